This design comes from an exercise in tuning for small area and a short achievable clock period on the open sky130 flow, not from production work.
RTL that was checked went through simulation tests only; none was proved equivalent to the original.
Order is by start time. A run may have started before the one above it ended, and the first run may already hold edits.
Some runs may be left out. An edit can pass the tests and still lose a function that they never use.
Function not checked in runs 2, 3, 5, 9 and 12: the RTL went through the layout flow alone.
No activity file was given, so power comes from the tool's default toggle rates.

--- design/flow/run.sh ---
#!/bin/bash
# synth_recipe.tcl (not shown) runs the flow's synth.tcl, then flattens the netlist and writes it again
# the make line also repeats each setting of config.mk as NAME=value (left out here)
make -C /OpenROAD-flow-scripts/flow DESIGN_CONFIG=/design/flow/config.mk WORK_HOME=/design/flow/orfs CLKGATE_MAP_FILE= SYNTH_SCRIPT=/design/flow/synth_recipe.tcl finish
--- design/flow/config.mk ---
export PLATFORM = sky130hd
export DESIGN_NAME = spi_ram_ctrl
export DESIGN_NICKNAME = spi_ram_ctrl
export VERILOG_FILES = /design/flow/design.v
export SDC_FILE = /design/flow/constraint.sdc
export NUM_CORES = 4
export LEC_CHECK = 0
export CAP_MARGIN = 20
export CORE_MARGIN = 2
export CORE_UTILIZATION = 50
export PLACE_DENSITY = 0.6
export SLEW_MARGIN = 20
--- design/flow/constraint.sdc ---
create_clock -name core_clock -period 4.5 [get_ports {clk}]
set_input_delay 0.9000 -clock core_clock [delete_from_list [all_inputs] [get_ports {clk}]]
set_output_delay 0.9000 -clock core_clock [all_outputs]
set_load 0.01 [all_outputs]
--- design/flow/design.v ---
package spi_ram_pkg;
    localparam logic [1:0] WR_ADDR = 2'b00;
    localparam logic [1:0] WR_DATA = 2'b01;
    localparam logic [1:0] RD_ADDR = 2'b10;
    localparam logic [1:0] RD_DATA = 2'b11;
    typedef enum logic [1:0] {
        StIdle    = 2'b00,
        StWrReady = 2'b01,
        StRdReady = 2'b10
    } state_e;
endpackage
module spi_ram_mem #(
    parameter int unsigned MEM_DEPTH = 256,
    parameter int unsigned ADDR_SIZE = 8
) (
    input  logic                 clk,
    input  logic                 rst_n,
    input  logic                 we_i,
    input  logic [ADDR_SIZE-1:0] waddr_i,
    input  logic [7:0]           wdata_i,
    input  logic                 re_i,
    input  logic [ADDR_SIZE-1:0] raddr_i,
    output logic [7:0]           rdata_o
);
    logic [7:0] mem_q [MEM_DEPTH];
    logic [7:0] rdata_q;
    always_ff @(posedge clk) begin
        if (we_i) begin
            mem_q[waddr_i] <= wdata_i;
        end
    end
    always_ff @(posedge clk) begin
        if (!rst_n) begin
            rdata_q <= 8'h00;
        end else if (re_i) begin
            rdata_q <= (we_i && (waddr_i == raddr_i)) ? wdata_i : mem_q[raddr_i];
        end
    end
    assign rdata_o = rdata_q;
endmodule
module spi_ram_ctrl #(
    parameter int unsigned MEM_DEPTH = 256,
    parameter int unsigned ADDR_SIZE = 8
) (
    input  logic       clk,
    input  logic       rst_n,
    input  logic [9:0] din,
    input  logic       rx_valid,
    output logic [7:0] dout,
    output logic       tx_valid
    ,
    output logic       err
);
    spi_ram_pkg::state_e               state_q;
    logic                 rx_q;
    logic [ADDR_SIZE-1:0] wr_addr_q;
    logic [ADDR_SIZE-1:0] rd_addr_q;
    logic                 tx_valid_q;
    logic                 err_q;
    logic                 cmd_illegal;
    logic                 cmd_edge;
    logic [1:0]           opcode;
    logic [ADDR_SIZE-1:0] addr_in;
    logic [ADDR_SIZE-1:0] wr_addr_next;
    logic                 wr_exec;
    logic                 rd_exec;
    function automatic logic [ADDR_SIZE-1:0] wrap_addr(input logic [ADDR_SIZE-1:0] a);
        wrap_addr = ADDR_SIZE'(32'(a) % MEM_DEPTH);
    endfunction
    always_comb begin
        cmd_edge     = rst_n && rx_valid && !rx_q;
        opcode       = din[9:8];
        addr_in      = wrap_addr(din[ADDR_SIZE-1:0]);
        wr_addr_next = (wr_addr_q == ADDR_SIZE'(MEM_DEPTH - 1)) ? '0
                                                                : wr_addr_q + ADDR_SIZE'(1);
        wr_exec     = cmd_edge && (opcode == spi_ram_pkg::WR_DATA) && (state_q == spi_ram_pkg::StWrReady);
        rd_exec     = cmd_edge && (opcode == spi_ram_pkg::RD_DATA) && (state_q == spi_ram_pkg::StRdReady);
        cmd_illegal = cmd_edge && (((opcode == spi_ram_pkg::WR_DATA) && (state_q != spi_ram_pkg::StWrReady)) ||
                                   ((opcode == spi_ram_pkg::RD_DATA) && (state_q != spi_ram_pkg::StRdReady)));
    end
    always_ff @(posedge clk) begin
        if (!rst_n) begin
            rx_q       <= 1'b0;
            state_q    <= spi_ram_pkg::StIdle;
            wr_addr_q  <= '0;
            rd_addr_q  <= '0;
            tx_valid_q <= 1'b0;
            err_q      <= 1'b0;
        end else begin
            rx_q       <= rx_valid;
            tx_valid_q <= rd_exec;
            if (cmd_edge) begin
                unique case (opcode)
                    spi_ram_pkg::WR_ADDR: begin
                        wr_addr_q <= addr_in;
                        state_q   <= spi_ram_pkg::StWrReady;
                    end
                    spi_ram_pkg::WR_DATA: begin
                        if (wr_exec) wr_addr_q <= wr_addr_next;
                    end
                    spi_ram_pkg::RD_ADDR: begin
                        rd_addr_q <= addr_in;
                        state_q   <= spi_ram_pkg::StRdReady;
                    end
                    spi_ram_pkg::RD_DATA: begin
                        if (rd_exec) state_q <= spi_ram_pkg::StIdle;
                    end
                endcase
            end
            if (cmd_illegal) err_q <= 1'b1;
        end
    end
    spi_ram_mem #(
        .MEM_DEPTH (MEM_DEPTH),
        .ADDR_SIZE (ADDR_SIZE)
    ) u_mem (
        .clk     (clk),
        .rst_n   (rst_n),
        .we_i    (wr_exec),
        .waddr_i (wr_addr_q),
        .wdata_i (din[7:0]),
        .re_i    (rd_exec),
        .raddr_i (rd_addr_q),
        .rdata_o (dout)
    );
    assign tx_valid = tx_valid_q;
    assign err = err_q;
endmodule
==> results.py, run 1 <==
metrics = {
    "status": {
        "status": "timing/DRC/antenna clean",
    },
    "placed_design": {
        "place_hpwl_mm": 143,
        "place_congestion": 0.947,
        "portBuffers": 22,
    },
    "yosys": {
        "synth_edf_count": 2048,
        "synth_nets": 3961,
        "postSynthCellCount": 3944,
        "synth.distinct_cells": 70,
        "ys.warnings.count": 2,
        "ys_seq_elements": 2077,
        "synth_area_mm2": 0.0811,
        "yosysSeqAreaShare_pct": 76.5,
        "ys.flop_type": "edfxtp_1",
        "async_flop_share_pct": 0,
        "post_synth.cell_area_avg_um2": 20.6,
    },
    "critical_path": {
        "worstPathRequired_ps": 5290,
        "reg2reg_depth": 9,
        "crit-reg2reg-capture": "u_mem.rdata_q[6]$_SDFFE_PN0P_",
        "slowest_delay_ps": 840,
        "crit_buf_inv": 2,
        "crit_chain": "buf_4, mux4_2, nand2_1, a21oi_1, a2111oi_0, buf_4, a2111oi_1, nand4_1, nand3_1",
        "crit_slowest_cell": "a2111oi_1",
        "cp-end-kind": "register",
        "crit_type": "reg -> reg",
        "reg2reg_slack_ps": 400,
        "cp_data_arrival_time_ps": 4890,
        "r2r_start": "rd_addr_q[1]$_SDFFE_PN0P_",
        "startpoint_type": "register",
        "path_common_cell": "buf_4",
        "cp_max_fo": 41,
        "crit_family": "compound AO/OA/AOI/OAI gates",
    },
    "sta": {
        "final_hold_viol_count": 0,
        "fmax_mhz": 244,
        "final-setup-viol-count": 0,
        "period_needed_ps": 4100,
        "maxSlewViolCount": 0,
        "tightest_slew_ps": 1200,
        "slew_headroom_pct": 19.7,
        "fin_setup_tns_ps": 0,
        "skew_ps": 29.4,
        "rsz0062_at_grt": "false",
        "finalCritPeriodShare_pct": 91.1,
    },
    "die": {
        "die_w_um": 407,
        "die_y_um": 407,
        "start_util_pct": 50.5,
        "io-pin-count": 23,
        "die_area_mm2": 0.165,
        "core_region_area_mm2": 0.161,
        "rows": 147,
    },
    "routing": {
        "drcViolationCount": 0,
        "top_layer": "met5",
        "wl_met1_mm": 91.5,
        "wl_met3_mm": 19.8,
        "dr.pass1.iters": 7,
        "drt-initial-drc-count": 5590,
        "via_per_inst": 6.27,
        "wl_per_cell_um": 33.2,
        "ant_nets": 0,
        "met2_wirelength_mm": 104,
        "dr_total_vias": 42000,
        "drt_wl_total_mm": 223,
    },
    "final_layout": {
        "layout_commonest_cell": "edfxtp_1",
        "utilization_pct": 57.7,
        "nets": 4392,
        "layout-drive-gt1-share_pct": 26.1,
        "layout_common_cells": "2048 x edfxtp_1, 435 x mux4_2, 407 x buf_4",
        "synthToLayoutAreaGrowth_pct": 14.3,
    },
    "cts": {
        "cts_buffer_depth": 3,
        "holdBufCountCts": 0,
        "clk_pin_slew_ps": 60,
        "insertion_delay_ps": 850,
        "post_cts_resized": 0,
        "clock_sinks": 2077,
        "numCtsBuffers": 203,
        "post_cts_buffers": 0,
        "cts_tree": "built",
        "h-tree-depth": 4,
        "cts_root_buf": "clkbuf_16",
    },
    "pwr": {
        "peakVddDrop_uv": 416,
        "p_sw_share_pct": 20.4,
        "p_per_area_mw_per_mm2": 417,
        "p_leak_nw": 28.5,
        "combinationalPowerShare_pct": 2.3,
        "intPower_mw": 30.8,
        "pwr-share-clk_pct": 42.7,
        "seq_power_share_pct": 54.9,
        "switchingPower_mw": 7.90,
        "power.total_mw": 38.7,
    },
    "hold_path": {
        "hold_path_depth": 1,
        "holdCritStartpoint": "err_q$_SDFFE_PN0P_",
        "hold_end": "err_q$_SDFFE_PN0P_",
        "min_path_type": "reg -> reg",
    },
    "grt": {
        "grt_first_pass_wirelength_mm": 314,
        "grt_max_degree": 106,
        "antenna_found_initial": 1,
        "track_usage_pct": 27.1,
        "grt_overflow": 0,
        "grt_pass1_vias": 41200,
    },
    "job": {
        "maxCapViolations": 0,
    },
}
-- how the worst max path moves through the flow --
stage | end | slack, ps | cells past startpoint | startpoint
CTS | u_mem.rdata_q[6]$_SDFFE_PN0P_ | 410 | 10 | rd_addr_q[0]$_SDFFE_PN0P_
floorplan | u_mem.mem_q[219][0]$_DFFE_PP_ | 1240 | 8 | din[9]
global route | u_mem.rdata_q[6]$_SDFFE_PN0P_ | 420 | 10 | rd_addr_q[0]$_SDFFE_PN0P_
global placement | u_mem.rdata_q[2]$_SDFFE_PN0P_ | 250 | 9 | rd_addr_q[0]$_SDFFE_PN0P_
finish | u_mem.rdata_q[6]$_SDFFE_PN0P_ | 400 | 9 | rd_addr_q[1]$_SDFFE_PN0P_
detailed placement | u_mem.rdata_q[5]$_SDFFE_PN0P_ | 220 | 9 | rst_n
-- cell usage after synthesis, drive strengths merged (6+ instances only) --
master   number  area (µm²)
a21boi       10        75.1
dfxtp        29         581
a311oi        8        70.1
a22o          6        52.6
buf         145        1270
o22ai        90         563
a211oi       26         195
mux2i       215        2150
nand2       122         458
nor4         15        93.8
nor2b        12        75.1
a2111oi      35         337
a211o         7        61.3
nor3         25         125
nand2b       11        68.8
o21ai        50         250
clkbuf       96         360
o221ai       35         307
and3          7        43.8
edfxtp     2048       61500
a31oi        10        62.6
mux4        442        9980
inv           6        22.5
nand3        32         160
nor2        310        1160
a22oi        31         233
a21oi        39         195
and2         20         125
-- kinds of logic after synthesis --
family	Yosys count	synth area share [%]
and+or+nand+nor	578	3.08
muxes	660	15.0
buffers and inverters	247	2.04
DFF	2077	76.5
adders and majority gates	4	0.0617
AOI/OAI and AO/OA	378	3.29
-- state kept, by name, summed over array words and instances (netlist names) --
register,flops
err_q,1
rd_addr_q,8
rx_q,1
state_q,2
tx_valid_q,1
u_mem.mem_q,2048
u_mem.rdata_q,8
wr_addr_q,8
-- power by group through the flow --
stage	Sequential, mW	Combinational (mW)	Clock, mW
after detailed placement	21.7	0.906	0
after floorplan	21.7	0.336	0
after CTS	21.3	0.906	16.7
after global routing	21.2	0.947	17.5
after global placement	21.7	0.895	0
final	21.3	0.904	16.5
-- layer usage --
metal | vias to the layer above | GRT usage [%]
li1 | 17200 | -
met1 | 22400 | 39.1
met2 | 2070 | 41.7
met3 | 328 | 5.74
met4 | 2 | 8.60
met5 | - | 0
-- cell type report --
cell class                 count  area (µm²)
fill                       11900       68000
sequential                  2077       62100
multi-input combinational   1620       17400
clock buffer                 250        5320
timing repair buffer         467        4060
tap                         2160        2700
clock inverter               125        1100
inverter                       6        27.5
antenna                        1        2.50
-- stage by stage --
step                cells  instance area (µm²)  hold WS (ps)  setup slack [ps]
floorplan            3944                81100           452              1240
global placement     6329                86300           453               254
detailed placement   6329                86300           463               220
CTS                  6704                92700           478               411
global route         6705                92700           502               418
finish               6706                92800           470               399
-- worst register-to-register path, stage by stage, from the launching register on --
cell and delay, ps:
dfxtp_4 760, buf_4 700, mux4_2 420, nand2_1 70, a21oi_1 310, a2111oi_0 140, buf_4 190, a2111oi_1 840
nand4_1 420, nand3_1 190
==> run 2, diff against run 1 <==
==> design/flow/design.v (replaced) <==
package spi_ram_pkg;
    localparam logic [1:0] WR_ADDR = 2'b00;
    localparam logic [1:0] WR_DATA = 2'b01;
    localparam logic [1:0] RD_ADDR = 2'b10;
    localparam logic [1:0] RD_DATA = 2'b11;
    typedef enum logic [1:0] {
        StIdle    = 2'b00,
        StWrReady = 2'b01,
        StRdReady = 2'b10
    } state_e;
endpackage
module spi_ram_mem #(
    parameter int unsigned MEM_DEPTH = 256,
    parameter int unsigned ADDR_SIZE = 8
) (
    input  logic                 clk,
    input  logic                 rst_n,
    input  logic                 we_i,
    input  logic                 wen_i,
    input  logic [ADDR_SIZE-1:0] waddr_i,
    input  logic [ADDR_SIZE-1:0] waddr_n_i,
    input  logic [7:0]           wdata_i,
    input  logic                 re_i,
    input  logic [ADDR_SIZE-1:0] raddr_i,
    output logic [7:0]           rdata_o
);
    logic [8*MEM_DEPTH-1:0] mem_q;
    logic [7:0]             rdata_q;
    logic [MEM_DEPTH-1:0]   wsel;
    logic [MEM_DEPTH-1:0]   wkeep;
    logic [MEM_DEPTH-1:0]   rsel;
    logic [7:0]             rd;
    always_comb begin
        for (int r = 0; r < MEM_DEPTH; r++) begin
            wsel[r]  = we_i && (waddr_i == ADDR_SIZE'(r));
            wkeep[r] = wen_i || (waddr_n_i != ~ADDR_SIZE'(r));
            rsel[r]  = (raddr_i == ADDR_SIZE'(r));
        end
    end
    always_ff @(posedge clk) begin
        for (int r = 0; r < MEM_DEPTH; r++)
            mem_q[8*r +: 8] <= ({8{wsel[r]}} & wdata_i) | ({8{wkeep[r]}} & mem_q[8*r +: 8]);
    end
    always_comb begin
        rd = '0;
        for (int r = 0; r < MEM_DEPTH; r++) rd = rd | ({8{rsel[r]}} & mem_q[8*r +: 8]);
    end
    always_ff @(posedge clk) begin
        if (!rst_n)    rdata_q <= 8'h00;
        else if (re_i) rdata_q <= rd;
    end
    assign rdata_o = rdata_q;
endmodule
module spi_ram_ctrl #(
    parameter int unsigned MEM_DEPTH = 256,
    parameter int unsigned ADDR_SIZE = 8
) (
    input  logic       clk,
    input  logic       rst_n,
    input  logic [9:0] din,
    input  logic       rx_valid,
    output logic [7:0] dout,
    output logic       tx_valid
    ,
    output logic       err
);
    logic                 rx_q;
    logic                 wr_rdy_q;
    logic                 rd_rdy_q;
    logic [ADDR_SIZE-1:0] wr_addr_q;
    logic [ADDR_SIZE-1:0] rd_addr_q;
    logic                 wpend_q;
    logic                 wpend_n_q;
    logic [ADDR_SIZE-1:0] wr_addr_n_q;
    logic [7:0]           wdata_q;
    logic                 tx_valid_q;
    logic                 err_q;
    logic                 cmd_edge;
    logic [1:0]           opcode;
    logic                 wr_exec;
    logic                 rd_exec;
    logic                 cmd_illegal;
    always_comb begin
        cmd_edge = rst_n && rx_valid && !rx_q;
        opcode   = din[9:8];
        wr_exec     = cmd_edge && (opcode == spi_ram_pkg::WR_DATA) && wr_rdy_q;
        rd_exec     = cmd_edge && (opcode == spi_ram_pkg::RD_DATA) && rd_rdy_q;
        cmd_illegal = cmd_edge && (((opcode == spi_ram_pkg::WR_DATA) && !wr_rdy_q) ||
                                   ((opcode == spi_ram_pkg::RD_DATA) && !rd_rdy_q));
    end
    always_ff @(posedge clk) begin
        wdata_q <= din[7:0];
        wpend_q <= wr_exec;
        wpend_n_q <= !wr_exec;
    end
    always_ff @(posedge clk) begin
        if (!rst_n)                                        wr_addr_n_q <= '1;
        else if (cmd_edge && opcode == spi_ram_pkg::WR_ADDR) wr_addr_n_q <= ~din[ADDR_SIZE-1:0];
        else if (wpend_q)                                  wr_addr_n_q <= wr_addr_n_q - 1'b1;
    end
    always_ff @(posedge clk) begin
        if (!rst_n) begin
            rx_q       <= 1'b0;
            wr_rdy_q   <= 1'b0;
            rd_rdy_q   <= 1'b0;
            wr_addr_q  <= '0;
            rd_addr_q  <= '0;
            tx_valid_q <= 1'b0;
            err_q      <= 1'b0;
        end else begin
            rx_q       <= rx_valid;
            tx_valid_q <= rd_exec;
            if (wpend_q) wr_addr_q <= wr_addr_q + 1'b1;
            if (cmd_edge) begin
                case (opcode)
                    spi_ram_pkg::WR_ADDR: begin
                        wr_addr_q <= din[ADDR_SIZE-1:0];
                        wr_rdy_q  <= 1'b1;
                        rd_rdy_q  <= 1'b0;
                    end
                    spi_ram_pkg::RD_ADDR: begin
                        rd_addr_q <= din[ADDR_SIZE-1:0];
                        wr_rdy_q  <= 1'b0;
                        rd_rdy_q  <= 1'b1;
                    end
                    spi_ram_pkg::RD_DATA: begin
                        if (rd_exec) rd_rdy_q <= 1'b0;
                    end
                    default: ;
                endcase
            end
            if (cmd_illegal) err_q <= 1'b1;
        end
    end
    spi_ram_mem #(
        .MEM_DEPTH (MEM_DEPTH),
        .ADDR_SIZE (ADDR_SIZE)
    ) u_mem (
        .clk     (clk),
        .rst_n   (rst_n),
        .we_i    (wpend_q),
        .wen_i   (wpend_n_q),
        .waddr_i (wr_addr_q),
        .waddr_n_i (wr_addr_n_q),
        .wdata_i (wdata_q),
        .re_i    (rd_exec),
        .raddr_i (rd_addr_q),
        .rdata_o (dout)
    );
    assign tx_valid = tx_valid_q;
    assign err = err_q;
endmodule
--- a/design/flow/config.mk
+++ b/design/flow/config.mk
@@ -10,3 +10,6 @@
 export CORE_UTILIZATION = 50
+export CTS_BUF_LIST = sky130_fd_sc_hd__clkbuf_4 sky130_fd_sc_hd__clkbuf_8 sky130_fd_sc_hd__clkbuf_16
+export CTS_CLUSTER_SIZE = 30
 export PLACE_DENSITY = 0.6
+export SETUP_SLACK_MARGIN = 1.5
 export SLEW_MARGIN = 20
==> run 2 against run 1 <==
Compared with the run above: the run now fails in 5_1_grt; synthesized cell count increased by 89%; area after synthesis is 2.8% lower.
==> results.py, run 2 <==
metrics = {
    "status": {
        "status": "aborted with a tool error",
        "failed_stage": "5_1_grt",
        "error": "[ERROR GRT-0116] Global routing finished with congestion. Check the congestion regions in the DRC Viewer.",
    },
    "grt": {
        "grt_overflow": 1086,
        "track_usage_pct": 86.4,
        "grt_first_pass_wirelength_mm": 964,
        "grt_max_degree": 104,
        "grt_pass1_vias": 93400,
    },
    "yosys": {
        "async_flop_share_pct": 0,
        "synth_top_area_share_pct": 53.2,
        "synth_most_common_cell": "dfxtp_1",
        "synth_commonest_cells": "2095 x dfxtp_1, 2083 x a22o_1, 486 x a22oi_1",
        "ys.warnings.count": 2,
        "post_synth.cell_area_avg_um2": 10.6,
        "postSynthCellCount": 7439,
        "synth_nets": 7461,
        "ys.flop_type": "dfxtp_1",
        "synth.distinct_cells": 69,
        "synth_top_area_cell": "dfxtp_1",
        "synth_area_mm2": 0.0788,
        "synth_edf_count": 0,
        "yosysSeqAreaShare_pct": 53.2,
        "synthTopCellsByArea": "dfxtp_1 53%, a22o_1 23%, a22oi_1 4.6%",
        "ys_seq_elements": 2095,
    },
    "cts": {
        "cts_root_buf": "clkbuf_16",
        "numCtsBuffers": 212,
        "clock_sinks": 2095,
        "cts_buffer_depth": 3,
        "h-tree-depth": 4,
    },
    "die": {
        "io-pin-count": 23,
        "die_w_um": 401,
        "start_util_pct": 50.4,
        "die_y_um": 401,
        "rows": 145,
    },
    "placed_design": {
        "portBuffers": 22,
        "place_hpwl_mm": 457,
        "place_congestion": 1.39,
        "dp_cells": 9443,
        "dp_slack_ps": -611,
    },
}
==> run 2: cell types whose count changed after synthesis, moves of 115 or more <==
cell	previous run	this run
a22o_1	6	2083
a22oi_1	31	486
a32oi_1	4	200
clkbuf_1	96	418
dfxtp_1	29	2095
edfxtp_1	2048	0
mux2i_1	215	9
mux4_2	435	0
nand2_1	122	367
nand3_1	32	318
nand4_1	3	118
==> run 2: worst max-delay path by stage <==
| stage | cells past startpoint | start | slack, ps | end |
|---|---|---|---|---|
| floorplan | 8 | rst_n | 1930 | u_mem.rdata_q[5]$_SDFFE_PN0P_ |
| global placement | 8 | din[9] | -1070 | u_mem.rdata_q[6]$_SDFFE_PN0P_ |
| detailed placement | 8 | din[9] | -610 | u_mem.rdata_q[6]$_SDFFE_PN0P_ |
| CTS | 10 | rd_addr_q[0]$_SDFFE_PN0P_ | 1100 | u_mem.rdata_q[6]$_SDFFE_PN0P_ |
==> run 2: cell families after synthesis <==
| kind of cell | Yosys count | synth area share, % |
|---|---|---|
| buffers and inverters | 623 | 3.32 |
| flip-flops | 2095 | 53.2 |
| adder cells (fa/ha/maj) | 9 | 0.143 |
| multiplexers | 9 | 0.114 |
| AND/OR/NAND/NOR | 1511 | 9.39 |
| XOR/XNOR | 14 | 0.156 |
| AO/OA/AOI/OAI | 3178 | 33.7 |
==> run 2: routing by layer <==
layer	GRT overflow	global-route usage, %
met1	88	88.2
met2	523	92.4
met3	101	81.5
met4	361	80.5
met5	13	68.9
==> run 2: stage by stage <==
step	instance area (µm²)	hold slack, ps	TNS, ps
after global placement	84500	455	-1480
after floorplan	78800	441	0
after CTS	93800	376	0
after detailed placement	84500	456	-704
==> run 2: power by group through the flow <==
| stage | clock, mW | combinational, mW | sequential [mW] |
|---|---|---|---|
| after CTS | 18.2 | 0.841 | 18.7 |
| after detailed placement | 0 | 0.793 | 19.1 |
| after global placement | 0 | 0.796 | 19.1 |
| after floorplan | 0 | 0.387 | 19.0 |
==> run 2: what timing repair did <==
item                                    CTS
hold buffers                              0
setup buffers                            98
gates resized for setup                 188
pin swaps                                51
endpoints found under the setup margin  172
cloned                                   15
==> run 3, diff against run 2 <==
--- a/design/flow/design.v
+++ b/design/flow/design.v
@@ -18,5 +18,3 @@
     input  logic                 we_i,
-    input  logic                 wen_i,
     input  logic [ADDR_SIZE-1:0] waddr_i,
-    input  logic [ADDR_SIZE-1:0] waddr_n_i,
     input  logic [7:0]           wdata_i,
@@ -27,13 +25,12 @@
     logic [8*MEM_DEPTH-1:0] mem_q;
+    logic [31:0]            cand_q;
     logic [7:0]             rdata_q;
-    logic [MEM_DEPTH-1:0]   wsel;
-    logic [MEM_DEPTH-1:0]   wkeep;
-    logic [MEM_DEPTH-1:0]   rsel;
-    logic [7:0]             rd;
+    logic [15:0]          whi, wlo;
+    logic [MEM_DEPTH-1:0] wsel;
     always_comb begin
-        for (int r = 0; r < MEM_DEPTH; r++) begin
-            wsel[r]  = we_i && (waddr_i == ADDR_SIZE'(r));
-            wkeep[r] = wen_i || (waddr_n_i != ~ADDR_SIZE'(r));
-            rsel[r]  = (raddr_i == ADDR_SIZE'(r));
+        for (int i = 0; i < 16; i++) begin
+            whi[i] = we_i && (waddr_i[7:4] == 4'(i));
+            wlo[i] = (waddr_i[3:0] == 4'(i));
         end
+        for (int r = 0; r < MEM_DEPTH; r++) wsel[r] = whi[r / 16] && wlo[r % 16];
     end
@@ -41,11 +38,25 @@
         for (int r = 0; r < MEM_DEPTH; r++)
-            mem_q[8*r +: 8] <= ({8{wsel[r]}} & wdata_i) | ({8{wkeep[r]}} & mem_q[8*r +: 8]);
+            if (wsel[r]) mem_q[8*r +: 8] <= wdata_i;
     end
+    logic [7:0]  s0, s1;
+    logic [7:0]  l1 [32];
+    logic [31:0] cand;
     always_comb begin
-        rd = '0;
-        for (int r = 0; r < MEM_DEPTH; r++) rd = rd | ({8{rsel[r]}} & mem_q[8*r +: 8]);
+        for (int i = 0; i < 8; i++) begin
+            s0[i] = (raddr_i[2:0] == 3'(i));
+            s1[i] = (raddr_i[5:3] == 3'(i));
+        end
+        for (int g = 0; g < 32; g++) begin
+            l1[g] = '0;
+            for (int i = 0; i < 8; i++) l1[g] = l1[g] | ({8{s0[i]}} & mem_q[8*(8*g+i) +: 8]);
+        end
+        for (int c = 0; c < 4; c++) begin
+            cand[8*c +: 8] = '0;
+            for (int i = 0; i < 8; i++) cand[8*c +: 8] = cand[8*c +: 8] | ({8{s1[i]}} & l1[8*c+i]);
+        end
     end
+    always_ff @(posedge clk) cand_q <= cand;
     always_ff @(posedge clk) begin
         if (!rst_n)    rdata_q <= 8'h00;
-        else if (re_i) rdata_q <= rd;
+        else if (re_i) rdata_q <= cand_q[8*raddr_i[7:6] +: 8];
     end
@@ -72,4 +83,2 @@
     logic                 wpend_q;
-    logic                 wpend_n_q;
-    logic [ADDR_SIZE-1:0] wr_addr_n_q;
     logic [7:0]           wdata_q;
@@ -93,8 +102,2 @@
         wpend_q <= wr_exec;
-        wpend_n_q <= !wr_exec;
-    end
-    always_ff @(posedge clk) begin
-        if (!rst_n)                                        wr_addr_n_q <= '1;
-        else if (cmd_edge && opcode == spi_ram_pkg::WR_ADDR) wr_addr_n_q <= ~din[ADDR_SIZE-1:0];
-        else if (wpend_q)                                  wr_addr_n_q <= wr_addr_n_q - 1'b1;
     end
@@ -141,5 +144,3 @@
         .we_i    (wpend_q),
-        .wen_i   (wpend_n_q),
         .waddr_i (wr_addr_q),
-        .waddr_n_i (wr_addr_n_q),
         .wdata_i (wdata_q),
--- a/design/flow/config.mk
+++ b/design/flow/config.mk
@@ -10,6 +10,4 @@
 export CORE_UTILIZATION = 50
-export CTS_BUF_LIST = sky130_fd_sc_hd__clkbuf_4 sky130_fd_sc_hd__clkbuf_8 sky130_fd_sc_hd__clkbuf_16
-export CTS_CLUSTER_SIZE = 30
 export PLACE_DENSITY = 0.6
-export SETUP_SLACK_MARGIN = 1.5
+export SETUP_SLACK_MARGIN = 2.0
 export SLEW_MARGIN = 20
==> run 3 against run 2 <==
Compared with the run above: the run now finishes clean; synthesized cell count shrank 38%; area after synthesis grew 1.3%.
==> results.py, run 3 <==
metrics = {
    "status": {
        "status": "timing/DRC/antenna clean",
    },
    "critical_path": {
        "cp_max_fo": 11,
        "crit_type": "reg -> reg",
        "crit_family": "compound AO/OA/AOI/OAI gates",
        "worstPathRequired_ps": 5170,
        "crit_slowest_cell": "o31ai_4",
        "cp-end-kind": "register",
        "crit_start": "rd_addr_q[1]$_SDFFE_PN0P_",
        "r2r_start": "rd_addr_q[1]$_SDFFE_PN0P_",
        "crit_chain": "buf_12, buf_12, buf_12, buf_12, and3b_1, a22oi_2, a41oi_4, o31ai_4, nand4_1",
        "startpoint_type": "register",
        "path_common_cell": "buf_12",
        "slowest_delay_ps": 490,
        "crit_buf_inv": 4,
        "cp_data_arrival_time_ps": 3450,
    },
    "yosys": {
        "synth_commonest_cells": "2048 x edfxtp_1, 506 x a22oi_1, 387 x nor2_1",
        "ys.warnings.count": 3,
        "ys.flop_type": "edfxtp_1",
        "post_synth.cell_area_avg_um2": 17.3,
        "synth_area_mm2": 0.0798,
        "synth_top_area_cell": "edfxtp_1",
        "synth_edf_count": 2048,
        "async_flop_share_pct": 0,
        "synth_top_area_share_pct": 77.0,
        "yosysSeqAreaShare_pct": 78.8,
        "synth_most_common_cell": "edfxtp_1",
        "synth_nets": 4628,
        "synth.distinct_cells": 53,
        "synthTopCellsByArea": "edfxtp_1 77%, a22oi_1 4.8%, a221oi_1 2.8%",
        "postSynthCellCount": 4611,
        "ys_seq_elements": 2118,
    },
    "sta": {
        "final-setup-viol-count": 0,
        "slew_headroom_pct": 23.7,
        "tightest_slew_ps": 1140,
        "maxSlewViolCount": 0,
        "finalWorstSetupSlack_ps": 1720,
        "finalCritPeriodShare_pct": 61.7,
        "period_needed_ps": 2780,
        "rsz0062_at_grt": "true",
        "final_hold_viol_count": 0,
        "fmax_mhz": 360,
        "fin_setup_tns_ps": 0,
        "skew_ps": 30.0,
    },
    "routing": {
        "drcViolationCount": 0,
        "drt-initial-drc-count": 7156,
        "via_per_inst": 6.80,
        "drt_wl_total_mm": 249,
        "wl_per_cell_um": 35.2,
        "dr_total_vias": 48200,
        "dr.pass1.iters": 6,
        "ant_nets": 0,
    },
    "die": {
        "rows": 146,
        "die_y_um": 404,
        "core_region_area_mm2": 0.159,
        "die_area_mm2": 0.163,
        "die_w_um": 404,
        "io-pin-count": 23,
        "start_util_pct": 50.4,
    },
    "final_layout": {
        "multi_input_area_mm2": 0.0197,
        "top_register": "u_mem.mem_q",
        "fillerInstances": 11200,
        "layout-drive-gt1-share_pct": 27.7,
        "largest_reg_flops": 2048,
        "nets": 4854,
        "top_regs": "u_mem.mem_q: 2048 flops, u_mem.cand_q: 32 flops",
        "utilization_pct": 61.0,
        "final_area_mm2": 0.0967,
        "ff_latch_area_mm2": 0.0630,
        "synthToLayoutAreaGrowth_pct": 21.1,
        "layout_commonest_cell": "edfxtp_1",
        "layout_common_cells": "2048 x edfxtp_1, 453 x a22oi_1, 230 x clkbuf_16",
    },
    "placed_design": {
        "place_congestion": 0.871,
        "place_hpwl_mm": 131,
        "portBuffers": 22,
        "dp_slack_ps": 782,
        "placed_cell_area_mm2": 0.0831,
    },
    "pwr": {
        "combinationalPowerShare_pct": 2.9,
        "power.total_mw": 39.9,
        "seq_power_share_pct": 54.5,
        "switchingPower_mw": 8.23,
        "pwr-share-clk_pct": 42.6,
        "p_sw_share_pct": 20.6,
        "p_per_area_mw_per_mm2": 413,
        "intPower_mw": 31.7,
        "peakVddDrop_uv": 411,
        "p_leak_nw": 29.4,
    },
    "cts": {
        "cts_root_buf": "clkbuf_16",
        "clock_sinks": 2118,
        "cts_buffer_depth": 3,
        "clk_pin_slew_ps": 70,
        "cts_tree": "built",
        "insertion_delay_ps": 840,
        "h-tree-depth": 4,
        "numCtsBuffers": 206,
    },
    "grt": {
        "grt_pass1_vias": 45200,
        "grt_max_degree": 173,
        "grt_overflow": 0,
        "track_usage_pct": 29.1,
        "grt_first_pass_wirelength_mm": 338,
        "antenna_found_initial": 6,
    },
    "job": {
        "maxCapViolations": 0,
    },
    "hold_path": {
        "min_path_type": "reg -> reg",
        "holdCritStartpoint": "u_mem.rdata_q[3]$_SDFFE_PN0P_",
    },
}
[run 3: cell types whose count changed after synthesis, sizes merged, moves of 83 or more]
cell	before	now
dfxtp	2095	70
edfxtp	0	2048
a221oi	24	254
nand4	118	35
buf	197	88
nand3	318	43
a32oi	200	2
clkbuf	419	293
nand3b	0	126
nand2	367	32
a22o	2083	64
[run 3: cell families after synthesis]
logic type,after synthesis,share of synthesized area (%)
AOI/OAI and AO/OA,1288,12.3
adders and majority gates,4,0.0627
muxes,94,2.31
xor gates and xnor gates,7,0.0768
buffers and inverters,389,1.93
DFF,2118,78.8
and+or+nand+nor,711,4.58
[run 3: stage by stage]
| stage | instances | hold WS [ps] |
|---|---|---|
| final | 7087 | 505 |
| after global routing | 7086 | 525 |
| after CTS | 7018 | 501 |
| after detailed placement | 6513 | 491 |
| after global placement | 6513 | 484 |
| after floorplan | 4611 | 467 |
[run 3: repair_timing]
item	4_1_cts	5_1_grt
gates resized for setup	599	392
setup buffers	85	42
gates cloned	35	25
endpoints found under the setup margin	1822	1882
hold buffers	0	0
pin swaps	88	128
[run 3: worst paths after layout]
check,endpoint,slack [ps],cells past startpoint
setup reg to reg,u_mem.cand_q[18]$_DFF_P_,1720,9
hold / removal,u_mem.rdata_q[3]$_SDFFE_PN0P_,500,2
hold reg to reg,u_mem.rdata_q[3]$_SDFFE_PN0P_,500,2
setup / recovery,u_mem.cand_q[18]$_DFF_P_,1720,9
[run 3: layer usage]
layer,up-vias,global-route usage [%],share of wire [%]
met2,2972,44.5,45
li1,19800,-,-
met4,6,10.7,4.2
met1,24900,41.7,39
met5,-,0,0.012
met3,498,6.08,11
[run 3: worst min-delay path, delay by kind of cell (launching register included)]
family           cells  cell delay (ps)
DFF                  1              330
muxes                1               70
and+or+nand+nor      1               70
[run 3: layout make-up]
| type | instances | area share [%] |
|---|---|---|
| flip-flops and latches | 2118 | 65.1 |
| multi-input cells | 2124 | 20.4 |
| clock buffers | 267 | 5.77 |
| repair buffers | 379 | 4.94 |
| well taps | 2072 | 2.68 |
| clock inverters | 118 | 1.05 |
| inverters | 8 | 0.0311 |
| diodes | 1 | 0.00259 |
[run 3: power by group through the flow]
stage	Combinational (mW)	Clock (mW)	Sequential, mW
final	1.14	17.0	21.8
after CTS	1.01	17.1	21.8
after global routing	1.18	17.9	21.7
after detailed placement	0.870	0	22.2
after floorplan	0.340	0	22.2
after global placement	0.858	0	22.2
==> run 4, diff against run 3 <==
--- a/design/flow/design.v
+++ b/design/flow/design.v
@@ -24,39 +24,10 @@
 );
-    logic [8*MEM_DEPTH-1:0] mem_q;
-    logic [31:0]            cand_q;
-    logic [7:0]             rdata_q;
-    logic [15:0]          whi, wlo;
-    logic [MEM_DEPTH-1:0] wsel;
-    always_comb begin
-        for (int i = 0; i < 16; i++) begin
-            whi[i] = we_i && (waddr_i[7:4] == 4'(i));
-            wlo[i] = (waddr_i[3:0] == 4'(i));
-        end
-        for (int r = 0; r < MEM_DEPTH; r++) wsel[r] = whi[r / 16] && wlo[r % 16];
+    logic [7:0] mem_q [MEM_DEPTH];
+    logic [7:0] rdata_q;
+    always_ff @(posedge clk) begin
+        if (we_i) mem_q[waddr_i] <= wdata_i;
     end
     always_ff @(posedge clk) begin
-        for (int r = 0; r < MEM_DEPTH; r++)
-            if (wsel[r]) mem_q[8*r +: 8] <= wdata_i;
-    end
-    logic [7:0]  s0, s1;
-    logic [7:0]  l1 [32];
-    logic [31:0] cand;
-    always_comb begin
-        for (int i = 0; i < 8; i++) begin
-            s0[i] = (raddr_i[2:0] == 3'(i));
-            s1[i] = (raddr_i[5:3] == 3'(i));
-        end
-        for (int g = 0; g < 32; g++) begin
-            l1[g] = '0;
-            for (int i = 0; i < 8; i++) l1[g] = l1[g] | ({8{s0[i]}} & mem_q[8*(8*g+i) +: 8]);
-        end
-        for (int c = 0; c < 4; c++) begin
-            cand[8*c +: 8] = '0;
-            for (int i = 0; i < 8; i++) cand[8*c +: 8] = cand[8*c +: 8] | ({8{s1[i]}} & l1[8*c+i]);
-        end
-    end
-    always_ff @(posedge clk) cand_q <= cand;
-    always_ff @(posedge clk) begin
         if (!rst_n)    rdata_q <= 8'h00;
-        else if (re_i) rdata_q <= cand_q[8*raddr_i[7:6] +: 8];
+        else if (re_i) rdata_q <= mem_q[raddr_i];
     end
==> run 4 against run 3 <==
Compared with the run above: worst setup slack got worse by 86 ps; final cell count decreased by 4.5%; register-to-register slack got worse by 90 ps; core utilization decreased by 0.77 points; hold slack got worse by 47 ps; clock power about the same; via count decreased by 11%; synthesized cell count decreased by 12%; clock-buffer cell count unchanged; total power decreased by 1.7%; highest routed layer unchanged.
==> results.py, run 4 <==
metrics = {
    "sta": {
        "tightest_slew_ps": 1090,
        "skew_ps": 79.0,
        "rsz0062_at_grt": "true",
        "final-setup-viol-count": 0,
        "final_hold_viol_count": 0,
        "fin_setup_tns_ps": 0,
        "finalCritPeriodShare_pct": 63.6,
        "period_needed_ps": 2860,
        "maxSlewViolCount": 0,
        "fin_hold_ws_ps": 458,
        "fmax_mhz": 349,
        "slew_headroom_pct": 27.4,
    },
    "final_layout": {
        "utilization_pct": 60.2,
        "synthToLayoutAreaGrowth_pct": 19.2,
        "largest_reg_flops": 2048,
        "layout_common_cells": "2048 x edfxtp_1, 349 x mux4_2, 327 x mux2i_1",
        "antenna_cells": 0,
        "fillerInstances": 11400,
        "top_register": "u_mem.mem_q",
        "nets": 4444,
        "layout-drive-gt1-share_pct": 32.7,
        "final_cell_count_no_fill": 6766,
        "layout_commonest_cell": "edfxtp_1",
    },
    "die": {
        "start_util_pct": 50.5,
        "die_w_um": 407,
        "die_y_um": 407,
        "core_region_area_mm2": 0.161,
        "io-pin-count": 23,
        "rows": 147,
        "die_area_mm2": 0.166,
    },
    "routing": {
        "dr.pass1.iters": 6,
        "drt-initial-drc-count": 5346,
        "dr_total_vias": 43100,
        "drcViolationCount": 0,
        "via_per_inst": 6.37,
        "ant_nets": 0,
        "drt_wl_total_mm": 227,
        "wl_per_cell_um": 33.6,
    },
    "pwr": {
        "p_leak_nw": 29.0,
        "peakVddDrop_uv": 449,
        "p_per_area_mw_per_mm2": 405,
    },
    "yosys": {
        "post_synth.cell_area_avg_um2": 20.0,
        "synth.distinct_cells": 58,
        "synth_edf_count": 2048,
        "synth_area_mm2": 0.0813,
        "synth_nets": 4075,
        "ys.flop_type": "edfxtp_1",
        "synth_top_area_share_pct": 75.7,
        "synth_most_common_cell": "edfxtp_1",
        "yosysSeqAreaShare_pct": 76.6,
        "synth_top_area_cell": "edfxtp_1",
        "synthTopCellsByArea": "edfxtp_1 76%, mux4_2 9.7%, mux2i_1 4.0%",
        "async_flop_share_pct": 0,
        "postSynthCellCount": 4058,
        "ys.warnings.count": 2,
        "synth_commonest_cells": "2048 x edfxtp_1, 349 x mux4_2, 328 x mux2i_1",
        "ys_seq_elements": 2086,
    },
    "hold_path": {
        "min_path_type": "reg -> reg",
    },
    "critical_path": {
        "crit_chain": "buf_12, buf_6, buf_12, buf_8, nand2b_4, buf_12, buf_12, buf_4, o221ai_1, o22ai_1, o21ai_2, nand3_2, o211ai_1",
        "cp-end-kind": "register",
        "crit_slowest_cell": "dfxtp_4",
        "reg2reg_slack_ps": 1640,
        "crit_end": "u_mem.rdata_q[7]$_SDFFE_PN0P_",
        "slowest_delay_ps": 350,
        "cp_data_arrival_time_ps": 3660,
        "reg2reg_depth": 13,
        "cp_max_fo": 9,
        "crit-reg2reg-capture": "u_mem.rdata_q[7]$_SDFFE_PN0P_",
        "crit_start": "rd_addr_q[1]$_SDFFE_PN0P_",
        "r2r_start": "rd_addr_q[1]$_SDFFE_PN0P_",
        "path_common_cell": "buf_12",
        "crit_type": "reg -> reg",
        "startpoint_type": "register",
        "worstPathRequired_ps": 5290,
    },
    "cts": {
        "clk_pin_slew_ps": 60,
        "h-tree-depth": 4,
        "cts_tree": "built",
        "cts_root_buf": "clkbuf_16",
        "insertion_delay_ps": 890,
        "cts_buffer_depth": 3,
        "numCtsBuffers": 209,
        "clock_sinks": 2086,
    },
    "job": {
        "maxCapViolations": 0,
    },
    "status": {
        "status": "timing/DRC/antenna clean",
    },
    "grt": {
        "grt_overflow": 0,
        "track_usage_pct": 27.2,
        "grt_first_pass_wirelength_mm": 321,
        "grt_pass1_vias": 42000,
        "grt_max_degree": 191,
        "antenna_found_initial": 11,
    },
    "placed_design": {
        "portBuffers": 22,
        "dp_cells": 6205,
        "place_congestion": 0.867,
        "place_hpwl_mm": 132,
    },
}
[run 4: worst max-delay path, delay by kind of cell (launching register included)]
kind            cells  cell delay (ps)
compound gates      4             1000
buf+inv             7             1000
flops               1              350
simple gates        2              380
[run 4: kinds of logic after synthesis]
family	count (synthesis)	share of synthesized area [%]
buf+inv	259	1.88
simple gates	515	2.80
flops	2086	76.6
compound gates	445	3.94
fa+ha+maj	4	0.0616
mux	742	14.6
xor+xnor	7	0.0755
[run 4: stage by stage]
stage	power (mW)	setup WS (ps)	area [µm²]
2_1_floorplan	22.3	2020	81300
3_3_place_gp	22.6	634	84700
3_5_place_dp	22.6	571	84700
4_1_cts	39.3	1490	95500
5_1_grt	40.2	1620	96900
6_report	39.2	1640	96900
[run 4: per-layer routing]
metal / share of wire, % / vias up / track usage [%] / routed length (µm)
met2: 47 / 2100 / 41.6 / 107000
met5: 0.033 / - / 0 / 76
li1: - / 17600 / - / -
met1: 41 / 23000 / 39.8 / 93700
met3: 8.4 / 354 / 4.89 / 19200
met4: 3.2 / 12 / 9.32 / 7170
[run 4: worst min-delay path by stage]
stage	slack, ps	endpoint	cells past startpoint	from
finish	460	wpend_q$_DFF_P_	2	wr_rdy_q$_SDFFE_PN0P_
global route	500	wpend_q$_DFF_P_	2	wr_rdy_q$_SDFFE_PN0P_
CTS	450	wpend_q$_DFF_P_	2	wr_rdy_q$_SDFFE_PN0P_
detailed placement	460	wpend_q$_DFF_P_	2	wr_rdy_q$_SDFFE_PN0P_
global placement	450	wpend_q$_DFF_P_	2	wr_rdy_q$_SDFFE_PN0P_
floorplan	420	wpend_q$_DFF_P_	2	wr_rdy_q$_SDFFE_PN0P_
[run 4: final cells by class]
| type | instances | area, µm² | share of cell area, % |
|---|---|---|---|
| Clock buffer | 267 | 5530 | 5.71 |
| Clock inverter | 123 | 1120 | 1.16 |
| Inverter | 5 | 25.0 | 0.0258 |
| Multi-Input combinational cell | 1714 | 20100 | 20.8 |
| Sequential cell | 2086 | 62300 | 64.4 |
| Tap cell | 2160 | 2700 | 2.79 |
| Timing Repair Buffer | 411 | 5030 | 5.19 |
[run 4: power by group]
part / internal [mW] / total [mW] / switching (mW)
Sequential: 21.3 / 21.4 / 0.0731
Combinational: 0.326 / 0.998 / 0.672
Clock: 9.32 / 16.8 / 7.50
[run 4: timing repair]
action                      CTS  global route
setup buffers                91            45
setup endpoints to repair  1723          1360
resized for setup           565           197
hold buffers                  0             0
pin swaps                    45            39
cloned                       33             2
==> run 5, diff against run 4 <==
--- a/design/flow/design.v
+++ b/design/flow/design.v
@@ -24,10 +24,39 @@
 );
-    logic [7:0] mem_q [MEM_DEPTH];
-    logic [7:0] rdata_q;
-    always_ff @(posedge clk) begin
-        if (we_i) mem_q[waddr_i] <= wdata_i;
+    logic [8*MEM_DEPTH-1:0] mem_q;
+    logic [31:0]            cand_q;
+    logic [7:0]             rdata_q;
+    logic [15:0]          whi, wlo;
+    logic [MEM_DEPTH-1:0] wsel;
+    always_comb begin
+        for (int i = 0; i < 16; i++) begin
+            whi[i] = we_i && (waddr_i[7:4] == 4'(i));
+            wlo[i] = (waddr_i[3:0] == 4'(i));
+        end
+        for (int r = 0; r < MEM_DEPTH; r++) wsel[r] = whi[r / 16] && wlo[r % 16];
     end
     always_ff @(posedge clk) begin
+        for (int r = 0; r < MEM_DEPTH; r++)
+            if (wsel[r]) mem_q[8*r +: 8] <= wdata_i;
+    end
+    logic [7:0]  s0, s1;
+    logic [7:0]  l1 [32];
+    logic [31:0] cand;
+    always_comb begin
+        for (int i = 0; i < 8; i++) begin
+            s0[i] = (raddr_i[2:0] == 3'(i));
+            s1[i] = (raddr_i[5:3] == 3'(i));
+        end
+        for (int g = 0; g < 32; g++) begin
+            l1[g] = '0;
+            for (int i = 0; i < 8; i++) l1[g] = l1[g] | ({8{s0[i]}} & mem_q[8*(8*g+i) +: 8]);
+        end
+        for (int c = 0; c < 4; c++) begin
+            cand[8*c +: 8] = '0;
+            for (int i = 0; i < 8; i++) cand[8*c +: 8] = cand[8*c +: 8] | ({8{s1[i]}} & l1[8*c+i]);
+        end
+    end
+    always_ff @(posedge clk) cand_q <= cand;
+    always_ff @(posedge clk) begin
         if (!rst_n)    rdata_q <= 8'h00;
-        else if (re_i) rdata_q <= mem_q[raddr_i];
+        else if (re_i) rdata_q <= cand_q[8*raddr_i[7:6] +: 8];
     end
--- a/design/flow/config.mk
+++ b/design/flow/config.mk
@@ -9,4 +9,7 @@
 export CORE_MARGIN = 2
-export CORE_UTILIZATION = 50
-export PLACE_DENSITY = 0.6
+export CORE_UTILIZATION = 60
+export CTS_BUF_LIST = sky130_fd_sc_hd__clkbuf_16
+export CTS_CLUSTER_DIAMETER = 60
+export CTS_CLUSTER_SIZE = 20
+export PLACE_DENSITY = 0.68
 export SETUP_SLACK_MARGIN = 2.0
==> run 5 against run 4 <==
Compared with the run above: still clean; sequential share of layout area increased by 4.1 points; synthesized cell count rose by 14%; wire length grew 1.5%; worst setup slack improved by 170 ps; core utilization up 9.6 points; total power is 8.0% lower; combinational power hardly changed; non-clock buffer count decreased by 139; first-iteration DRC count is 58% higher; clock-buffer cell count decreased by 120; design area down 5.1%; hold slack better by 64 ps.
==> results.py, run 5 <==
metrics = {
    "sta": {
        "finalCritPeriodShare_pct": 59.8,
        "tightest_slew_ps": 1190,
        "fin_setup_tns_ps": 0,
        "maxSlewViolCount": 0,
        "skew_ps": 32.3,
        "fmax_mhz": 371,
        "fin_hold_ws_ps": 522,
        "final_hold_viol_count": 0,
        "rsz0062_at_grt": "true",
        "slew_headroom_pct": 20.7,
        "final-setup-viol-count": 0,
        "period_needed_ps": 2690,
    },
    "cts": {
        "cts_root_buf": "clkbuf_16",
        "clock_sinks": 2118,
        "insertion_delay_ps": 820,
        "numCtsBuffers": 138,
        "cts_buffer_depth": 3,
        "cts_tree": "built",
        "clk_pin_slew_ps": 80,
        "holdBufCountCts": 0,
        "h-tree-depth": 4,
    },
    "yosys": {
        "synth_nets": 4628,
        "synth_most_common_cell": "edfxtp_1",
        "synth_top_area_cell": "edfxtp_1",
        "postSynthCellCount": 4611,
        "yosysSeqAreaShare_pct": 78.8,
        "post_synth.cell_area_avg_um2": 17.3,
        "synth_edf_count": 2048,
        "synthTopCellsByArea": "edfxtp_1 77%, a22oi_1 4.8%, a221oi_1 2.8%",
        "synth_top_area_share_pct": 77.0,
        "ys.flop_type": "edfxtp_1",
        "ys.warnings.count": 3,
        "synth_area_mm2": 0.0798,
        "ys_seq_elements": 2118,
        "async_flop_share_pct": 0,
        "synth_commonest_cells": "2048 x edfxtp_1, 506 x a22oi_1, 387 x nor2_1",
        "synth.distinct_cells": 53,
    },
    "final_layout": {
        "multi_input_area_mm2": 0.0190,
        "layout_commonest_cell": "edfxtp_1",
        "nets": 4672,
        "ff_latch_area_mm2": 0.0630,
        "synthToLayoutAreaGrowth_pct": 15.2,
        "fillerInstances": 8186,
        "final_cell_count_no_fill": 6511,
        "largest_reg_flops": 2048,
        "top_register": "u_mem.mem_q",
        "layout_common_cells": "2048 x edfxtp_1, 477 x a22oi_1, 193 x a221oi_1",
        "top_regs": "u_mem.mem_q: 2048 flops, u_mem.cand_q: 32 flops",
        "layout-drive-gt1-share_pct": 23.4,
    },
    "pwr": {
        "peakVddDrop_uv": 376,
        "p_leak_nw": 27.5,
        "power.total_mw": 36.1,
        "p_per_area_mw_per_mm2": 392,
    },
    "grt": {
        "grt_pass1_vias": 44800,
        "track_usage_pct": 33.0,
        "antenna_found_initial": 6,
        "grt_max_degree": 129,
        "grt_first_pass_wirelength_mm": 322,
        "grt_overflow": 0,
    },
    "routing": {
        "via_per_inst": 7.34,
        "drt_wl_total_mm": 230,
        "wl_per_cell_um": 35.4,
        "dr.pass1.iters": 8,
        "ant_nets": 0,
        "dr_total_vias": 47800,
        "drcViolationCount": 0,
        "drt-initial-drc-count": 8471,
    },
    "die": {
        "die_w_um": 369,
        "die_area_mm2": 0.136,
        "core_region_area_mm2": 0.132,
        "io-pin-count": 23,
        "start_util_pct": 60.6,
        "die_y_um": 369,
        "rows": 133,
    },
    "critical_path": {
        "startpoint_type": "register",
        "reg2reg_slack_ps": 1810,
        "worstPathRequired_ps": 4940,
        "cp_data_arrival_time_ps": 3140,
        "crit_chain": "nor2_1, nand2_2, nor2_2",
        "crit_slowest_cell": "nand2_2",
        "crit_type": "reg -> reg",
        "slowest_delay_ps": 630,
        "cp_max_fo": 16,
        "cp-end-kind": "register",
    },
    "placed_design": {
        "place_congestion": 0.877,
        "dp_cells": 6145,
        "portBuffers": 22,
        "place_hpwl_mm": 126,
    },
    "job": {
        "maxCapViolations": 0,
    },
    "status": {
        "status": "timing/DRC/antenna clean",
    },
    "hold_path": {
        "min_path_type": "reg -> reg",
    },
}
run 5: area by class of cell:
cell class | count | share of cell area [%]
Sequential cell | 2118 | 68.5
Multi-Input combinational cell | 2117 | 20.6
Clock buffer | 147 | 4.00
Timing Repair Buffer | 272 | 3.55
Tap cell | 1755 | 2.39
Clock inverter | 93 | 0.936
Inverter | 8 | 0.0381
Antenna cell | 1 | 0.00272
run 5: logic make-up (layout without fill, tap and decap cells):
group | after synthesis | count (layout) | share of synthesized area (%)
simple gates | 711 | 724 | 4.58
fa+ha+maj | 4 | 4 | 0.0627
buf+inv | 389 | 520 | 1.93
xor+xnor | 7 | 7 | 0.0768
mux | 94 | 94 | 2.31
other cells | 0 | 1 | 0
flops | 2118 | 2118 | 78.8
compound gates | 1288 | 1288 | 12.3
run 5: final timing paths:
path                            from                    endpoint  cells past startpoint
min reg2reg    rd_rdy_q$_SDFFE_PN0P_       rd_rdy_q$_SDFFE_PN0P_                      2
min            rd_rdy_q$_SDFFE_PN0P_       rd_rdy_q$_SDFFE_PN0P_                      2
max reg2reg  wr_addr_q[6]$_SDFF_PN0_  u_mem.mem_q[407]$_DFFE_PP_                      3
max          wr_addr_q[6]$_SDFF_PN0_  u_mem.mem_q[407]$_DFFE_PP_                      3
run 5: worst max-delay path: cells and delay by family, from the launching register on:
family	cells	cell delay (ps)
and+or+nand+nor	3	1790
DFF	1	500
run 5: power breakdown:
group / internal, mW / switching (mW)
registers: 21.6 / 0.141
clock network: 6.70 / 6.64
logic: 0.281 / 0.736
run 5: per-stage QoR:
step | setup WS, ps | utilization (%) | area [µm²]
final | 1810 | 69.8 | 92000
after global routing | 1720 | 69.8 | 92000
after CTS | 1610 | 68.4 | 90200
after detailed placement | 705 | 62.4 | 82300
after global placement | 802 | 62.4 | 82300
after floorplan | 2020 | - | 79800
run 5: routing by layer:
metal	vias to the layer above	GRT usage (%)	wire [µm]
met5	-	0	33
met2	3546	49.2	106000
met1	24500	48.1	85900
li1	19300	-	-
met4	6	14.6	11000
met3	538	6.25	27900
run 5: what timing repair did:
item,in CTS,in global routing
gates resized for setup,545,272
gates cloned,21,8
setup buffers,67,29
endpoints found under the setup margin,1922,1807
pin swaps,48,53
==> run 6, diff against run 5 <==
--- a/design/flow/design.v
+++ b/design/flow/design.v
@@ -21,3 +21,5 @@
     input  logic                 re_i,
-    input  logic [ADDR_SIZE-1:0] raddr_i,
+    input  logic [7:0]           rsel0_i,
+    input  logic [7:0]           rsel1_i,
+    input  logic [1:0]           rhi_i,
     output logic [7:0]           rdata_o
@@ -40,3 +42,2 @@
     end
-    logic [7:0]  s0, s1;
     logic [7:0]  l1 [32];
@@ -44,9 +45,5 @@
     always_comb begin
-        for (int i = 0; i < 8; i++) begin
-            s0[i] = (raddr_i[2:0] == 3'(i));
-            s1[i] = (raddr_i[5:3] == 3'(i));
-        end
         for (int g = 0; g < 32; g++) begin
             l1[g] = '0;
-            for (int i = 0; i < 8; i++) l1[g] = l1[g] | ({8{s0[i]}} & mem_q[8*(8*g+i) +: 8]);
+            for (int i = 0; i < 8; i++) l1[g] = l1[g] | ({8{rsel0_i[i]}} & mem_q[8*(8*g+i) +: 8]);
         end
@@ -54,3 +51,3 @@
             cand[8*c +: 8] = '0;
-            for (int i = 0; i < 8; i++) cand[8*c +: 8] = cand[8*c +: 8] | ({8{s1[i]}} & l1[8*c+i]);
+            for (int i = 0; i < 8; i++) cand[8*c +: 8] = cand[8*c +: 8] | ({8{rsel1_i[i]}} & l1[8*c+i]);
         end
@@ -60,3 +57,3 @@
         if (!rst_n)    rdata_q <= 8'h00;
-        else if (re_i) rdata_q <= cand_q[8*raddr_i[7:6] +: 8];
+        else if (re_i) rdata_q <= cand_q[8*rhi_i +: 8];
     end
@@ -81,3 +78,5 @@
     logic [ADDR_SIZE-1:0] wr_addr_q;
-    logic [ADDR_SIZE-1:0] rd_addr_q;
+    logic [7:0]           rd_s0_q;
+    logic [7:0]           rd_s1_q;
+    logic [1:0]           rd_hi_q;
     logic                 wpend_q;
@@ -109,3 +108,5 @@
             wr_addr_q  <= '0;
-            rd_addr_q  <= '0;
+            rd_s0_q    <= 8'h01;
+            rd_s1_q    <= 8'h01;
+            rd_hi_q    <= 2'b00;
             tx_valid_q <= 1'b0;
@@ -124,3 +125,5 @@
                     spi_ram_pkg::RD_ADDR: begin
-                        rd_addr_q <= din[ADDR_SIZE-1:0];
+                        rd_s0_q   <= 8'h01 << din[2:0];
+                        rd_s1_q   <= 8'h01 << din[5:3];
+                        rd_hi_q   <= din[7:6];
                         wr_rdy_q  <= 1'b0;
@@ -147,3 +150,5 @@
         .re_i    (rd_exec),
-        .raddr_i (rd_addr_q),
+        .rsel0_i (rd_s0_q),
+        .rsel1_i (rd_s1_q),
+        .rhi_i   (rd_hi_q),
         .rdata_o (dout)
==> design/flow/flow/run.sh (new file) <==
#!/bin/bash
set -euo pipefail
export MAKEFLAGS='BUFFER_PORTS_ARGS=-buffer_cell\ sky130_fd_sc_hd__buf_4'
bash standard.sh finish > flow_make.log 2>&1
==> design/flow/standard.sh (new file) <==
#!/bin/bash
# synth_recipe.tcl (not shown) runs the flow's synth.tcl, then flattens the netlist and writes it again
# the make line also repeats each setting of config.mk as NAME=value (left out here)
make -C /OpenROAD-flow-scripts/flow DESIGN_CONFIG=/design/flow/config.mk WORK_HOME=/design/flow/orfs CLKGATE_MAP_FILE= SYNTH_SCRIPT=/design/flow/synth_recipe.tcl "${@:-finish}"
removed: design/flow/run.sh
==> run 6 against run 5 <==
Compared with the run above: largest cell class unchanged; total power is 2.6% lower; sequential share of layout area is 6.5 points higher; worst setup slack worse by 79 ps; core utilization is 3.7 points lower; largest power group unchanged; area after synthesis is 3.5% lower; non-clock buffer count is 157 lower; sequential power hardly changed; first-iteration DRC count is 21% lower; highest routed layer unchanged; clock-buffer cell count is 5 lower; synthesized cell count is 6.2% lower; design area is 8.4% lower.
==> results.py, run 6 <==
metrics = {
    "cts": {
        "cts_tree": "built",
        "holdBufCountCts": 0,
        "clk_pin_slew_ps": 80,
        "h-tree-depth": 4,
        "numCtsBuffers": 135,
        "insertion_delay_ps": 790,
        "cts_root_buf": "clkbuf_16",
        "clock_sinks": 2128,
        "cts_buffer_depth": 3,
    },
    "final_layout": {
        "layout_commonest_cell": "edfxtp_1",
        "largest_reg_flops": 2048,
        "utilization_pct": 66.1,
        "fillerInstances": 8403,
        "layout_common_cells": "2048 x edfxtp_1, 1152 x a22oi_1, 294 x nand4_1",
        "synthToLayoutAreaGrowth_pct": 9.31,
        "antenna_cells": 0,
        "nets": 4274,
        "top_register": "u_mem.mem_q",
        "layout-drive-gt1-share_pct": 13.1,
        "top_regs": "u_mem.mem_q: 2048 flops, u_mem.cand_q: 32 flops",
    },
    "yosys": {
        "synth_top_area_cell": "edfxtp_1",
        "yosysSeqAreaShare_pct": 81.9,
        "muxShareOfSynthArea_pct": 0.351,
        "synth_edf_count": 2048,
        "post_synth.cell_area_avg_um2": 17.8,
        "synthTopCellsByArea": "edfxtp_1 80%, a22oi_1 11%, nand4_1 2.4%",
        "postSynthCellCount": 4324,
        "ys.flop_type": "edfxtp_1",
        "async_flop_share_pct": 0,
        "synth_fa_ha_area_share_pct": 0.0649,
        "synth_comb_area_leader": "compound AO/OA/AOI/OAI gates",
        "synth_compound_area_share_pct": 11.5,
        "synth_most_common_cell": "edfxtp_1",
        "synth_area_mm2": 0.0771,
        "synth_commonest_cells": "2048 x edfxtp_1, 1152 x a22oi_1, 294 x nand4_1",
        "synth.distinct_cells": 46,
        "ys.warnings.count": 3,
        "synth_nets": 4341,
        "yosys.area_share.simple_pct": 4.39,
        "ys_seq_elements": 2128,
        "synth_top_area_share_pct": 79.8,
        "synth_xor_area_share_pct": 0.0795,
    },
    "grt": {
        "grt_pass1_vias": 40100,
        "grt_max_degree": 162,
        "grt_overflow": 0,
        "antenna_found_initial": 3,
        "grt_first_pass_wirelength_mm": 281,
        "track_usage_pct": 29.7,
    },
    "pwr": {
        "p_leak_nw": 24.6,
        "peakVddDrop_uv": 415,
        "p_per_area_mw_per_mm2": 417,
    },
    "hold_path": {
        "hold_path_depth": 1,
        "hold_end": "wdata_q[6]$_DFF_P_",
        "min_path_type": "in -> reg",
        "holdCritStartpoint": "din[6]",
    },
    "die": {
        "start_util_pct": 60.4,
        "die_w_um": 362,
        "die_y_um": 362,
        "io-pin-count": 23,
        "die_area_mm2": 0.131,
        "rows": 131,
        "core_region_area_mm2": 0.128,
    },
    "sta": {
        "fin_setup_tns_ps": 0,
        "slew_headroom_pct": 26.7,
        "maxSlewViolCount": 0,
        "tightest_slew_ps": 1100,
        "period_needed_ps": 2770,
        "final_hold_viol_count": 0,
        "fmax_mhz": 361,
        "final-setup-viol-count": 0,
        "finalCritPeriodShare_pct": 61.6,
        "skew_ps": 25.5,
        "rsz0062_at_grt": "true",
    },
    "routing": {
        "wl_per_cell_um": 32.9,
        "dr_total_vias": 42400,
        "drt_wl_total_mm": 197,
        "drt-initial-drc-count": 6666,
        "drcViolationCount": 0,
        "dr.pass1.iters": 6,
        "ant_nets": 0,
        "via_per_inst": 7.07,
    },
    "critical_path": {
        "crit_slowest_cell": "nor2_2",
        "slowest_delay_ps": 710,
        "cp-end-kind": "register",
        "reg2reg_depth": 3,
        "crit_buf_inv": 0,
        "crit_chain": "and3_1, nand2_1, nor2_2",
        "worstPathRequired_ps": 4920,
        "crit-reg2reg-capture": "u_mem.mem_q[945]$_DFFE_PP_",
        "reg2reg_slack_ps": 1730,
        "startpoint_type": "register",
        "cp_data_arrival_time_ps": 3190,
        "crit_family": "simple AND/OR/NAND/NOR gates",
        "crit_type": "reg -> reg",
        "cp_max_fo": 15,
        "r2r_start": "wpend_q$_DFF_P_",
    },
    "placed_design": {
        "place_congestion": 0.862,
        "portBuffers": 22,
        "place_hpwl_mm": 114,
    },
    "job": {
        "maxCapViolations": 0,
    },
    "status": {
        "status": "timing/DRC/antenna clean",
    },
}
-- run 6: layout make-up --
cell class	count	area (µm²)	share of cell area, %
timing repair buffer	115	1310	1.55
inverter	4	15.0	0.0178
clock inverter	70	686	0.814
sequential	2128	63200	75.0
tap	1662	2080	2.47
multi-input combinational	1873	13400	16.0
clock buffer	142	3550	4.22
-- run 6: worst reg2reg max path: stages, from the launching register on --
cell     delay, ps
dfxtp_1        510
and3_1         480
nand2_1        690
nor2_2         730
-- run 6: cell families (layout without fill, tap and decap cells) --
group / after synthesis / count (layout)
AND/OR/NAND/NOR: 662 / 662
multiplexers: 17 / 17
buffers and inverters: 323 / 331
adder cells (fa/ha/maj): 4 / 4
flip-flops: 2128 / 2128
XOR/XNOR: 7 / 7
AO/OA/AOI/OAI: 1183 / 1183
-- run 6: power by group --
| part | internal (mW) | total [mW] | switching, mW |
|---|---|---|---|
| sequential | 21.7 | 21.8 | 0.140 |
| clock | 6.39 | 12.7 | 6.30 |
| combinational | 0.138 | 0.640 | 0.503 |
-- run 6: what timing repair did --
| item | in CTS | in global routing |
|---|---|---|
| endpoints found under the setup margin | 1498 | 1368 |
| setup buffers | 0 | 3 |
| resized for setup | 142 | 128 |
-- run 6: per-layer routing --
layer,up-vias,wire [µm],track usage (%)
met1,21700,78400,43.5
li1,17800,-,-
met2,2531,93500,46.5
met5,-,24,0
met4,4,5430,8.93
met3,288,19600,5.31
-- run 6: worst max-delay path by stage --
stage | startpoint | end | cells past startpoint
5_1_grt | wpend_q$_DFF_P_ | u_mem.mem_q[656]$_DFFE_PP_ | 4
2_1_floorplan | wdata_q[0]$_DFF_P_ | u_mem.mem_q[0]$_DFFE_PP_ | 0
4_1_cts | wpend_q$_DFF_P_ | u_mem.mem_q[1935]$_DFFE_PP_ | 3
3_5_place_dp | wr_addr_q[3]$_SDFF_PN0_ | u_mem.mem_q[835]$_DFFE_PP_ | 3
6_report | wpend_q$_DFF_P_ | u_mem.mem_q[945]$_DFFE_PP_ | 3
3_3_place_gp | wr_addr_q[3]$_SDFF_PN0_ | u_mem.mem_q[851]$_DFFE_PP_ | 4
-- run 6: stage by stage --
step	power, mW	cell area [µm²]	hold slack [ps]	std cells	worst slack [ps]
detailed placement	22.9	79100	493	5778	1580
floorplan	22.5	77100	464	4324	2020
global placement	22.9	79100	493	5778	1650
global route	36.0	84300	290	5994	1640
CTS	35.3	83800	258	5990	1730
finish	35.1	84300	301	5994	1730
==> run 7, diff against run 6 <==
==> design/flow/run.sh (new file) <==
#!/bin/bash
# synth_recipe.tcl (not shown) runs the flow's synth.tcl, then flattens the netlist and writes it again
# the make line also repeats each setting of config.mk as NAME=value (left out here)
make -C /OpenROAD-flow-scripts/flow DESIGN_CONFIG=/design/flow/config.mk WORK_HOME=/design/flow/orfs CLKGATE_MAP_FILE= SYNTH_SCRIPT=/design/flow/synth_recipe.tcl finish
removed: design/flow/flow/run.sh
removed: design/flow/standard.sh
==> run 7 against run 6 <==
Compared with the run above: still clean on timing, DRC and antenna; hold slack better by 230 ps; design area increased by 0.61%; register-to-register slack better by 30 ps; clock-buffer cell count up 8; worst setup slack improved by 30 ps; non-clock buffer count is 2 lower; synthesized cell count stayed put; global-route usage hardly changed; wire length up 0.91%; combinational power increased by 7.0%; die area stayed put; critical endpoint is now u_mem.mem_q[944]$_DFFE_PP_.
==> results.py, run 7 <==
metrics = {
    "cts": {
        "cts_root_buf": "clkbuf_16",
        "cts_buffer_depth": 3,
        "numCtsBuffers": 139,
        "cts_tree": "built",
        "insertion_delay_ps": 810,
        "h-tree-depth": 4,
        "clk_pin_slew_ps": 80,
        "clock_sinks": 2128,
    },
    "placed_design": {
        "dp_cells": 5770,
        "place_congestion": 0.872,
        "place_hpwl_mm": 113,
        "placed_cell_area_mm2": 0.0791,
        "portBuffers": 22,
    },
    "final_layout": {
        "largest_reg_flops": 2048,
        "fillerInstances": 8388,
        "final_area_mm2": 0.0848,
        "synthToLayoutAreaGrowth_pct": 9.98,
        "nets": 4276,
        "layout_common_cells": "2048 x edfxtp_1, 1152 x a22oi_1, 294 x nand4_1",
        "utilization_pct": 66.5,
        "top_register": "u_mem.mem_q",
        "layout_commonest_cell": "edfxtp_1",
        "final_cell_count_no_fill": 6018,
        "layout-drive-gt1-share_pct": 13.9,
        "top_regs": "u_mem.mem_q: 2048 flops, u_mem.cand_q: 32 flops",
    },
    "sta": {
        "tightest_slew_ps": 1130,
        "period_needed_ps": 2740,
        "fin_setup_tns_ps": 0,
        "rsz0062_at_grt": "true",
        "skew_ps": 30.0,
        "finalCritPeriodShare_pct": 60.9,
        "fmax_mhz": 365,
        "final_hold_viol_count": 0,
        "final-setup-viol-count": 0,
        "maxSlewViolCount": 0,
        "slew_headroom_pct": 24.5,
    },
    "yosys": {
        "synth_top_area_cell": "edfxtp_1",
        "synth_area_mm2": 0.0771,
        "ys.flop_type": "edfxtp_1",
        "synth_nets": 4341,
        "ys_seq_elements": 2128,
        "synth.distinct_cells": 46,
        "ys.warnings.count": 3,
        "async_flop_share_pct": 0,
        "synth_commonest_cells": "2048 x edfxtp_1, 1152 x a22oi_1, 294 x nand4_1",
        "postSynthCellCount": 4324,
        "synth_most_common_cell": "edfxtp_1",
        "synth_edf_count": 2048,
        "post_synth.cell_area_avg_um2": 17.8,
        "yosysSeqAreaShare_pct": 81.9,
        "synth_top_area_share_pct": 79.8,
        "synthTopCellsByArea": "edfxtp_1 80%, a22oi_1 11%, nand4_1 2.4%",
    },
    "critical_path": {
        "r2r_start": "wr_addr_q[6]$_SDFF_PN0_",
        "cp_max_fo": 15,
        "crit_chain": "nor2b_1, nand2_2, nor2_2",
        "crit_type": "reg -> reg",
        "slowest_delay_ps": 640,
        "cp_data_arrival_time_ps": 3170,
        "crit_slowest_cell": "dfxtp_1",
        "worstPathRequired_ps": 4930,
        "cp-end-kind": "register",
        "crit_start": "wr_addr_q[6]$_SDFF_PN0_",
        "startpoint_type": "register",
    },
    "die": {
        "rows": 131,
        "die_w_um": 362,
        "start_util_pct": 60.4,
        "die_y_um": 362,
        "die_area_mm2": 0.131,
        "core_region_area_mm2": 0.128,
        "io-pin-count": 23,
    },
    "grt": {
        "antenna_found_initial": 8,
        "grt_first_pass_wirelength_mm": 280,
        "grt_max_degree": 161,
        "track_usage_pct": 29.7,
        "grt_overflow": 0,
        "grt_pass1_vias": 40000,
    },
    "pwr": {
        "switchingPower_mw": 7.12,
        "p_sw_share_pct": 20.1,
        "combinationalPowerShare_pct": 1.9,
        "p_per_area_mw_per_mm2": 419,
        "p_leak_nw": 24.7,
        "intPower_mw": 28.4,
        "seq_power_share_pct": 61.3,
        "power.total_mw": 35.5,
        "pwr-share-clk_pct": 36.8,
        "peakVddDrop_uv": 452,
    },
    "routing": {
        "met2_wirelength_mm": 91.1,
        "wl_met1_mm": 79.6,
        "dr.pass1.iters": 6,
        "top_layer": "met5",
        "drcViolationCount": 0,
        "wl_per_cell_um": 33.0,
        "drt-initial-drc-count": 7074,
        "wl_met3_mm": 22.1,
        "via_per_inst": 7.06,
        "ant_nets": 0,
        "drt_wl_total_mm": 199,
        "dr_total_vias": 42500,
    },
    "job": {
        "maxCapViolations": 0,
    },
    "hold_path": {
        "holdCritStartpoint": "wr_rdy_q$_SDFFE_PN0P_",
        "min_path_type": "reg -> reg",
    },
    "status": {
        "status": "timing/DRC/antenna clean",
    },
}
==> run 7: cell counts after synthesis <==
Identical to the previous run, type by type.
==> run 7: critical path: cells and delay by family, from the launching register on <==
family | cells | cell delay (ps)
simple gates | 3 | 1710
flops | 1 | 640
==> run 7: power groups by stage <==
stage	registers [mW]	clock network [mW]	logic, mW
finish	21.8	13.1	0.685
global route	21.8	13.9	0.721
CTS	21.8	13.2	0.636
detailed placement	22.3	0	0.627
global placement	22.2	0	0.619
floorplan	22.3	0	0.199
==> run 7: layout make-up <==
type	count	area (µm²)	share of cell area, %
clock buffer	150	3750	4.43
clock inverter	85	756	0.891
inverter	4	15.0	0.0177
timing repair buffer	113	1350	1.59
sequential	2128	63200	74.5
antenna	3	7.51	0.00886
multi-input combinational	1873	13600	16.1
tap	1662	2080	2.45
==> run 7: cell families after synthesis <==
logic type	synth area share (%)
flops	81.9
compound gates	11.5
simple gates	4.39
buf+inv	1.78
mux	0.351
xor+xnor	0.0795
fa+ha+maj	0.0649
==> run 7: repair_timing <==
| action | in CTS | in global routing |
|---|---|---|
| hold buffers | 0 | 0 |
| setup endpoints to repair | 1791 | 1764 |
| setup buffers | 1 | 6 |
| gates resized for setup | 240 | 106 |
==> run 7: final timing paths <==
path	end	slack [ps]	depth (start not counted)
hold / removal	wpend_q$_DFF_P_	530	1
setup reg to reg	u_mem.mem_q[944]$_DFFE_PP_	1760	3
hold reg to reg	wpend_q$_DFF_P_	530	1
setup / recovery	u_mem.mem_q[944]$_DFFE_PP_	1760	3
==> run 7: metrics by stage <==
stage                     setup slack [ps]  hold WS [ps]
after global placement                1370           499
final                                 1760           534
after floorplan                       2020           464
after CTS                             1720           524
after global routing                  1680           543
after detailed placement              1320           494
==> run 7: per-layer routing <==
metal / vias up / GRT usage, %
met5: - / 0
met4: 6 / 9.95
met3: 351 / 5.82
met2: 2630 / 44.2
met1: 21700 / 44.8
li1: 17800 / -
==> run 8, diff against run 7 <==
--- a/design/flow/design.v
+++ b/design/flow/design.v
@@ -17,4 +17,4 @@
     input  logic                 rst_n,
-    input  logic                 we_i,
-    input  logic [ADDR_SIZE-1:0] waddr_i,
+    input  logic [15:0]          whi_n_i,
+    input  logic [15:0]          wlo_n_i,
     input  logic [7:0]           wdata_i,
@@ -29,10 +29,5 @@
     logic [7:0]             rdata_q;
-    logic [15:0]          whi, wlo;
     logic [MEM_DEPTH-1:0] wsel;
     always_comb begin
-        for (int i = 0; i < 16; i++) begin
-            whi[i] = we_i && (waddr_i[7:4] == 4'(i));
-            wlo[i] = (waddr_i[3:0] == 4'(i));
-        end
-        for (int r = 0; r < MEM_DEPTH; r++) wsel[r] = whi[r / 16] && wlo[r % 16];
+        for (int r = 0; r < MEM_DEPTH; r++) wsel[r] = !whi_n_i[r / 16] && !wlo_n_i[r % 16];
     end
@@ -82,2 +77,4 @@
     logic                 wpend_q;
+    logic [15:0]          whi_n_q;    
+    logic [15:0]          wlo_n_q;    
     logic [7:0]           wdata_q;
@@ -101,2 +98,6 @@
         wpend_q <= wr_exec;
+        for (int i = 0; i < 16; i++) begin
+            whi_n_q[i] <= !(wr_exec && (wr_addr_q[7:4] == 4'(i)));
+            wlo_n_q[i] <= (wr_addr_q[3:0] != 4'(i));
+        end
     end
@@ -146,4 +147,4 @@
         .rst_n   (rst_n),
-        .we_i    (wpend_q),
-        .waddr_i (wr_addr_q),
+        .whi_n_i (whi_n_q),
+        .wlo_n_i (wlo_n_q),
         .wdata_i (wdata_q),
==> design/flow/flow/run.sh (new file) <==
#!/bin/bash
set -euo pipefail
export MAKEFLAGS='BUFFER_PORTS_ARGS=-buffer_cell\ sky130_fd_sc_hd__buf_4'
bash standard.sh finish > flow_make.log 2>&1
==> design/flow/standard.sh (new file) <==
#!/bin/bash
# synth_recipe.tcl (not shown) runs the flow's synth.tcl, then flattens the netlist and writes it again
# the make line also repeats each setting of config.mk as NAME=value (left out here)
make -C /OpenROAD-flow-scripts/flow DESIGN_CONFIG=/design/flow/config.mk WORK_HOME=/design/flow/orfs CLKGATE_MAP_FILE= SYNTH_SCRIPT=/design/flow/synth_recipe.tcl "${@:-finish}"
removed: design/flow/run.sh
==> run 8 against run 7 <==
Compared with the run above: total power is 0.42% higher; non-clock buffer count shrank 28; clock power about the same; clock skew increased by 11 ps; register-to-register slack better by 300 ps; global-route usage is 0.48 points higher; largest cell class unchanged; critical path depth fell by 2; still clean on timing, DRC and antenna; combinational power decreased by about 20%; design area shrank 0.86%.
==> results.py, run 8 <==
metrics = {
    "cts": {
        "cts_buffer_depth": 3,
        "clock_sinks": 2160,
        "cts_tree": "built",
        "numCtsBuffers": 137,
        "insertion_delay_ps": 800,
        "holdBufCountCts": 0,
        "h-tree-depth": 4,
        "cts_root_buf": "clkbuf_16",
        "clk_pin_slew_ps": 80,
    },
    "yosys": {
        "synth_commonest_cells": "2048 x edfxtp_1, 1152 x a22oi_1, 293 x nand4_1",
        "synth_top_area_share_pct": 79.2,
        "ys.flop_type": "edfxtp_1",
        "synth_top_area_cell": "edfxtp_1",
        "synth_nets": 4410,
        "synthTopCellsByArea": "edfxtp_1 79%, a22oi_1 11%, dfxtp_1 2.9%",
        "synth_area_mm2": 0.0777,
        "ys.warnings.count": 3,
        "ys_seq_elements": 2160,
        "synth.distinct_cells": 37,
        "async_flop_share_pct": 0,
        "yosysSeqAreaShare_pct": 82.1,
        "postSynthCellCount": 4393,
        "synth_most_common_cell": "edfxtp_1",
        "post_synth.cell_area_avg_um2": 17.7,
        "synth_edf_count": 2048,
    },
    "grt": {
        "grt_pass1_vias": 40500,
        "grt_max_degree": 153,
        "track_usage_pct": 30.2,
        "grt_first_pass_wirelength_mm": 286,
        "antenna_found_initial": 7,
        "grt_overflow": 0,
    },
    "critical_path": {
        "cp_max_fo": 2,
        "worstPathRequired_ps": 3600,
        "startpoint_type": "register",
        "crit_family": "flip-flops",
        "crit_buf_inv": 1,
        "slowest_delay_ps": 550,
        "crit_chain": "buf_4",
        "crit_type": "reg -> out",
        "cp-end-kind": "output pin",
        "cp_data_arrival_time_ps": 1550,
        "crit_slowest_cell": "dfxtp_1",
    },
    "routing": {
        "via_per_inst": 7.05,
        "wl_per_cell_um": 32.9,
        "ant_nets": 0,
        "met2_wirelength_mm": 92.3,
        "dr_total_vias": 43100,
        "drcViolationCount": 0,
        "top_layer": "met5",
        "drt_wl_total_mm": 201,
        "dr.pass1.iters": 6,
        "wl_met3_mm": 22.8,
        "wl_met1_mm": 78.9,
        "drt-initial-drc-count": 7070,
    },
    "sta": {
        "maxSlewViolCount": 0,
        "final-setup-viol-count": 0,
        "fin_setup_tns_ps": 0,
        "finalWorstSetupSlack_ps": 2050,
        "fmax_mhz": 409,
        "rsz0062_at_grt": "false",
        "finalCritPeriodShare_pct": 54.4,
        "period_needed_ps": 2450,
        "final_hold_viol_count": 0,
        "slew_headroom_pct": 16.2,
        "skew_ps": 40.6,
        "tightest_slew_ps": 1260,
    },
    "die": {
        "die_w_um": 364,
        "start_util_pct": 60.2,
        "rows": 132,
        "core_region_area_mm2": 0.129,
        "die_y_um": 364,
        "die_area_mm2": 0.132,
        "io-pin-count": 23,
    },
    "pwr": {
        "p_per_area_mw_per_mm2": 424,
        "peakVddDrop_uv": 450,
        "p_leak_nw": 24.6,
    },
    "placed_design": {
        "dp_slack_ps": 1880,
        "place_hpwl_mm": 112,
        "portBuffers": 22,
        "place_congestion": 0.855,
    },
    "final_layout": {
        "fillerInstances": 8637,
        "layout_commonest_cell": "edfxtp_1",
        "multi_input_area_mm2": 0.0126,
        "top_regs": "u_mem.mem_q: 2048 flops, u_mem.cand_q: 32 flops",
        "layout-drive-gt1-share_pct": 7.50,
        "layout_common_cells": "2048 x edfxtp_1, 1150 x a22oi_1, 293 x nand4_1",
        "top_register": "u_mem.mem_q",
        "largest_reg_flops": 2048,
        "nets": 4286,
        "ff_latch_area_mm2": 0.0638,
        "synthToLayoutAreaGrowth_pct": 8.21,
    },
    "hold_path": {
        "min_path_type": "in -> reg",
    },
    "status": {
        "status": "timing/DRC/antenna clean",
    },
    "job": {
        "maxCapViolations": 0,
    },
}
[run 8: worst paths after layout]
check	startpoint	endpoint	slack (ps)	depth (start not counted)
worst min register to register	err_q$_SDFFE_PN0P_	err_q$_SDFFE_PN0P_	490	2
worst max register to register	rd_s0_q[1]$_SDFFE_PN0P_	u_mem.cand_q[12]$_DFF_P_	2060	5
worst min-delay path	din[7]	wdata_q[7]$_DFF_P_	250	1
worst max-delay path	u_mem.rdata_q[4]$_SDFFE_PN0P_	dout[4]	2050	1
[run 8: cell type report]
class	instances	share of cell area [%]
diodes	4	0.0119
clock buffers	145	4.32
clock inverters	99	0.929
inverters	5	0.0223
multi-input cells	1880	15.0
flip-flops and latches	2160	76.0
well taps	1742	2.59
repair buffers	85	1.20
[run 8: cells by family after synthesis]
| group | after synthesis | synth area share (%) |
|---|---|---|
| adders and majority gates | 4 | 0.0644 |
| and+or+nand+nor | 669 | 4.37 |
| AOI/OAI and AO/OA | 1191 | 11.4 |
| muxes | 9 | 0.245 |
| buffers and inverters | 353 | 1.75 |
| DFF | 2160 | 82.1 |
| xor gates and xnor gates | 7 | 0.0789 |
[run 8: repair_timing]
| action | 4_1_cts | 5_1_grt |
|---|---|---|
| setup buffers | 0 | 1 |
| gates resized for setup | 0 | 5 |
| setup endpoints to repair | 0 | 13 |
| endpoints found under the hold margin | 0 | 0 |
[run 8: power breakdown]
group,switching [mW],internal (mW)
logic,0.421,0.124
registers,0.171,22.0
clock network,6.55,6.44
[run 8: stage by stage]
stage,total power [mW],util (%),hold WS (ps),cells,instance area [µm²]
global placement,23.1,61.7,473,5869,79500
detailed placement,23.1,61.7,467,5870,79600
global route,36.6,65.1,223,6116,84000
CTS,35.8,65.1,201,6114,84000
finish,35.7,65.2,248,6120,84000
floorplan,22.8,-,467,4393,77700
[run 8: layer usage]
| metal | up-vias | global-route usage [%] |
|---|---|---|
| li1 | 17900 | - |
| met1 | 22300 | 45.2 |
| met2 | 2639 | 44.8 |
| met3 | 341 | 6.50 |
| met4 | 6 | 10.3 |
| met5 | - | 0 |
==> run 9, diff against run 8 <==
--- a/design/flow/design.v
+++ b/design/flow/design.v
@@ -19,2 +19,4 @@
     input  logic [15:0]          wlo_n_i,
+    input  logic [15:0]          whi_i,
+    input  logic [15:0]          wlo_i,
     input  logic [7:0]           wdata_i,
@@ -29,5 +31,8 @@
     logic [7:0]             rdata_q;
-    logic [MEM_DEPTH-1:0] wsel;
+    logic [MEM_DEPTH-1:0] wsel, wkeep;
     always_comb begin
-        for (int r = 0; r < MEM_DEPTH; r++) wsel[r] = !whi_n_i[r / 16] && !wlo_n_i[r % 16];
+        for (int r = 0; r < MEM_DEPTH; r++) begin
+            wsel[r]  = !whi_n_i[r / 16] && !wlo_n_i[r % 16];
+            wkeep[r] = !(whi_i[r / 16] && wlo_i[r % 16]);
+        end
     end
@@ -35,3 +40,3 @@
         for (int r = 0; r < MEM_DEPTH; r++)
-            if (wsel[r]) mem_q[8*r +: 8] <= wdata_i;
+            mem_q[8*r +: 8] <= ({8{wsel[r]}} & wdata_i) | ({8{wkeep[r]}} & mem_q[8*r +: 8]);
     end
@@ -79,2 +84,4 @@
     logic [15:0]          wlo_n_q;    
+    logic [15:0]          whi_q;      
+    logic [15:0]          wlo_q;
     logic [7:0]           wdata_q;
@@ -101,2 +108,4 @@
             wlo_n_q[i] <= (wr_addr_q[3:0] != 4'(i));
+            whi_q[i]   <= wr_exec && (wr_addr_q[7:4] == 4'(i));
+            wlo_q[i]   <= (wr_addr_q[3:0] == 4'(i));
         end
@@ -149,2 +158,4 @@
         .wlo_n_i (wlo_n_q),
+        .whi_i   (whi_q),
+        .wlo_i   (wlo_q),
         .wdata_i (wdata_q),
==> run 9 against run 8 <==
Compared with the run above: non-clock buffer count increased by 20; core utilization decreased by 0.60 points; sequential share of layout area decreased by 23 points; synthesized cell count increased by 61%; combinational power increased by 19%; worst setup slack got worse by 84 ps; area after synthesis increased by 0.45%; critical endpoint is now u_mem.cand_q[3]$_DFF_P_; total power decreased by 5.7%; clock skew decreased by 16 ps; final cell count increased by 39%; via count increased by 48%.
==> results.py, run 9 <==
metrics = {
    "pwr": {
        "power.total_mw": 33.6,
        "seq_power_share_pct": 58.3,
        "p_per_area_mw_per_mm2": 403,
        "pwr-share-clk_pct": 39.8,
        "combinationalPowerShare_pct": 1.9,
        "peakVddDrop_uv": 366,
        "intPower_mw": 25.9,
        "p_leak_nw": 30.1,
        "p_sw_share_pct": 22.9,
        "switchingPower_mw": 7.71,
    },
    "yosys": {
        "postSynthCellCount": 7061,
        "synth_edf_count": 0,
        "synth_commonest_cells": "2192 x dfxtp_1, 2048 x a22o_1, 1152 x a22oi_1",
        "ys.warnings.count": 3,
        "post_synth.cell_area_avg_um2": 11.0,
        "yosysSeqAreaShare_pct": 56.2,
        "synthTopCellsByArea": "dfxtp_1 56%, a22o_1 23%, a22oi_1 11%",
        "synth.distinct_cells": 42,
        "synth_nets": 7078,
        "ys.flop_type": "dfxtp_1",
        "async_flop_share_pct": 0,
        "synth_top_area_cell": "dfxtp_1",
        "synth_area_mm2": 0.0780,
        "ys_seq_elements": 2192,
        "synth_top_area_share_pct": 56.2,
        "synth_most_common_cell": "dfxtp_1",
    },
    "die": {
        "start_util_pct": 60.3,
        "die_area_mm2": 0.133,
        "die_w_um": 365,
        "io-pin-count": 23,
        "core_region_area_mm2": 0.129,
        "rows": 132,
        "die_y_um": 365,
    },
    "critical_path": {
        "slowest_delay_ps": 660,
        "crit_start": "rd_s0_q[7]$_SDFFE_PN0P_",
        "startpoint_type": "register",
        "crit_slowest_cell": "a22oi_1",
        "cp_max_fo": 121,
        "crit_chain": "buf_12, a22oi_1, nand4_1, a22oi_1, nand4_1",
        "worstPathRequired_ps": 5150,
        "cp_data_arrival_time_ps": 3180,
        "cp-end-kind": "register",
        "reg2reg_slack_ps": 1970,
        "crit_type": "reg -> reg",
        "r2r_start": "rd_s0_q[7]$_SDFFE_PN0P_",
    },
    "final_layout": {
        "top_register": "u_mem.mem_q",
        "largest_reg_flops": 2048,
        "layout_common_cells": "2140 x dfxtp_1, 2048 x a22o_1, 1150 x a22oi_1",
        "layout_commonest_cell": "dfxtp_1",
        "synthToLayoutAreaGrowth_pct": 6.99,
        "layout-drive-gt1-share_pct": 5.65,
        "nets": 6690,
        "top_regs": "u_mem.mem_q: 2048 flops, u_mem.cand_q: 32 flops",
    },
    "routing": {
        "ant_nets": 0,
        "drcViolationCount": 0,
        "dr.pass1.iters": 9,
        "wl_per_cell_um": 32.6,
        "dr_total_vias": 64000,
        "drt_wl_total_mm": 278,
        "drt-initial-drc-count": 9602,
        "via_per_inst": 7.52,
    },
    "hold_path": {
        "holdCritStartpoint": "din[7]",
        "min_path_type": "in -> reg",
    },
    "sta": {
        "final-setup-viol-count": 0,
        "fmax_mhz": 395,
        "fin_setup_tns_ps": 0,
        "final_hold_viol_count": 0,
        "period_needed_ps": 2530,
        "maxSlewViolCount": 0,
        "rsz0062_at_grt": "true",
        "finalCritPeriodShare_pct": 56.3,
        "slew_headroom_pct": 17.5,
        "tightest_slew_ps": 1240,
        "skew_ps": 25.0,
    },
    "job": {
        "maxCapViolations": 0,
    },
    "cts": {
        "insertion_delay_ps": 800,
        "clock_sinks": 2192,
        "numCtsBuffers": 145,
        "cts_buffer_depth": 3,
        "clk_pin_slew_ps": 80,
        "cts_tree": "built",
        "h-tree-depth": 4,
        "cts_root_buf": "clkbuf_16",
        "holdBufCountCts": 0,
    },
    "placed_design": {
        "place_congestion": 0.914,
        "portBuffers": 22,
        "place_hpwl_mm": 165,
    },
    "grt": {
        "grt_overflow": 0,
        "grt_first_pass_wirelength_mm": 406,
        "grt_pass1_vias": 59400,
        "track_usage_pct": 40.5,
        "grt_max_degree": 138,
        "antenna_found_initial": 18,
    },
    "status": {
        "status": "timing/DRC/antenna clean",
    },
}
run 9: cell count changes in the layout (fill, tap and decap cells not counted), sizes merged, moves of 2 or more:
cell / before / now
a22o: 0 / 2048
buf: 84 / 105
clkinv: 27 / 48
clkinvlp: 4 / 18
dfxtp: 112 / 2192
edfxtp: 2048 / 0
inv: 64 / 42
nand2: 62 / 320
nand3: 12 / 14
nor2: 271 / 282
nor3: 2 / 6
run 9: path summary, 6_finish.rpt:
check	cells past startpoint	endpoint
max reg2reg	5	u_mem.cand_q[3]$_DFF_P_
min	1	wdata_q[7]$_DFF_P_
max	5	u_mem.cand_q[3]$_DFF_P_
min reg2reg	2	u_mem.rdata_q[0]$_SDFFE_PN0P_
run 9: area by class of cell:
cell class,count,area [µm²]
antenna,4,10.0
clock inverter,95,772
clock buffer,145,3630
tap,1742,2180
inverter,21,78.8
timing repair buffer,105,1220
fill,10300,45800
sequential,2192,44000
multi-input combinational,4208,31600
run 9: kinds of logic (layout without fill, tap and decap cells):
logic type	count (synthesis)	after routing	share of synthesized area, %
mux	9	9	0.244
buf+inv	661	366	3.28
xor+xnor	7	7	0.0786
compound gates	3240	3240	34.4
flops	2192	2192	56.2
other cells	0	4	0
simple gates	948	948	5.72
fa+ha+maj	4	4	0.0641
run 9: per-stage QoR:
step / area (µm²) / util [%] / setup WS [ps] / std cells / hold slack (ps)
after floorplan: 78000 / - / 2540 / 7061 / 401
after global placement: 78900 / 61.0 / 1960 / 8262 / 450
after detailed placement: 78900 / 61.0 / 1940 / 8263 / 451
after CTS: 83400 / 64.5 / 2080 / 8505 / 221
after global routing: 83500 / 64.5 / 1960 / 8508 / 242
final: 83500 / 64.6 / 1970 / 8512 / 257
run 9: routing by layer:
metal  vias to the layer above  track usage (%)  share of wire (%)
met5                         -                0              0.040
met4                        18             19.6                5.3
met3                       698             9.74                 12
met2                      4077             58.6                 42
met1                     32000             56.7                 40
li1                      27200                -                  -
run 9: critical path: cells and delay by family, from the launching register on:
kind            cells  cell delay [ps]
simple gates        2              380
buf+inv             1              360
flops               1              550
compound gates      2              970
run 9: power by group through the flow:
stage	combinational, mW	clock (mW)	sequential, mW
after floorplan	0.393	0	19.9
after global placement	0.610	0	20.0
after detailed placement	0.621	0	20.0
after CTS	0.623	13.4	19.6
after global routing	0.654	14.2	19.6
final	0.650	13.4	19.6
run 9: timing repair:
| action | CTS | global route |
|---|---|---|
| pin swaps | 0 | 0 |
| resized for setup | 1 | 2 |
| setup endpoints to repair | 13 | 3 |
| setup buffers | 2 | 1 |
==> run 10, diff against run 9 <==
--- a/design/flow/design.v
+++ b/design/flow/design.v
@@ -19,4 +19,2 @@
     input  logic [15:0]          wlo_n_i,
-    input  logic [15:0]          whi_i,
-    input  logic [15:0]          wlo_i,
     input  logic [7:0]           wdata_i,
@@ -31,8 +29,5 @@
     logic [7:0]             rdata_q;
-    logic [MEM_DEPTH-1:0] wsel, wkeep;
+    logic [MEM_DEPTH-1:0] wsel;
     always_comb begin
-        for (int r = 0; r < MEM_DEPTH; r++) begin
-            wsel[r]  = !whi_n_i[r / 16] && !wlo_n_i[r % 16];
-            wkeep[r] = !(whi_i[r / 16] && wlo_i[r % 16]);
-        end
+        for (int r = 0; r < MEM_DEPTH; r++) wsel[r] = !whi_n_i[r / 16] && !wlo_n_i[r % 16];
     end
@@ -40,3 +35,3 @@
         for (int r = 0; r < MEM_DEPTH; r++)
-            mem_q[8*r +: 8] <= ({8{wsel[r]}} & wdata_i) | ({8{wkeep[r]}} & mem_q[8*r +: 8]);
+            if (wsel[r]) mem_q[8*r +: 8] <= wdata_i;
     end
@@ -84,4 +79,2 @@
     logic [15:0]          wlo_n_q;    
-    logic [15:0]          whi_q;      
-    logic [15:0]          wlo_q;
     logic [7:0]           wdata_q;
@@ -108,4 +101,2 @@
             wlo_n_q[i] <= (wr_addr_q[3:0] != 4'(i));
-            whi_q[i]   <= wr_exec && (wr_addr_q[7:4] == 4'(i));
-            wlo_q[i]   <= (wr_addr_q[3:0] == 4'(i));
         end
@@ -158,4 +149,2 @@
         .wlo_n_i (wlo_n_q),
-        .whi_i   (whi_q),
-        .wlo_i   (wlo_q),
         .wdata_i (wdata_q),
--- a/design/flow/config.mk
+++ b/design/flow/config.mk
@@ -14,3 +14,3 @@
 export PLACE_DENSITY = 0.68
-export SETUP_SLACK_MARGIN = 2.0
+export SETUP_SLACK_MARGIN = 2.6
 export SLEW_MARGIN = 20
==> run 10 against run 9 <==
Compared with the run above: still clean on timing, DRC and antenna; hold slack better by 14 ps; area after synthesis is 0.45% lower; synthesized cell count down 38%; register-to-register slack better by 560 ps; design area is 3.1% higher.
==> results.py, run 10 <==
metrics = {
    "final_layout": {
        "largest_reg_flops": 2048,
        "top_register": "u_mem.mem_q",
        "layout_common_cells": "2048 x edfxtp_1, 1025 x a22oi_1, 293 x nand4_1",
        "layout-drive-gt1-share_pct": 12.4,
        "utilization_pct": 66.7,
        "synthToLayoutAreaGrowth_pct": 10.8,
        "fillerInstances": 8316,
        "multi_input_area_mm2": 0.0133,
        "layout_commonest_cell": "edfxtp_1",
        "ff_latch_area_mm2": 0.0639,
        "top_regs": "u_mem.mem_q: 2048 flops, u_mem.cand_q: 32 flops",
        "nets": 4347,
    },
    "yosys": {
        "synth_nets": 4410,
        "yosysSeqAreaShare_pct": 82.1,
        "postSynthCellCount": 4393,
        "ys.flop_type": "edfxtp_1",
        "synth_compound_area_share_pct": 11.4,
        "synth_commonest_cells": "2048 x edfxtp_1, 1152 x a22oi_1, 293 x nand4_1",
        "async_flop_share_pct": 0,
        "post_synth.cell_area_avg_um2": 17.7,
        "synth_area_mm2": 0.0777,
        "ys.warnings.count": 3,
        "synth_edf_count": 2048,
        "synth_most_common_cell": "edfxtp_1",
        "synth_top_area_cell": "edfxtp_1",
        "synth_comb_area_leader": "compound AO/OA/AOI/OAI gates",
        "yosys.area_share.simple_pct": 4.37,
        "ys_seq_elements": 2160,
        "synthTopCellsByArea": "edfxtp_1 79%, a22oi_1 11%, dfxtp_1 2.9%",
        "synth_xor_area_share_pct": 0.0789,
        "synth_top_area_share_pct": 79.2,
        "synth.distinct_cells": 37,
        "synth_fa_ha_area_share_pct": 0.0644,
        "muxShareOfSynthArea_pct": 0.245,
    },
    "hold_path": {
        "hold_end": "wdata_q[7]$_DFF_P_",
        "min_path_type": "in -> reg",
        "holdCritStartpoint": "din[7]",
        "hold_path_depth": 1,
    },
    "cts": {
        "h-tree-depth": 4,
        "clk_pin_slew_ps": 80,
        "clock_sinks": 2160,
        "cts_tree": "built",
        "cts_buffer_depth": 3,
        "numCtsBuffers": 137,
        "insertion_delay_ps": 800,
        "cts_root_buf": "clkbuf_16",
    },
    "critical_path": {
        "crit_type": "reg -> out",
        "cp.depth": 1,
        "worstPathRequired_ps": 3600,
        "crit_family": "flip-flops",
        "crit_chain": "buf_6",
        "startpoint_type": "register",
        "crit_buf_inv": 1,
        "reg2reg_slack_ps": 2530,
        "cp_data_arrival_time_ps": 1320,
        "crit_slowest_cell": "dfxtp_4",
        "slowest_delay_ps": 410,
        "cp_max_fo": 2,
        "cp-end-kind": "output pin",
        "r2r_start": "wlo_n_q[8]$_DFF_P_",
        "reg2reg_depth": 1,
        "crit-reg2reg-capture": "u_mem.mem_q[583]$_DFFE_PP_",
        "crit_start": "u_mem.rdata_q[4]$_SDFFE_PN0P_",
    },
    "routing": {
        "via_per_inst": 7.13,
        "dr_total_vias": 44000,
        "ant_nets": 0,
        "drt_wl_total_mm": 212,
        "dr.pass1.iters": 8,
        "wl_per_cell_um": 34.3,
        "drcViolationCount": 0,
        "drt-initial-drc-count": 7187,
    },
    "pwr": {
        "p_leak_nw": 25.3,
        "peakVddDrop_uv": 520,
        "p_per_area_mw_per_mm2": 418,
    },
    "grt": {
        "grt_pass1_vias": 41500,
        "grt_max_degree": 145,
        "grt_first_pass_wirelength_mm": 298,
        "grt_overflow": 0,
        "antenna_found_initial": 10,
        "track_usage_pct": 31.8,
    },
    "placed_design": {
        "place_hpwl_mm": 109,
        "place_congestion": 0.811,
        "portBuffers": 22,
    },
    "job": {
        "maxCapViolations": 0,
    },
    "die": {
        "io-pin-count": 23,
        "die_area_mm2": 0.132,
        "die_y_um": 364,
        "core_region_area_mm2": 0.129,
        "start_util_pct": 60.2,
        "die_w_um": 364,
        "rows": 132,
    },
    "sta": {
        "finalCritPeriodShare_pct": 49.3,
        "fmax_mhz": 451,
        "rsz0062_at_grt": "true",
        "final-setup-viol-count": 0,
        "skew_ps": 27.2,
        "final_hold_viol_count": 0,
        "slew_headroom_pct": 5.53,
        "period_needed_ps": 2220,
        "fin_setup_tns_ps": 0,
        "maxSlewViolCount": 0,
        "tightest_slew_ps": 1420,
    },
    "status": {
        "status": "timing/DRC/antenna clean",
    },
}
-- run 10: cell count changes after synthesis, moves of 36 or more --
cell / previous run / this run
nand2_1: 320 / 62
buf_2: 63 / 27
a22o_1: 2048 / 0
dfxtp_1: 2192 / 112
edfxtp_1: 0 / 2048
clkbuf_1: 541 / 291
-- run 10: metal layers --
metal	part of all wire [%]	vias to the layer above	GRT usage, %
li1	-	18000	-
met1	37	22500	46.5
met2	46	3069	48.2
met3	13	375	7.03
met4	3.3	6	10.4
met5	0.019	-	0
-- run 10: what timing repair did --
item	4_1_cts	5_1_grt
gates cloned	11	4
hold buffers	0	0
setup buffers	50	7
pin swaps	10	35
setup endpoints to repair	692	315
gates resized for setup	112	98
-- run 10: logic make-up after synthesis --
logic type,Yosys count
compound gates,1191
xor+xnor,7
fa+ha+maj,4
buf+inv,353
flops,2160
mux,9
simple gates,669
-- run 10: layout make-up --
type	instances	area share, %
clock inverters	91	1.03
diodes	2	0.00581
multi-input cells	1880	15.4
inverters	5	0.0218
flip-flops and latches	2160	74.2
clock buffers	145	4.22
repair buffers	146	2.56
well taps	1742	2.53
-- run 10: per-stage QoR --
step	instances	power, mW	worst slack [ps]	cell area, µm²	hold WS [ps]
floorplan	4393	22.8	2550	77700	467
global placement	5859	23.1	1850	79500	459
detailed placement	5861	23.1	1820	79500	465
CTS	6158	36.1	2240	85500	218
global route	6170	36.8	2260	86100	244
finish	6171	36.0	2280	86100	271
-- run 10: report_power, final --
| part | internal, mW | total [mW] | leakage (nW) | switching, mW |
|---|---|---|---|---|
| logic | 0.152 | 0.616 | 3.63 | 0.464 |
| registers | 21.9 | 22.1 | 19.3 | 0.160 |
| clock network | 6.76 | 13.3 | 2.31 | 6.51 |
| total | 28.9 | 36.0 | 25.3 | 7.13 |
-- run 10: how the worst max path moves through the flow --
stage	end	slack, ps
global placement	u_mem.rdata_q[6]$_SDFFE_PN0P_	1850
floorplan	rd_s0_q[1]$_SDFFE_PN0P_	2550
detailed placement	u_mem.rdata_q[5]$_SDFFE_PN0P_	1820
finish	dout[4]	2280
CTS	dout[4]	2240
global route	dout[4]	2260
==> run 11, diff against run 10 <==
--- a/design/flow/config.mk
+++ b/design/flow/config.mk
@@ -14,3 +14,3 @@
 export PLACE_DENSITY = 0.68
-export SETUP_SLACK_MARGIN = 2.6
+export SETUP_SLACK_MARGIN = 2.3
 export SLEW_MARGIN = 20
==> run 11 against run 10 <==
Compared with the run above: global-route usage down 1.2 points; via count decreased by 2.6%; clock skew grew 3.1 ps; register-to-register slack worse by 220 ps; largest cell class unchanged; highest routed layer unchanged.
==> results.py, run 11 <==
metrics = {
    "status": {
        "status": "timing/DRC/antenna clean",
    },
    "routing": {
        "drt-initial-drc-count": 6717,
        "dr_total_vias": 42800,
        "met2_wirelength_mm": 94.7,
        "via_per_inst": 6.99,
        "wl_met3_mm": 22.5,
        "drt_wl_total_mm": 203,
        "wl_per_cell_um": 33.1,
        "drcViolationCount": 0,
        "dr.pass1.iters": 6,
        "top_layer": "met5",
        "wl_met1_mm": 78.4,
        "ant_nets": 0,
    },
    "job": {
        "maxCapViolations": 0,
    },
    "sta": {
        "tightest_slew_ps": 1320,
        "finalWorstSetupSlack_ps": 2240,
        "skew_ps": 30.2,
        "fin_setup_tns_ps": 0,
        "fmax_mhz": 442,
        "final_hold_viol_count": 0,
        "slew_headroom_pct": 12.3,
        "maxSlewViolCount": 0,
        "rsz0062_at_grt": "true",
        "final-setup-viol-count": 0,
        "period_needed_ps": 2260,
        "finalCritPeriodShare_pct": 50.3,
    },
    "yosys": {
        "async_flop_share_pct": 0,
        "yosysSeqAreaShare_pct": 82.1,
        "synth_most_common_cell": "edfxtp_1",
        "synth_top_area_cell": "edfxtp_1",
        "synth_top_area_share_pct": 79.2,
        "synth.distinct_cells": 37,
        "synth_nets": 4410,
        "ys.warnings.count": 3,
        "synthTopCellsByArea": "edfxtp_1 79%, a22oi_1 11%, dfxtp_1 2.9%",
        "synth_edf_count": 2048,
        "post_synth.cell_area_avg_um2": 17.7,
        "postSynthCellCount": 4393,
        "ys.flop_type": "edfxtp_1",
        "synth_area_mm2": 0.0777,
        "synth_commonest_cells": "2048 x edfxtp_1, 1152 x a22oi_1, 293 x nand4_1",
        "ys_seq_elements": 2160,
    },
    "critical_path": {
        "crit_chain": "buf_6",
        "worstPathRequired_ps": 3600,
        "crit_slowest_cell": "dfxtp_4",
        "crit_family": "flip-flops",
        "slowest_delay_ps": 430,
        "cp-end-kind": "output pin",
        "crit_type": "reg -> out",
        "startpoint_type": "register",
        "cp_max_fo": 2,
        "crit_buf_inv": 1,
        "cp_data_arrival_time_ps": 1360,
    },
    "cts": {
        "clock_sinks": 2160,
        "numCtsBuffers": 139,
        "h-tree-depth": 4,
        "cts_root_buf": "clkbuf_16",
        "cts_buffer_depth": 3,
        "clk_pin_slew_ps": 80,
        "insertion_delay_ps": 810,
        "holdBufCountCts": 0,
        "cts_tree": "built",
    },
    "die": {
        "start_util_pct": 60.2,
        "io-pin-count": 23,
        "rows": 132,
        "die_w_um": 364,
        "die_y_um": 364,
        "die_area_mm2": 0.132,
        "core_region_area_mm2": 0.129,
    },
    "pwr": {
        "intPower_mw": 28.9,
        "p_per_area_mw_per_mm2": 426,
        "p_sw_share_pct": 19.7,
        "power.total_mw": 36.1,
        "peakVddDrop_uv": 446,
        "pwr-share-clk_pct": 37.1,
        "switchingPower_mw": 7.12,
        "combinationalPowerShare_pct": 1.5,
        "p_leak_nw": 24.8,
        "seq_power_share_pct": 61.4,
    },
    "final_layout": {
        "largest_reg_flops": 2048,
        "nets": 4293,
        "top_regs": "u_mem.mem_q: 2048 flops, u_mem.cand_q: 32 flops",
        "utilization_pct": 65.6,
        "synthToLayoutAreaGrowth_pct": 8.92,
        "layout_common_cells": "2048 x edfxtp_1, 1140 x a22oi_1, 293 x nand4_1",
        "layout-drive-gt1-share_pct": 8.27,
        "layout_commonest_cell": "edfxtp_1",
        "fillerInstances": 8550,
        "top_register": "u_mem.mem_q",
        "final_area_mm2": 0.0846,
    },
    "placed_design": {
        "portBuffers": 22,
        "place_congestion": 0.822,
        "dp_slack_ps": 1870,
        "place_hpwl_mm": 110,
        "placed_cell_area_mm2": 0.0795,
    },
    "grt": {
        "antenna_found_initial": 7,
        "grt_first_pass_wirelength_mm": 288,
        "track_usage_pct": 30.5,
        "grt_max_degree": 129,
        "grt_overflow": 0,
        "grt_pass1_vias": 40400,
    },
    "hold_path": {
        "min_path_type": "in -> reg",
    },
}
[run 11: cell count changes in the layout (fill, tap and decap cells not counted), sizes merged]
cell	change
buf	-50
diode	+3
inv	+3
bufbuf	-2
bufinv	-1
clkinv	+1
clkinvlp	+1
[run 11: power groups by stage]
stage	clock network (mW)	registers [mW]	logic, mW
after floorplan	0	22.6	0.192
after global placement	0	22.6	0.496
after detailed placement	0	22.6	0.516
after CTS	13.5	22.1	0.528
after global routing	14.2	22.1	0.589
final	13.4	22.1	0.547
[run 11: per-stage QoR]
stage / std cells / hold WS (ps)
global placement: 5861 / 520
finish: 6126 / 274
global route: 6121 / 244
floorplan: 4393 / 467
CTS: 6114 / 221
detailed placement: 5862 / 518
[run 11: area by class of cell]
type | instances | area [µm²] | area share, %
Clock buffer | 149 | 3730 | 4.41
Timing Repair Buffer | 90 | 1280 | 1.51
Tap cell | 1742 | 2180 | 2.58
Antenna cell | 5 | 12.5 | 0.0148
Clock inverter | 95 | 887 | 1.05
Multi-Input combinational cell | 1880 | 12600 | 14.9
Sequential cell | 2160 | 63900 | 75.5
Inverter | 5 | 18.8 | 0.0222
[run 11: path summary, 6_finish.rpt]
kind	from	to	slack, ps	depth (start not counted)
min	din[6]	wdata_q[6]$_DFF_P_	270	1
min reg2reg	u_mem.rdata_q[7]$_SDFFE_PN0P_	u_mem.rdata_q[7]$_SDFFE_PN0P_	540	2
max	u_mem.rdata_q[0]$_SDFFE_PN0P_	dout[0]	2240	1
max reg2reg	rd_s0_q[5]$_SDFFE_PN0P_	u_mem.cand_q[6]$_DFF_P_	2310	5
[run 11: layer usage]
| layer | GRT usage (%) | vias to the layer above |
|---|---|---|
| li1 | - | 17900 |
| met1 | 44.3 | 22000 |
| met2 | 46.4 | 2533 |
| met3 | 7.09 | 355 |
| met4 | 9.99 | 12 |
| met5 | 0.436 | - |
[run 11: cells by family after synthesis]
| logic type | synth area share, % |
|---|---|
| AND/OR/NAND/NOR | 4.37 |
| buffers and inverters | 1.75 |
| multiplexers | 0.245 |
| adder cells (fa/ha/maj) | 0.0644 |
| XOR/XNOR | 0.0789 |
| flip-flops | 82.1 |
| AO/OA/AOI/OAI | 11.4 |
[run 11: timing repair]
action                     CTS  global route
setup buffers                7             4
gates resized for setup     34            14
gates cloned                 1             0
setup endpoints to repair   42            48
==> run 12, diff against run 11 <==
--- a/design/flow/design.v
+++ b/design/flow/design.v
@@ -19,2 +19,4 @@
     input  logic [15:0]          wlo_n_i,
+    input  logic [15:0]          whi_i,
+    input  logic [15:0]          wlo_i,
     input  logic [7:0]           wdata_i,
@@ -29,5 +31,8 @@
     logic [7:0]             rdata_q;
-    logic [MEM_DEPTH-1:0] wsel;
+    logic [MEM_DEPTH-1:0] wsel, wkeep;
     always_comb begin
-        for (int r = 0; r < MEM_DEPTH; r++) wsel[r] = !whi_n_i[r / 16] && !wlo_n_i[r % 16];
+        for (int r = 0; r < MEM_DEPTH; r++) begin
+            wsel[r]  = !whi_n_i[r / 16] && !wlo_n_i[r % 16];
+            wkeep[r] = !(whi_i[r / 16] && wlo_i[r % 16]);
+        end
     end
@@ -35,3 +40,3 @@
         for (int r = 0; r < MEM_DEPTH; r++)
-            if (wsel[r]) mem_q[8*r +: 8] <= wdata_i;
+            mem_q[8*r +: 8] <= ({8{wsel[r]}} & wdata_i) | ({8{wkeep[r]}} & mem_q[8*r +: 8]);
     end
@@ -79,2 +84,4 @@
     logic [15:0]          wlo_n_q;    
+    logic [15:0]          whi_q;      
+    logic [15:0]          wlo_q;
     logic [7:0]           wdata_q;
@@ -101,2 +108,4 @@
             wlo_n_q[i] <= (wr_addr_q[3:0] != 4'(i));
+            whi_q[i]   <= wr_exec && (wr_addr_q[7:4] == 4'(i));
+            wlo_q[i]   <= (wr_addr_q[3:0] == 4'(i));
         end
@@ -149,2 +158,4 @@
         .wlo_n_i (wlo_n_q),
+        .whi_i   (whi_q),
+        .wlo_i   (wlo_q),
         .wdata_i (wdata_q),
--- a/design/flow/config.mk
+++ b/design/flow/config.mk
@@ -11,6 +11,6 @@
 export CTS_BUF_LIST = sky130_fd_sc_hd__clkbuf_16
-export CTS_CLUSTER_DIAMETER = 60
-export CTS_CLUSTER_SIZE = 20
+export CTS_CLUSTER_DIAMETER = 90
+export CTS_CLUSTER_SIZE = 30
 export PLACE_DENSITY = 0.68
-export SETUP_SLACK_MARGIN = 2.3
+export SETUP_SLACK_MARGIN = 2.5
 export SLEW_MARGIN = 20
==> run 12 against run 11 <==
Compared with the run above: critical path type unchanged; sequential cell count increased by 32; largest power group unchanged; total power decreased by 17%; combinational power increased by 28%.
==> results.py, run 12 <==
metrics = {
    "yosys": {
        "post_synth.cell_area_avg_um2": 11.0,
        "synth_nets": 7078,
        "synth_commonest_cells": "2192 x dfxtp_1, 2048 x a22o_1, 1152 x a22oi_1",
        "synth_most_common_cell": "dfxtp_1",
        "async_flop_share_pct": 0,
        "synth_top_area_cell": "dfxtp_1",
        "ys.warnings.count": 3,
        "synth_top_area_share_pct": 56.2,
        "postSynthCellCount": 7061,
        "ys_seq_elements": 2192,
        "synth.distinct_cells": 42,
        "synthTopCellsByArea": "dfxtp_1 56%, a22o_1 23%, a22oi_1 11%",
        "yosysSeqAreaShare_pct": 56.2,
        "synth_edf_count": 0,
        "ys.flop_type": "dfxtp_1",
        "synth_area_mm2": 0.0780,
    },
    "cts": {
        "h-tree-depth": 3,
        "cts_tree": "built",
        "clk_pin_slew_ps": 120,
        "cts_buffer_depth": 3,
        "cts_root_buf": "clkbuf_16",
        "clock_sinks": 2192,
        "insertion_delay_ps": 760,
        "numCtsBuffers": 83,
    },
    "sta": {
        "maxSlewViolCount": 0,
        "final-setup-viol-count": 0,
        "fin_hold_ws_ps": 297,
        "fmax_mhz": 453,
        "final_hold_viol_count": 0,
        "skew_ps": 41.1,
        "period_needed_ps": 2210,
        "rsz0062_at_grt": "true",
        "slew_headroom_pct": 20.0,
        "finalWorstSetupSlack_ps": 2290,
        "fin_setup_tns_ps": 0,
        "finalCritPeriodShare_pct": 49.1,
        "tightest_slew_ps": 1200,
    },
    "job": {
        "maxCapViolations": 0,
    },
    "final_layout": {
        "top_register": "u_mem.mem_q",
        "layout-drive-gt1-share_pct": 5.44,
        "top_regs": "u_mem.mem_q: 2048 flops, u_mem.cand_q: 32 flops",
        "nets": 6669,
        "largest_reg_flops": 2048,
        "synthToLayoutAreaGrowth_pct": 5.63,
        "layout_commonest_cell": "dfxtp_1",
        "layout_common_cells": "2127 x dfxtp_1, 2048 x a22o_1, 1104 x a22oi_1",
    },
    "hold_path": {
        "hold_path_depth": 1,
        "min_path_type": "in -> reg",
        "holdCritStartpoint": "din[7]",
    },
    "grt": {
        "grt_overflow": 0,
        "grt_pass1_vias": 59400,
        "grt_first_pass_wirelength_mm": 413,
        "grt_max_degree": 131,
        "antenna_found_initial": 27,
        "track_usage_pct": 41.3,
    },
    "critical_path": {
        "crit_start": "u_mem.rdata_q[2]$_SDFFE_PN0P_",
        "crit_buf_inv": 1,
        "cp-end-kind": "output pin",
        "cp_max_fo": 2,
        "cp.depth": 1,
        "crit_slowest_cell": "dfxtp_4",
        "r2r_start": "rd_s0_q[7]$_SDFFE_PN0P_",
        "cp_data_arrival_time_ps": 1310,
        "reg2reg_depth": 5,
        "worstPathRequired_ps": 3600,
        "crit_chain": "buf_6",
        "slowest_delay_ps": 420,
        "startpoint_type": "register",
        "crit_family": "flip-flops",
        "crit_type": "reg -> out",
    },
    "pwr": {
        "p_leak_nw": 29.4,
        "pwr-share-clk_pct": 32.2,
        "intPower_mw": 23.1,
        "peakVddDrop_uv": 346,
        "switchingPower_mw": 6.78,
        "power.total_mw": 29.9,
        "seq_power_share_pct": 65.5,
        "p_per_area_mw_per_mm2": 363,
        "p_sw_share_pct": 22.7,
        "combinationalPowerShare_pct": 2.3,
    },
    "die": {
        "start_util_pct": 60.3,
        "rows": 132,
        "io-pin-count": 23,
        "die_area_mm2": 0.133,
        "core_region_area_mm2": 0.129,
        "die_w_um": 365,
        "die_y_um": 365,
    },
    "routing": {
        "wl_per_cell_um": 33.9,
        "met2_wirelength_mm": 119,
        "drt_wl_total_mm": 285,
        "drt-initial-drc-count": 9963,
        "ant_nets": 0,
        "via_per_inst": 7.66,
        "wl_met1_mm": 115,
        "dr_total_vias": 64500,
        "drcViolationCount": 0,
        "wl_met3_mm": 34.9,
        "dr.pass1.iters": 6,
        "top_layer": "met5",
    },
    "placed_design": {
        "dp_slack_ps": 1940,
        "place_hpwl_mm": 165,
        "portBuffers": 22,
        "place_congestion": 0.914,
    },
    "status": {
        "status": "timing/DRC/antenna clean",
    },
}
run 12: worst paths after layout:
| check | slack, ps | endpoint |
|---|---|---|
| setup / recovery | 2290 | dout[2] |
| hold / removal | 300 | wdata_q[7]$_DFF_P_ |
| setup reg to reg | 2340 | u_mem.cand_q[3]$_DFF_P_ |
| hold reg to reg | 480 | u_mem.rdata_q[0]$_SDFFE_PN0P_ |
run 12: kinds of logic (layout without fill, tap and decap cells):
logic type	count (synthesis)	count (layout)	share of synthesized area, %
AO/OA/AOI/OAI	3240	3240	34.4
XOR/XNOR	7	7	0.0786
adder cells (fa/ha/maj)	4	4	0.0641
buffers and inverters	661	268	3.28
flip-flops	2192	2192	56.2
multiplexers	9	9	0.244
other	0	9	0
AND/OR/NAND/NOR	948	948	5.72
run 12: final cells by class:
class,instances,area (µm²)
timing repair buffer,146,1970
tap,1742,2180
inverter,21,78.8
antenna,9,22.5
clock inverter,12,71.3
clock buffer,89,2230
sequential,2192,44000
multi-input combinational,4208,31800
fill,10300,46900
run 12: power by group through the flow:
stage,clock (mW),sequential [mW],combinational (mW)
6_report,9.62,19.6,0.702
5_1_grt,10.3,19.6,0.700
4_1_cts,9.64,19.6,0.648
3_5_place_dp,0,20.0,0.621
3_3_place_gp,0,20.0,0.610
2_1_floorplan,0,19.9,0.393
run 12: routing by layer:
layer / track usage (%) / vias up
met3: 10.6 / 817
met2: 59.3 / 4316
met4: 21.0 / 40
met1: 57.3 / 32200
met5: 0 / -
li1: - / 27100
run 12: timing repair:
action,in CTS,in global routing
resized for setup,71,23
hold buffers,0,0
setup endpoints to repair,212,91
cloned,5,0
pin swaps,3,5
setup buffers,27,12
run 12: per-stage QoR:
stage	instance area, µm²	std cells	utilization [%]
5_1_grt	82400	8411	63.7
3_3_place_gp	78900	8262	61.0
6_report	82400	8419	63.7
4_1_cts	82100	8396	63.5
3_5_place_dp	78900	8263	61.0
2_1_floorplan	78000	7061	-
==> run 13, diff against run 12 <==
--- a/design/flow/design.v
+++ b/design/flow/design.v
@@ -19,4 +19,2 @@
     input  logic [15:0]          wlo_n_i,
-    input  logic [15:0]          whi_i,
-    input  logic [15:0]          wlo_i,
     input  logic [7:0]           wdata_i,
@@ -31,8 +29,5 @@
     logic [7:0]             rdata_q;
-    logic [MEM_DEPTH-1:0] wsel, wkeep;
+    logic [MEM_DEPTH-1:0] wsel;
     always_comb begin
-        for (int r = 0; r < MEM_DEPTH; r++) begin
-            wsel[r]  = !whi_n_i[r / 16] && !wlo_n_i[r % 16];
-            wkeep[r] = !(whi_i[r / 16] && wlo_i[r % 16]);
-        end
+        for (int r = 0; r < MEM_DEPTH; r++) wsel[r] = !whi_n_i[r / 16] && !wlo_n_i[r % 16];
     end
@@ -40,3 +35,3 @@
         for (int r = 0; r < MEM_DEPTH; r++)
-            mem_q[8*r +: 8] <= ({8{wsel[r]}} & wdata_i) | ({8{wkeep[r]}} & mem_q[8*r +: 8]);
+            if (wsel[r]) mem_q[8*r +: 8] <= wdata_i;
     end
@@ -84,4 +79,2 @@
     logic [15:0]          wlo_n_q;    
-    logic [15:0]          whi_q;      
-    logic [15:0]          wlo_q;
     logic [7:0]           wdata_q;
@@ -108,4 +101,2 @@
             wlo_n_q[i] <= (wr_addr_q[3:0] != 4'(i));
-            whi_q[i]   <= wr_exec && (wr_addr_q[7:4] == 4'(i));
-            wlo_q[i]   <= (wr_addr_q[3:0] == 4'(i));
         end
@@ -158,4 +149,2 @@
         .wlo_n_i (wlo_n_q),
-        .whi_i   (whi_q),
-        .wlo_i   (wlo_q),
         .wdata_i (wdata_q),
==> run 13 against run 12 <==
Compared with the run above: still clean on timing, DRC and antenna; combinational power is 16% lower; final cell count is 28% lower; total power is 6.8% higher; critical endpoint is now dout[3]; largest cell class unchanged.
==> results.py, run 13 <==
metrics = {
    "final_layout": {
        "largest_reg_flops": 2048,
        "synthToLayoutAreaGrowth_pct": 6.92,
        "layout_commonest_cell": "edfxtp_1",
        "layout_common_cells": "2048 x edfxtp_1, 1109 x a22oi_1, 293 x nand4_1",
        "layout-drive-gt1-share_pct": 7.33,
        "top_register": "u_mem.mem_q",
        "nets": 4259,
        "final_cell_count_no_fill": 6052,
        "top_regs": "u_mem.mem_q: 2048 flops, u_mem.cand_q: 32 flops",
    },
    "critical_path": {
        "crit_chain": "buf_6",
        "crit_slowest_cell": "dfxtp_4",
        "slowest_delay_ps": 450,
        "worstPathRequired_ps": 3600,
        "crit_buf_inv": 1,
        "crit_family": "flip-flops",
        "cp_max_fo": 2,
        "crit_type": "reg -> out",
        "cp_data_arrival_time_ps": 1310,
        "cp-end-kind": "output pin",
        "startpoint_type": "register",
    },
    "cts": {
        "numCtsBuffers": 82,
        "clock_sinks": 2160,
        "insertion_delay_ps": 730,
        "cts_tree": "built",
        "cts_buffer_depth": 3,
        "clk_pin_slew_ps": 110,
        "h-tree-depth": 3,
        "cts_root_buf": "clkbuf_16",
    },
    "yosys": {
        "synth_most_common_cell": "edfxtp_1",
        "synth_area_mm2": 0.0777,
        "synth.distinct_cells": 37,
        "ys.flop_type": "edfxtp_1",
        "ys.warnings.count": 3,
        "synth_comb_area_leader": "compound AO/OA/AOI/OAI gates",
        "yosys.area_share.simple_pct": 4.37,
        "yosysSeqAreaShare_pct": 82.1,
        "postSynthCellCount": 4393,
        "post_synth.cell_area_avg_um2": 17.7,
        "synth_nets": 4410,
        "synthTopCellsByArea": "edfxtp_1 79%, a22oi_1 11%, dfxtp_1 2.9%",
        "synth_xor_area_share_pct": 0.0789,
        "synth_top_area_share_pct": 79.2,
        "muxShareOfSynthArea_pct": 0.245,
        "synth_edf_count": 2048,
        "synth_compound_area_share_pct": 11.4,
        "synth_commonest_cells": "2048 x edfxtp_1, 1152 x a22oi_1, 293 x nand4_1",
        "ys_seq_elements": 2160,
        "synth_fa_ha_area_share_pct": 0.0644,
        "synth_top_area_cell": "edfxtp_1",
        "async_flop_share_pct": 0,
    },
    "sta": {
        "maxSlewViolCount": 0,
        "slew_headroom_pct": 19.7,
        "finalWorstSetupSlack_ps": 2290,
        "period_needed_ps": 2210,
        "fmax_mhz": 453,
        "finalCritPeriodShare_pct": 49.1,
        "skew_ps": 33.1,
        "fin_setup_tns_ps": 0,
        "final-setup-viol-count": 0,
        "final_hold_viol_count": 0,
        "rsz0062_at_grt": "true",
        "tightest_slew_ps": 1200,
    },
    "placed_design": {
        "place_hpwl_mm": 110,
        "dp_cells": 5862,
        "place_congestion": 0.822,
        "portBuffers": 22,
        "dp_slack_ps": 1870,
    },
    "routing": {
        "dr_total_vias": 42900,
        "via_per_inst": 7.09,
        "drt-initial-drc-count": 7260,
        "drt_wl_total_mm": 206,
        "wl_per_cell_um": 34.0,
        "dr.pass1.iters": 6,
        "drcViolationCount": 0,
        "ant_nets": 0,
    },
    "hold_path": {
        "min_path_type": "in -> reg",
    },
    "die": {
        "die_area_mm2": 0.132,
        "io-pin-count": 23,
        "die_y_um": 364,
        "rows": 132,
        "start_util_pct": 60.2,
        "core_region_area_mm2": 0.129,
        "die_w_um": 364,
    },
    "grt": {
        "track_usage_pct": 30.8,
        "grt_overflow": 0,
        "antenna_found_initial": 8,
        "grt_max_degree": 129,
        "grt_pass1_vias": 40100,
        "grt_first_pass_wirelength_mm": 290,
    },
    "pwr": {
        "peakVddDrop_uv": 353,
        "p_per_area_mw_per_mm2": 385,
        "p_leak_nw": 24.1,
    },
    "job": {
        "maxCapViolations": 0,
    },
    "status": {
        "status": "timing/DRC/antenna clean",
    },
}
==> run 13: area by class of cell <==
type / instances / area [µm²]
Inverter: 5 / 18.8
Sequential cell: 2160 / 63900
Multi-Input combinational cell: 1880 / 12800
Fill cell: 8733 / 45900
Clock inverter: 68 / 332
Tap cell: 1742 / 2180
Clock buffer: 83 / 2080
Antenna cell: 1 / 2.50
Timing Repair Buffer: 113 / 1740
==> run 13: path summary, 6_finish.rpt <==
kind	startpoint	end	slack, ps	cells after the start
worst max-delay path	u_mem.rdata_q[3]$_SDFFE_PN0P_	dout[3]	2290	1
worst min-delay path	din[6]	wdata_q[6]$_DFF_P_	340	1
worst max register to register	wlo_n_q[4]$_DFF_P_	u_mem.mem_q[1956]$_DFFE_PP_	2440	1
worst min register to register	u_mem.rdata_q[7]$_SDFFE_PN0P_	u_mem.rdata_q[7]$_SDFFE_PN0P_	550	2
==> run 13: layer usage <==
metal  track usage [%]  routed length, µm  share of wire [%]  vias to the layer above
li1                  -                  -                  -                    17800
met1              45.4              79200                 39                    22100
met2              47.1              95700                 47                     2700
met3              6.06              23600                 11                      318
met4              9.65               7070                3.4                       10
met5             0.436                131              0.064                        -
==> run 13: cells by family after synthesis <==
| family | after synthesis |
|---|---|
| flip-flops | 2160 |
| XOR/XNOR | 7 |
| AO/OA/AOI/OAI | 1191 |
| adder cells (fa/ha/maj) | 4 |
| multiplexers | 9 |
| AND/OR/NAND/NOR | 669 |
| buffers and inverters | 353 |
==> run 13: what timing repair did <==
| item | CTS | global route |
|---|---|---|
| resized for setup | 84 | 21 |
| setup buffers | 20 | 12 |
| setup endpoints to repair | 370 | 177 |
| hold buffers | 0 | 0 |
| gates cloned | 4 | 0 |
| pin swaps | 1 | 3 |
==> run 13: where the power goes <==
| part | internal (mW) | switching [mW] |
|---|---|---|
| sequential | 22.0 | 0.166 |
| clock | 3.46 | 5.79 |
| combinational | 0.141 | 0.449 |
==> run 13: through the flow <==
step	cell area [µm²]	total power [mW]	util [%]	hold WS [ps]
finish	83000	32.0	64.4	336
global route	83000	32.7	64.4	325
detailed placement	79500	23.1	61.6	518
CTS	82700	32.0	64.1	307
global placement	79400	23.1	61.6	520
floorplan	77700	22.8	-	467
==> run 14, diff against run 13 <==
--- a/design/flow/config.mk
+++ b/design/flow/config.mk
@@ -9,3 +9,3 @@
 export CORE_MARGIN = 2
-export CORE_UTILIZATION = 60
+export CORE_UTILIZATION = 70
 export CTS_BUF_LIST = sky130_fd_sc_hd__clkbuf_16
@@ -13,3 +13,3 @@
 export CTS_CLUSTER_SIZE = 30
-export PLACE_DENSITY = 0.68
+export PLACE_DENSITY = 0.78
 export SETUP_SLACK_MARGIN = 2.5
==> run 14 against run 13 <==
Compared with the run above: area after synthesis is the same; total power shrank 0.39%; combinational power shrank 2%; register-to-register slack lost 30 ps; worst setup slack gained 20 ps; core utilization grew 11 points; critical path type unchanged.
==> results.py, run 14 <==
metrics = {
    "placed_design": {
        "place_congestion": 0.842,
        "placed_cell_area_mm2": 0.0792,
        "place_hpwl_mm": 105,
        "portBuffers": 22,
    },
    "critical_path": {
        "cp-end-kind": "output pin",
        "crit_chain": "buf_6",
        "reg2reg_slack_ps": 2410,
        "crit_family": "flip-flops",
        "cp_max_fo": 2,
        "crit_buf_inv": 1,
        "crit_type": "reg -> out",
        "worstPathRequired_ps": 3600,
        "crit-reg2reg-capture": "u_mem.mem_q[1479]$_DFFE_PP_",
        "startpoint_type": "register",
        "cp_data_arrival_time_ps": 1290,
        "r2r_start": "wlo_n_q[8]$_DFF_P_",
        "slowest_delay_ps": 450,
        "reg2reg_depth": 1,
        "crit_slowest_cell": "dfxtp_4",
    },
    "yosys": {
        "ys_seq_elements": 2160,
        "ys.flop_type": "edfxtp_1",
        "postSynthCellCount": 4393,
        "yosysSeqAreaShare_pct": 82.1,
        "synthTopCellsByArea": "edfxtp_1 79%, a22oi_1 11%, dfxtp_1 2.9%",
        "async_flop_share_pct": 0,
        "post_synth.cell_area_avg_um2": 17.7,
        "ys.warnings.count": 3,
        "synth_nets": 4410,
        "synth.distinct_cells": 37,
        "synth_top_area_share_pct": 79.2,
        "synth_top_area_cell": "edfxtp_1",
        "synth_most_common_cell": "edfxtp_1",
        "synth_area_mm2": 0.0777,
        "synth_edf_count": 2048,
        "synth_commonest_cells": "2048 x edfxtp_1, 1152 x a22oi_1, 293 x nand4_1",
    },
    "routing": {
        "dr.pass1.iters": 8,
        "drt_wl_total_mm": 200,
        "drt-initial-drc-count": 7886,
        "wl_per_cell_um": 34.5,
        "ant_nets": 0,
        "drcViolationCount": 0,
        "via_per_inst": 7.52,
        "dr_total_vias": 43600,
    },
    "final_layout": {
        "layout_commonest_cell": "edfxtp_1",
        "utilization_pct": 74.9,
        "layout_common_cells": "2048 x edfxtp_1, 1105 x a22oi_1, 293 x nand4_1",
        "layout-drive-gt1-share_pct": 7.25,
        "top_regs": "u_mem.mem_q: 2048 flops, u_mem.cand_q: 32 flops",
        "nets": 4263,
        "top_register": "u_mem.mem_q",
        "final_area_mm2": 0.0827,
        "largest_reg_flops": 2048,
        "synthToLayoutAreaGrowth_pct": 6.45,
    },
    "cts": {
        "cts_tree": "built",
        "holdBufCountCts": 0,
        "h-tree-depth": 3,
        "cts_root_buf": "clkbuf_16",
        "numCtsBuffers": 81,
        "cts_buffer_depth": 3,
        "clk_pin_slew_ps": 120,
        "insertion_delay_ps": 720,
        "clock_sinks": 2160,
    },
    "pwr": {
        "intPower_mw": 25.6,
        "p_per_area_mw_per_mm2": 385,
        "seq_power_share_pct": 69.5,
        "p_leak_nw": 24.0,
        "switchingPower_mw": 6.19,
        "power.total_mw": 31.8,
        "combinationalPowerShare_pct": 1.8,
        "pwr-share-clk_pct": 28.7,
        "peakVddDrop_uv": 361,
        "p_sw_share_pct": 19.4,
    },
    "die": {
        "die_y_um": 337,
        "io-pin-count": 23,
        "die_w_um": 337,
        "die_area_mm2": 0.114,
        "core_region_area_mm2": 0.110,
        "rows": 122,
        "start_util_pct": 70.4,
    },
    "sta": {
        "fin_hold_ws_ps": 330,
        "slew_headroom_pct": 16.1,
        "skew_ps": 34.9,
        "rsz0062_at_grt": "true",
        "final_hold_viol_count": 0,
        "period_needed_ps": 2190,
        "fin_setup_tns_ps": 0,
        "tightest_slew_ps": 1260,
        "fmax_mhz": 457,
        "finalCritPeriodShare_pct": 48.6,
        "maxSlewViolCount": 0,
        "final-setup-viol-count": 0,
    },
    "grt": {
        "grt_max_degree": 147,
        "grt_overflow": 0,
        "antenna_found_initial": 7,
        "grt_pass1_vias": 41200,
        "track_usage_pct": 35.0,
        "grt_first_pass_wirelength_mm": 283,
    },
    "hold_path": {
        "holdCritStartpoint": "din[6]",
        "hold_path_depth": 1,
        "hold_end": "wdata_q[6]$_DFF_P_",
        "min_path_type": "in -> reg",
    },
    "job": {
        "maxCapViolations": 0,
    },
    "status": {
        "status": "timing/DRC/antenna clean",
    },
}
==> run 14: cell counts after synthesis <==
No cell type changed its count.
==> run 14: what timing repair did <==
action                                  in CTS  in global routing
gates resized for setup                     70                 19
setup buffers                               19                 18
pin swaps                                    2                  3
endpoints found under the setup margin     123                143
cloned                                       5                  1
==> run 14: how the worst max path moves through the flow <==
| stage | startpoint | to | cells after the start |
|---|---|---|---|
| final | u_mem.rdata_q[7]$_SDFFE_PN0P_ | dout[7] | 1 |
| after global routing | u_mem.rdata_q[7]$_SDFFE_PN0P_ | dout[7] | 1 |
| after CTS | u_mem.rdata_q[7]$_SDFFE_PN0P_ | dout[7] | 1 |
| after detailed placement | din[8] | u_mem.rdata_q[1]$_SDFFE_PN0P_ | 6 |
| after global placement | din[8] | u_mem.rdata_q[0]$_SDFFE_PN0P_ | 6 |
| after floorplan | din[8] | rd_s0_q[1]$_SDFFE_PN0P_ | 4 |
==> run 14: layout make-up <==
cell class              instances  area [µm²]
repair buffers                118        1720
clock buffers                  87        2180
fillers                      6050       27700
clock inverters                55         211
flip-flops and latches       2160       63900
inverters                       5        18.8
multi-input cells            1880       12800
well taps                    1488        1860
diodes                          5        12.5
==> run 14: kinds of logic after synthesis <==
kind of cell | synth area share [%]
multiplexers | 0.245
adder cells (fa/ha/maj) | 0.0644
AND/OR/NAND/NOR | 4.37
buffers and inverters | 1.75
XOR/XNOR | 0.0789
AO/OA/AOI/OAI | 11.4
flip-flops | 82.1
==> run 14: metal layers <==
metal / wire (µm) / part of all wire [%] / vias up / GRT usage (%)
met1: 69000 / 34 / 21800 / 50.0
li1: - / - / 17800 / -
met2: 93200 / 47 / 3530 / 53.1
met5: 37 / 0.018 / - / 0
met4: 8740 / 4.4 / 4 / 14.6
met3: 29100 / 15 / 471 / 8.12
==> run 14: power groups by stage <==
stage | sequential [mW] | combinational [mW] | clock, mW
after detailed placement | 22.6 | 0.491 | 0
after global placement | 22.6 | 0.470 | 0
final | 22.1 | 0.579 | 9.14
after CTS | 22.1 | 0.544 | 9.12
after global routing | 22.1 | 0.613 | 9.71
after floorplan | 22.6 | 0.192 | 0
==> run 14: per-stage QoR <==
step	setup slack (ps)	instances
2_1_floorplan	2540	4393
3_3_place_gp	1940	5608
3_5_place_dp	1920	5608
4_1_cts	2300	5774
5_1_grt	2290	5795
6_report	2310	5798
==> run 15, diff against run 14 <==
--- a/design/flow/design.v
+++ b/design/flow/design.v
@@ -17,4 +17,5 @@
     input  logic                 rst_n,
-    input  logic [15:0]          whi_n_i,
-    input  logic [15:0]          wlo_n_i,
+    input  logic                 we_i,
+    input  logic [ADDR_SIZE-1:0] waddr_i,
+    input  logic                 wpend_i,
     input  logic [7:0]           wdata_i,
@@ -27,7 +28,19 @@
     logic [8*MEM_DEPTH-1:0] mem_q;
+    logic                   t_q;
+    logic [15:0]            whi_n_q;    
+    logic [15:0]            wlo_n_q;    
+    logic [7:0]             col_q;
     logic [31:0]            cand_q;
     logic [7:0]             rdata_q;
-    logic [MEM_DEPTH-1:0] wsel;
+    always_ff @(posedge clk) begin
+        t_q <= !t_q;
+        for (int i = 0; i < 16; i++) begin
+            whi_n_q[i] <= !((we_i && (waddr_i[7:4] == 4'(i))) || (wpend_i && !whi_n_q[i]));
+            wlo_n_q[i] <= wpend_i ? wlo_n_q[i] : (waddr_i[3:0] != 4'(i));
+        end
+        for (int b = 0; b < 8; b++) col_q[b] <= !wpend_i || (wdata_i[b] ^ !t_q);
+    end
+    logic [MEM_DEPTH-1:0] row;
     always_comb begin
-        for (int r = 0; r < MEM_DEPTH; r++) wsel[r] = !whi_n_i[r / 16] && !wlo_n_i[r % 16];
+        for (int r = 0; r < MEM_DEPTH; r++) row[r] = !whi_n_q[r / 16] && !wlo_n_q[r % 16];
     end
@@ -35,3 +48,4 @@
         for (int r = 0; r < MEM_DEPTH; r++)
-            if (wsel[r]) mem_q[8*r +: 8] <= wdata_i;
+            for (int b = 0; b < 8; b++)
+                mem_q[8*r + b] <= !((row[r] && col_q[b]) || mem_q[8*r + b]);
     end
@@ -52,3 +66,3 @@
         if (!rst_n)    rdata_q <= 8'h00;
-        else if (re_i) rdata_q <= cand_q[8*rhi_i +: 8];
+        else if (re_i) rdata_q <= cand_q[8*rhi_i +: 8] ^ {8{!t_q}};
     end
@@ -76,6 +90,4 @@
     logic [1:0]           rd_hi_q;
-    logic                 wpend_q;
-    logic [15:0]          whi_n_q;    
-    logic [15:0]          wlo_n_q;    
-    logic [7:0]           wdata_q;
+    logic                 wpend_q;    
+    logic [7:0]           wdata_q;    
     logic                 tx_valid_q;
@@ -98,6 +110,2 @@
         wpend_q <= wr_exec;
-        for (int i = 0; i < 16; i++) begin
-            whi_n_q[i] <= !(wr_exec && (wr_addr_q[7:4] == 4'(i)));
-            wlo_n_q[i] <= (wr_addr_q[3:0] != 4'(i));
-        end
     end
@@ -147,4 +155,5 @@
         .rst_n   (rst_n),
-        .whi_n_i (whi_n_q),
-        .wlo_n_i (wlo_n_q),
+        .we_i    (wr_exec),
+        .waddr_i (wr_addr_q),
+        .wpend_i (wpend_q),
         .wdata_i (wdata_q),
--- a/design/flow/config.mk
+++ b/design/flow/config.mk
@@ -9,3 +9,3 @@
 export CORE_MARGIN = 2
-export CORE_UTILIZATION = 70
+export CORE_UTILIZATION = 60
 export CTS_BUF_LIST = sky130_fd_sc_hd__clkbuf_16
@@ -13,3 +13,3 @@
 export CTS_CLUSTER_SIZE = 30
-export PLACE_DENSITY = 0.78
+export PLACE_DENSITY = 0.68
 export SETUP_SLACK_MARGIN = 2.5
==> run 15 against run 14 <==
Compared with the run above: die area grew 3.5%; maximum frequency grew 4.5%; area after synthesis shrank 11%; synthesized cell count grew 53%; sequential power shrank 13%; combinational power shrank 12%; register-to-register slack gained 40 ps; total power shrank 8.6%; sequential cell count grew 9; largest power group unchanged.
==> results.py, run 15 <==
metrics = {
    "routing": {
        "ant_nets": 0,
        "drt_wl_total_mm": 224,
        "dr_total_vias": 55000,
        "wl_per_cell_um": 28.3,
        "drcViolationCount": 0,
        "drt-initial-drc-count": 8477,
        "dr.pass1.iters": 6,
        "via_per_inst": 6.96,
    },
    "cts": {
        "cts_root_buf": "clkbuf_16",
        "insertion_delay_ps": 720,
        "h-tree-depth": 3,
        "numCtsBuffers": 82,
        "cts_buffer_depth": 3,
        "cts_tree": "built",
        "holdBufCountCts": 0,
        "clk_pin_slew_ps": 110,
        "clock_sinks": 2169,
    },
    "sta": {
        "slew_headroom_pct": 11.7,
        "final_hold_viol_count": 0,
        "tightest_slew_ps": 1320,
        "fmax_mhz": 478,
        "final-setup-viol-count": 0,
        "skew_ps": 36.5,
        "maxSlewViolCount": 0,
        "rsz0062_at_grt": "true",
        "fin_setup_tns_ps": 0,
        "finalWorstSetupSlack_ps": 2410,
        "finalCritPeriodShare_pct": 46.5,
        "period_needed_ps": 2090,
    },
    "critical_path": {
        "cp_max_fo": 2,
        "slowest_delay_ps": 380,
        "crit_slowest_cell": "dfxtp_2",
        "crit_type": "reg -> out",
        "worstPathRequired_ps": 3600,
        "startpoint_type": "register",
        "cp_data_arrival_time_ps": 1190,
        "cp-end-kind": "output pin",
        "crit_family": "flip-flops",
        "crit_chain": "buf_6",
        "crit_buf_inv": 1,
    },
    "final_layout": {
        "largest_reg_flops": 2048,
        "layout_common_cells": "2117 x dfxtp_1, 2068 x a21oi_1, 1125 x a22oi_1",
        "synthToLayoutAreaGrowth_pct": 6.23,
        "layout-drive-gt1-share_pct": 5.60,
        "nets": 6378,
        "top_register": "u_mem.mem_q",
        "final_area_mm2": 0.0732,
        "top_regs": "u_mem.mem_q: 2048 flops, u_mem.cand_q: 32 flops",
        "layout_commonest_cell": "dfxtp_1",
        "utilization_pct": 64.1,
    },
    "yosys": {
        "synth_top_area_cell": "dfxtp_1",
        "postSynthCellCount": 6709,
        "post_synth.cell_area_avg_um2": 10.3,
        "synth_most_common_cell": "dfxtp_1",
        "ys_seq_elements": 2169,
        "ys.warnings.count": 3,
        "synthTopCellsByArea": "dfxtp_1 63%, a21oi_1 15%, a22oi_1 13%",
        "synth_area_mm2": 0.0689,
        "synth_nets": 6726,
        "async_flop_share_pct": 0,
        "synth.distinct_cells": 41,
        "synth_commonest_cells": "2153 x dfxtp_1, 2068 x a21oi_1, 1152 x a22oi_1",
        "synth_top_area_share_pct": 62.5,
        "synth_edf_count": 16,
        "yosysSeqAreaShare_pct": 63.2,
        "ys.flop_type": "dfxtp_1",
    },
    "die": {
        "die_y_um": 343,
        "io-pin-count": 23,
        "core_region_area_mm2": 0.114,
        "die_area_mm2": 0.118,
        "rows": 124,
        "start_util_pct": 60.4,
        "die_w_um": 343,
    },
    "grt": {
        "met1_usage_pct": 51.6,
        "grt.busiest_layer": "met2",
        "grt_use_met3_pct": 6.48,
        "grt_first_pass_wirelength_mm": 325,
        "track_usage_pct": 36.0,
        "grt_max_degree": 145,
        "antenna_found_initial": 15,
        "grt_overflow": 0,
        "grt_pass1_vias": 50800,
        "grt_use_met2_pct": 54.2,
    },
    "hold_path": {
        "min_path_type": "in -> reg",
    },
    "pwr": {
        "combinationalPowerShare_pct": 1.8,
        "p_leak_nw": 28.9,
        "pwr-share-clk_pct": 31.8,
        "power.total_mw": 29.1,
        "intPower_mw": 22.9,
        "switchingPower_mw": 6.14,
        "p_sw_share_pct": 21.1,
        "p_per_area_mw_per_mm2": 397,
        "peakVddDrop_uv": 341,
        "seq_power_share_pct": 66.4,
    },
    "placed_design": {
        "dp_slack_ps": 1960,
        "portBuffers": 22,
        "place_hpwl_mm": 120,
        "placed_cell_area_mm2": 0.0696,
        "place_congestion": 0.841,
    },
    "status": {
        "status": "timing/DRC/antenna clean",
    },
    "job": {
        "maxCapViolations": 0,
    },
}
## run 15: cell count changes after synthesis, sizes merged, moves of 8 or more
cell	before	now
buf	57	123
edfxtp	2048	16
dfxtp	112	2153
a21oi	26	2068
clkbuf	291	454
a2bb2oi	0	12
xor2	3	12
o21ai	2	10
## run 15: layout make-up
class	instances	area [µm²]
Antenna cell	10	25.0
Clock buffer	87	2180
Clock inverter	11	62.6
Fill cell	9206	41000
Inverter	11	45.0
Multi-Input combinational cell	3952	23300
Sequential cell	2169	43700
Tap cell	1512	1890
Timing Repair Buffer	144	2030
Timing Repair inverter	1	7.51
## run 15: cell families (layout without fill, tap and decap cells)
group,count (synthesis),in the layout,share of synthesized area [%]
xor+xnor,23,23,0.292
fa+ha+maj,4,4,0.0726
compound gates,3257,3257,28.0
mux,8,8,0.261
simple gates,660,660,4.86
other cells,0,10,0
buf+inv,588,254,3.33
flops,2169,2169,63.2
## run 15: path summary, 6_finish.rpt
check	from	end	slack (ps)	depth (start not counted)
min reg2reg	u_mem.mem_q[1855]$_DFF_P_	u_mem.mem_q[1855]$_DFF_P_	410	1
max	u_mem.rdata_q[1]$_SDFFE_PN0P_	dout[1]	2410	1
max reg2reg	u_mem.wlo_n_q[5]$_DFFE_PN_	u_mem.mem_q[555]$_DFF_P_	2450	3
min	din[6]	wdata_q[6]$_DFF_P_	320	1
## run 15: power groups by stage
stage | Clock [mW] | Sequential, mW | Combinational [mW]
2_1_floorplan | 0 | 19.7 | 0.309
3_3_place_gp | 0 | 19.8 | 0.439
3_5_place_dp | 0 | 19.8 | 0.443
4_1_cts | 9.30 | 19.3 | 0.479
5_1_grt | 9.94 | 19.3 | 0.534
6_report | 9.26 | 19.3 | 0.511
## run 15: through the flow
| stage | hold slack, ps | std cells |
|---|---|---|
| detailed placement | 400 | 7735 |
| CTS | 293 | 7858 |
| global placement | 396 | 7735 |
| floorplan | 389 | 6709 |
| global route | 291 | 7894 |
| finish | 316 | 7897 |
## run 15: layer usage
metal	part of all wire, %	wire [µm]	vias to the layer above
li1	-	-	24300
met1	41	92300	27000
met2	44	97800	3271
met3	11	24100	498
met4	4.1	9270	8
met5	0.036	80	-
## run 15: repair_timing
| item | in CTS | in global routing |
|---|---|---|
| pin swaps | 1 | 4 |
| cloned | 5 | 5 |
| resized for setup | 74 | 39 |
| endpoints found under the setup margin | 293 | 253 |
| endpoints found under the hold margin | 0 | 0 |
| setup buffers | 20 | 22 |
==> run 16, diff against run 15 <==
--- a/design/flow/config.mk
+++ b/design/flow/config.mk
@@ -9,8 +9,8 @@
 export CORE_MARGIN = 2
-export CORE_UTILIZATION = 60
+export CORE_UTILIZATION = 70
 export CTS_BUF_LIST = sky130_fd_sc_hd__clkbuf_16
-export CTS_CLUSTER_DIAMETER = 90
-export CTS_CLUSTER_SIZE = 30
-export PLACE_DENSITY = 0.68
-export SETUP_SLACK_MARGIN = 2.5
+export CTS_CLUSTER_DIAMETER = 80
+export CTS_CLUSTER_SIZE = 26
+export PLACE_DENSITY = 0.78
+export SETUP_SLACK_MARGIN = 2.8
 export SLEW_MARGIN = 20
==> run 16 against run 15 <==
Compared with the run above: via count grew 10%; wire length grew 15%; hold slack lost 34 ps; global-route usage grew 11 points; maximum frequency shrank 1.5%; sequential share of layout area shrank 4.4 points; die area shrank 14%.
==> results.py, run 16 <==
metrics = {
    "status": {
        "status": "timing/DRC/antenna clean",
    },
    "die": {
        "io-pin-count": 23,
        "die_area_mm2": 0.101,
        "start_util_pct": 70.4,
        "die_w_um": 318,
        "rows": 115,
        "die_y_um": 318,
        "core_region_area_mm2": 0.0980,
    },
    "critical_path": {
        "cp-end-kind": "output pin",
        "worstPathRequired_ps": 3600,
        "startpoint_type": "register",
        "crit_buf_inv": 1,
        "crit_type": "reg -> out",
        "cp_max_fo": 2,
        "crit_chain": "buf_6",
        "cp_data_arrival_time_ps": 1220,
        "slowest_delay_ps": 370,
        "cp.depth": 1,
        "reg2reg_depth": 7,
        "crit_family": "flip-flops",
        "crit_slowest_cell": "dfxtp_2",
    },
    "yosys": {
        "synth_edf_count": 16,
        "yosysSeqAreaShare_pct": 63.2,
        "async_flop_share_pct": 0,
        "post_synth.cell_area_avg_um2": 10.3,
        "synthTopCellsByArea": "dfxtp_1 63%, a21oi_1 15%, a22oi_1 13%",
        "synth_commonest_cells": "2153 x dfxtp_1, 2068 x a21oi_1, 1152 x a22oi_1",
        "synth_most_common_cell": "dfxtp_1",
        "synth_area_mm2": 0.0689,
        "synth.distinct_cells": 41,
        "ys.flop_type": "dfxtp_1",
        "synth_nets": 6726,
        "ys_seq_elements": 2169,
        "ys.warnings.count": 3,
        "synth_top_area_share_pct": 62.5,
        "synth_top_area_cell": "dfxtp_1",
        "postSynthCellCount": 6709,
    },
    "routing": {
        "dr.pass1.iters": 10,
        "drcViolationCount": 0,
        "wl_per_cell_um": 32.6,
        "drt-initial-drc-count": 11600,
        "ant_nets": 0,
        "drt_wl_total_mm": 257,
        "dr_total_vias": 60700,
        "via_per_inst": 7.69,
    },
    "cts": {
        "cts_buffer_depth": 3,
        "clock_sinks": 2169,
        "insertion_delay_ps": 760,
        "clk_pin_slew_ps": 100,
        "numCtsBuffers": 93,
        "cts_root_buf": "clkbuf_16",
        "h-tree-depth": 3,
        "cts_tree": "built",
        "holdBufCountCts": 0,
    },
    "final_layout": {
        "top_register": "u_mem.mem_q",
        "layout-drive-gt1-share_pct": 14.7,
        "layout_commonest_cell": "dfxtp_1",
        "layout_common_cells": "2105 x dfxtp_1, 2068 x a21oi_1, 806 x a22oi_1",
        "synthToLayoutAreaGrowth_pct": 14.8,
        "nets": 6590,
        "largest_reg_flops": 2048,
        "final_area_mm2": 0.0791,
        "top_regs": "u_mem.mem_q: 2048 flops, u_mem.cand_q: 32 flops",
    },
    "hold_path": {
        "min_path_type": "in -> reg",
        "hold_path_depth": 1,
    },
    "sta": {
        "finalWorstSetupSlack_ps": 2380,
        "tightest_slew_ps": 1000,
        "final-setup-viol-count": 0,
        "fmax_mhz": 471,
        "finalCritPeriodShare_pct": 47.2,
        "skew_ps": 37.0,
        "slew_headroom_pct": 33.3,
        "maxSlewViolCount": 0,
        "period_needed_ps": 2120,
        "rsz0062_at_grt": "true",
        "final_hold_viol_count": 0,
        "fin_setup_tns_ps": 0,
    },
    "job": {
        "maxCapViolations": 0,
    },
    "pwr": {
        "p_per_area_mw_per_mm2": 377,
        "peakVddDrop_uv": 415,
        "p_leak_nw": 31.0,
    },
    "grt": {
        "track_usage_pct": 47.5,
        "grt_overflow": 0,
        "grt_pass1_vias": 56600,
        "antenna_found_initial": 16,
        "grt_first_pass_wirelength_mm": 364,
        "grt_max_degree": 161,
    },
    "placed_design": {
        "placed_cell_area_mm2": 0.0696,
        "portBuffers": 22,
        "place_hpwl_mm": 124,
        "dp_slack_ps": 2130,
        "place_congestion": 0.893,
    },
}
run 16: layer usage:
metal  share of wire, %  GRT usage [%]  up-vias  wire, µm
li1                   -              -    24700         -
met1                 35           61.3    29100     89400
met2                 41           67.1     5429    104000
met3                 16           16.4     1397     40800
met4                8.6           32.8       10     22100
met5              0.039              0        -        99
run 16: cell type report:
type,count,area [µm²]
flip-flops and latches,2169,43700
multi-input cells,3952,25300
fillers,5738,18900
repair buffers,345,5960
clock buffers,95,2380
well taps,1287,1610
clock inverters,17,101
inverters,11,45.0
diodes,12,30.0
repair inverters,1,7.51
run 16: worst reg2reg max path: cells and delay by family (launching register included):
kind / cells / cell delay [ps]
AO/OA/AOI/OAI: 2 / 630
buffers and inverters: 3 / 440
flip-flops: 1 / 400
AND/OR/NAND/NOR: 2 / 370
run 16: worst paths after layout:
| kind | startpoint | end | slack, ps |
|---|---|---|---|
| max | err_q$_SDFFE_PN0P_ | err | 2380 |
| min reg2reg | u_mem.mem_q[698]$_DFF_P_ | u_mem.mem_q[698]$_DFF_P_ | 410 |
| min | din[6] | wdata_q[6]$_DFF_P_ | 280 |
| max reg2reg | rd_s0_q[0]$_SDFFE_PN1P_ | u_mem.cand_q[9]$_DFF_P_ | 2500 |
run 16: report_power, final:
group	switching, mW	internal (mW)
Combinational	0.418	0.289
Clock	5.95	3.83
Sequential	0.0791	19.2
run 16: stage by stage:
stage / instances / power [mW] / hold slack (ps) / util (%)
final: 7889 / 29.8 / 282 / 80.7
after global routing: 7885 / 30.3 / 275 / 80.7
after CTS: 7845 / 29.5 / 277 / 79.4
after detailed placement: 7525 / 20.2 / 400 / 71.0
after global placement: 7525 / 20.2 / 397 / 71.0
after floorplan: 6709 / 20.0 / 389 / -
run 16: kinds of logic (layout without fill, tap and decap cells):
family / Yosys count / in the layout / share of synthesized area (%)
AOI/OAI and AO/OA: 3257 / 3257 / 28.0
DFF: 2169 / 2169 / 63.2
and+or+nand+nor: 660 / 660 / 4.86
buffers and inverters: 588 / 469 / 3.33
xor gates and xnor gates: 23 / 23 / 0.292
muxes: 8 / 8 / 0.261
adders and majority gates: 4 / 4 / 0.0726
other: 0 / 12 / 0
run 16: timing repair:
item,4_1_cts,5_1_grt
setup buffers,142,21
pin swaps,216,169
gates resized for setup,531,210
setup endpoints to repair,1626,793
cloned,66,11
==> run 17, diff against run 16 <==
==> design/flow/config.mk (replaced) <==
export PLATFORM = sky130hd
export DESIGN_NAME = spi_ram_ctrl
export DESIGN_NICKNAME = spi_ram_ctrl
export VERILOG_FILES = /design/flow/design.v
export SDC_FILE = /design/flow/constraint.sdc
export NUM_CORES = 4
export LEC_CHECK = 0
export CAP_MARGIN = 10
export CORE_MARGIN = 2
export CORE_UTILIZATION = 60
export CTS_BUF_LIST = sky130_fd_sc_hd__clkbuf_16
export CTS_CLUSTER_DIAMETER = 90
export CTS_CLUSTER_SIZE = 30
export PLACE_DENSITY = 0.68
export SETUP_SLACK_MARGIN = 2.4
export SLEW_MARGIN = 10
==> run 17 against run 16 <==
Compared with the run above: highest routed layer unchanged; clock-buffer cell count is 8 lower; sequential power barely moved; largest power group unchanged; wire length decreased by 15%; still clean on timing, DRC and antenna.
==> results.py, run 17 <==
metrics = {
    "yosys": {
        "muxShareOfSynthArea_pct": 0.261,
        "async_flop_share_pct": 0,
        "ys.flop_type": "dfxtp_1",
        "ys_seq_elements": 2169,
        "postSynthCellCount": 6709,
        "synth_most_common_cell": "dfxtp_1",
        "synth_xor_area_share_pct": 0.292,
        "synth_area_mm2": 0.0689,
        "synth_comb_area_leader": "compound AO/OA/AOI/OAI gates",
        "synth_nets": 6726,
        "synth.distinct_cells": 41,
        "ys.warnings.count": 3,
        "synth_fa_ha_area_share_pct": 0.0726,
        "synth_compound_area_share_pct": 28.0,
        "synth_commonest_cells": "2153 x dfxtp_1, 2068 x a21oi_1, 1152 x a22oi_1",
        "yosys.area_share.simple_pct": 4.86,
        "synth_top_area_cell": "dfxtp_1",
        "post_synth.cell_area_avg_um2": 10.3,
        "synth_top_area_share_pct": 62.5,
        "synth_edf_count": 16,
        "yosysSeqAreaShare_pct": 63.2,
        "synthTopCellsByArea": "dfxtp_1 63%, a21oi_1 15%, a22oi_1 13%",
    },
    "final_layout": {
        "top_regs": "u_mem.mem_q: 2048 flops, u_mem.cand_q: 32 flops",
        "nets": 6348,
        "layout-drive-gt1-share_pct": 4.70,
        "layout_commonest_cell": "dfxtp_1",
        "final_area_mm2": 0.0726,
        "largest_reg_flops": 2048,
        "layout_common_cells": "2118 x dfxtp_1, 2068 x a21oi_1, 1132 x a22oi_1",
        "top_register": "u_mem.mem_q",
        "synthToLayoutAreaGrowth_pct": 5.33,
    },
    "die": {
        "die_w_um": 343,
        "io-pin-count": 23,
        "core_region_area_mm2": 0.114,
        "die_y_um": 343,
        "rows": 124,
        "start_util_pct": 60.4,
        "die_area_mm2": 0.118,
    },
    "routing": {
        "wl_per_cell_um": 27.8,
        "dr_total_vias": 54600,
        "drt_wl_total_mm": 219,
        "dr.pass1.iters": 7,
        "drcViolationCount": 0,
        "ant_nets": 0,
        "drt-initial-drc-count": 7904,
        "via_per_inst": 6.93,
    },
    "sta": {
        "skew_ps": 34.3,
        "tightest_slew_ps": 1270,
        "fmax_mhz": 454,
        "period_needed_ps": 2200,
        "slew_headroom_pct": 15.4,
        "maxSlewViolCount": 0,
        "finalWorstSetupSlack_ps": 2300,
        "final-setup-viol-count": 0,
        "final_hold_viol_count": 0,
        "rsz0062_at_grt": "true",
        "fin_setup_tns_ps": 0,
        "finalCritPeriodShare_pct": 49.0,
    },
    "cts": {
        "numCtsBuffers": 82,
        "h-tree-depth": 3,
        "cts_buffer_depth": 3,
        "insertion_delay_ps": 720,
        "clk_pin_slew_ps": 110,
        "cts_root_buf": "clkbuf_16",
        "clock_sinks": 2169,
        "cts_tree": "built",
        "holdBufCountCts": 0,
    },
    "placed_design": {
        "placed_cell_area_mm2": 0.0696,
        "portBuffers": 22,
        "dp_slack_ps": 1960,
        "place_hpwl_mm": 120,
        "place_congestion": 0.841,
    },
    "critical_path": {
        "cp-end-kind": "register",
        "crit_type": "reg -> reg",
        "worstPathRequired_ps": 5060,
        "cp_max_fo": 9,
        "startpoint_type": "register",
        "cp_data_arrival_time_ps": 2760,
    },
    "grt": {
        "grt_max_degree": 145,
        "antenna_found_initial": 14,
        "grt_first_pass_wirelength_mm": 321,
        "grt_overflow": 0,
        "grt_pass1_vias": 50700,
        "track_usage_pct": 35.6,
    },
    "status": {
        "status": "timing/DRC/antenna clean",
    },
    "hold_path": {
        "min_path_type": "in -> reg",
    },
    "pwr": {
        "power.total_mw": 29.0,
        "p_per_area_mw_per_mm2": 400,
        "p_leak_nw": 28.6,
        "peakVddDrop_uv": 345,
    },
    "job": {
        "maxCapViolations": 0,
    },
}
-- run 17: cell count changes in the layout (fill, tap and decap cells not counted), moves of 16 or more --
cell	previous run	this run
nor2_1	165	245
buf_4	103	61
nor2_2	76	26
nor2_4	30	0
buf_16	89	10
buf_6	45	13
clkbuf_16	105	89
a22oi_2	346	20
buf_12	80	27
a22oi_1	806	1132
-- run 17: kinds of logic (layout without fill, tap and decap cells) --
| kind of cell | Yosys count | count (layout) |
|---|---|---|
| buffers and inverters | 588 | 224 |
| AO/OA/AOI/OAI | 3257 | 3257 |
| XOR/XNOR | 23 | 23 |
| AND/OR/NAND/NOR | 660 | 660 |
| other | 0 | 12 |
| multiplexers | 8 | 8 |
| flip-flops | 2169 | 2169 |
| adder cells (fa/ha/maj) | 4 | 4 |
-- run 17: cell type report --
| cell class | count | area, µm² |
|---|---|---|
| fill | 9295 | 41600 |
| tap | 1512 | 1890 |
| multi-input combinational | 3952 | 23200 |
| clock inverter | 11 | 62.6 |
| timing repair buffer | 115 | 1520 |
| antenna | 12 | 30.0 |
| clock buffer | 87 | 2180 |
| sequential | 2169 | 43700 |
| inverter | 11 | 41.3 |
-- run 17: through the flow --
stage | std cells | hold WS [ps] | utilization (%)
3_3_place_gp | 7735 | 396 | 61.0
5_1_grt | 7863 | 291 | 63.6
2_1_floorplan | 6709 | 389 | -
6_report | 7869 | 325 | 63.6
3_5_place_dp | 7735 | 400 | 61.0
4_1_cts | 7843 | 293 | 63.3
-- run 17: critical path: stages (launching register included) --
cell      delay [ps]
edfxtp_1         810
buf_4            410
nor2_1           650
a21oi_1          150
-- run 17: path summary, 6_finish.rpt --
| path | depth (start not counted) | from | slack, ps | end |
|---|---|---|---|---|
| max | 3 | u_mem.wlo_n_q[7]$_DFFE_PN_ | 2300 | u_mem.mem_q[571]$_DFF_P_ |
| min | 1 | din[6] | 320 | wdata_q[6]$_DFF_P_ |
| max reg2reg | 3 | u_mem.wlo_n_q[7]$_DFFE_PN_ | 2300 | u_mem.mem_q[571]$_DFF_P_ |
| min reg2reg | 1 | u_mem.mem_q[1719]$_DFF_P_ | 410 | u_mem.mem_q[1719]$_DFF_P_ |
-- run 17: repair_timing --
action                                  4_1_cts  5_1_grt
setup buffers                                 8       12
pin swaps                                     1        2
endpoints found under the hold margin         0        0
endpoints found under the setup margin      106      189
resized for setup                            41       37
cloned                                        2        2
-- run 17: routing by layer --
layer	up-vias	global-route usage, %	wire (µm)	share of wire [%]
met4	6	13.9	8550	3.9
met3	471	5.97	22900	10
met2	3092	53.5	95400	44
met5	-	0	42	0.019
li1	24200	-	-	-
met1	26800	51.3	91600	42
-- run 17: power by group --
group | switching (mW) | internal [mW]
Clock | 5.71 | 3.51
Sequential | 0.0830 | 19.2
Combinational | 0.307 | 0.182
==> run 18, diff against run 17 <==
--- a/design/flow/config.mk
+++ b/design/flow/config.mk
@@ -7,5 +7,5 @@
 export LEC_CHECK = 0
-export CAP_MARGIN = 10
+export CAP_MARGIN = 20
 export CORE_MARGIN = 2
-export CORE_UTILIZATION = 60
+export CORE_UTILIZATION = 65
 export CTS_BUF_LIST = sky130_fd_sc_hd__clkbuf_16
@@ -13,4 +13,4 @@
 export CTS_CLUSTER_SIZE = 30
-export PLACE_DENSITY = 0.68
-export SETUP_SLACK_MARGIN = 2.4
-export SLEW_MARGIN = 10
+export PLACE_DENSITY = 0.73
+export SETUP_SLACK_MARGIN = 2.5
+export SLEW_MARGIN = 20
==> run 18 against run 17 <==
Compared with the run above: clock-buffer cell count unchanged; core utilization up 5.7 points; sequential power about the same; design area up 0.52%; sequential share of layout area down 0.30 points.
==> results.py, run 18 <==
metrics = {
    "sta": {
        "skew_ps": 29.8,
        "tightest_slew_ps": 1150,
        "fmax_mhz": 477,
        "final_hold_viol_count": 0,
        "slew_headroom_pct": 23.5,
        "final-setup-viol-count": 0,
        "maxSlewViolCount": 0,
        "period_needed_ps": 2100,
        "rsz0062_at_grt": "true",
        "finalCritPeriodShare_pct": 46.6,
        "finalWorstSetupSlack_ps": 2400,
        "fin_setup_tns_ps": 0,
    },
    "final_layout": {
        "utilization_pct": 69.3,
        "layout-drive-gt1-share_pct": 6.01,
        "largest_reg_flops": 2048,
        "fillerInstances": 7921,
        "synthToLayoutAreaGrowth_pct": 5.88,
        "final_cell_count_no_fill": 7757,
        "layout_common_cells": "2117 x dfxtp_1, 2068 x a21oi_1, 1128 x a22oi_1",
        "top_regs": "u_mem.mem_q: 2048 flops, u_mem.cand_q: 32 flops",
        "nets": 6367,
        "top_register": "u_mem.mem_q",
        "layout_commonest_cell": "dfxtp_1",
    },
    "pwr": {
        "combinationalPowerShare_pct": 1.7,
        "switchingPower_mw": 6.13,
        "p_sw_share_pct": 21.1,
        "p_per_area_mw_per_mm2": 398,
        "pwr-share-clk_pct": 31.8,
        "p_leak_nw": 28.8,
        "intPower_mw": 22.9,
        "peakVddDrop_uv": 456,
        "seq_power_share_pct": 66.5,
    },
    "yosys": {
        "synth_area_mm2": 0.0689,
        "post_synth.cell_area_avg_um2": 10.3,
        "synth_top_area_share_pct": 62.5,
        "ys.warnings.count": 3,
        "ys.flop_type": "dfxtp_1",
        "synth_edf_count": 16,
        "synth_top_area_cell": "dfxtp_1",
        "ys_seq_elements": 2169,
        "synth.distinct_cells": 41,
        "synth_most_common_cell": "dfxtp_1",
        "synthTopCellsByArea": "dfxtp_1 63%, a21oi_1 15%, a22oi_1 13%",
        "postSynthCellCount": 6709,
        "yosysSeqAreaShare_pct": 63.2,
        "synth_nets": 6726,
        "synth_commonest_cells": "2153 x dfxtp_1, 2068 x a21oi_1, 1152 x a22oi_1",
        "async_flop_share_pct": 0,
    },
    "critical_path": {
        "crit-reg2reg-capture": "u_mem.mem_q[537]$_DFF_P_",
        "worstPathRequired_ps": 3600,
        "crit_type": "reg -> out",
        "crit_chain": "buf_6",
        "cp-end-kind": "output pin",
        "reg2reg_slack_ps": 2450,
        "crit_buf_inv": 1,
        "cp_data_arrival_time_ps": 1200,
        "cp_max_fo": 2,
        "crit_family": "flip-flops",
        "slowest_delay_ps": 370,
        "reg2reg_depth": 3,
        "startpoint_type": "register",
        "crit_slowest_cell": "dfxtp_2",
        "cp.depth": 1,
        "r2r_start": "u_mem.wlo_n_q[3]$_DFFE_PN_",
    },
    "cts": {
        "cts_tree": "built",
        "insertion_delay_ps": 730,
        "holdBufCountCts": 0,
        "cts_root_buf": "clkbuf_16",
        "clk_pin_slew_ps": 120,
        "cts_buffer_depth": 3,
        "numCtsBuffers": 82,
        "clock_sinks": 2169,
        "h-tree-depth": 3,
    },
    "die": {
        "start_util_pct": 65.5,
        "die_w_um": 330,
        "die_y_um": 330,
        "core_region_area_mm2": 0.105,
        "rows": 119,
        "io-pin-count": 23,
        "die_area_mm2": 0.109,
    },
    "hold_path": {
        "hold_end": "wdata_q[0]$_DFF_P_",
        "holdCritStartpoint": "din[0]",
        "min_path_type": "in -> reg",
        "hold_path_depth": 1,
    },
    "grt": {
        "grt_overflow": 0,
        "grt_first_pass_wirelength_mm": 319,
        "grt_pass1_vias": 51300,
        "grt_max_degree": 169,
        "track_usage_pct": 38.2,
        "antenna_found_initial": 9,
    },
    "placed_design": {
        "place_congestion": 0.854,
        "dp_slack_ps": 1920,
        "portBuffers": 22,
        "dp_cells": 7623,
        "place_hpwl_mm": 122,
    },
    "routing": {
        "dr_total_vias": 55600,
        "drt-initial-drc-count": 8190,
        "drt_wl_total_mm": 222,
        "via_per_inst": 7.17,
        "ant_nets": 0,
        "wl_per_cell_um": 28.6,
        "drcViolationCount": 0,
        "dr.pass1.iters": 6,
    },
    "status": {
        "status": "timing/DRC/antenna clean",
    },
    "job": {
        "maxCapViolations": 0,
    },
}
[run 18: cell types whose count changed in the layout (fill, tap and decap cells not counted), moves of 5 or more]
| cell | change |
|---|---|
| nor2_1 | -57 |
| nor2_2 | +57 |
| diode_2 | -7 |
| inv_1 | -5 |
[run 18: stage by stage]
stage	power (mW)	cell area, µm²	hold slack, ps
4_1_cts	29.0	72500	333
6_report	29.1	73000	362
3_3_place_gp	20.2	69600	396
5_1_grt	29.8	73000	331
2_1_floorplan	20.0	68900	389
3_5_place_dp	20.2	69600	400
[run 18: cell families (layout without fill, tap and decap cells)]
kind of cell,Yosys count,count (layout),synth area share (%)
simple gates,660,660,4.86
buf+inv,588,240,3.33
compound gates,3257,3257,28.0
flops,2169,2169,63.2
xor+xnor,23,23,0.292
fa+ha+maj,4,4,0.0726
mux,8,8,0.261
other cells,0,5,0
[run 18: area by class of cell]
| cell class | instances | area (µm²) | share of cell area [%] |
|---|---|---|---|
| Sequential cell | 2169 | 43700 | 59.8 |
| Multi-Input combinational cell | 3952 | 23400 | 32.1 |
| Clock buffer | 87 | 2180 | 2.98 |
| Timing Repair Buffer | 133 | 1880 | 2.58 |
| Tap cell | 1391 | 1740 | 2.38 |
| Clock inverter | 8 | 52.6 | 0.0720 |
| Inverter | 11 | 45.0 | 0.0617 |
| Antenna cell | 5 | 12.5 | 0.0171 |
| Timing Repair inverter | 1 | 7.51 | 0.0103 |
[run 18: power by group through the flow]
stage | registers, mW | clock network [mW] | logic [mW]
floorplan | 19.7 | 0 | 0.309
global placement | 19.8 | 0 | 0.443
detailed placement | 19.8 | 0 | 0.447
CTS | 19.3 | 9.24 | 0.469
global route | 19.3 | 9.90 | 0.526
finish | 19.3 | 9.24 | 0.505
[run 18: timing repair]
action,4_1_cts,5_1_grt
pin swaps,1,2
setup buffers,15,9
resized for setup,89,61
cloned,4,6
endpoints found under the setup margin,448,606
[run 18: worst max-delay path by stage]
stage | start | endpoint | slack [ps]
after floorplan | rx_valid | u_mem.whi_n_q[14]$_DFF_P_ | 2610
after global placement | rst_n | rd_s0_q[1]$_SDFFE_PN0P_ | 1940
after detailed placement | rst_n | rd_s0_q[1]$_SDFFE_PN0P_ | 1920
after CTS | u_mem.rdata_q[1]$_SDFFE_PN0P_ | dout[1] | 2380
after global routing | u_mem.rdata_q[4]$_SDFFE_PN0P_ | dout[4] | 2360
final | u_mem.rdata_q[1]$_SDFFE_PN0P_ | dout[1] | 2400
[run 18: routing by layer]
| layer | global-route usage [%] | wire length [µm] |
|---|---|---|
| met5 | 0 | 25 |
| met4 | 16.6 | 10500 |
| met3 | 7.94 | 25400 |
| met2 | 58.3 | 97900 |
| met1 | 52.9 | 88000 |
==> run 19, diff against run 18 <==
--- a/design/flow/config.mk
+++ b/design/flow/config.mk
@@ -9,3 +9,3 @@
 export CORE_MARGIN = 2
-export CORE_UTILIZATION = 65
+export CORE_UTILIZATION = 60
 export CTS_BUF_LIST = sky130_fd_sc_hd__clkbuf_16
@@ -13,4 +13,4 @@
 export CTS_CLUSTER_SIZE = 30
-export PLACE_DENSITY = 0.73
-export SETUP_SLACK_MARGIN = 2.5
+export PLACE_DENSITY = 0.68
+export SETUP_SLACK_MARGIN = 2.6
 export SLEW_MARGIN = 20
==> run 19 against run 18 <==
Compared with the run above: synthesized cell count did not move; register-to-register slack improved by 90 ps; maximum frequency about the same; clock-buffer cell count stayed put; critical endpoint unchanged; largest cell class unchanged.
==> results.py, run 19 <==
metrics = {
    "sta": {
        "skew_ps": 39.5,
        "fmax_mhz": 477,
        "final-setup-viol-count": 0,
        "slew_headroom_pct": 11.9,
        "maxSlewViolCount": 0,
        "fin_setup_tns_ps": 0,
        "period_needed_ps": 2090,
        "final_hold_viol_count": 0,
        "fin_hold_ws_ps": 322,
        "tightest_slew_ps": 1320,
        "rsz0062_at_grt": "true",
        "finalCritPeriodShare_pct": 46.6,
    },
    "yosys": {
        "yosysSeqAreaShare_pct": 63.2,
        "synth_top_area_cell": "dfxtp_1",
        "synth_most_common_cell": "dfxtp_1",
        "postSynthCellCount": 6709,
        "async_flop_share_pct": 0,
        "ys.warnings.count": 3,
        "post_synth.cell_area_avg_um2": 10.3,
        "synth_edf_count": 16,
        "synth_area_mm2": 0.0689,
        "synth.distinct_cells": 41,
        "synthTopCellsByArea": "dfxtp_1 63%, a21oi_1 15%, a22oi_1 13%",
        "ys_seq_elements": 2169,
        "synth_top_area_share_pct": 62.5,
        "synth_commonest_cells": "2153 x dfxtp_1, 2068 x a21oi_1, 1152 x a22oi_1",
        "synth_nets": 6726,
        "ys.flop_type": "dfxtp_1",
    },
    "placed_design": {
        "portBuffers": 22,
        "dp_cells": 7735,
        "place_congestion": 0.841,
        "place_hpwl_mm": 120,
    },
    "critical_path": {
        "cp-end-kind": "output pin",
        "cp.depth": 1,
        "crit_slowest_cell": "dfxtp_2",
        "crit_buf_inv": 1,
        "reg2reg_depth": 2,
        "worstPathRequired_ps": 3600,
        "crit_type": "reg -> out",
        "startpoint_type": "register",
        "crit_family": "flip-flops",
        "cp_max_fo": 2,
        "slowest_delay_ps": 380,
        "reg2reg_slack_ps": 2540,
        "crit_chain": "buf_6",
        "cp_data_arrival_time_ps": 1190,
    },
    "pwr": {
        "seq_power_share_pct": 66.3,
        "p_sw_share_pct": 21.2,
        "p_leak_nw": 29.1,
        "switchingPower_mw": 6.18,
        "pwr-share-clk_pct": 31.8,
        "combinationalPowerShare_pct": 1.9,
        "intPower_mw": 23.0,
        "peakVddDrop_uv": 343,
        "p_per_area_mw_per_mm2": 394,
    },
    "grt": {
        "grt_first_pass_wirelength_mm": 329,
        "antenna_found_initial": 14,
        "grt_max_degree": 145,
        "track_usage_pct": 36.7,
        "grt_pass1_vias": 50900,
        "grt_overflow": 0,
    },
    "cts": {
        "clock_sinks": 2169,
        "holdBufCountCts": 0,
        "cts_buffer_depth": 3,
        "h-tree-depth": 3,
        "cts_root_buf": "clkbuf_16",
        "clk_pin_slew_ps": 110,
        "cts_tree": "built",
        "numCtsBuffers": 82,
        "insertion_delay_ps": 730,
    },
    "routing": {
        "drt_wl_total_mm": 229,
        "drcViolationCount": 0,
        "drt-initial-drc-count": 8546,
        "ant_nets": 0,
        "dr.pass1.iters": 6,
        "dr_total_vias": 55500,
        "wl_per_cell_um": 28.9,
        "via_per_inst": 7.01,
    },
    "die": {
        "rows": 124,
        "start_util_pct": 60.4,
        "core_region_area_mm2": 0.114,
        "io-pin-count": 23,
        "die_w_um": 343,
        "die_area_mm2": 0.118,
        "die_y_um": 343,
    },
    "final_layout": {
        "largest_reg_flops": 2048,
        "utilization_pct": 64.8,
        "synthToLayoutAreaGrowth_pct": 7.26,
        "nets": 6401,
        "layout_commonest_cell": "dfxtp_1",
        "layout_common_cells": "2116 x dfxtp_1, 2068 x a21oi_1, 1096 x a22oi_1",
        "final_cell_count_no_fill": 7919,
        "layout-drive-gt1-share_pct": 6.83,
        "top_register": "u_mem.mem_q",
        "top_regs": "u_mem.mem_q: 2048 flops, u_mem.cand_q: 32 flops",
    },
    "hold_path": {
        "hold_path_depth": 1,
        "min_path_type": "in -> reg",
    },
    "job": {
        "maxCapViolations": 0,
    },
    "status": {
        "status": "timing/DRC/antenna clean",
    },
}
## run 19: path summary, 6_finish.rpt
kind / from / endpoint
worst max-delay path: u_mem.rdata_q[1]$_SDFFE_PN0P_ / dout[1]
worst min-delay path: din[6] / wdata_q[6]$_DFF_P_
worst max register to register: rd_s1_q[4]$_SDFFE_PN0P_ / u_mem.cand_q[13]$_DFF_P_
worst min register to register: u_mem.mem_q[1719]$_DFF_P_ / u_mem.mem_q[1719]$_DFF_P_
## run 19: kinds of logic (layout without fill, tap and decap cells)
family	after synthesis	after routing	share of synthesized area (%)
multiplexers	8	8	0.261
flip-flops	2169	2169	63.2
other	0	9	0
adder cells (fa/ha/maj)	4	4	0.0726
AND/OR/NAND/NOR	660	660	4.86
buffers and inverters	588	277	3.33
XOR/XNOR	23	23	0.292
AO/OA/AOI/OAI	3257	3257	28.0
## run 19: what timing repair did
| item | CTS | global route |
|---|---|---|
| setup buffers | 37 | 23 |
| gates cloned | 9 | 8 |
| resized for setup | 112 | 62 |
| endpoints found under the setup margin | 665 | 816 |
| pin swaps | 6 | 17 |
## run 19: cell type report
cell class                      instances  area, µm²
Tap cell                             1512       1890
Timing Repair inverter                  1       5.00
Sequential cell                      2169      43700
Clock buffer                           87       2180
Fill cell                            9107      40200
Clock inverter                         11       62.6
Multi-Input combinational cell       3952      23600
Antenna cell                            9       22.5
Timing Repair Buffer                  167       2500
Inverter                               11       45.0
## run 19: metrics by stage
| stage | cell area (µm²) | worst slack (ps) | total power [mW] |
|---|---|---|---|
| after detailed placement | 69600 | 1960 | 20.2 |
| after CTS | 73100 | 2370 | 29.1 |
| final | 73900 | 2410 | 29.1 |
| after global routing | 73900 | 2360 | 29.8 |
| after global placement | 69600 | 1940 | 20.2 |
| after floorplan | 68900 | 2610 | 20.0 |
## run 19: worst register-to-register path, cell delays in order (launching register included)
cell and delay [ps]:
dfxtp_2 1230, a22oi_1 430, nand4_1 220
## run 19: metal layers
| metal | GRT usage (%) | vias up | wire [µm] |
|---|---|---|---|
| met3 | 6.67 | 505 | 26300 |
| met2 | 55.1 | 3446 | 99600 |
| met5 | 0 | - | 39 |
| met4 | 14.7 | 6 | 9870 |
| li1 | - | 24300 | - |
| met1 | 52.5 | 27200 | 93100 |
## run 19: power by group through the flow
| stage | Combinational [mW] | Clock (mW) | Sequential (mW) |
|---|---|---|---|
| after CTS | 0.493 | 9.30 | 19.3 |
| after global routing | 0.573 | 9.95 | 19.3 |
| final | 0.552 | 9.28 | 19.3 |
| after detailed placement | 0.443 | 0 | 19.8 |
| after global placement | 0.439 | 0 | 19.8 |
| after floorplan | 0.309 | 0 | 19.7 |
==> run 20, diff against run 19 <==
--- a/design/flow/design.v
+++ b/design/flow/design.v
@@ -22,4 +22,4 @@
     input  logic                 re_i,
-    input  logic [7:0]           rsel0_i,
-    input  logic [7:0]           rsel1_i,
+    input  logic [7:0]           rsel0_n_i,
+    input  logic [7:0]           rsel1_n_i,
     input  logic [1:0]           rhi_i,
@@ -56,3 +56,4 @@
             l1[g] = '0;
-            for (int i = 0; i < 8; i++) l1[g] = l1[g] | ({8{rsel0_i[i]}} & mem_q[8*(8*g+i) +: 8]);
+            for (int i = 0; i < 8; i++)
+                l1[g] = l1[g] | ({8{!rsel0_n_i[i]}} & ~mem_q[8*(8*g+i) +: 8]);
         end
@@ -60,3 +61,3 @@
             cand[8*c +: 8] = '0;
-            for (int i = 0; i < 8; i++) cand[8*c +: 8] = cand[8*c +: 8] | ({8{rsel1_i[i]}} & l1[8*c+i]);
+            for (int i = 0; i < 8; i++) cand[8*c +: 8] = cand[8*c +: 8] | ({8{!rsel1_n_i[i]}} & l1[8*c+i]);
         end
@@ -66,3 +67,3 @@
         if (!rst_n)    rdata_q <= 8'h00;
-        else if (re_i) rdata_q <= cand_q[8*rhi_i +: 8] ^ {8{!t_q}};
+        else if (re_i) rdata_q <= cand_q[8*rhi_i +: 8] ^ {8{t_q}};
     end
@@ -87,4 +88,4 @@
     logic [ADDR_SIZE-1:0] wr_addr_q;
-    logic [7:0]           rd_s0_q;
-    logic [7:0]           rd_s1_q;
+    logic [7:0]           rd_s0_n_q;
+    logic [7:0]           rd_s1_n_q;
     logic [1:0]           rd_hi_q;
@@ -117,4 +118,4 @@
             wr_addr_q  <= '0;
-            rd_s0_q    <= 8'h01;
-            rd_s1_q    <= 8'h01;
+            rd_s0_n_q  <= 8'hfe;
+            rd_s1_n_q  <= 8'hfe;
             rd_hi_q    <= 2'b00;
@@ -134,4 +135,4 @@
                     spi_ram_pkg::RD_ADDR: begin
-                        rd_s0_q   <= 8'h01 << din[2:0];
-                        rd_s1_q   <= 8'h01 << din[5:3];
+                        rd_s0_n_q <= ~(8'h01 << din[2:0]);
+                        rd_s1_n_q <= ~(8'h01 << din[5:3]);
                         rd_hi_q   <= din[7:6];
@@ -160,4 +161,4 @@
         .re_i    (rd_exec),
-        .rsel0_i (rd_s0_q),
-        .rsel1_i (rd_s1_q),
+        .rsel0_n_i (rd_s0_n_q),
+        .rsel1_n_i (rd_s1_n_q),
         .rhi_i   (rd_hi_q),
--- a/design/flow/config.mk
+++ b/design/flow/config.mk
@@ -14,3 +14,3 @@
 export PLACE_DENSITY = 0.68
-export SETUP_SLACK_MARGIN = 2.6
+export SETUP_SLACK_MARGIN = 2.5
 export SLEW_MARGIN = 20
==> run 20 against run 19 <==
Compared with the run above: still clean on timing, DRC and antenna; hold slack hardly changed; register-to-register slack got worse by 420 ps; sequential power about the same; maximum frequency down 12%; core utilization rose by 4.8 points; final cell count up 3.0%; clock power grew 0.5%; design area increased by 5.9%; worst setup slack worse by 280 ps; clock skew down 9.1 ps; non-clock buffer count up 246.
==> results.py, run 20 <==
metrics = {
    "status": {
        "status": "timing/DRC/antenna clean",
    },
    "routing": {
        "dr.pass1.iters": 8,
        "wl_per_cell_um": 30.7,
        "via_per_inst": 7.14,
        "ant_nets": 0,
        "dr_total_vias": 58200,
        "drcViolationCount": 0,
        "drt-initial-drc-count": 8474,
        "drt_wl_total_mm": 250,
    },
    "final_layout": {
        "layout-drive-gt1-share_pct": 13.0,
        "largest_reg_flops": 2048,
        "top_regs": "u_mem.mem_q: 2048 flops, u_mem.cand_q: 32 flops",
        "utilization_pct": 69.6,
        "fillerInstances": 8270,
        "nets": 6643,
        "layout_commonest_cell": "dfxtp_1",
        "synthToLayoutAreaGrowth_pct": 15.1,
        "layout_common_cells": "2117 x dfxtp_1, 2054 x a21oi_1, 1058 x o22ai_1",
        "top_register": "u_mem.mem_q",
        "final_cell_count_no_fill": 8156,
    },
    "cts": {
        "insertion_delay_ps": 740,
        "h-tree-depth": 3,
        "clock_sinks": 2169,
        "numCtsBuffers": 82,
        "cts_buffer_depth": 3,
        "clk_pin_slew_ps": 120,
        "cts_tree": "built",
        "holdBufCountCts": 0,
        "cts_root_buf": "clkbuf_16",
    },
    "pwr": {
        "p_per_area_mw_per_mm2": 372,
        "combinationalPowerShare_pct": 1.5,
        "pwr-share-clk_pct": 32.1,
        "switchingPower_mw": 6.17,
        "p_leak_nw": 31.1,
        "peakVddDrop_uv": 329,
        "intPower_mw": 22.9,
        "seq_power_share_pct": 66.5,
        "p_sw_share_pct": 21.2,
    },
    "critical_path": {
        "cp_max_fo": 7,
        "crit-reg2reg-capture": "u_mem.cand_q[13]$_DFF_P_",
        "cp.depth": 8,
        "r2r_start": "rd_s0_n_q[5]$_SDFFE_PN1P_",
        "reg2reg_slack_ps": 2120,
        "crit_family": "simple AND/OR/NAND/NOR gates",
        "crit_end": "u_mem.cand_q[13]$_DFF_P_",
        "crit_chain": "buf_12, buf_16, buf_4, clkbuf_16, o22ai_1, nor4_2, o22ai_2, or4_1",
        "crit_start": "rd_s0_n_q[5]$_SDFFE_PN1P_",
        "cp-end-kind": "register",
        "crit_type": "reg -> reg",
        "cp_data_arrival_time_ps": 2980,
        "startpoint_type": "register",
        "slowest_delay_ps": 600,
        "reg2reg_depth": 8,
        "crit_buf_inv": 4,
        "worstPathRequired_ps": 5100,
        "crit_slowest_cell": "or4_1",
    },
    "die": {
        "die_w_um": 341,
        "rows": 123,
        "die_area_mm2": 0.116,
        "io-pin-count": 23,
        "die_y_um": 341,
        "start_util_pct": 60.5,
        "core_region_area_mm2": 0.112,
    },
    "yosys": {
        "synth_top_area_cell": "dfxtp_1",
        "ys.flop_type": "dfxtp_1",
        "synth_commonest_cells": "2153 x dfxtp_1, 2054 x a21oi_1, 1152 x o22ai_1",
        "async_flop_share_pct": 0,
        "postSynthCellCount": 6706,
        "synthTopCellsByArea": "dfxtp_1 63%, a21oi_1 15%, o22ai_1 11%",
        "ys_seq_elements": 2169,
        "synth_edf_count": 16,
        "post_synth.cell_area_avg_um2": 10.1,
        "synth_area_mm2": 0.0680,
        "synth_top_area_share_pct": 63.4,
        "synth.distinct_cells": 39,
        "yosysSeqAreaShare_pct": 64.1,
        "synth_nets": 6723,
        "synth_most_common_cell": "dfxtp_1",
        "ys.warnings.count": 3,
    },
    "hold_path": {
        "hold_path_depth": 1,
        "min_path_type": "in -> reg",
    },
    "sta": {
        "skew_ps": 30.4,
        "tightest_slew_ps": 1090,
        "fin_setup_tns_ps": 0,
        "rsz0062_at_grt": "true",
        "period_needed_ps": 2380,
        "maxSlewViolCount": 0,
        "final-setup-viol-count": 0,
        "final_hold_viol_count": 0,
        "finalCritPeriodShare_pct": 52.9,
        "fmax_mhz": 420,
        "fin_hold_ws_ps": 322,
        "slew_headroom_pct": 27.4,
        "finalWorstSetupSlack_ps": 2120,
    },
    "placed_design": {
        "dp_cells": 7796,
        "place_hpwl_mm": 131,
        "portBuffers": 22,
        "place_congestion": 0.873,
        "dp_slack_ps": 1410,
    },
    "grt": {
        "track_usage_pct": 40.1,
        "grt_max_degree": 161,
        "grt_pass1_vias": 53700,
        "grt_first_pass_wirelength_mm": 354,
        "grt_overflow": 0,
        "antenna_found_initial": 22,
    },
    "job": {
        "maxCapViolations": 0,
    },
}
[run 20: changes by cell type after synthesis, moves of 23 or more]
cell	change
nor2_1	+23
buf_2	+77
or4_1	+32
nand2_1	-27
nor4_1	+256
buf_4	+66
a22oi_1	-1152
clkbuf_1	-122
buf_1	-39
o22ai_1	+1152
nand4_1	-290
[run 20: layout make-up]
cell class / instances / area [µm²] / share of cell area (%)
well taps: 1500 / 1880 / 2.40
repair buffers: 413 / 6470 / 8.27
diodes: 15 / 37.5 / 0.0480
multi-input cells: 3948 / 23900 / 30.5
flip-flops and latches: 2169 / 43700 / 55.8
repair inverters: 1 / 5.00 / 0.00639
clock inverters: 12 / 66.3 / 0.0847
clock buffers: 87 / 2180 / 2.78
inverters: 11 / 45.0 / 0.0575
[run 20: worst register-to-register path, cell delays in order, from the launching register on]
cell and delay [ps]:
dfxtp_4 400, buf_12 160, buf_16 190, buf_4 160
clkbuf_16 160, o22ai_1 100, nor4_2 310, o22ai_2 170
or4_1 600
[run 20: how the worst min path moves through the flow]
stage / start / to
floorplan: u_mem.mem_q[62]$_DFF_P_ / u_mem.mem_q[62]$_DFF_P_
global placement: u_mem.t_q$_DFF_P_ / u_mem.t_q$_DFF_P_
detailed placement: u_mem.t_q$_DFF_P_ / u_mem.t_q$_DFF_P_
CTS: din[7] / wdata_q[7]$_DFF_P_
global route: din[7] / wdata_q[7]$_DFF_P_
finish: din[7] / wdata_q[7]$_DFF_P_
[run 20: power groups by stage]
stage | Clock, mW | Combinational (mW) | Sequential [mW]
final | 9.33 | 0.432 | 19.3
after global routing | 9.95 | 0.430 | 19.3
after CTS | 9.29 | 0.366 | 19.3
after detailed placement | 0 | 0.269 | 19.8
after global placement | 0 | 0.267 | 19.8
after floorplan | 0 | 0.180 | 19.7
[run 20: what timing repair did]
item                       4_1_cts  5_1_grt
setup buffers                  110       70
resized for setup              420      179
gates cloned                    40       26
hold endpoints to repair         0        0
setup endpoints to repair      209      172
pin swaps                      124      117
[run 20: stage by stage]
stage                     total power, mW  area, µm²
after floorplan                      19.9      68000
after global placement               20.1      69000
after detailed placement             20.1      69000
after CTS                            29.0      76000
after global routing                 29.7      78200
final                                29.1      78300
[run 20: cell families (layout without fill, tap and decap cells)]
group | after synthesis | in the layout | synth area share [%]
AOI/OAI and AO/OA | 3255 | 3255 | 26.2
DFF | 2169 | 2169 | 64.1
and+or+nand+nor | 658 | 658 | 4.96
buffers and inverters | 589 | 524 | 4.12
xor gates and xnor gates | 23 | 23 | 0.296
muxes | 8 | 8 | 0.265
adders and majority gates | 4 | 4 | 0.0736
other | 0 | 15 | 0
[run 20: routing by layer]
metal | vias up | GRT usage [%] | routed length, µm
met2 | 4053 | 60.1 | 107000
met4 | 24 | 25.1 | 19100
met3 | 1011 | 8.75 | 28800
li1 | 24900 | - | -
met1 | 28200 | 53.0 | 94900
met5 | - | 0 | 167

## what the ideal ports hide
How much do the figures lean on ideal ports? The routed layouts below were timed once more, with nothing changed but the port constraints. Step 1 (the two cells are an assumption about what drives the block):
set clk [get_ports {clk}]
set_driving_cell -lib_cell sky130_fd_sc_hd__clkbuf_16 $clk
set_driving_cell -lib_cell sky130_fd_sc_hd__buf_2 [delete_from_list [all_inputs] $clk]
Step 2 times the ports against the registers' clock, not the clock port: input delays grow and output delays shrink by t, the midpoint of the rising clock arrivals with the driver on. Three values: ideal, step 1, step 2; two values: the first two.
run | shift t [ns] | setup WS [ns] | worst setup path after step 2
run 1 | 0.922 | 0.399 / 0.399 / 0.069 | input to register
run 3 | 0.918 | 1.722 / 1.722 / 1.422 | input to register
run 4 | 0.933 | 1.637 / 1.637 / 0.771 | input to register
run 5 | 0.878 | 1.807 / 1.807 / 1.309 | input to register
run 6 | 0.856 | 1.729 / 1.729 / 1.729 | register to register
run 7 | 0.869 | 1.758 / 1.758 / 1.349 | input to register
run 8 | 0.855 | 2.052 / 1.980 / 1.862 | input to register
run 9 | 0.882 | 1.968 / 1.968 / 1.743 | input to register
run 10 | 0.874 | 2.282 / 2.197 / 2.068 | input to register
run 11 | 0.875 | 2.237 / 2.152 / 1.819 | input to register
run 12 | 0.829 | 2.292 / 2.203 / 1.834 | input to register
run 13 | 0.788 | 2.293 / 2.217 / 2.026 | input to register
run 14 | 0.772 | 2.312 / 2.239 / 1.909 | input to register
run 15 | 0.789 | 2.406 / 2.325 / 1.917 | input to register
run 16 | 0.823 | 2.375 / 2.298 / 1.972 | input to register
run 17 | 0.782 | 2.297 / 2.297 / 1.915 | input to register
run 18 | 0.792 | 2.403 / 2.331 / 1.931 | input to register
run 19 | 0.787 | 2.405 / 2.327 / 2.050 | input to register
run 20 | 0.800 | 2.121 / 2.121 / 1.729 | input to register
After both steps setup and hold are still met in every run listed. For run 4, which loses most, drivers alone change the setup slack by 0.000 ns; drivers and shift together by -0.866 ns.
